This design comes from an exercise in tuning for small area on the open sky130 flow, not from production work. RTL that was checked went through simulation tests only; none was proved equivalent to the original. Order is by start time. A run may have started before the one above it ended, and the first run may already hold edits. The series may have gaps, and a smaller design here may also do less where the tests do not look. Only the layout flow was run in runs 5, 8 to 12, 16 to 20, 23, 24 and 26; the RTL was not checked for function there. No activity file was given, so power comes from the tool's default toggle rates.

`design/flow/design.v`:
```
package disp_pkg;
    localparam int BLK_W        = 16;
    localparam int BLK_H        = 16;
    localparam int BLK_SIZE     = BLK_W * BLK_H;      
    localparam int DEC          = 2;                  
    localparam int PIX_PER_BLK  = BLK_W / DEC;
    localparam int FRAME_W      = 32;
    localparam int LINE_LEN     = FRAME_W / DEC;      
    localparam int SEARCH_W     = 48;
    localparam int COORD_BITS   = 16;
    localparam int COL_BITS     = $clog2(BLK_W);
    localparam int ROW_CNT_BITS = $clog2(BLK_H + 1);
    localparam int PIX_CNT_BITS = $clog2(PIX_PER_BLK);
    localparam int POS_BITS     = $clog2(LINE_LEN);
    localparam int CLR_BITS     = $clog2(DEC + 1);
    localparam int DISP_BITS    = $clog2(SEARCH_W - BLK_W);
    localparam int CONF_BITS    = 8;
    localparam int DC_BITS      = CONF_BITS + DISP_BITS;
    localparam int WPROD_BITS   = CONF_BITS + CLR_BITS;
    localparam int TAPS         = 3;
    localparam int SUM_C_BITS   = 10;
    localparam int SUM_DC_BITS  = 15;
    localparam int FRAC_BITS    = 3;
    localparam int NUM_BITS     = SUM_DC_BITS + FRAC_BITS;   
    localparam int QUO_BITS     = 8;
    localparam int OUT_BITS     = CONF_BITS + QUO_BITS;
    localparam int DIV_LAT      = QUO_BITS + 1;       
    localparam int BLK_GAP      = PIX_PER_BLK + 1;
endpackage
import disp_pkg::*;
module xors_to_stream (
    input  logic                     clk,
    input  logic                     arst_n,
    input  logic [BLK_SIZE-1:0]      xors_in,      
    input  logic [CONF_BITS-1:0]     confidence,
    input  logic [COORD_BITS-1:0]    min_coords,
    input  logic                     xors_valid,
    output logic [DEC-1:0]           pix_data,
    output logic [DISP_BITS-1:0]     pix_disp,
    output logic [CONF_BITS-1:0]     pix_conf,
    output logic                     pix_valid,
    output logic                     overrun
);
    logic [BLK_SIZE-1:0]     blk_q;
    logic [CONF_BITS-1:0]    conf_q;
    logic [DISP_BITS-1:0]    disp_q;
    logic                    busy;
    logic [PIX_CNT_BITS-1:0] cnt;
    logic [COL_BITS-1:0]     col_base;
    logic [ROW_CNT_BITS-1:0] ones [DEC];
    logic                    accept;
    assign accept = xors_valid && !busy;
    always_ff @(posedge clk) begin
        if (accept) begin
            blk_q  <= xors_in;
            conf_q <= confidence;
            disp_q <= min_coords[DISP_BITS-1:0];
        end
    end
    always_ff @(posedge clk or negedge arst_n) begin
        if (!arst_n) begin
            busy    <= 1'b0;
            cnt     <= '0;
            overrun <= 1'b0;
        end else begin
            if (xors_valid && busy)
                overrun <= 1'b1;         
            if (accept) begin
                busy <= 1'b1;
                cnt  <= '0;
            end else if (busy) begin
                cnt <= cnt + 1'b1;
                if (cnt == PIX_CNT_BITS'(PIX_PER_BLK - 1))
                    busy <= 1'b0;
            end
        end
    end
    assign col_base = COL_BITS'(cnt * DEC);
    always_comb begin
        for (int k = 0; k < DEC; k++) begin
            ones[k] = '0;
            for (int r = 0; r < BLK_H; r++)
                ones[k] = ones[k] + ROW_CNT_BITS'(blk_q[r * BLK_W + col_base + k]);
            pix_data[k] = (ones[k] > ROW_CNT_BITS'(BLK_H / 2));   
        end
    end
    assign pix_disp  = disp_q;
    assign pix_conf  = conf_q;
    assign pix_valid = busy;
endmodule
import disp_pkg::*;
module pixel_processor (
    input  logic                  clk,
    input  logic                  arst_n,
    input  logic [DEC-1:0]        pix_data,
    input  logic [DISP_BITS-1:0]  pix_disp,
    input  logic [CONF_BITS-1:0]  pix_conf,
    input  logic                  pix_valid,
    output logic [DC_BITS-1:0]    dc,
    output logic [CONF_BITS-1:0]  conf,
    output logic                  pp_valid
);
    logic [CLR_BITS-1:0]   clear_cnt;
    logic [CONF_BITS-1:0]  weight;
    logic [CONF_BITS-1:0]  w_q;
    logic [DISP_BITS-1:0]  d_q;
    logic                  v_q;
    always_comb begin
        clear_cnt = CLR_BITS'(DEC);
        for (int k = 0; k < DEC; k++)
            clear_cnt = clear_cnt - CLR_BITS'(pix_data[k]);
        weight = CONF_BITS'((WPROD_BITS'(pix_conf) * WPROD_BITS'(clear_cnt)) / DEC);
    end
    always_ff @(posedge clk) begin
        w_q  <= weight;
        d_q  <= pix_disp;
        dc   <= DC_BITS'(w_q) * DC_BITS'(d_q);    
        conf <= w_q;
    end
    always_ff @(posedge clk or negedge arst_n) begin
        if (!arst_n) begin
            v_q      <= 1'b0;
            pp_valid <= 1'b0;
        end else begin
            v_q      <= pix_valid;
            pp_valid <= v_q;
        end
    end
endmodule
import disp_pkg::*;
module filter_and_pad (
    input  logic                    clk,
    input  logic                    arst_n,
    input  logic [DC_BITS-1:0]      dc,
    input  logic [CONF_BITS-1:0]    conf,
    input  logic                    pp_valid,
    output logic [SUM_DC_BITS-1:0]  sum_dc,
    output logic [SUM_C_BITS-1:0]   sum_c,
    output logic                    f_valid
);
    logic [DC_BITS-1:0]   h1;
    logic [DC_BITS-1:0]   h2;
    logic [CONF_BITS-1:0] c1;
    logic [CONF_BITS-1:0] c2;
    logic [DC_BITS-1:0]   left_dc;
    logic [CONF_BITS-1:0] left_c;
    logic [POS_BITS-1:0]  pos;
    logic                 flush;
    logic                 mid_out;
    logic                 last_pix;
    assign mid_out  = pp_valid && (pos != '0);     
    assign last_pix = pp_valid && (pos == POS_BITS'(LINE_LEN - 1));
    always_comb begin
        if (pos == POS_BITS'(1)) begin
            left_dc = '0;
            left_c  = '0;
        end else begin
            left_dc = h2;
            left_c  = c2;
        end
    end
    always_ff @(posedge clk) begin
        if (pp_valid) begin
            h1 <= dc;
            h2 <= h1;
            c1 <= conf;
            c2 <= c1;
        end
        if (mid_out) begin
            sum_dc <= SUM_DC_BITS'(left_dc) + SUM_DC_BITS'(h1) + SUM_DC_BITS'(dc);
            sum_c  <= SUM_C_BITS'(left_c) + SUM_C_BITS'(c1) + SUM_C_BITS'(conf);
        end else if (flush) begin
            sum_dc <= SUM_DC_BITS'(h2) + SUM_DC_BITS'(h1);    
            sum_c  <= SUM_C_BITS'(c2) + SUM_C_BITS'(c1);
        end
    end
    always_ff @(posedge clk or negedge arst_n) begin
        if (!arst_n) begin
            pos     <= '0;
            flush   <= 1'b0;
            f_valid <= 1'b0;
        end else begin
            f_valid <= mid_out || flush;
            flush   <= last_pix;
            if (pp_valid)
                pos <= last_pix ? '0 : pos + 1'b1;
        end
    end
endmodule
import disp_pkg::*;
module conf_disp_divide (
    input  logic                    clk,
    input  logic                    arst_n,
    input  logic [SUM_DC_BITS-1:0]  sum_dc,
    input  logic [SUM_C_BITS-1:0]   sum_c,
    input  logic                    f_valid,
    output logic [OUT_BITS-1:0]     disparity,
    output logic                    disparity_valid
);
    localparam int L = DIV_LAT - 1;
    logic [NUM_BITS-1:0]   rem_q  [0:DIV_LAT-2];
    logic [SUM_C_BITS-1:0] den_q  [0:DIV_LAT-2];
    logic [QUO_BITS-1:0]   quo_q  [0:L];
    logic [CONF_BITS-1:0]  cavg_q [0:L];        
    logic                  sat_q  [0:L];
    logic                  zero_q [0:L];
    logic [DIV_LAT-1:0]    vld_q;
    logic [NUM_BITS-1:0]   trial  [1:L];
    logic                  take   [1:L];
    logic                  sat_d;
    assign sat_d = ((NUM_BITS + 1)'(sum_dc) << FRAC_BITS) >=
                   ((NUM_BITS + 1)'(sum_c) << QUO_BITS);
    always_comb begin
        for (int s = 1; s <= L; s++) begin
            trial[s] = NUM_BITS'(den_q[s-1]) << (QUO_BITS - s);
            take[s]  = rem_q[s-1] >= trial[s];
        end
    end
    always_ff @(posedge clk) begin
        rem_q[0]  <= NUM_BITS'(sum_dc) << FRAC_BITS;
        den_q[0]  <= sum_c;
        quo_q[0]  <= '0;
        cavg_q[0] <= CONF_BITS'(sum_c / TAPS);
        sat_q[0]  <= sat_d;
        zero_q[0] <= (sum_c == '0);
        for (int s = 1; s <= L; s++) begin
            quo_q[s]  <= quo_q[s-1] | (QUO_BITS'(take[s]) << (QUO_BITS - s));
            cavg_q[s] <= cavg_q[s-1];
            sat_q[s]  <= sat_q[s-1];
            zero_q[s] <= zero_q[s-1];
        end
        for (int s = 1; s < L; s++) begin
            rem_q[s] <= take[s] ? rem_q[s-1] - trial[s] : rem_q[s-1];    
            den_q[s] <= den_q[s-1];
        end
    end
    always_ff @(posedge clk or negedge arst_n) begin
        if (!arst_n)
            vld_q <= '0;
        else
            vld_q <= {vld_q[DIV_LAT-2:0], f_valid};
    end
    assign disparity[OUT_BITS-1:QUO_BITS] = cavg_q[L];
    assign disparity[QUO_BITS-1:0]        = zero_q[L] ? '0 : (sat_q[L] ? '1 : quo_q[L]);
    assign disparity_valid                = vld_q[L];
endmodule
import disp_pkg::*;
module disparity_filtering_system (
    input  logic                   clk,
    input  logic                   arst_n,
    input  logic [BLK_SIZE-1:0]    xors_in,
    input  logic [CONF_BITS-1:0]   confidence,
    input  logic [COORD_BITS-1:0]  min_coords,
    input  logic                   xors_valid,
    output logic [OUT_BITS-1:0]    disparity,     
    output logic                   disparity_valid,
    output logic                   overrun
);
    logic [DEC-1:0]         pix_data;
    logic [DISP_BITS-1:0]   pix_disp;
    logic [CONF_BITS-1:0]   pix_conf;
    logic                   pix_valid;
    logic [DC_BITS-1:0]     dc;
    logic [CONF_BITS-1:0]   conf;
    logic                   pp_valid;
    logic [SUM_DC_BITS-1:0] sum_dc;
    logic [SUM_C_BITS-1:0]  sum_c;
    logic                   f_valid;
    xors_to_stream i_xors_to_stream (
        .clk        (clk),
        .arst_n     (arst_n),
        .xors_in    (xors_in),
        .confidence (confidence),
        .min_coords (min_coords),
        .xors_valid (xors_valid),
        .pix_data   (pix_data),
        .pix_disp   (pix_disp),
        .pix_conf   (pix_conf),
        .pix_valid  (pix_valid),
        .overrun    (overrun)
    );
    pixel_processor i_pixel_processor (
        .clk       (clk),
        .arst_n    (arst_n),
        .pix_data  (pix_data),
        .pix_disp  (pix_disp),
        .pix_conf  (pix_conf),
        .pix_valid (pix_valid),
        .dc        (dc),
        .conf      (conf),
        .pp_valid  (pp_valid)
    );
    filter_and_pad i_filter_and_pad (
        .clk      (clk),
        .arst_n   (arst_n),
        .dc       (dc),
        .conf     (conf),
        .pp_valid (pp_valid),
        .sum_dc   (sum_dc),
        .sum_c    (sum_c),
        .f_valid  (f_valid)
    );
    conf_disp_divide i_conf_disp_divide (
        .clk             (clk),
        .arst_n          (arst_n),
        .sum_dc          (sum_dc),
        .sum_c           (sum_c),
        .f_valid         (f_valid),
        .disparity       (disparity),
        .disparity_valid (disparity_valid)
    );
endmodule
```
`design/flow/run.sh`:
```
#!/bin/bash
# synth_recipe.tcl (not shown) runs the flow's synth.tcl, then flattens the netlist and writes it again
# the make line also repeats each setting of config.mk as NAME=value (left out here)
make -C /OpenROAD-flow-scripts/flow DESIGN_CONFIG=/design/flow/config.mk WORK_HOME=/design/flow/orfs CLKGATE_MAP_FILE= SYNTH_SCRIPT=/design/flow/synth_recipe.tcl finish
```
`design/flow/config.mk`:
```
export PLATFORM = sky130hd
export DESIGN_NAME = disparity_filtering_system
export DESIGN_NICKNAME = disparity_filtering_system
export VERILOG_FILES = /design/flow/design.v
export SDC_FILE = /design/flow/constraint.sdc
export NUM_CORES = 4
export LEC_CHECK = 0
export CAP_MARGIN = 20
export CORE_MARGIN = 2
export CORE_UTILIZATION = 40
export SLEW_MARGIN = 20
```
`design/flow/constraint.sdc`:
```
create_clock -name core_clock -period 9.0 [get_ports {clk}]
set_input_delay 1.8000 -clock core_clock [delete_from_list [all_inputs] [get_ports {clk}]]
set_output_delay 1.8000 -clock core_clock [all_outputs]
set_load 0.01 [all_outputs]
```
==> metrics.md, run 1 <==
| Metric | Value |
|---|---|
| Status | complete, no violations |
| Synth area leaders | edfxtp_1 (33%), dfxtp_1 (24%), ha_1 (8.0%) |
| Post-cts gate resize count | 0 |
| Worst-skew pair later-pin latency | 0.63 ns |
| Post-Synthesis Cells | 2456 |
| Worst-Margin Slew | 1.02 ns |
| Most used cell, CP | fa_1 |
| Die Wd | 282 um |
| Gpl congestion | 0.836 |
| Area delta synth->final | 22.1% |
| Most frequent cells in the layout | dfxtp_1 (363), edfxtp_1 (336), clkdlybuf4s50_1 (288), inv_1 (221), ha_1 (198) |
| Total track usage | 16.0% |
| Hold_ws | 0.321 ns |
| Vias | 19020 |
| Setup TNS | 0 ns |
| Finish-stage setup viols | 0 |
| Syn Nets | 2989 |
| Commonest non-fill, non-tap cell in the layout | dfxtp_1 |
| Die area | 0.0795 mm2 |
| Slack of the worst reg-to-reg path | 0.92 ns |
| Max Slew Vio Count | 0 |
| Crit path time final | 8.08 ns |
| Main synth FF type | dfxtp_1 |
| Final wirelength | 64600 um |
| Layout fillers | 6587 |
| Post-route ant nets | 0 |
| Mapped cell area | 0.0309 mm2 |
| Flops & latches, synth | 721 |
| Arr. time, crit path | 8.62 ns |
| CP bufs+invs | 2 |
| Top cell type by total area after synthesis | edfxtp_1 |
| # DRC | 0 |
| Total number of H-tree levels | 3 |
| Die Y | 282 um |
| Max_cap viols | 0 |
| EDFF count, synth | 336 |
| Clk buf depth | 3 |
| Largest net degree at the start of global routing | 97 |
| Cell family with most CP delay | adder cells |
| Startpoint Class | register |
| Synth cell types | 86 |
| IO Pins | 301 |
| Hold/Removal Path Class | reg -> reg |
| Cts hold-fix bufs | 0 |
| Mean Syn Cell Area | 12.6 um2 |
| Worst Clk Skew | 0.0368 ns |
| Root Driver | clkbuf_16 |
| Initial drt markers | 1134 |
| Worst-path maximum fanout | 18 |
| Share of layout cells above drive strength 1 | 9.94% |
| Hpwl dp | 48500 um |
| Synth Warn # | 13 |
| WS Path Type | reg -> reg |
| Vias in the first global route | 19252 |
| CP required | 9.55 ns |
| Total CTS buffers | 78 |
| Post-CTS setup buffers | 0 |
| Row count | 101 |
| Sequential fraction of the synthesis area | 58.0% |
| Final net count | 3316 |
| CTS tree | built |
| Yosys top cell area share | 32.7% |
| 1st-pass router iterations | 6 |
| Initial Util | 40.5% |
| RSZ-0062 raised after global routing | no |
| F_max | 124 MHz |
| Final Cycle Share | 89.7% |
| Clk sinks | 721 |
| Synth async-reset ratio | 3.05% |
| PortBufs | 289 |
| Drt via density | 4.89 |
| CTS clock-pin slew for the worst setup and hold paths | 0.06 ns |
| Slowest CP cell | dfrtp_4 |
| Core Region | 0.0762 mm2 |
| Wire length per cell | 16.6 um |
| Slew headroom | 31.9% |
| Critical path endpoint category | register |
| First-pass GRT wire length | 99800 um |
| Initial antenna violation count | 15 |
| Grt total ovfl | 0 |
| Max stage delay on crit path | 0.66 ns |
| Endpoints failing hold | 0 |
-- worst reg2reg max path: cells and delay by family (launching register included) --
family	cells	cell delay, ns
adder cells (fa/ha/maj)	9	3.99
flip-flops	1	0.66
AO/OA/AOI/OAI	9	1.46
XOR/XNOR	1	0.15
multiplexers	2	0.83
AND/OR/NAND/NOR	2	0.54
buffers and inverters	2	0.40
-- per-stage QoR --
| step | area (um2) | setup slack [ns] | std cells | util [%] |
|---|---|---|---|---|
| floorplan | 30900 | 1.17 | 2456 | - |
| global placement | 35000 | 0.974 | 3733 | 45.9 |
| detailed placement | 35000 | 0.799 | 3733 | 45.9 |
| CTS | 37700 | 0.765 | 3877 | 49.4 |
| global route | 37700 | 0.395 | 3892 | 49.5 |
| finish | 37700 | 0.923 | 3892 | 49.5 |
-- sequential cells by signal, summed over array words and instances (netlist names), 9 cells and up --
signal and count:
i_conf_disp_divide.quo_q 36, i_conf_disp_divide.cavg_q 72, i_filter_and_pad.h1 13, i_conf_disp_divide.rem_q 123
i_filter_and_pad.h2 13, i_filter_and_pad.sum_dc 15, i_pixel_processor.dc 13, i_conf_disp_divide.zero_q 9
i_xors_to_stream.blk_q 256, i_conf_disp_divide.sat_q 9, i_conf_disp_divide.vld_q 9, i_filter_and_pad.sum_c 10
i_conf_disp_divide.den_q 80
-- path summary, 6_finish.rpt --
| kind | to | depth (start not counted) | startpoint |
|---|---|---|---|
| max reg2reg | i_pixel_processor.w_q[7]$_DFF_P_ | 25 | i_xors_to_stream.cnt[0]$_DFFE_PN0P_ |
| min reg2reg | i_conf_disp_divide.quo_q[4][5]$_DFF_P_ | 0 | i_conf_disp_divide.quo_q[3][5]$_DFF_P_ |
| max | i_pixel_processor.w_q[7]$_DFF_P_ | 25 | i_xors_to_stream.cnt[0]$_DFFE_PN0P_ |
| max in group asynchronous | i_xors_to_stream.cnt[0]$_DFFE_PN0P_ | 1 | arst_n |
| min | i_conf_disp_divide.quo_q[4][5]$_DFF_P_ | 0 | i_conf_disp_divide.quo_q[3][5]$_DFF_P_ |
| min in group asynchronous | i_xors_to_stream.cnt[2]$_DFFE_PN0P_ | 1 | arst_n |
-- cells by family after synthesis --
logic type | share of synthesized area [%]
buffers and inverters | 3.54
flip-flops | 58.0
AO/OA/AOI/OAI | 8.77
multiplexers | 6.49
AND/OR/NAND/NOR | 8.56
adder cells (fa/ha/maj) | 11.4
XOR/XNOR | 3.23
-- final cells by class --
type	instances	area, um2	share of cell area, %
timing repair buffer	305	3020	7.99
antenna	15	37.5	0.0995
inverter	226	848	2.25
clock inverter	46	528	1.40
sequential	721	17900	47.5
multi-input combinational	1451	11900	31.6
clock buffer	98	2170	5.76
tap	1030	1290	3.42
-- per-layer routing --
layer	vias up	GRT usage, %	share of wire, %
met5	-	0	0
li1	9405	-	-
met4	0	7.60	3.8
met1	9119	18.3	39
met2	358	29.2	54
met3	138	2.45	3.0
-- cells in the mapped netlist (all sizes together), types with 37 or more instances --
cell and n:
o21ai 117, mux4 65, fa 52, inv 224, nor2 142, nor2b 45, xnor2 86, nand2 137
ha 198, clkbuf 43, dfxtp 363, and2 37, a21oi 155, mux2 38, edfxtp 336
Power of run 1 is not shown: default switching activity piles up to over one toggle a cycle in this logic, so the estimate is an artifact.
==> inputs of run 2 (changes only) <==
==> design/flow/design.v (replaced) <==
package disp_pkg;
    localparam int BLK_W        = 16;
    localparam int BLK_H        = 16;
    localparam int BLK_SIZE     = BLK_W * BLK_H;      
    localparam int DEC          = 2;                  
    localparam int PIX_PER_BLK  = BLK_W / DEC;
    localparam int FRAME_W      = 32;
    localparam int LINE_LEN     = FRAME_W / DEC;      
    localparam int SEARCH_W     = 48;
    localparam int COORD_BITS   = 16;
    localparam int COL_BITS     = $clog2(BLK_W);
    localparam int ROW_CNT_BITS = $clog2(BLK_H + 1);
    localparam int PIX_CNT_BITS = $clog2(PIX_PER_BLK);
    localparam int POS_BITS     = $clog2(LINE_LEN);
    localparam int CLR_BITS     = $clog2(DEC + 1);
    localparam int DISP_BITS    = $clog2(SEARCH_W - BLK_W);
    localparam int CONF_BITS    = 8;
    localparam int DC_BITS      = CONF_BITS + DISP_BITS;
    localparam int WPROD_BITS   = CONF_BITS + CLR_BITS;
    localparam int TAPS         = 3;
    localparam int SUM_C_BITS   = 10;
    localparam int SUM_DC_BITS  = 15;
    localparam int FRAC_BITS    = 3;
    localparam int NUM_BITS     = SUM_DC_BITS + FRAC_BITS;   
    localparam int QUO_BITS     = 8;
    localparam int OUT_BITS     = CONF_BITS + QUO_BITS;
    localparam int DIV_LAT      = QUO_BITS + 1;       
    localparam int BLK_GAP      = PIX_PER_BLK + 1;
endpackage
import disp_pkg::*;
module disparity_filtering_system (
    input  logic                   clk,
    input  logic                   arst_n,
    input  logic [BLK_SIZE-1:0]    xors_in,
    input  logic [CONF_BITS-1:0]   confidence,
    input  logic [COORD_BITS-1:0]  min_coords,
    input  logic                   xors_valid,
    output logic [OUT_BITS-1:0]    disparity,     
    output logic                   disparity_valid,
    output logic                   overrun
);
    function automatic logic [1:0] fa(input logic a, input logic b, input logic c);
        fa = 2'(a) + 2'(b) + 2'(c);
    endfunction
    function automatic logic maj16(input logic [15:0] x);
        logic [1:0] f1, f2, f3, f4, f5, f6, f7, f8, f9, f10, f11;
        f1  = fa(x[0], x[1], x[2]);
        f2  = fa(x[3], x[4], x[5]);
        f3  = fa(x[6], x[7], x[8]);
        f4  = fa(x[9], x[10], x[11]);
        f5  = fa(x[12], x[13], x[14]);
        f6  = fa(f1[0], f2[0], f3[0]);
        f7  = fa(f4[0], f5[0], f6[0]);
        f8  = fa(f1[1], f2[1], f3[1]);
        f9  = fa(f4[1], f5[1], f6[1]);
        f10 = fa(f8[0], f9[0], f7[1]);
        f11 = fa(f8[1], f9[1], f10[1]);
        maj16 = f11[1] & (f11[0] | f10[0] | f7[0] | x[15]);
    endfunction
    function automatic logic [7:0] wgt(input logic [1:0] m, input logic [7:0] c);
        case (m)
            2'b00:   wgt = c;
            2'b11:   wgt = 8'd0;
            default: wgt = {1'b0, c[7:1]};
        endcase
    endfunction
    function automatic logic [7:0] div3(input logic [9:0] x);
        logic [1:0] r;
        logic [2:0] t;
        logic [9:0] q;
        r = 2'd0;
        for (int i = 9; i >= 0; i--) begin
            t    = {r, x[i]};
            q[i] = (t >= 3'd3);
            r    = q[i] ? 2'(t - 3'd3) : t[1:0];
        end
        div3 = q[7:0];
    endfunction
    logic        busy;
    logic [2:0]  cnt;
    logic        lastpar;       
    logic        acc;
    logic        acc0, acc1;    
    logic [15:0] maj;
    assign acc  = xors_valid && !busy;
    assign acc0 = acc && lastpar;
    assign acc1 = acc && !lastpar;
    always_comb
        for (int c = 0; c < BLK_W; c++) begin
            logic [15:0] col;
            for (int r = 0; r < BLK_H; r++)
                col[r] = xors_in[r * BLK_W + c];
            maj[c] = maj16(col);
        end
    logic [15:0] m0, m1;
    logic [7:0]  c0, c1;
    logic [4:0]  d0, d1;
    logic [7:0]  hc;
    logic [4:0]  hd;
    logic [3:0]  hp;            
    always_ff @(posedge clk) begin
        if (acc0) begin
            m0 <= maj;
            c0 <= confidence;
            d0 <= min_coords[4:0];
        end
        if (acc1) begin
            m1 <= maj;
            c1 <= confidence;
            d1 <= min_coords[4:0];
            hc <= c0;
            hd <= d0;
            hp <= m0[15:12];
        end
    end
    logic        s0, s1, spar;
    logic        orun, obpar;
    logic [3:0]  ocnt;
    logic        t9, t10, tpar;
    always_ff @(posedge clk or negedge arst_n) begin
        if (!arst_n) begin
            busy    <= 1'b0;
            cnt     <= '0;
            overrun <= 1'b0;
            lastpar <= 1'b1;
            s0      <= 1'b0;
            s1      <= 1'b0;
            orun    <= 1'b0;
            ocnt    <= '0;
            t9      <= 1'b0;
            t10     <= 1'b0;
        end else begin
            if (xors_valid && busy)
                overrun <= 1'b1;
            if (acc) begin
                busy    <= 1'b1;
                cnt     <= '0;
                lastpar <= !lastpar;
            end else if (busy) begin
                cnt <= cnt + 1'b1;
                if (cnt == 3'd7)
                    busy <= 1'b0;
            end
            s0 <= busy && (cnt == 3'd7);        
            s1 <= s0;
            if (s1) begin                       
                orun <= 1'b1;
                ocnt <= '0;
            end else if (orun) begin
                ocnt <= ocnt + 1'b1;
                if (ocnt == 4'd8)
                    orun <= 1'b0;
            end
            t9  <= orun && (ocnt == 4'd8);      
            t10 <= t9 && tpar;                  
        end
    end
    always_ff @(posedge clk) begin
        if (busy && (cnt == 3'd7))
            spar <= lastpar;
        if (s1)
            obpar <= spar;
        if (orun && (ocnt == 4'd8))
            tpar <= obpar;
    end
    logic [1:0] w0, w1, w2, w3;
    logic [7:0] oc;
    logic [4:0] od;
    logic [15:0] msel;
    assign msel = obpar ? m1 : m0;
    always_ff @(posedge clk) begin
        w0 <= msel[{ocnt[2:0], 1'b0} +: 2];
        w1 <= w0;
        w2 <= w1;
        w3 <= w2;
        if (orun && (ocnt == 4'd1)) begin
            oc <= obpar ? c1 : c0;
            od <= obpar ? d1 : d0;
        end
    end
    logic [7:0] w6, w7, w8, w9;
    logic [8:0] a7, b8;
    logic [9:0] dd7, dd8, x7, x8;
    logic       ge;
    logic [4:0] lo, dl;
    assign w6  = wgt(hp[1:0], hc);
    assign w7  = wgt(hp[3:2], hc);
    assign w8  = wgt(m1[1:0], c1);
    assign w9  = wgt(m1[3:2], c1);
    assign a7  = 9'(w6) + 9'(w7);
    assign b8  = 9'(w8) + 9'(w9);
    assign dd7 = 10'(a7) + 10'(w8);
    assign dd8 = 10'(w7) + 10'(b8);
    assign ge  = (d1 >= hd);
    assign lo  = ge ? hd : d1;
    assign dl  = ge ? (d1 - hd) : (hd - d1);
    assign x7  = ge ? 10'(w8) : 10'(a7);
    assign x8  = ge ? 10'(b8) : 10'(w7);
    logic [3:0] mcnt;
    logic [9:0] ac7, ac8;
    logic [7:0] nq7, nq8;
    always_ff @(posedge clk) begin
        if (acc1)
            mcnt <= '0;
        else if (mcnt != 4'd12)
            mcnt <= mcnt + 1'b1;
    end
    function automatic logic [17:0] mdstep(input logic [3:0] m, input logic [9:0] a,
                                           input logic [7:0] n, input logic [9:0] x,
                                           input logic [9:0] d, input logic [4:0] dl);
        logic [10:0] opa, opb;
        logic [11:0] sum;
        logic        dj, div;
        div = m[2] | m[3];
        case (m[1:0])
            2'd1:    dj = dl[2];
            2'd2:    dj = dl[3];
            2'd3:    dj = dl[4];
            default: dj = dl[1];
        endcase
        if (div) begin
            opa = {a, n[7]};
            opb = ~{1'b0, d};
        end else begin
            opa = (m[1:0] == 2'd0) ? {2'b0, (dl[0] ? x[9:1] : 9'd0)} : {1'b0, a};
            opb = dj ? {1'b0, x} : 11'd0;
        end
        sum = 12'(opa) + 12'(opb) + 12'(div);
        if (div) begin
            mdstep = {(sum[11] ? sum[9:0] : {a[8:0], n[7]}), n[6:0], sum[11]};
        end else if (m[1:0] == 2'd0) begin
            mdstep = {sum[10:1], sum[0], dl[0] & x[0], 6'd0};
        end else begin
            mdstep = {sum[10:1], sum[0], n[7:1]};
        end
    endfunction
    always_ff @(posedge clk) begin
        if (mcnt != 4'd12) begin
            {ac7, nq7} <= mdstep(mcnt, ac7, nq7, x7, dd7, dl);
            {ac8, nq8} <= mdstep(mcnt, ac8, nq8, x8, dd8, dl);
        end
    end
    logic       xwin, lmask, rmask;
    logic [7:0] wl, wc, wr;
    logic [9:0] sc, val;
    logic [7:0] qx;
    assign xwin = orun && obpar && (ocnt[3:1] == 3'd1);       
    assign lmask = orun && !obpar && (ocnt == 4'd3);
    assign rmask = t10;
    assign wl    = lmask ? 8'd0 : wgt(w3, oc);
    assign wc    = wgt(w2, oc);
    assign wr    = rmask ? 8'd0 : wgt(w1, oc);
    assign sc    = 10'(wl) + 10'(wc) + 10'(wr);
    assign val   = xwin ? (ocnt[0] ? dd8 : dd7) : sc;
    assign qx    = ocnt[0] ? {lo + nq8[7:3], nq8[2:0]} : {lo + nq7[7:3], nq7[2:0]};
    assign disparity[15:8] = div3(val);
    assign disparity[7:0]  = (val == 10'd0) ? 8'd0 : (xwin ? qx : {od, 3'b000});
    assign disparity_valid = (orun && ((obpar && (ocnt == 4'd2)) || (ocnt >= 4'd3))) || t9 || t10;
endmodule
==> run 2 against run 1 <==
Against the previous run: the layout now fails its checks (setup timing); synthesized area fell by 49%; routed wire length fell by 34%; synthesized cell count shrank 37%; cell count fell by 34%; highest routed layer unchanged; first-iteration DRC count fell by 48%.
==> metrics.md, run 2 <==
| Metric | Value |
|---|---|
| Share of layout cells above drive strength 1 | 19.3% (was 9.94%) |
| Drt via density | 4.96 (was 4.89) |
| # DRC | 0 (unchanged) |
| Hold EP | w1[1]$_DFF_P_ (was i_conf_disp_divide.quo_q[4][5]$_DFF_P_) |
| Worst Clk Skew | 0.0167 ns (was 0.0368 ns) |
| Die area | 0.0413 mm2 (was 0.0795 mm2) |
| Most used cell, CP | ha_2 (was fa_1) |
| IO Pins | 301 (unchanged) |
| Synth area leaders | fa_1 (25%), edfxtp_1 (24%), ha_1 (7.2%) (was edfxtp_1 (33%), dfxtp_1 (24%), ha_1 (8.0%)) |
| Mapped cell area | 0.0159 mm2 (was 0.0309 mm2) |
| Top cell type by total area after synthesis | fa_1 (was edfxtp_1) |
| Root Driver | clkbuf_16 (unchanged) |
| Reg2Reg Depth | 27 (was 25) |
| Most frequent cells in the layout | clkdlybuf4s50_1 (284), buf_4 (229), inv_1 (198), fa_1 (195), nand2_1 (169) (was dfxtp_1 (363), edfxtp_1 (336), clkdlybuf4s50_1 (288), inv_1 (221), ha_1 (198)) |
| Final WS setup | -2.08 ns (was 0.923 ns) |
| Max stage delay on crit path | 0.40 ns (was 0.66 ns) |
| Crit path time final | 11.08 ns (was 8.08 ns) |
| EDFF count, synth | 127 (was 336) |
| Initial antenna violation count | 0 (was 15) |
| Synth async-reset ratio | 9.74% (was 3.05%) |
| Die Wd | 203 um (was 282 um) |
| Syn Nets | 2113 (was 2989) |
| Grt total ovfl | 0 (unchanged) |
| Flops & latches, synth | 154 (was 721) |
| CP required | 7.20 ns (was 9.55 ns) |
| Sequential fraction of the synthesis area | 27.9% (was 58.0%) |
| Total CTS buffers | 17 (was 78) |
| RSZ-0062 raised after global routing | yes (was no) |
| Total number of H-tree levels | 4 (was 3) |
| DP Area | 0.0210 mm2 (was 0.0350 mm2) |
| CTS tree | built (unchanged) |
| Startpoint Class | register (unchanged) |
| Main synth FF type | edfxtp_1 (was dfxtp_1) |
| Max Slew Vio Count | 0 (unchanged) |
| Hpwl dp | 35600 um (was 48500 um) |
| Endpoints failing hold | 0 (unchanged) |
| Gpl congestion | 0.886 (was 0.836) |
| Register Area | 0.00443 mm2 (was 0.0179 mm2) |
| Worst-path maximum fanout | 4 (was 18) |
| Die Y | 203 um (was 282 um) |
| Yosys top cell area share | 24.7% (was 32.7%) |
| Final wirelength | 42400 um (was 64600 um) |
| Area delta synth->final | 37.8% (was 22.1%) |
| Worst-Margin Slew | 1.05 ns (was 1.02 ns) |
| Slew headroom | 30.2% (was 31.9%) |
| PortBufs | 289 (unchanged) |
| Initial Util | 40.3% (was 40.5%) |
| Max_cap viols | 0 (unchanged) |
| Slack of the worst reg-to-reg path | 2.30 ns (was 0.92 ns) |
| 1st-pass router iterations | 5 (was 6) |
| Arr. time, crit path | 9.28 ns (was 8.62 ns) |
| Clk sinks | 154 (was 721) |
| Final Cycle Share | 123% (was 89.7%) |
| CTS clock-pin slew for the worst setup and hold paths | 0.07 ns (was 0.06 ns) |
| Vias in the first global route | 13626 (was 19252) |
| Antenna cells | 0 (was 15) |
| Count leader, synth | inv_1 (was dfxtp_1) |
| Hold/Removal Path Class | reg -> reg (unchanged) |
| Reg2Reg Launch Point | d1[0]$_DFFE_PP_ (was i_xors_to_stream.cnt[0]$_DFFE_PN0P_) |
| Finish-stage setup viols | 4 (was 0) |
| Commonest cells in the netlist | inv_1 (205), fa_1 (196), nand2_1 (171) (was dfxtp_1 (363), edfxtp_1 (336), inv_1 (221)) |
| Commonest non-fill, non-tap cell in the layout | clkdlybuf4s50_1 (was dfxtp_1) |
| Hold path startpoint | w0[1]$_DFF_P_ (was i_conf_disp_divide.quo_q[3][5]$_DFF_P_) |
| Cts hold-fix bufs | 0 (unchanged) |
| Synth Warn # | 1 (was 13) |
| Total track usage | 20.9% (was 16.0%) |
| Wire length per cell | 16.5 um (was 16.6 um) |
| Final net count | 2594 (was 3316) |
| Vias | 12719 (was 19020) |
| Fin area | 0.0219 mm2 (was 0.0377 mm2) |
| Layout fillers | 3477 (was 6587) |
| Cells on Worst Hold Path | 0 (unchanged) |
| Top Registers | m0 x16, m1 x16 (was i_xors_to_stream.blk_q x256, i_conf_disp_divide.rem_q x123, i_conf_disp_divide.den_q x80) |
| Initial drt markers | 585 (was 1134) |
| Worst-skew pair later-pin latency | 0.44 ns (was 0.63 ns) |
| Area of the multi-input gates | 0.0109 mm2 (was 0.0119 mm2) |
| Fail Reasons | setup timing |
| Slowest CP cell | edfxtp_1 (was dfrtp_4) |
| Post-Synthesis Cells | 1543 (was 2456) |
| Synth cell types | 79 (was 86) |
| Core Region | 0.0395 mm2 (was 0.0762 mm2) |
| F_max | 90.2 MHz (was 124 MHz) |
| FF-to-FF End | ac7[7]$_DFFE_PP_ (was i_pixel_processor.w_q[7]$_DFF_P_) |
| WS Path Type | reg -> out (was reg -> reg) |
| Post-route ant nets | 0 (unchanged) |
| First-pass GRT wire length | 68100 um (was 99800 um) |
| Status | complete, but fails checks (was complete, no violations) |
| Row count | 73 (was 101) |
| Mean Syn Cell Area | 10.3 um2 (was 12.6 um2) |
| Worst setup path startpoint | m1[2]$_DFFE_PP_ (was i_xors_to_stream.cnt[0]$_DFFE_PN0P_) |
| Clk buf depth | 2 (was 3) |
| Critical path endpoint category | output pin (was register) |
| Largest net degree at the start of global routing | 71 (was 97) |
-- run 2: cell type report --
cell class              instances  share of cell area [%]
inverters                     205                    3.51
clock buffers                  17                    1.94
multi-input cells            1127                    49.6
flip-flops and latches        154                    20.2
well taps                     525                    3.00
repair buffers                519                    21.0
clock inverters                15                   0.686
-- run 2: what timing repair did --
item,CTS,global route
setup buffers,11,13
gates resized for setup,31,30
pin swaps,25,32
setup endpoints to repair,5,5
-- run 2: routing by layer --
layer / global-route usage [%] / up-vias / part of all wire [%]
met5: 0 / - / 0
met3: 3.84 / 35 / 4.7
met2: 38.9 / 294 / 52
met4: 4.98 / 0 / 1.5
li1: - / 6238 / -
met1: 24.8 / 6152 / 41
-- run 2: worst max path at each step --
stage	cells after the start	to	slack (ns)
after floorplan	53	disparity[8]	-1.58
after global placement	52	disparity[8]	-1.83
after detailed placement	52	disparity[8]	-2.11
after CTS	52	disparity[8]	-2.08
after global routing	53	disparity[8]	-2.56
final	52	disparity[8]	-2.08
-- run 2: worst max-delay path, delay by kind of cell, from the launching register on --
family,cells,cell delay [ns]
AO/OA/AOI/OAI,20,3.14
XOR/XNOR,1,0.09
adder cells (fa/ha/maj),11,2.65
buffers and inverters,4,0.34
flip-flops,1,0.40
multiplexers,3,0.55
AND/OR/NAND/NOR,13,1.65
-- run 2: logic make-up after synthesis --
logic type	Yosys count	synth area share [%]
buf+inv	262	6.25
flops	154	27.9
xor+xnor	63	3.52
compound gates	331	14.6
simple gates	378	10.6
mux	67	5.28
fa+ha+maj	288	31.9
-- run 2: through the flow --
stage	utilization, %	TNS (ns)	cells	setup slack (ns)	hold WS [ns]
floorplan	-	-3.45	1543	-1.58	0.310
global placement	53.2	-4.21	2506	-1.83	0.318
detailed placement	53.2	-5.25	2506	-2.11	0.334
CTS	55.0	-5.14	2549	-2.08	0.321
global route	55.5	-7.06	2562	-2.56	0.341
finish	55.5	-5.29	2562	-2.08	0.321
Power of run 2 is left out for the same reason.
==> inputs of run 3 (changes only) <==
--- a/design/flow/design.v
+++ b/design/flow/design.v
@@ -113,10 +113,11 @@
             hp <= m0[15:12];
         end
     end
-    logic        s0, s1, spar;
+    logic        s0, spar;
     logic        orun, obpar;
     logic [3:0]  ocnt;
     logic        t9, t10, tpar;
+    logic        dvalid;
     always_ff @(posedge clk or negedge arst_n) begin
         if (!arst_n) begin
             busy    <= 1'b0;
@@ -124,11 +125,11 @@
             overrun <= 1'b0;
             lastpar <= 1'b1;
             s0      <= 1'b0;
-            s1      <= 1'b0;
             orun    <= 1'b0;
             ocnt    <= '0;
             t9      <= 1'b0;
             t10     <= 1'b0;
+            dvalid  <= 1'b0;
         end else begin
             if (xors_valid && busy)
                 overrun <= 1'b1;
@@ -142,8 +143,7 @@
                     busy <= 1'b0;
             end
             s0 <= busy && (cnt == 3'd7);        
-            s1 <= s0;
-            if (s1) begin                       
+            if (s0) begin                       
                 orun <= 1'b1;
                 ocnt <= '0;
             end else if (orun) begin
@@ -153,12 +153,13 @@
             end
             t9  <= orun && (ocnt == 4'd8);      
             t10 <= t9 && tpar;                  
+            dvalid <= (orun && ((obpar && (ocnt == 4'd2)) || (ocnt >= 4'd3))) || t9 || t10;
         end
     end
     always_ff @(posedge clk) begin
         if (busy && (cnt == 3'd7))
             spar <= lastpar;
-        if (s1)
+        if (s0)
             obpar <= spar;
         if (orun && (ocnt == 4'd8))
             tpar <= obpar;
@@ -173,7 +174,7 @@
         w1 <= w0;
         w2 <= w1;
         w3 <= w2;
-        if (orun && (ocnt == 4'd1)) begin
+        if (orun && (ocnt == 4'd2)) begin
             oc <= obpar ? c1 : c0;
             od <= obpar ? d1 : d0;
         end
@@ -202,7 +203,7 @@
     always_ff @(posedge clk) begin
         if (acc1)
             mcnt <= '0;
-        else if (mcnt != 4'd12)
+        else
             mcnt <= mcnt + 1'b1;
     end
     function automatic logic [17:0] mdstep(input logic [3:0] m, input logic [9:0] a,
@@ -235,16 +236,15 @@
         end
     endfunction
     always_ff @(posedge clk) begin
-        if (mcnt != 4'd12) begin
-            {ac7, nq7} <= mdstep(mcnt, ac7, nq7, x7, dd7, dl);
-            {ac8, nq8} <= mdstep(mcnt, ac8, nq8, x8, dd8, dl);
-        end
+        {ac7, nq7} <= mdstep(mcnt, ac7, nq7, x7, dd7, dl);
+        {ac8, nq8} <= mdstep(mcnt - 1'b1, ac8, nq8, x8, dd8, dl);
     end
     logic       xwin, lmask, rmask;
     logic [7:0] wl, wc, wr;
     logic [9:0] sc, val;
-    logic [7:0] qx;
-    assign xwin = orun && obpar && (ocnt[3:1] == 3'd1);       
+    logic [7:0] hi_q, qx, nqs;
+    logic       zero_q, xwin_q, xsel_q;
+    assign xwin  = orun && obpar && (ocnt[3:1] == 3'd1);       
     assign lmask = orun && !obpar && (ocnt == 4'd3);
     assign rmask = t10;
     assign wl    = lmask ? 8'd0 : wgt(w3, oc);
@@ -252,8 +252,15 @@
     assign wr    = rmask ? 8'd0 : wgt(w1, oc);
     assign sc    = 10'(wl) + 10'(wc) + 10'(wr);
     assign val   = xwin ? (ocnt[0] ? dd8 : dd7) : sc;
-    assign qx    = ocnt[0] ? {lo + nq8[7:3], nq8[2:0]} : {lo + nq7[7:3], nq7[2:0]};
-    assign disparity[15:8] = div3(val);
-    assign disparity[7:0]  = (val == 10'd0) ? 8'd0 : (xwin ? qx : {od, 3'b000});
-    assign disparity_valid = (orun && ((obpar && (ocnt == 4'd2)) || (ocnt >= 4'd3))) || t9 || t10;
+    always_ff @(posedge clk) begin
+        hi_q   <= div3(val);
+        zero_q <= (val == 10'd0);
+        xwin_q <= xwin;
+        xsel_q <= ocnt[0];
+    end
+    assign nqs = xsel_q ? nq8 : nq7;
+    assign qx  = {lo + nqs[7:3], nqs[2:0]};
+    assign disparity[15:8] = hi_q;
+    assign disparity[7:0]  = zero_q ? 8'd0 : (xwin_q ? qx : {od, 3'b000});
+    assign disparity_valid = dvalid;
 endmodule
--- a/design/flow/config.mk
+++ b/design/flow/config.mk
@@ -5,6 +5,7 @@
 export SDC_FILE = /design/flow/constraint.sdc
 export NUM_CORES = 4
 export LEC_CHECK = 0
+export ABC_AREA = 1
 export CAP_MARGIN = 20
 export CORE_MARGIN = 2
 export CORE_UTILIZATION = 40
==> run 3 against run 2 <==
Against the previous run: now clean on timing, DRC and antenna; maximum frequency rose by 35%; via count is essentially flat; register-to-register slack lost 1.5 ns; hold slack better by 0.034 ns; sequential cell count rose by 11; worst setup slack gained 2.9 ns; non-clock buffer count down 215; synthesized area is 1.3% lower; largest cell class unchanged.
==> metrics.md, run 3 <==
| Metric | Value |
|---|---|
| Status | complete, no violations (was complete, but fails checks) |
| Vias in the first global route | 13093 (was 13626) |
| Sequential fraction of the synthesis area | 27.4% (was 27.9%) |
| Hold/Removal Path Class | reg -> reg (unchanged) |
| Most used cell, CP | nand2_1 (was ha_2) |
| Compound-gate portion of the synthesized area | 14.8% (was 14.6%) |
| Count leader, synth | inv_1 (unchanged) |
| First-pass GRT wire length | 66900 um (was 68100 um) |
| Commonest non-fill, non-tap cell in the layout | inv_1 (was clkdlybuf4s50_1) |
| Critical path endpoint category | register (was output pin) |
| Root Driver | clkbuf_16 (unchanged) |
| Drt via density | 4.93 (was 4.96) |
| RSZ-0062 raised after global routing | no (was yes) |
| Worst-path maximum fanout | 9 (was 4) |
| Row count | 72 (was 73) |
| Setup TNS | 0 ns (was -5.29 ns) |
| Die area | 0.0408 mm2 (was 0.0413 mm2) |
| Total CTS buffers | 17 (unchanged) |
| Final Cycle Share | 90.9% (was 123%) |
| # DRC | 0 (unchanged) |
| Cts hold-fix bufs | 0 (unchanged) |
| CP required | 9.34 ns (was 7.20 ns) |
| Synth area leaders | fa_1 (25%), edfxtp_1 (17%), inv_1 (8.4%) (was fa_1 (25%), edfxtp_1 (24%), ha_1 (7.2%)) |
| Post-synthesis xor/xnor area fraction | 2.51% (was 3.52%) |
| Synth async-reset ratio | 9.09% (was 9.74%) |
| Startpoint Class | register (unchanged) |
| Max_cap viols | 0 (unchanged) |
| Finish-stage setup viols | 0 (was 4) |
| EDFF count, synth | 91 (was 127) |
| Layout fillers | 3622 (was 3477) |
| Slew headroom | 36.7% (was 30.2%) |
| Mapped cell area | 0.0157 mm2 (was 0.0159 mm2) |
| Simple-gate portion of the synthesized area | 13.2% (was 10.6%) |
| PortBufs | 289 (unchanged) |
| Arr. time, crit path | 8.52 ns (was 9.28 ns) |
| Mean Syn Cell Area | 8.94 um2 (was 10.3 um2) |
| Post-Synthesis Cells | 1755 (was 1543) |
| Top cell type by total area after synthesis | fa_1 (unchanged) |
| Share of layout cells above drive strength 1 | 5.29% (was 19.3%) |
| Max stage delay on crit path | 0.46 ns (was 0.40 ns) |
| Multiplexer share of the synthesized area | 0.319% (was 5.28%) |
| Slack of the worst reg-to-reg path | 0.82 ns (was 2.30 ns) |
| Worst Clk Skew | 0.0104 ns (was 0.0167 ns) |
| Die Wd | 202 um (was 203 um) |
| Largest net degree at the start of global routing | 49 (was 71) |
| Most frequent cells in the layout | inv_1 (350), nand2_1 (292), clkdlybuf4s50_1 (289), fa_1 (196), o21ai_0 (129) (was clkdlybuf4s50_1 (284), buf_4 (229), inv_1 (198), fa_1 (195), nand2_1 (169)) |
| IO Pins | 301 (unchanged) |
| Clk buf depth | 2 (unchanged) |
| Largest family of logic cells by synthesized area | adder cells (unchanged) |
| Synth cell types | 53 (was 79) |
| Post-CTS setup buffers | 0 (was 11) |
| Total number of H-tree levels | 4 (unchanged) |
| Yosys top cell area share | 25.0% (was 24.7%) |
| Slowest CP cell | o311ai_1 (was edfxtp_1) |
| Area delta synth->final | 26.9% (was 37.8%) |
| Worst-Margin Slew | 0.941 ns (was 1.05 ns) |
| Wire length per cell | 16.2 um (was 16.5 um) |
| Gpl congestion | 0.887 (was 0.886) |
| Grt total ovfl | 0 (unchanged) |
| Hpwl dp | 35900 um (was 35600 um) |
| Initial antenna violation count | 3 (was 0) |
| Commonest cells in the netlist | inv_1 (350), nand2_1 (293), fa_1 (196) (was inv_1 (205), fa_1 (196), nand2_1 (171)) |
| Clk sinks | 165 (was 154) |
| CTS clock-pin slew for the worst setup and hold paths | 0.08 ns (was 0.07 ns) |
| Synth Warn # | 1 (unchanged) |
| Max Slew Vio Count | 0 (unchanged) |
| Core Region | 0.0386 mm2 (was 0.0395 mm2) |
| F_max | 122 MHz (was 90.2 MHz) |
| Main synth FF type | edfxtp_1 (unchanged) |
| Syn Nets | 2325 (was 2113) |
| Flops & latches, synth | 165 (was 154) |
| Adder-cell share of the synthesized area | 32.3% (was 31.9%) |
| 1st-pass router iterations | 5 (unchanged) |
| Vias | 12724 (was 12719) |
| Die Y | 202 um (was 203 um) |
| Final net count | 2619 (was 2594) |
| Endpoints failing hold | 0 (unchanged) |
| Total track usage | 20.9% (about the same) |
| Post-route ant nets | 0 (unchanged) |
| CTS tree | built (unchanged) |
| Top Registers | m0 x16, m1 x16 (unchanged) |
| WS Path Type | reg -> reg (was reg -> out) |
| Initial Util | 40.6% (was 40.3%) |
| Initial drt markers | 641 (was 585) |
| Worst-skew pair later-pin latency | 0.44 ns (about the same) |
| Crit path time final | 8.18 ns (was 11.08 ns) |
| Final wirelength | 41700 um (was 42400 um) |
run 3: cell type report:
class / instances / area, um2 / area share [%]
multi-input combinational: 1196 / 9950 / 50.0
sequential: 165 / 4290 / 21.6
timing repair buffer: 304 / 3010 / 15.1
inverter: 365 / 1370 / 6.90
tap: 518 / 648 / 3.26
clock buffer: 17 / 425 / 2.14
clock inverter: 15 / 196 / 0.987
antenna: 2 / 5.00 / 0.0252
run 3: timing repair:
action                                  4_1_cts  5_1_grt
endpoints found under the setup margin        0        2
resized for setup                             0        8
endpoints found under the hold margin         0        0
run 3: per-layer routing:
metal,share of wire (%),global-route usage (%),vias to the layer above
met1,42,26.1,6011
met4,1.8,5.80,2
met2,51,37.0,344
met5,0.031,0,-
li1,-,-,6328
met3,5.5,3.74,39
run 3: cells by family (layout without fill, tap and decap cells):
family,count (synthesis),count (layout)
flip-flops,165,165
multiplexers,5,5
other,0,2
adder cells (fa/ha/maj),287,287
XOR/XNOR,45,45
AO/OA/AOI/OAI,374,374
AND/OR/NAND/NOR,485,485
buffers and inverters,394,701
run 3: critical path: cells and delay by family, from the launching register on:
family | cells | cell delay (ns)
XOR/XNOR | 2 | 0.32
buffers and inverters | 15 | 1.16
adder cells (fa/ha/maj) | 11 | 2.64
AND/OR/NAND/NOR | 30 | 2.35
AO/OA/AOI/OAI | 6 | 1.26
flip-flops | 1 | 0.36
run 3: worst paths after layout:
check                           startpoint  cells past startpoint             endpoint
max                        m1[2]$_DFFE_PP_                     64      hi_q[0]$_DFF_P_
max in group asynchronous           arst_n                      1  ocnt[1]$_DFFE_PN0P_
min in group asynchronous           arst_n                      1   cnt[0]$_DFFE_PN0P_
min                          w2[1]$_DFF_P_                      0        w3[1]$_DFF_P_
min reg2reg                  w2[1]$_DFF_P_                      0        w3[1]$_DFF_P_
max reg2reg                m1[2]$_DFFE_PP_                     64      hi_q[0]$_DFF_P_
run 3: through the flow:
step / setup slack (ns) / utilization [%] / cells / hold slack [ns] / instance area [um2]
3_5_place_dp: 0.512 / 49.8 / 2548 / 0.341 / 19200
5_1_grt: 0.0000231 / 51.5 / 2582 / 0.360 / 19900
4_1_cts: 0.476 / 51.4 / 2580 / 0.354 / 19900
3_3_place_gp: 0.789 / 49.8 / 2548 / 0.337 / 19200
2_1_floorplan: 1.53 / - / 1755 / 0.310 / 15700
6_report: 0.819 / 51.5 / 2582 / 0.355 / 19900
Power of run 3 is left out for the same reason.
==> inputs of run 4 (changes only) <==
--- a/design/flow/design.v
+++ b/design/flow/design.v
@@ -57,6 +57,20 @@
         f11 = fa(f8[1], f9[1], f10[1]);
         maj16 = f11[1] & (f11[0] | f10[0] | f7[0] | x[15]);
     endfunction
+    function automatic logic [10:0] radd(input logic [9:0] a, input logic [9:0] b);
+        logic cy;
+        cy = 1'b0;
+        for (int i = 0; i < 10; i++)
+            {cy, radd[i]} = fa(a[i], b[i], cy);
+        radd[10] = cy;
+    endfunction
+    function automatic logic [9:0] radd3(input logic [7:0] a, input logic [7:0] b,
+                                         input logic [7:0] c);
+        logic [7:0] s, k;
+        for (int i = 0; i < 8; i++)
+            {k[i], s[i]} = fa(a[i], b[i], c[i]);
+        radd3 = 10'(radd(10'(s), {1'b0, k, 1'b0}));
+    endfunction
     function automatic logic [7:0] wgt(input logic [1:0] m, input logic [7:0] c);
         case (m)
             2'b00:   wgt = c;
@@ -188,10 +202,10 @@
     assign w7  = wgt(hp[3:2], hc);
     assign w8  = wgt(m1[1:0], c1);
     assign w9  = wgt(m1[3:2], c1);
-    assign a7  = 9'(w6) + 9'(w7);
-    assign b8  = 9'(w8) + 9'(w9);
-    assign dd7 = 10'(a7) + 10'(w8);
-    assign dd8 = 10'(w7) + 10'(b8);
+    assign a7  = 9'(radd(10'(w6), 10'(w7)));
+    assign b8  = 9'(radd(10'(w8), 10'(w9)));
+    assign dd7 = 10'(radd(10'(a7), 10'(w8)));
+    assign dd8 = 10'(radd(10'(w7), 10'(b8)));
     assign ge  = (d1 >= hd);
     assign lo  = ge ? hd : d1;
     assign dl  = ge ? (d1 - hd) : (hd - d1);
@@ -226,7 +240,13 @@
             opa = (m[1:0] == 2'd0) ? {2'b0, (dl[0] ? x[9:1] : 9'd0)} : {1'b0, a};
             opb = dj ? {1'b0, x} : 11'd0;
         end
-        sum = 12'(opa) + 12'(opb) + 12'(div);
+        begin
+            logic cy;
+            cy = div;
+            for (int i = 0; i < 11; i++)
+                {cy, sum[i]} = fa(opa[i], opb[i], cy);
+            sum[11] = cy;
+        end
         if (div) begin
             mdstep = {(sum[11] ? sum[9:0] : {a[8:0], n[7]}), n[6:0], sum[11]};
         end else if (m[1:0] == 2'd0) begin
@@ -250,7 +270,7 @@
     assign wl    = lmask ? 8'd0 : wgt(w3, oc);
     assign wc    = wgt(w2, oc);
     assign wr    = rmask ? 8'd0 : wgt(w1, oc);
-    assign sc    = 10'(wl) + 10'(wc) + 10'(wr);
+    assign sc    = radd3(wl, wc, wr);
     assign val   = xwin ? (ocnt[0] ? dd8 : dd7) : sc;
     always_ff @(posedge clk) begin
         hi_q   <= div3(val);
==> design/flow/flow/run.sh (new file) <==
#!/bin/bash
# Standard layout, with the port buffers taken as the smallest plain buffer.
set -euo pipefail
export BUFFER_PORTS_ARGS="-buffer_cell sky130_fd_sc_hd__buf_1"
bash standard.sh > standard.log 2>&1
==> design/flow/standard.sh (new file) <==
#!/bin/bash
# synth_recipe.tcl (not shown) runs the flow's synth.tcl, then flattens the netlist and writes it again
# the make line also repeats each setting of config.mk as NAME=value (left out here)
make -C /OpenROAD-flow-scripts/flow DESIGN_CONFIG=/design/flow/config.mk WORK_HOME=/design/flow/orfs CLKGATE_MAP_FILE= SYNTH_SCRIPT=/design/flow/synth_recipe.tcl "${@:-finish}"
removed: design/flow/run.sh
==> run 4 against run 3 <==
Against the previous run: critical path depth is 7 lower; synthesized cell count shrank 14%; hold slack worse by 0.018 ns; sequential cell count stayed put; count of clock-buffer cells in the layout is the same; non-clock buffer count up 97; global-route usage decreased by 1.2 points; worst setup slack got worse by 0.60 ns; routed wire length fell by 12%; critical path type unchanged; critical endpoint unchanged; largest cell class unchanged; highest routed layer unchanged.
==> metrics.md, run 4 <==
| Metric | Value |
|---|---|
| Startpoint Class | register (unchanged) |
| Row count | 70 (was 72) |
| Critical path endpoint category | register (unchanged) |
| F_max | 114 MHz (was 122 MHz) |
| WS Path Type | reg -> reg (unchanged) |
| Reg2Reg Depth | 57 (was 64) |
| RSZ-0062 raised after global routing | yes (was no) |
| Commonest non-fill, non-tap cell in the layout | inv_1 (unchanged) |
| Setup TNS | 0 ns (unchanged) |
| IO Pins | 301 (unchanged) |
| Vias | 11627 (was 12724) |
| Worst-Margin Slew | 0.997 ns (was 0.941 ns) |
| Initial Util | 40.4% (was 40.6%) |
| Synth async-reset ratio | 9.09% (unchanged) |
| Slowest CP cell | fa_2 (was o311ai_1) |
| Drt via density | 4.89 (was 4.93) |
| Final net count | 2468 (was 2619) |
| Mean Syn Cell Area | 9.70 um2 (was 8.94 um2) |
| Final WS setup | 0.221 ns (was 0.819 ns) |
| Total number of H-tree levels | 4 (unchanged) |
| Yosys top cell area share | 32.6% (was 25.0%) |
| Slew headroom | 33.4% (was 36.7%) |
| Share of layout cells above drive strength 1 | 15.0% (was 5.29%) |
| CP required | 9.33 ns (was 9.34 ns) |
| Top cell type by total area after synthesis | fa_1 (unchanged) |
| Flops & latches, synth | 165 (unchanged) |
| Arr. time, crit path | 9.11 ns (was 8.52 ns) |
| Slack of the worst reg-to-reg path | 0.22 ns (was 0.82 ns) |
| Pre-CTS setup slack | -0.513 ns (was 0.512 ns) |
| Main synth FF type | edfxtp_1 (unchanged) |
| Clk buf depth | 2 (unchanged) |
| Core Region | 0.0363 mm2 (was 0.0386 mm2) |
| Root Driver | clkbuf_16 (unchanged) |
| Finish-stage setup viols | 0 (unchanged) |
| Die area | 0.0382 mm2 (was 0.0408 mm2) |
| Syn Nets | 2084 (was 2325) |
| CTS tree | built (unchanged) |
| Hpwl dp | 30700 um (was 35900 um) |
| 1st-pass router iterations | 5 (unchanged) |
| Max stage delay on crit path | 0.59 ns (was 0.46 ns) |
| CTS clock-pin slew for the worst setup and hold paths | 0.08 ns (about the same) |
| Top Registers | m0 x16, m1 x16 (unchanged) |
| Worst-path maximum fanout | 4 (was 9) |
| Synth area leaders | fa_1 (33%), edfxtp_1 (19%), inv_1 (8.5%) (was fa_1 (25%), edfxtp_1 (17%), inv_1 (8.4%)) |
| Synth cell types | 51 (was 53) |
| Worst Clk Skew | 0.0143 ns (was 0.0104 ns) |
| Sequential fraction of the synthesis area | 29.2% (was 27.4%) |
| Grt total ovfl | 0 (unchanged) |
| Total track usage | 19.7% (was 20.9%) |
| Largest net degree at the start of global routing | 49 (unchanged) |
| Count leader, synth | inv_1 (unchanged) |
| DP Area | 0.0169 mm2 (was 0.0192 mm2) |
| Clk sinks | 165 (unchanged) |
| Initial antenna violation count | 1 (was 3) |
| Wire length per cell | 15.5 um (was 16.2 um) |
| Gpl congestion | 0.914 (was 0.887) |
| FF-to-FF End | hi_q[0]$_DFF_P_ (unchanged) |
| CP endpoint | hi_q[0]$_DFF_P_ (unchanged) |
| Layout fillers | 3373 (was 3622) |
| Area delta synth->final | 22.9% (was 26.9%) |
| Hold_ws | 0.336 ns (was 0.355 ns) |
| Reg2Reg Launch Point | m1[0]$_DFFE_PP_ (was m1[2]$_DFFE_PP_) |
| Crit path time final | 8.78 ns (was 8.18 ns) |
| Most frequent cells in the layout | inv_1 (309), buf_1 (289), fa_1 (216), nand2_1 (186), o21ai_0 (115) (was inv_1 (350), nand2_1 (292), clkdlybuf4s50_1 (289), fa_1 (196), o21ai_0 (129)) |
| Final wirelength | 36900 um (was 41700 um) |
| Total CTS buffers | 17 (unchanged) |
| First-pass GRT wire length | 59500 um (was 66900 um) |
| Hold/Removal Path Class | reg -> reg (unchanged) |
| Initial drt markers | 607 (was 641) |
| Status | complete, no violations (unchanged) |
| Antenna cells | 0 (was 2) |
| Post-route ant nets | 0 (unchanged) |
| Commonest cells in the netlist | inv_1 (332), fa_1 (239), nand2_1 (199) (was inv_1 (350), nand2_1 (293), fa_1 (196)) |
| Post-Synthesis Cells | 1513 (was 1755) |
| PortBufs | 289 (unchanged) |
| # DRC | 0 (unchanged) |
| Die Y | 196 um (was 202 um) |
| Endpoints failing hold | 0 (unchanged) |
| Vias in the first global route | 12271 (was 13093) |
| Worst setup path startpoint | m1[0]$_DFFE_PP_ (was m1[2]$_DFFE_PP_) |
| EDFF count, synth | 91 (unchanged) |
| Die Wd | 196 um (was 202 um) |
| Mapped cell area | 0.0147 mm2 (was 0.0157 mm2) |
| Fin area | 0.0180 mm2 (was 0.0199 mm2) |
| Max_cap viols | 0 (unchanged) |
| Cts hold-fix bufs | 0 (unchanged) |
| Max Slew Vio Count | 0 (unchanged) |
| Final Cycle Share | 97.5% (was 90.9%) |
| Synth Warn # | 1 (unchanged) |
| Worst-skew pair later-pin latency | 0.43 ns (was 0.44 ns) |
run 4: final cells by class:
| type | count | area, um2 | share of cell area [%] |
|---|---|---|---|
| timing repair buffer | 401 | 1950 | 10.8 |
| multi-input combinational | 968 | 9340 | 51.8 |
| sequential | 165 | 4290 | 23.8 |
| clock inverter | 15 | 155 | 0.860 |
| clock buffer | 17 | 425 | 2.36 |
| tap | 468 | 586 | 3.25 |
| inverter | 344 | 1290 | 7.17 |
run 4: repair_timing:
action / in CTS / in global routing
setup endpoints to repair: 3 / 3
gates resized for setup: 55 / 35
setup buffers: 21 / 3
pin swaps: 41 / 34
run 4: worst min-delay path by stage:
stage | start | endpoint | slack [ns] | cells after the start
2_1_floorplan | w0[0]$_DFF_P_ | w1[0]$_DFF_P_ | 0.31 | 0
3_3_place_gp | w0[0]$_DFF_P_ | w1[0]$_DFF_P_ | 0.31 | 0
3_5_place_dp | w0[1]$_DFF_P_ | w1[1]$_DFF_P_ | 0.32 | 0
4_1_cts | w0[0]$_DFF_P_ | w1[0]$_DFF_P_ | 0.34 | 0
5_1_grt | w0[0]$_DFF_P_ | w1[0]$_DFF_P_ | 0.36 | 0
6_report | w0[0]$_DFF_P_ | w1[0]$_DFF_P_ | 0.34 | 0
run 4: per-stage QoR:
| step | utilization (%) | std cells |
|---|---|---|
| 6_report | 49.6 | 2378 |
| 4_1_cts | 49.2 | 2375 |
| 2_1_floorplan | - | 1513 |
| 3_5_place_dp | 46.6 | 2322 |
| 3_3_place_gp | 46.6 | 2321 |
| 5_1_grt | 49.6 | 2378 |
run 4: layer usage:
metal  GRT usage, %  vias to the layer above  share of wire [%]
met5              0                        -              0.033
met4           5.03                        2                1.7
met3           3.21                       44                5.0
met2           35.8                      340                 52
met1           24.2                     5628                 41
li1               -                     5613                  -
run 4: logic make-up after synthesis:
logic type               share of synthesized area [%]
adder cells (fa/ha/maj)                           36.8
buffers and inverters                             9.90
AND/OR/NAND/NOR                                   10.5
flip-flops                                        29.2
AO/OA/AOI/OAI                                     12.9
XOR/XNOR                                         0.537
multiplexers                                     0.136
run 4: critical path: cells and delay by family, from the launching register on:
family	cells	cell delay (ns)
fa+ha+maj	14	4.37
simple gates	22	1.78
compound gates	6	0.83
flops	1	0.39
buf+inv	15	1.28
Power of run 4 is left out for the same reason.
==> inputs of run 5 (changes only) <==
--- a/design/flow/design.v
+++ b/design/flow/design.v
@@ -204,8 +204,8 @@
     assign w9  = wgt(m1[3:2], c1);
     assign a7  = 9'(radd(10'(w6), 10'(w7)));
     assign b8  = 9'(radd(10'(w8), 10'(w9)));
-    assign dd7 = 10'(radd(10'(a7), 10'(w8)));
-    assign dd8 = 10'(radd(10'(w7), 10'(b8)));
+    assign dd7 = radd3(w6, w7, w8);
+    assign dd8 = radd3(w7, w8, w9);
     assign ge  = (d1 >= hd);
     assign lo  = ge ? hd : d1;
     assign dl  = ge ? (d1 - hd) : (hd - d1);
==> design/flow/flow/run.sh (replaced) <==
#!/bin/bash
# The standard layout with two changes:
#  - port buffers are the smallest plain buffer (buffer_ports -buffer_cell buf_1);
#  - after the standard synthesis, inverters that synthesis left around full-adder cells
#    are removed (flow/invopt.py), kept only if Yosys proves the netlist unchanged.
# Each tool's output goes to a log file of its own in this folder.
set -euo pipefail
export BUFFER_PORTS_ARGS="-buffer_cell sky130_fd_sc_hd__buf_1"
R=orfs/results/${FLOW_PLATFORM}/disparity_filtering_system/base

bash standard.sh synth > synth.log 2>&1

cp $R/1_2_yosys.v synth_orig.v
if python3 flow/invopt.py synth_orig.v synth_opt.v > invopt.log 2>&1; then
    sed "s/^module ${FLOW_TOP}(/module gold(/" synth_orig.v > eq_gold.v
    sed -E -e "s/^module ${FLOW_TOP}\(/module gate(/" -e 's/\b(_[0-9]+_|_invopt_[c0-9]+_)/x\1/g' synth_opt.v > eq_gate.v
    LIB=$(ls ${FLOW_HOME}/platforms/${FLOW_PLATFORM}/lib/*tt_025C_1v80.lib | head -1)
    cat > eq.ys <<EOS
read_liberty -ignore_miss_func $LIB
read_verilog eq_gold.v
read_verilog eq_gate.v
hierarchy -check
flatten
proc
opt_clean
async2sync
dffunmap
equiv_make gold gate eq
hierarchy -top eq
equiv_simple -seq 2
equiv_induct -seq 2
equiv_status -assert
EOS
    if yosys -s eq.ys > equiv.log 2>&1; then
        cp synth_opt.v $R/1_2_yosys.v
        rm -f $R/1_synth.odb $R/1_synth.sdc
        echo "using the optimised netlist" >> invopt.log
    else
        echo "equivalence not proven; keeping the standard netlist" >> invopt.log
    fi
fi

bash standard.sh > standard.log 2>&1
==> design/flow/flow/invopt.py (new file) <==
#!/usr/bin/env python3
"""Remove inverters around full-adder cells in a Yosys-written sky130 netlist.

A full adder is self-dual: FA(~a, ~b, ~c) = (~cout, ~sum).  Synthesis often leaves
full adders whose inputs come from inverters and whose outputs feed inverters; flipping
such an adder's polarity removes those inverters.  Also collapses inverter pairs.
The netlist's function is unchanged; flip-flops are not touched.
usage: invopt.py in.v out.v
"""
import re, sys
from collections import defaultdict

src = open(sys.argv[1]).read()
m = re.search(r'^module\s+(\w+)\s*\((.*?)\);', src, re.S | re.M)
top = m.group(1)
body = src[m.end():src.rindex('endmodule')]

ports_in, ports_out = set(), set()
decl_lines = []
for line in body.split(';'):
    t = line.strip()
    mm = re.match(r'^(input|output|inout|wire)\s*(\[(\d+):(\d+)\])?\s*(\S+)$', t)
    if not mm:
        continue
    kind, rng, hi, lo, name = mm.groups()
    if kind in ('input', 'output', 'inout'):
        bits = [name] if not rng else ['%s[%d]' % (name, i) for i in range(int(lo), int(hi) + 1)]
        (ports_in if kind == 'input' else ports_out).update(bits)
if 'assign' in body:
    sys.exit('assign statements not handled')

cell_re = re.compile(r'^\s*(sky130_fd_sc_hd__\w+)\s+(\S+)\s*\((.*?)\);', re.S | re.M)
pin_re = re.compile(r'\.(\w+)\(\s*(.*?)\s*\)\s*(?:,|$)', re.S)
cells = {}
order = []
for mm in cell_re.finditer(body):
    typ, name, conns = mm.groups()
    pins = {}
    for p, n in pin_re.findall(conns.strip()):
        pins[p] = n.strip()
    cells[name] = {'type': typ, 'pins': pins}
    order.append(name)
first_cell = cell_re.search(body).start()
header = body[:first_cell]

OUTP = {'X', 'Y', 'Q', 'Q_N', 'COUT', 'SUM', 'HI', 'LO'}
def is_inv(c): return re.match(r'sky130_fd_sc_hd__(clk)?inv_\d+$', cells[c]['type']) is not None
def is_fa(c): return re.match(r'sky130_fd_sc_hd__fa_\d+$', cells[c]['type']) is not None

driver = {}
loads = defaultdict(set)
def rebuild():
    driver.clear(); loads.clear()
    for c, d in cells.items():
        for p, n in d['pins'].items():
            if p in OUTP:
                driver[n] = (c, p)
            else:
                loads[n].add((c, p))
rebuild()

new_id = [0]
new_wires = []
def fresh():
    new_id[0] += 1
    n = '_invopt_%d_' % new_id[0]
    new_wires.append(n)
    return n

def add_inv(a, y):
    new_id[0] += 1
    name = '_invopt_c%d_' % new_id[0]
    cells[name] = {'type': 'sky130_fd_sc_hd__inv_1', 'pins': {'A': a, 'Y': y}}
    order.append(name)
    driver[y] = (name, 'Y'); loads[a].add((name, 'A'))
    return name

def del_cell(c):
    for p, n in cells[c]['pins'].items():
        if p in OUTP:
            if driver.get(n) == (c, p): del driver[n]
        else:
            loads[n].discard((c, p))
    del cells[c]

def connect(c, p, n):
    old = cells[c]['pins'][p]
    loads[old].discard((c, p))
    cells[c]['pins'][p] = n
    loads[n].add((c, p))

def merge(y, n):
    """every load of net y now reads net n (y is not a port)"""
    for (c, p) in list(loads[y]):
        connect(c, p, n)

def inv_of(n):
    """an existing inverter output carrying ~n, or None"""
    for (c, p) in loads[n]:
        if is_inv(c) and cells[c]['pins']['Y'] not in ports_out:
            return cells[c]['pins']['Y']
    return None

def flip_gain(f):
    g = 0
    ins = [cells[f]['pins'][p] for p in ('A', 'B', 'CIN')]
    for n in set(ins):
        d = driver.get(n)
        if d and is_inv(d[0]):
            others = [l for l in loads[n] if l[0] != f]
            if not others and n not in ports_out:
                g += 1
        elif n.startswith("1'") or n.startswith("0'"):
            return -99
        else:
            if inv_of(n) is None:
                g -= 1
    for p in ('COUT', 'SUM'):
        n = cells[f]['pins'][p]
        invl = [c for (c, q) in loads[n] if is_inv(c) and cells[c]['pins']['Y'] not in ports_out]
        other = [l for l in loads[n] if l[0] not in invl] or (n in ports_out)
        g += len(invl)
        if other:
            g -= 1
    return g

def flip(f):
    for p in ('A', 'B', 'CIN'):
        n = cells[f]['pins'][p]
        d = driver.get(n)
        if d and is_inv(d[0]):
            src_n = cells[d[0]]['pins']['A']
            connect(f, p, src_n)
            if not loads[n] and n not in ports_out:
                del_cell(d[0])
        else:
            y = inv_of(n)
            if y is None:
                y = fresh(); add_inv(n, y)
            connect(f, p, y)
    for p in ('COUT', 'SUM'):
        n = cells[f]['pins'][p]
        nn = fresh()
        del driver[n]
        cells[f]['pins'][p] = nn
        driver[nn] = (f, p)
        for (c, q) in list(loads[n]):
            if c in cells and is_inv(c) and cells[c]['pins']['Y'] not in ports_out:
                y = cells[c]['pins']['Y']
                del_cell(c)
                merge(y, nn)
        if loads[n] or n in ports_out:
            add_inv(nn, n)

def collapse_pairs():
    changed = False
    for c in list(cells):
        if c not in cells or not is_inv(c): continue
        a = cells[c]['pins']['A']; y = cells[c]['pins']['Y']
        d = driver.get(a)
        if d and is_inv(d[0]) and y not in ports_out:
            src_n = cells[d[0]]['pins']['A']
            del_cell(c); merge(y, src_n)
            if not loads[a] and a not in ports_out:
                del_cell(d[0])
            changed = True
    return changed

before = sum(1 for c in cells if is_inv(c))
while True:
    changed = collapse_pairs()
    for f in list(cells):
        if f in cells and is_fa(f) and flip_gain(f) > 0:
            flip(f); changed = True
    if not changed:
        break
after = sum(1 for c in cells if is_inv(c))
# drop inverters with no load
for c in list(cells):
    if is_inv(c) and not loads[cells[c]['pins']['Y']] and cells[c]['pins']['Y'] not in ports_out:
        del_cell(c)
final = sum(1 for c in cells if is_inv(c))
sys.stderr.write('inverters: %d -> %d -> %d\n' % (before, after, final))

out = ['module %s(%s);' % (top, m.group(2).strip()), header.rstrip('\n')]
for w in new_wires:
    out.append('  wire %s;' % w)
for c in order:
    if c not in cells: continue
    d = cells[c]
    pins = ',\n'.join('    .%s(%s%s)' % (p, n, ' ' if n.startswith('\\') else '') for p, n in d['pins'].items())
    out.append('  %s %s (\n%s\n  );' % (d['type'], c, pins))
out.append('endmodule')
open(sys.argv[2], 'w').write(src[:m.start()] + '\n'.join(out) + '\n')
--- a/design/flow/config.mk
+++ b/design/flow/config.mk
@@ -9,4 +9,5 @@
 export CAP_MARGIN = 20
 export CORE_MARGIN = 2
 export CORE_UTILIZATION = 40
+export GPL_TIMING_DRIVEN = 0
 export SLEW_MARGIN = 20
==> run 5 against run 4 <==
Against the previous run: sequential share of layout area up 0.51 points; worst setup slack better by 0.064 ns; first-iteration DRC count up 11%; synthesized area down 1.5%; clock skew down 0.0029 ns; register-to-register slack better by 0.06 ns; count of clock-buffer cells in the layout up 2; non-clock buffer count down 28; via count down 2.1%; routed wire length up 3.1%; highest routed layer is now met4.
==> metrics.md, run 5 <==
| Metric | Value |
|---|---|
| Cts hold-fix bufs | 0 (unchanged) |
| Synth Warn # | 1 (unchanged) |
| Hold/Removal Path Class | reg -> reg (unchanged) |
| Root Driver | clkbuf_16 (unchanged) |
| CP endpoint | hi_q[0]$_DFF_P_ (unchanged) |
| Finish-stage setup viols | 0 (unchanged) |
| Worst-Margin Slew | 1.00 ns (was 0.997 ns) |
| Startpoint Class | register (unchanged) |
| Clk buf depth | 2 (unchanged) |
| Register Area | 0.00429 mm2 (about the same) |
| Area delta synth->final | 22.3% (was 22.9%) |
| # DRC | 0 (unchanged) |
| Final Cycle Share | 96.8% (was 97.5%) |
| Die Wd | 194 um (was 196 um) |
| Critical path endpoint category | register (unchanged) |
| Post-Synthesis Cells | 1399 (was 1513) |
| Die area | 0.0377 mm2 (was 0.0382 mm2) |
| Syn Nets | 1984 (was 2084) |
| Worst setup path startpoint | m1[1]$_DFFE_PP_ (was m1[0]$_DFFE_PP_) |
| Total number of H-tree levels | 4 (unchanged) |
| 1st-pass router iterations | 5 (unchanged) |
| Endpoints failing hold | 0 (unchanged) |
| Largest net degree at the start of global routing | 26 (was 49) |
| Crit path time final | 8.71 ns (was 8.78 ns) |
| Max Slew Vio Count | 0 (unchanged) |
| Mean Syn Cell Area | 10.3 um2 (was 9.70 um2) |
| Gpl congestion | 0.870 (was 0.914) |
| Worst-path maximum fanout | 5 (was 4) |
| Commonest non-fill, non-tap cell in the layout | buf_1 (was inv_1) |
| Initial drt markers | 674 (was 607) |
| Area of the multi-input gates | 0.00971 mm2 (was 0.00934 mm2) |
| IO Pins | 301 (unchanged) |
| Worst-skew pair later-pin latency | 0.44 ns (was 0.43 ns) |
| FF-to-FF End | hi_q[0]$_DFF_P_ (unchanged) |
| Grt total ovfl | 0 (unchanged) |
| Share of layout cells above drive strength 1 | 13.6% (was 15.0%) |
| Metal3 WL | 1980 um (was 1830 um) |
| Drt via density | 5.11 (was 4.89) |
| Reg2Reg Depth | 60 (was 57) |
| Most frequent cells in the layout | buf_1 (292), fa_1 (234), nand2_1 (182), inv_1 (174), o21ai_0 (136) (was inv_1 (309), buf_1 (289), fa_1 (216), nand2_1 (186), o21ai_0 (115)) |
| Slack of the worst reg-to-reg path | 0.29 ns (was 0.22 ns) |
| Top Registers | m0 x16, m1 x16 (unchanged) |
| Hpwl dp | 31200 um (was 30700 um) |
| Initial antenna violation count | 2 (was 1) |
| Hold path startpoint | w0[1]$_DFF_P_ (was w0[0]$_DFF_P_) |
| Post-route ant nets | 0 (unchanged) |
| CTS tree | built (unchanged) |
| Vias | 11387 (was 11627) |
| Arr. time, crit path | 9.05 ns (was 9.11 ns) |
| Reg2Reg Launch Point | m1[1]$_DFFE_PP_ (was m1[0]$_DFFE_PP_) |
| Non-Filler Instances | 2229 (was 2378) |
| RSZ-0062 raised after global routing | yes (unchanged) |
| Slew headroom | 32.5% (was 33.4%) |
| Worst Clk Skew | 0.0114 ns (was 0.0143 ns) |
| Clk sinks | 165 (unchanged) |
| CP required | 9.33 ns (about the same) |
| Placed cells | 2152 (was 2322) |
| Max Used Layer | met4 (was met5) |
| Row count | 69 (was 70) |
| Total track usage | 20.0% (was 19.7%) |
| Final net count | 2338 (was 2468) |
| Slowest CP cell | fa_1 (was fa_2) |
| Total CTS buffers | 17 (unchanged) |
| CTS clock-pin slew for the worst setup and hold paths | 0.07 ns (was 0.08 ns) |
| Max stage delay on crit path | 0.43 ns (was 0.59 ns) |
| Core Region | 0.0356 mm2 (was 0.0363 mm2) |
| Vias in the first global route | 11760 (was 12271) |
| Wire length per cell | 17.1 um (was 15.5 um) |
| Die Y | 194 um (was 196 um) |
| First-pass GRT wire length | 59400 um (was 59500 um) |
| Status | complete, no violations (unchanged) |
| Metal-1 WL | 15800 um (was 15300 um) |
| Mapped cell area | 0.0145 mm2 (was 0.0147 mm2) |
| Max_cap viols | 0 (unchanged) |
| F_max | 115 MHz (was 114 MHz) |
| PortBufs | 289 (unchanged) |
| Initial Util | 40.6% (was 40.4%) |
| WS Path Type | reg -> reg (unchanged) |
| Final wirelength | 38000 um (was 36900 um) |
| Layout fillers | 3295 (was 3373) |
| Detail Route met2 WL | 19400 um (was 19200 um) |
[run 5: changes by cell type in the layout (fill, tap and decap cells not counted), sizes merged, moves of 10 or more]
cell / change
inv: -132
o22ai: -10
buf: -53
fa: +12
o21ai: +23
clkbuf: +27
[run 5: repair_timing]
| action | in CTS | in global routing |
|---|---|---|
| setup endpoints to repair | 14 | 22 |
| setup buffers | 16 | 28 |
| gates resized for setup | 68 | 85 |
| cloned | 0 | 1 |
| pin swaps | 30 | 50 |
[run 5: layout make-up]
type	instances	share of cell area, %
Antenna cell	2	0.0283
Buffer	36	1.08
Clock buffer	19	2.51
Clock inverter	13	0.779
Inverter	212	4.57
Multi-Input combinational cell	984	54.9
Sequential cell	165	24.3
Tap cell	461	3.26
Timing Repair Buffer	337	8.55
[run 5: worst min-delay path by stage]
stage	endpoint	slack (ns)	cells after the start
6_report	w1[1]$_DFF_P_	0.33	0
2_1_floorplan	w1[0]$_DFF_P_	0.31	0
4_1_cts	w1[1]$_DFF_P_	0.33	0
5_1_grt	w1[0]$_DFF_P_	0.34	0
3_5_place_dp	w1[1]$_DFF_P_	0.32	0
3_3_place_gp	w1[1]$_DFF_P_	0.31	0
[run 5: worst max-delay path, delay by kind of cell, from the launching register on]
kind,cells,cell delay (ns)
and+or+nand+nor,21,1.88
adders and majority gates,15,4.17
buffers and inverters,16,1.26
AOI/OAI and AO/OA,8,0.93
DFF,1,0.34
[run 5: routing by layer]
layer	GRT usage (%)	vias up
met2	34.9	372
li1	-	5364
met5	0	-
met1	25.3	5597
met4	6.45	0
met3	3.22	54
[run 5: metrics by stage]
stage / setup slack [ns] / setup TNS, ns / hold slack [ns] / instance area (um2) / utilization, %
after global routing: -0.125 / -0.135 / 0.343 / 17700 / 49.7
after detailed placement: -1.01 / -6.05 / 0.316 / 16200 / 45.7
after global placement: -0.831 / -5.16 / 0.313 / 16200 / 45.4
after CTS: 0.0207 / 0 / 0.332 / 17100 / 48.1
after floorplan: 0.000605 / 0 / 0.310 / 14500 / -
final: 0.285 / 0 / 0.329 / 17700 / 49.7
Power of run 5 is left out for the same reason.
==> inputs of run 6 (changes only) <==
--- a/design/flow/design.v
+++ b/design/flow/design.v
@@ -267,11 +267,24 @@
     assign xwin  = orun && obpar && (ocnt[3:1] == 3'd1);       
     assign lmask = orun && !obpar && (ocnt == 4'd3);
     assign rmask = t10;
-    assign wl    = lmask ? 8'd0 : wgt(w3, oc);
-    assign wc    = wgt(w2, oc);
-    assign wr    = rmask ? 8'd0 : wgt(w1, oc);
+    always_comb begin
+        logic [1:0] pl, pc, pr;
+        logic [7:0] cl, cr;
+        pl = w3;  pc = w2;  pr = w1;
+        cl = oc;  cr = oc;
+        if (xwin) begin
+            if (!ocnt[0]) begin
+                pl = hp[1:0];  pc = hp[3:2];  pr = m1[1:0];  cr = c1;
+            end else begin
+                pl = hp[3:2];  pc = m1[1:0];  pr = m1[3:2];  cl = hc;
+            end
+        end
+        wl = lmask ? 8'd0 : wgt(pl, cl);
+        wc = wgt(pc, oc);
+        wr = rmask ? 8'd0 : wgt(pr, cr);
+    end
     assign sc    = radd3(wl, wc, wr);
-    assign val   = xwin ? (ocnt[0] ? dd8 : dd7) : sc;
+    assign val   = sc;
     always_ff @(posedge clk) begin
         hi_q   <= div3(val);
         zero_q <= (val == 10'd0);
--- a/design/flow/config.mk
+++ b/design/flow/config.mk
@@ -9,5 +9,6 @@
 export CAP_MARGIN = 20
 export CORE_MARGIN = 2
 export CORE_UTILIZATION = 40
+export CTS_BUF_LIST = sky130_fd_sc_hd__clkbuf_8
 export GPL_TIMING_DRIVEN = 0
 export SLEW_MARGIN = 20
==> run 6 against run 5 <==
Against the previous run: still clean; sequential cell count is the same; non-clock buffer count fell by 14; utilization decreased by 1.4 points; worst setup slack worse by 0.032 ns; hold slack better by 0.0081 ns; design area decreased by 3.4%; count of clock-buffer cells in the layout unchanged; critical endpoint unchanged; largest cell class unchanged; highest routed layer is now met5.
==> metrics.md, run 6 <==
| Metric | Value |
|---|---|
| Status | complete, no violations (unchanged) |
| CTS clock-pin slew for the worst setup and hold paths | 0.10 ns (was 0.07 ns) |
| Commonest non-fill, non-tap cell in the layout | buf_1 (unchanged) |
| Max Slew Vio Count | 0 (unchanged) |
| Cts hold-fix bufs | 0 (unchanged) |
| Max stage delay on crit path | 0.51 ns (was 0.43 ns) |
| Post-Synthesis Cells | 1365 (was 1399) |
| Final WS setup | 0.253 ns (was 0.285 ns) |
| IO Pins | 301 (unchanged) |
| Layout fillers | 3389 (was 3295) |
| Worst-path maximum fanout | 8 (was 5) |
| Die Wd | 193 um (was 194 um) |
| Slew headroom | 35.1% (was 32.5%) |
| CTS tree | built (unchanged) |
| Top Registers | m0 x16, m1 x16 (unchanged) |
| Wire length per cell | 17.1 um (about the same) |
| Endpoints failing hold | 0 (unchanged) |
| Placed cells | 2119 (was 2152) |
| Worst-Margin Slew | 0.967 ns (was 1.00 ns) |
| Slack of the worst reg-to-reg path | 0.25 ns (was 0.29 ns) |
| Die area | 0.0374 mm2 (was 0.0377 mm2) |
| Post-route ant nets | 0 (unchanged) |
| Area delta synth->final | 19.1% (was 22.3%) |
| Mapped cell area | 0.0143 mm2 (was 0.0145 mm2) |
| Hold path startpoint | w0[1]$_DFF_P_ (unchanged) |
| Hold/Removal Path Class | reg -> reg (unchanged) |
| Hold_ws | 0.338 ns (was 0.329 ns) |
| Clk buf depth | 2 (unchanged) |
| Worst Clk Skew | 0.0215 ns (was 0.0114 ns) |
| Vias | 11114 (was 11387) |
| Most frequent cells in the layout | buf_1 (290), fa_1 (247), nand2_1 (186), inv_1 (166), o21ai_0 (122) (was buf_1 (292), fa_1 (234), nand2_1 (182), inv_1 (174), o21ai_0 (136)) |
| Grt total ovfl | 0 (unchanged) |
| Max_cap viols | 0 (unchanged) |
| Syn Nets | 1950 (was 1984) |
| Total track usage | 20.1% (was 20.0%) |
| Most used cell, CP | nand2_2 |
| Final net count | 2292 (was 2338) |
| Share of layout cells above drive strength 1 | 10.3% (was 13.6%) |
| Final wirelength | 37400 um (was 38000 um) |
| Setup TNS | 0 ns (unchanged) |
| Largest net degree at the start of global routing | 24 (was 26) |
| Initial antenna violation count | 5 (was 2) |
| Initial drt markers | 593 (was 674) |
| Initial Util | 40.5% (was 40.6%) |
| Startpoint Class | register (unchanged) |
| Finish-stage setup viols | 0 (unchanged) |
| Total number of H-tree levels | 4 (unchanged) |
| Crit path time final | 8.75 ns (was 8.71 ns) |
| Clk sinks | 165 (unchanged) |
| Core Region | 0.0354 mm2 (was 0.0356 mm2) |
| Row count | 69 (unchanged) |
| F_max | 114 MHz (was 115 MHz) |
| Cells on Worst Hold Path | 0 (unchanged) |
| Vias in the first global route | 11897 (was 11760) |
| WS Path Type | reg -> reg (unchanged) |
| Non-Filler Instances | 2182 (was 2229) |
| Total CTS buffers | 17 (unchanged) |
| PortBufs | 289 (unchanged) |
| Slowest CP cell | fa_1 (unchanged) |
| Final Cycle Share | 97.2% (was 96.8%) |
| Hpwl dp | 31200 um (about the same) |
| Worst-skew pair later-pin latency | 0.48 ns (was 0.44 ns) |
| 1st-pass router iterations | 5 (unchanged) |
| Pre-CTS setup slack | -0.968 ns (was -1.01 ns) |
| CP required | 9.37 ns (was 9.33 ns) |
| RSZ-0062 raised after global routing | yes (unchanged) |
| Die Y | 193 um (was 194 um) |
| First-pass GRT wire length | 60000 um (was 59400 um) |
| FF-to-FF End | hi_q[0]$_DFF_P_ (unchanged) |
| Reg2Reg Depth | 55 (was 60) |
| Drt via density | 5.09 (was 5.11) |
| Gpl congestion | 0.890 (was 0.870) |
| Root Driver | clkbuf_8 (was clkbuf_16) |
| Hold EP | w1[1]$_DFF_P_ (unchanged) |
| Reg2Reg Launch Point | ocnt[3]$_DFFE_PN0P_ (was m1[1]$_DFFE_PP_) |
| # DRC | 0 (unchanged) |
| Critical path endpoint category | register (unchanged) |
| Arr. time, crit path | 9.12 ns (was 9.05 ns) |
| Synth Warn # | 1 (unchanged) |
| Mean Syn Cell Area | 10.5 um2 (was 10.3 um2) |
==> run 6: cell types whose count changed in the layout (fill, tap and decap cells not counted), moves of 9 or more <==
cell,before,now
a21oi_1,50,69
buf_4,46,31
clkbuf_16,18,0
clkbuf_8,2,19
fa_1,234,247
fa_2,17,7
inv_2,31,16
o211ai_1,20,0
o21ai_0,136,122
o22ai_1,33,42
==> run 6: worst max-delay path by stage <==
stage                         from               to  slack (ns)
2_1_floorplan  ocnt[2]$_DFFE_PN0P_  hi_q[0]$_DFF_P_       0.004
3_3_place_gp   ocnt[2]$_DFFE_PN0P_  hi_q[0]$_DFF_P_       -0.82
3_5_place_dp   ocnt[2]$_DFFE_PN0P_  hi_q[0]$_DFF_P_       -0.97
4_1_cts        ocnt[2]$_DFFE_PN0P_  hi_q[0]$_DFF_P_        0.02
5_1_grt        ocnt[3]$_DFFE_PN0P_  hi_q[0]$_DFF_P_       -0.22
6_report       ocnt[3]$_DFFE_PN0P_  hi_q[0]$_DFF_P_        0.25
==> run 6: repair_timing <==
action	CTS	global route
pin swaps	16	35
setup endpoints to repair	3	5
setup buffers	18	13
endpoints found under the hold margin	0	0
resized for setup	19	51
==> run 6: worst max-delay path, delay by kind of cell, from the launching register on <==
kind	cells	cell delay [ns]
adders and majority gates	16	4.62
and+or+nand+nor	22	2.01
AOI/OAI and AO/OA	6	0.85
buffers and inverters	11	0.72
DFF	1	0.42
==> run 6: layer usage <==
layer	vias up	track usage [%]	part of all wire [%]
li1	5253	-	-
met1	5459	25.5	41
met2	350	35.3	51
met3	46	3.63	5.2
met4	6	5.54	2.2
met5	-	0	0.091
==> run 6: area by class of cell <==
cell class,instances,area (um2),share of cell area (%)
tap,461,577,3.38
timing repair buffer,324,1410,8.27
antenna,1,2.50,0.0147
multi-input combinational,977,9500,55.6
clock buffer,19,262,1.53
inverter,187,717,4.20
clock inverter,13,156,0.916
sequential,165,4290,25.2
buffer,35,155,0.909
==> run 6: through the flow <==
step | area [um2] | util [%]
4_1_cts | 16700 | 47.3
3_5_place_dp | 16100 | 45.6
3_3_place_gp | 16000 | 45.3
6_report | 17100 | 48.2
2_1_floorplan | 14400 | -
5_1_grt | 17100 | 48.2
Power of run 6 is left out for the same reason.
==> inputs of run 7 (changes only) <==
--- a/design/flow/config.mk
+++ b/design/flow/config.mk
@@ -9,6 +9,5 @@
 export CAP_MARGIN = 20
 export CORE_MARGIN = 2
 export CORE_UTILIZATION = 40
-export CTS_BUF_LIST = sky130_fd_sc_hd__clkbuf_8
 export GPL_TIMING_DRIVEN = 0
 export SLEW_MARGIN = 20
==> run 7 against run 6 <==
Against the previous run: still clean; critical path depth stayed put; sequential cell count unchanged; design area grew 1.1%; synthesized area did not move; hold slack got worse by 0.0024 ns; register-to-register slack about the same; count of clock-buffer cells in the layout did not move; sequential share of layout area down 0.27 points; utilization grew 0.52 points.
==> metrics.md, run 7 <==
| Metric | Value |
|---|---|
| Status | complete, no violations (unchanged) |
| Layout fillers | 3361 (was 3389) |
| Final wirelength | 37400 um (about the same) |
| Slack of the worst reg-to-reg path | 0.25 ns (about the same) |
| Wire length per cell | 17.1 um (about the same) |
| Reg2Reg Depth | 55 (unchanged) |
| Slew headroom | 34.6% (was 35.1%) |
| Total track usage | 20.1% (about the same) |
| Slowest CP cell | fa_1 (unchanged) |
| Post-Synthesis Cells | 1365 (unchanged) |
| Most used cell, CP | nand2_2 (unchanged) |
| Die Y | 193 um (unchanged) |
| Cts hold-fix bufs | 0 (unchanged) |
| Vias | 11154 (was 11114) |
| DP Area | 0.0161 mm2 (unchanged) |
| Cell family with most CP delay | adder cells (unchanged) |
| Mapped cell area | 0.0143 mm2 (unchanged) |
| F_max | 114 MHz (about the same) |
| Fin area | 0.0173 mm2 (was 0.0171 mm2) |
| Max Slew Vio Count | 0 (unchanged) |
| Setup TNS | 0 ns (unchanged) |
| Mean Syn Cell Area | 10.5 um2 (unchanged) |
| # DRC | 0 (unchanged) |
| Worst-skew pair later-pin latency | 0.43 ns (was 0.48 ns) |
| Commonest non-fill, non-tap cell in the layout | buf_1 (unchanged) |
| Crit path depth | 55 (unchanged) |
| Hpwl dp | 31200 um (unchanged) |
| Hold/Removal Path Class | reg -> reg (unchanged) |
| FF-to-FF End | hi_q[0]$_DFF_P_ (unchanged) |
| Initial antenna violation count | 5 (unchanged) |
| Die area | 0.0374 mm2 (unchanged) |
| Synth Warn # | 1 (unchanged) |
| Reg2Reg Launch Point | ocnt[3]$_DFFE_PN0P_ (unchanged) |
| WS Path Type | reg -> reg (unchanged) |
| Most frequent cells in the layout | buf_1 (290), fa_1 (247), nand2_1 (186), inv_1 (166), o21ai_0 (122) (unchanged) |
| Max stage delay on crit path | 0.51 ns (about the same) |
| Clk sinks | 165 (unchanged) |
| Critical path endpoint category | register (unchanged) |
| Worst-Margin Slew | 0.973 ns (was 0.967 ns) |
| Total number of H-tree levels | 4 (unchanged) |
| Hold EP | w1[0]$_DFF_P_ (was w1[1]$_DFF_P_) |
| Vias in the first global route | 11880 (was 11897) |
| Row count | 69 (unchanged) |
| Worst-path maximum fanout | 8 (unchanged) |
| Syn Nets | 1950 (unchanged) |
| CTS clock-pin slew for the worst setup and hold paths | 0.07 ns (was 0.10 ns) |
| CP bufs+invs | 11 (unchanged) |
| Post-route ant nets | 0 (unchanged) |
| Startpoint Class | register (unchanged) |
| Largest net degree at the start of global routing | 24 (unchanged) |
| First-pass GRT wire length | 60000 um (about the same) |
| CP required | 9.32 ns (was 9.37 ns) |
| Final Cycle Share | 97.2% (about the same) |
| Final net count | 2292 (unchanged) |
| Crit path time final | 8.75 ns (about the same) |
| Initial Util | 40.5% (unchanged) |
| Drt via density | 5.11 (was 5.09) |
| Max_cap viols | 0 (unchanged) |
| Die Wd | 193 um (unchanged) |
| Gpl congestion | 0.890 (unchanged) |
| Endpoints failing hold | 0 (unchanged) |
| Top Registers | m0 x16, m1 x16 (unchanged) |
| Worst setup path startpoint | ocnt[3]$_DFFE_PN0P_ (unchanged) |
| Hold path startpoint | w0[0]$_DFF_P_ (was w0[1]$_DFF_P_) |
| Core Region | 0.0354 mm2 (unchanged) |
| Worst Clk Skew | 0.0131 ns (was 0.0215 ns) |
| Share of layout cells above drive strength 1 | 10.3% (about the same) |
| Grt total ovfl | 0 (unchanged) |
| Clk buf depth | 2 (unchanged) |
| RSZ-0062 raised after global routing | yes (unchanged) |
| 1st-pass router iterations | 5 (unchanged) |
| Initial drt markers | 677 (was 593) |
| Root Driver | clkbuf_16 (was clkbuf_8) |
| IO Pins | 301 (unchanged) |
| CTS tree | built (unchanged) |
| Total CTS buffers | 17 (unchanged) |
| Arr. time, crit path | 9.07 ns (was 9.12 ns) |
| Finish-stage setup viols | 0 (unchanged) |
| Area delta synth->final | 20.4% (was 19.1%) |
| PortBufs | 289 (unchanged) |
| Cells on Worst Hold Path | 0 (unchanged) |
## run 7: changes by cell type in the layout (fill, tap and decap cells not counted)
cell,delta
clkbuf_16,+17
o22ai_2,-1
clkbuf_8,-17
o22ai_1,+1
## run 7: per-layer routing
layer	routed length, um	track usage (%)
met2	19300	35.7
met5	34	0
met1	15400	25.6
met4	601	4.27
met3	2120	3.50
## run 7: timing repair
item,4_1_cts,5_1_grt
setup buffers,18,13
pin swaps,16,35
endpoints found under the setup margin,3,5
resized for setup,19,50
## run 7: worst max path at each step
stage | to | slack, ns
global placement | hi_q[0]$_DFF_P_ | -0.82
finish | hi_q[0]$_DFF_P_ | 0.25
global route | hi_q[0]$_DFF_P_ | -0.22
floorplan | hi_q[0]$_DFF_P_ | 0.004
CTS | hi_q[0]$_DFF_P_ | 0.02
detailed placement | hi_q[0]$_DFF_P_ | -0.97
## run 7: final cells by class
| class | instances | area [um2] | area share, % |
|---|---|---|---|
| plain buffers | 35 | 155 | 0.899 |
| well taps | 461 | 577 | 3.34 |
| clock inverters | 13 | 156 | 0.906 |
| flip-flops and latches | 165 | 4290 | 24.9 |
| clock buffers | 19 | 453 | 2.62 |
| inverters | 187 | 717 | 4.15 |
| diodes | 1 | 2.50 | 0.0145 |
| multi-input cells | 977 | 9490 | 55.0 |
| repair buffers | 324 | 1410 | 8.19 |
## run 7: through the flow
stage               util (%)  setup WS, ns  hold slack, ns  std cells
global placement        45.3        -0.825           0.312       2115
floorplan                  -       0.00423           0.310       1365
finish                  48.8         0.251           0.335       2182
detailed placement      45.6        -0.968           0.318       2119
global route            48.8        -0.216           0.339       2182
CTS                     47.8        0.0197           0.334       2168
Power of run 7 is left out for the same reason.
==> inputs of run 8 (changes only) <==
--- a/design/flow/design.v
+++ b/design/flow/design.v
@@ -262,8 +262,9 @@
     logic       xwin, lmask, rmask;
     logic [7:0] wl, wc, wr;
     logic [9:0] sc, val;
-    logic [7:0] hi_q, qx, nqs;
-    logic       zero_q, xwin_q, xsel_q;
+    logic [7:0] qx, nqs;
+    logic [9:0] sc_q;
+    logic       xwin_q, xsel_q;
     assign xwin  = orun && obpar && (ocnt[3:1] == 3'd1);       
     assign lmask = orun && !obpar && (ocnt == 4'd3);
     assign rmask = t10;
@@ -286,14 +287,13 @@
     assign sc    = radd3(wl, wc, wr);
     assign val   = sc;
     always_ff @(posedge clk) begin
-        hi_q   <= div3(val);
-        zero_q <= (val == 10'd0);
+        sc_q   <= val;
         xwin_q <= xwin;
         xsel_q <= ocnt[0];
     end
     assign nqs = xsel_q ? nq8 : nq7;
     assign qx  = {lo + nqs[7:3], nqs[2:0]};
-    assign disparity[15:8] = hi_q;
-    assign disparity[7:0]  = zero_q ? 8'd0 : (xwin_q ? qx : {od, 3'b000});
+    assign disparity[15:8] = div3(sc_q);
+    assign disparity[7:0]  = (sc_q == 10'd0) ? 8'd0 : (xwin_q ? qx : {od, 3'b000});
     assign disparity_valid = dvalid;
 endmodule
==> run 8 against run 7 <==
Against the previous run: register-to-register slack improved by 0.17 ns; synthesized cell count increased by 0.44%; critical path type unchanged; cell count is 1.1% lower; largest cell class unchanged; global-route usage down 0.38 points; still clean on timing, DRC and antenna; utilization is 1.4 points lower.
==> metrics.md, run 8 <==
| Metric | Value |
|---|---|
| Fin util | 47.4% (was 48.8%) |
| Hpwl dp | 31400 um (was 31200 um) |
| Syn Nets | 1959 (was 1950) |
| Vias | 11042 (was 11154) |
| First-pass GRT wire length | 58600 um (was 60000 um) |
| Cts hold-fix bufs | 0 (unchanged) |
| Mapped cell area | 0.0144 mm2 (was 0.0143 mm2) |
| Metal3 WL | 1890 um (was 2120 um) |
| Grt total ovfl | 0 (unchanged) |
| Max_cap viols | 0 (unchanged) |
| Finish-stage setup viols | 0 (unchanged) |
| Slack of the worst reg-to-reg path | 0.42 ns (was 0.25 ns) |
| Post-Synthesis Cells | 1371 (was 1365) |
| Drt via density | 5.12 (was 5.11) |
| Total track usage | 19.7% (was 20.1%) |
| Die Wd | 194 um (was 193 um) |
| Final net count | 2270 (was 2292) |
| Detail Route met2 WL | 19000 um (was 19300 um) |
| Synth Warn # | 1 (unchanged) |
| Clk sinks | 166 (was 165) |
| Initial Util | 40.5% (about the same) |
| Arr. time, crit path | 8.91 ns (was 9.07 ns) |
| Top Registers | m0 x16, m1 x16 (unchanged) |
| # DRC | 0 (unchanged) |
| Reg2Reg Depth | 29 (was 55) |
| IO Pins | 301 (unchanged) |
| CP endpoint | ac8[0]$_DFF_P_ (was hi_q[0]$_DFF_P_) |
| Post-route ant nets | 0 (unchanged) |
| Mean Syn Cell Area | 10.5 um2 (about the same) |
| Initial drt markers | 599 (was 677) |
| Metal-1 WL | 14900 um (was 15400 um) |
| Worst Clk Skew | 0.0165 ns (was 0.0131 ns) |
| Non-Filler Instances | 2157 (was 2182) |
| Vias in the first global route | 11508 (was 11880) |
| Worst-Margin Slew | 1.09 ns (was 0.973 ns) |
| Total CTS buffers | 17 (unchanged) |
| Gpl congestion | 0.889 (was 0.890) |
| 1st-pass router iterations | 5 (unchanged) |
| Reg2Reg Launch Point | m1[2]$_DFFE_PP_ (was ocnt[3]$_DFFE_PN0P_) |
| Max Slew Vio Count | 0 (unchanged) |
| Worst setup path startpoint | m1[2]$_DFFE_PP_ (was ocnt[3]$_DFFE_PN0P_) |
| Hold_ws | 0.339 ns (was 0.335 ns) |
| Clk buf depth | 2 (unchanged) |
| Critical path endpoint category | register (unchanged) |
| RSZ-0062 raised after global routing | no (was yes) |
| Slew headroom | 26.8% (was 34.6%) |
| Core Region | 0.0356 mm2 (was 0.0354 mm2) |
| Max Used Layer | met4 (was met5) |
| Total number of H-tree levels | 4 (unchanged) |
| Post-CTS setup buffers | 0 (was 18) |
| Most frequent cells in the layout | buf_1 (291), fa_1 (253), nand2_1 (201), inv_1 (182), o21ai_0 (117) (was buf_1 (290), fa_1 (247), nand2_1 (186), inv_1 (166), o21ai_0 (122)) |
| CP required | 9.33 ns (was 9.32 ns) |
| PortBufs | 289 (unchanged) |
| Startpoint Class | register (unchanged) |
| Setup TNS | 0 ns (unchanged) |
| Worst-path maximum fanout | 8 (unchanged) |
| FF-to-FF End | ac8[0]$_DFF_P_ (was hi_q[0]$_DFF_P_) |
| CTS tree | built (unchanged) |
| Max stage delay on crit path | 0.48 ns (was 0.51 ns) |
| Die Y | 194 um (was 193 um) |
| Final Cycle Share | 95.3% (was 97.2%) |
| Endpoints failing hold | 0 (unchanged) |
| Wire length per cell | 17.0 um (was 17.1 um) |
| CTS clock-pin slew for the worst setup and hold paths | 0.08 ns (was 0.07 ns) |
| Die area | 0.0376 mm2 (was 0.0374 mm2) |
| Most used cell, CP | fa_1 (was nand2_2) |
| WS Path Type | reg -> reg (unchanged) |
| Share of layout cells above drive strength 1 | 5.25% (was 10.3%) |
| Status | complete, no violations (unchanged) |
| Area delta synth->final | 16.9% (was 20.4%) |
| Largest net degree at the start of global routing | 25 (was 24) |
| Worst-skew pair later-pin latency | 0.44 ns (was 0.43 ns) |
| Commonest non-fill, non-tap cell in the layout | buf_1 (unchanged) |
| Crit path time final | 8.58 ns (was 8.75 ns) |
| Initial antenna violation count | 1 (was 5) |
| Root Driver | clkbuf_16 (unchanged) |
| Slowest CP cell | fa_1 (unchanged) |
| F_max | 117 MHz (was 114 MHz) |
| Row count | 69 (unchanged) |
| Final wirelength | 36600 um (was 37400 um) |
| Placed cells | 2125 (was 2119) |
| Hold/Removal Path Class | reg -> reg (unchanged) |
[run 8: cell count changes in the layout (fill, tap and decap cells not counted), moves of 6 or more]
cell | previous run | this run
buf_4 | 31 | 0
nand2_1 | 186 | 201
ha_4 | 9 | 0
clkbuf_1 | 25 | 32
ha_1 | 37 | 52
nand3_1 | 31 | 19
o21ai_1 | 1 | 9
inv_2 | 16 | 3
clkinv_8 | 2 | 9
inv_1 | 166 | 182
fa_1 | 247 | 253
fa_2 | 7 | 0
[run 8: final cells by class]
cell class	instances	area, um2
Antenna cell	1	2.50
Fill cell	3393	18700
Buffer	36	138
Clock inverter	15	221
Sequential cell	166	4310
Multi-Input combinational cell	981	9310
Clock buffer	17	425
Inverter	187	702
Tap cell	461	577
Timing Repair Buffer	293	1170
[run 8: how the worst min path moves through the flow]
| stage | startpoint | to | slack, ns | depth (start not counted) |
|---|---|---|---|---|
| after floorplan | w0[0]$_DFF_P_ | w1[0]$_DFF_P_ | 0.31 | 0 |
| after global placement | w0[1]$_DFF_P_ | w1[1]$_DFF_P_ | 0.31 | 0 |
| after detailed placement | w0[1]$_DFF_P_ | w1[1]$_DFF_P_ | 0.31 | 0 |
| after CTS | w0[1]$_DFF_P_ | w1[1]$_DFF_P_ | 0.34 | 0 |
| after global routing | w0[1]$_DFF_P_ | w1[1]$_DFF_P_ | 0.35 | 0 |
| final | w0[0]$_DFF_P_ | w1[0]$_DFF_P_ | 0.34 | 0 |
[run 8: repair_timing]
action	CTS	global route
endpoints found under the hold margin	0	0
resized for setup	0	8
endpoints found under the setup margin	0	21
[run 8: critical path, delay by kind of cell, from the launching register on]
kind / cells / cell delay [ns]
simple gates: 6 / 0.92
flops: 1 / 0.37
buf+inv: 4 / 0.65
compound gates: 5 / 0.94
fa+ha+maj: 14 / 5.58
[run 8: through the flow]
stage | area, um2 | setup slack (ns)
finish | 16900 | 0.419
global route | 16900 | 0.0331
CTS | 16800 | 0.212
detailed placement | 16200 | 0.223
global placement | 16100 | 0.285
floorplan | 14400 | 1.14
[run 8: layer usage]
layer | vias up | GRT usage [%]
met5 | - | 0
met3 | 49 | 2.33
li1 | 5211 | -
met2 | 381 | 35.0
met1 | 5401 | 25.3
met4 | 0 | 5.86
Power of run 8 is not shown: the default activity estimate is doubtful for this run.
==> inputs of run 9 (changes only) <==
--- a/design/flow/design.v
+++ b/design/flow/design.v
@@ -265,8 +265,14 @@
     logic [7:0] qx, nqs;
     logic [9:0] sc_q;
     logic       xwin_q, xsel_q;
-    assign xwin  = orun && obpar && (ocnt[3:1] == 3'd1);       
-    assign lmask = orun && !obpar && (ocnt == 4'd3);
+    logic       p7, p8, lm;
+    always_ff @(posedge clk) begin
+        p7 <= orun && obpar && (ocnt == 4'd1);
+        p8 <= p7;
+        lm <= orun && !obpar && (ocnt == 4'd2);
+    end
+    assign xwin  = p7 || p8;
+    assign lmask = lm;
     assign rmask = t10;
     always_comb begin
         logic [1:0] pl, pc, pr;
@@ -274,7 +280,7 @@
         pl = w3;  pc = w2;  pr = w1;
         cl = oc;  cr = oc;
         if (xwin) begin
-            if (!ocnt[0]) begin
+            if (p7) begin
                 pl = hp[1:0];  pc = hp[3:2];  pr = m1[1:0];  cr = c1;
             end else begin
                 pl = hp[3:2];  pc = m1[1:0];  pr = m1[3:2];  cl = hc;
@@ -289,7 +295,7 @@
     always_ff @(posedge clk) begin
         sc_q   <= val;
         xwin_q <= xwin;
-        xsel_q <= ocnt[0];
+        xsel_q <= p8;
     end
     assign nqs = xsel_q ? nq8 : nq7;
     assign qx  = {lo + nqs[7:3], nqs[2:0]};
--- a/design/flow/config.mk
+++ b/design/flow/config.mk
@@ -9,5 +9,6 @@
 export CAP_MARGIN = 20
 export CORE_MARGIN = 2
 export CORE_UTILIZATION = 40
+export CTS_BUF_LIST = sky130_fd_sc_hd__clkbuf_8
 export GPL_TIMING_DRIVEN = 0
 export SLEW_MARGIN = 20
==> run 9 against run 8 <==
Against the previous run: register-to-register slack better by 0.097 ns; sequential cell count grew 3; utilization is 0.32 points lower; routed wire length rose by 3.3%; sequential share of layout area increased by 0.41 points; cell count up 1.3%; design area fell by 0.19%; global-route usage up 0.84 points; count of clock-buffer cells in the layout unchanged; highest routed layer unchanged.
==> metrics.md, run 9 <==
| Metric | Value |
|---|---|
| Status | complete, no violations (unchanged) |
| Final wirelength | 37800 um (was 36600 um) |
| Worst-skew pair later-pin latency | 0.48 ns (was 0.44 ns) |
| Slew headroom | 42.5% (was 26.8%) |
| Initial antenna violation count | 1 (unchanged) |
| Row count | 69 (unchanged) |
| CP required | 9.38 ns (was 9.33 ns) |
| Crit path time final | 8.48 ns (was 8.58 ns) |
| Reg2Reg Depth | 34 (was 29) |
| Max stage delay on crit path | 0.48 ns (about the same) |
| Initial Util | 40.8% (was 40.5%) |
| Worst-path maximum fanout | 9 (was 8) |
| Wire length per cell | 17.3 um (was 17.0 um) |
| Drt via density | 5.10 (was 5.12) |
| Endpoints failing hold | 0 (unchanged) |
| Hold/Removal Path Class | reg -> reg (unchanged) |
| Most frequent cells in the layout | buf_1 (293), fa_1 (253), nand2_1 (198), inv_1 (183), o21ai_0 (114) (was buf_1 (291), fa_1 (253), nand2_1 (201), inv_1 (182), o21ai_0 (117)) |
| Total track usage | 20.5% (was 19.7%) |
| CTS tree | built (unchanged) |
| CTS clock-pin slew for the worst setup and hold paths | 0.10 ns (was 0.08 ns) |
| Gpl congestion | 0.908 (was 0.889) |
| Vias | 11150 (was 11042) |
| First-pass GRT wire length | 60600 um (was 58600 um) |
| Largest net degree at the start of global routing | 24 (was 25) |
| # DRC | 0 (unchanged) |
| Mean Syn Cell Area | 10.5 um2 (about the same) |
| Hpwl dp | 32400 um (was 31400 um) |
| WS Path Type | reg -> reg (unchanged) |
| Finish-stage setup viols | 0 (unchanged) |
| Max_cap viols | 0 (unchanged) |
| Cts hold-fix bufs | 0 (unchanged) |
| Most used cell, CP | fa_1 (unchanged) |
| Final net count | 2298 (was 2270) |
| Area delta synth->final | 15.4% (was 16.9%) |
| Synth Warn # | 1 (unchanged) |
| Placed cells | 2146 (was 2125) |
| Grt total ovfl | 0 (unchanged) |
| PortBufs | 289 (unchanged) |
| Final Cycle Share | 94.3% (was 95.3%) |
| Cells on Worst Hold Path | 0 (unchanged) |
| Core Region | 0.0357 mm2 (was 0.0356 mm2) |
| Total number of H-tree levels | 4 (unchanged) |
| Initial drt markers | 665 (was 599) |
| Die Wd | 195 um (was 194 um) |
| Syn Nets | 1981 (was 1959) |
| Die area | 0.0380 mm2 (was 0.0376 mm2) |
| Worst Clk Skew | 0.0162 ns (was 0.0165 ns) |
| Total CTS buffers | 17 (unchanged) |
| Post-route ant nets | 0 (unchanged) |
| Arr. time, crit path | 8.86 ns (was 8.91 ns) |
| Commonest non-fill, non-tap cell in the layout | buf_1 (unchanged) |
| Clk buf depth | 2 (unchanged) |
| Non-Filler Instances | 2185 (was 2157) |
| Mapped cell area | 0.0146 mm2 (was 0.0144 mm2) |
| Startpoint Class | register (unchanged) |
| Critical path endpoint category | register (unchanged) |
| Max Slew Vio Count | 0 (unchanged) |
| Vias in the first global route | 11892 (was 11508) |
| Slowest CP cell | fa_1 (unchanged) |
| Post-Synthesis Cells | 1393 (was 1371) |
| IO Pins | 301 (unchanged) |
| 1st-pass router iterations | 5 (unchanged) |
| Worst-Margin Slew | 0.863 ns (was 1.09 ns) |
| Root Driver | clkbuf_8 (was clkbuf_16) |
| Clk sinks | 169 (was 166) |
| Top Registers | m0 x16, m1 x16 (unchanged) |
| Share of layout cells above drive strength 1 | 5.40% (was 5.25%) |
| Die Y | 195 um (was 194 um) |
| F_max | 118 MHz (was 117 MHz) |
-- run 9: layer usage --
| layer | GRT usage (%) | wire [um] | share of wire, % |
|---|---|---|---|
| met3 | 3.35 | 1970 | 5.2 |
| met1 | 25.5 | 15900 | 42 |
| met4 | 6.90 | 1010 | 2.7 |
| met5 | 0 | 0 | 0 |
| met2 | 36.4 | 19000 | 50 |
-- run 9: repair_timing --
item / in CTS / in global routing
resized for setup: 0 / 12
endpoints found under the setup margin: 0 / 21
setup buffers: 0 / 6
-- run 9: worst max-delay path, delay by kind of cell (launching register included) --
family | cells | cell delay (ns)
AOI/OAI and AO/OA | 5 | 0.83
xor gates and xnor gates | 1 | 0.18
adders and majority gates | 12 | 5.09
buffers and inverters | 5 | 0.56
DFF | 1 | 0.43
and+or+nand+nor | 11 | 1.30
-- run 9: cell type report --
cell class	count	area (um2)
diodes	1	2.50
multi-input cells	998	9400
clock inverters	15	178
well taps	461	577
clock buffers	17	234
repair buffers	298	1200
plain buffers	35	136
flip-flops and latches	169	4370
fillers	3414	18900
inverters	191	718
-- run 9: stage by stage --
step	hold slack, ns	setup slack (ns)	setup TNS [ns]	util [%]	cell area [um2]
2_1_floorplan	0.310	1.12	0	-	14600
3_5_place_dp	0.316	0.0618	0	45.7	16300
5_1_grt	0.344	-0.00586	-0.00586	47.1	16800
4_1_cts	0.340	0.0190	0	46.8	16700
6_report	0.338	0.516	0	47.1	16800
3_3_place_gp	0.315	0.153	0	45.4	16200
-- run 9: path summary, 6_finish.rpt --
| path | startpoint | to | slack, ns |
|---|---|---|---|
| max | d1[4]$_DFFE_PP_ | ac8[0]$_DFF_P_ | 0.52 |
| min | w0[0]$_DFF_P_ | w1[0]$_DFF_P_ | 0.34 |
| max reg2reg | d1[4]$_DFFE_PP_ | ac8[0]$_DFF_P_ | 0.52 |
| min reg2reg | w0[0]$_DFF_P_ | w1[0]$_DFF_P_ | 0.34 |
| max in group asynchronous | arst_n | ocnt[1]$_DFFE_PN0P_ | 7.06 |
| min in group asynchronous | arst_n | overrun$_DFFE_PN0P_ | 1.39 |
Power of run 9 is not shown: the default activity estimate is doubtful for this run.
==> inputs of run 10 (changes only) <==
--- a/design/flow/design.v
+++ b/design/flow/design.v
@@ -274,24 +274,11 @@
     assign xwin  = p7 || p8;
     assign lmask = lm;
     assign rmask = t10;
-    always_comb begin
-        logic [1:0] pl, pc, pr;
-        logic [7:0] cl, cr;
-        pl = w3;  pc = w2;  pr = w1;
-        cl = oc;  cr = oc;
-        if (xwin) begin
-            if (p7) begin
-                pl = hp[1:0];  pc = hp[3:2];  pr = m1[1:0];  cr = c1;
-            end else begin
-                pl = hp[3:2];  pc = m1[1:0];  pr = m1[3:2];  cl = hc;
-            end
-        end
-        wl = lmask ? 8'd0 : wgt(pl, cl);
-        wc = wgt(pc, oc);
-        wr = rmask ? 8'd0 : wgt(pr, cr);
-    end
+    assign wl    = lmask ? 8'd0 : wgt(w3, oc);
+    assign wc    = wgt(w2, oc);
+    assign wr    = rmask ? 8'd0 : wgt(w1, oc);
     assign sc    = radd3(wl, wc, wr);
-    assign val   = sc;
+    assign val   = p7 ? dd7 : (p8 ? dd8 : sc);
     always_ff @(posedge clk) begin
         sc_q   <= val;
         xwin_q <= xwin;
==> run 10 against run 9 <==
Against the previous run: sequential share of layout area rose by 0.30 points; worst setup slack got worse by 0.10 ns; critical path depth fell by 5; highest routed layer is now met5; synthesized area fell by 0.83%; global-route usage fell by 0.25 points; cell count fell by 1.1%.
==> metrics.md, run 10 <==
| Metric | Value |
|---|---|
| Worst setup path startpoint | m1[0]$_DFFE_PP_ (was d1[4]$_DFFE_PP_) |
| Placed cells | 2126 (was 2146) |
| Cells on Worst Hold Path | 0 (unchanged) |
| Critical path endpoint category | register (unchanged) |
| Gpl congestion | 0.893 (was 0.908) |
| 1st-pass router iterations | 6 (was 5) |
| Final Cycle Share | 95.4% (was 94.3%) |
| Total track usage | 20.3% (was 20.5%) |
| Die Wd | 194 um (was 195 um) |
| Commonest non-fill, non-tap cell in the layout | buf_1 (unchanged) |
| Clk buf depth | 2 (unchanged) |
| Hold/Removal Path Class | reg -> reg (unchanged) |
| Crit path time final | 8.59 ns (was 8.48 ns) |
| Arr. time, crit path | 8.96 ns (was 8.86 ns) |
| Pre-CTS setup slack | 0.312 ns (was 0.0618 ns) |
| Initial drt markers | 733 (was 665) |
| Worst-path maximum fanout | 8 (was 9) |
| Non-Filler Instances | 2162 (was 2185) |
| Initial antenna violation count | 7 (was 1) |
| Area delta synth->final | 15.1% (was 15.4%) |
| CP bufs+invs | 5 (unchanged) |
| Worst Clk Skew | 0.0183 ns (was 0.0162 ns) |
| Final wirelength | 37400 um (was 37800 um) |
| Max Slew Vio Count | 0 (unchanged) |
| Top Registers | m0 x16, m1 x16 (unchanged) |
| Worst-skew pair later-pin latency | 0.49 ns (was 0.48 ns) |
| Total number of H-tree levels | 4 (unchanged) |
| Root Driver | clkbuf_8 (unchanged) |
| Finish-stage setup viols | 0 (unchanged) |
| Most used cell, CP | fa_1 (unchanged) |
| Vias | 10931 (was 11150) |
| CTS tree | built (unchanged) |
| Slowest CP cell | o22ai_1 (was fa_1) |
| Hpwl dp | 32500 um (was 32400 um) |
| CP required | 9.38 ns (about the same) |
| Most frequent cells in the layout | buf_1 (293), fa_1 (253), inv_1 (202), nand2_1 (176), o21ai_0 (103) (was buf_1 (293), fa_1 (253), nand2_1 (198), inv_1 (183), o21ai_0 (114)) |
| Post-CTS setup buffers | 0 (unchanged) |
| Die Y | 194 um (was 195 um) |
| Final net count | 2271 (was 2298) |
| Vias in the first global route | 11445 (was 11892) |
| Total CTS buffers | 17 (unchanged) |
| Drt via density | 5.06 (was 5.10) |
| Hold path startpoint | w0[0]$_DFF_P_ (unchanged) |
| Wire length per cell | 17.3 um (about the same) |
| Core Region | 0.0356 mm2 (was 0.0357 mm2) |
| Endpoints failing hold | 0 (unchanged) |
| Clk sinks | 169 (unchanged) |
| Cell family with most CP delay | adder cells (unchanged) |
| Reg2Reg Launch Point | m1[0]$_DFFE_PP_ (was d1[4]$_DFFE_PP_) |
| Setup TNS | 0 ns (unchanged) |
| Row count | 69 (unchanged) |
| First-pass GRT wire length | 59800 um (was 60600 um) |
| Slew headroom | 44.1% (was 42.5%) |
| # DRC | 0 (unchanged) |
| Largest net degree at the start of global routing | 26 (was 24) |
| Initial Util | 40.6% (was 40.8%) |
| Syn Nets | 1961 (was 1981) |
| Reg2Reg Depth | 29 (was 34) |
| Cts hold-fix bufs | 0 (unchanged) |
| CTS clock-pin slew for the worst setup and hold paths | 0.11 ns (was 0.10 ns) |
| IO Pins | 301 (unchanged) |
| Slack of the worst reg-to-reg path | 0.41 ns (was 0.52 ns) |
| Die area | 0.0377 mm2 (was 0.0380 mm2) |
| Worst-Margin Slew | 0.839 ns (was 0.863 ns) |
| Share of layout cells above drive strength 1 | 4.83% (was 5.40%) |
| Status | complete, no violations (unchanged) |
| Startpoint Class | register (unchanged) |
| WS Path Type | reg -> reg (unchanged) |
| Mapped cell area | 0.0144 mm2 (was 0.0146 mm2) |
| Final WS setup | 0.412 ns (was 0.516 ns) |
| Synth Warn # | 1 (unchanged) |
| Grt total ovfl | 0 (unchanged) |
| RSZ-0062 raised after global routing | no |
| Post-Synthesis Cells | 1373 (was 1393) |
| PortBufs | 289 (unchanged) |
| Mean Syn Cell Area | 10.5 um2 (about the same) |
| Max_cap viols | 0 (unchanged) |
| Post-route ant nets | 0 (unchanged) |
| F_max | 116 MHz (was 118 MHz) |
| FF-to-FF End | ac8[8]$_DFF_P_ (was ac8[0]$_DFF_P_) |
| Hold EP | w1[0]$_DFF_P_ (unchanged) |
| Max stage delay on crit path | 0.52 ns (was 0.48 ns) |
[run 10: layer usage]
layer | vias to the layer above | wire length, um | global-route usage (%)
li1 | 5201 | - | -
met1 | 5288 | 15200 | 24.8
met2 | 374 | 18900 | 34.8
met3 | 64 | 1930 | 3.95
met4 | 4 | 1370 | 9.18
met5 | - | 30 | 0
[run 10: final cells by class]
cell class	count	area [um2]
fill	3430	18900
tap	461	577
buffer	36	139
clock inverter	15	190
timing repair buffer	292	1140
multi-input combinational	957	9180
sequential	169	4370
inverter	210	788
clock buffer	17	234
antenna	5	12.5
[run 10: metrics by stage]
step | hold slack, ns | cell area (um2) | utilization [%]
3_5_place_dp | 0.314 | 16200 | 45.5
3_3_place_gp | 0.314 | 16100 | 45.3
4_1_cts | 0.321 | 16600 | 46.7
6_report | 0.318 | 16600 | 46.7
2_1_floorplan | 0.310 | 14400 | -
5_1_grt | 0.322 | 16600 | 46.7
[run 10: how the worst max path moves through the flow]
stage                endpoint  slack (ns)  cells past startpoint
2_1_floorplan  ac8[7]$_DFF_P_        1.33                     28
3_5_place_dp   ac7[3]$_DFF_P_        0.31                     27
6_report       ac8[8]$_DFF_P_        0.41                     29
4_1_cts        ac7[4]$_DFF_P_        0.25                     27
3_3_place_gp   ac7[6]$_DFF_P_        0.37                     27
5_1_grt        ac8[0]$_DFF_P_        0.01                     29
[run 10: repair_timing]
action,in CTS,in global routing
setup endpoints to repair,0,20
endpoints found under the hold margin,0,0
gates resized for setup,0,8
Power of run 10 is not shown: the default activity estimate is doubtful for this run.
==> inputs of run 11 (changes only) <==
--- a/design/flow/design.v
+++ b/design/flow/design.v
@@ -194,23 +194,33 @@
         end
     end
     logic [7:0] w6, w7, w8, w9;
-    logic [8:0] a7, b8;
+    logic [8:0] b8;
     logic [9:0] dd7, dd8, x7, x8;
     logic       ge;
-    logic [4:0] lo, dl;
+    logic [4:0] dl;
     assign w6  = wgt(hp[1:0], hc);
     assign w7  = wgt(hp[3:2], hc);
     assign w8  = wgt(m1[1:0], c1);
     assign w9  = wgt(m1[3:2], c1);
-    assign a7  = 9'(radd(10'(w6), 10'(w7)));
     assign b8  = 9'(radd(10'(w8), 10'(w9)));
     assign dd7 = radd3(w6, w7, w8);
     assign dd8 = radd3(w7, w8, w9);
-    assign ge  = (d1 >= hd);
-    assign lo  = ge ? hd : d1;
-    assign dl  = ge ? (d1 - hd) : (hd - d1);
-    assign x7  = ge ? 10'(w8) : 10'(a7);
-    assign x8  = ge ? 10'(b8) : 10'(w7);
+    always_comb begin
+        logic [5:0] df;
+        logic [4:0] t;
+        logic       cy;
+        cy = 1'b1;
+        for (int i = 0; i < 5; i++)
+            {cy, df[i]} = fa(d1[i], !hd[i], cy);
+        df[5] = cy;
+        ge = df[5];
+        t  = df[4:0] ^ {5{!ge}};
+        cy = !ge;
+        for (int i = 0; i < 5; i++)
+            {cy, dl[i]} = fa(t[i], 1'b0, cy);
+    end
+    assign x7  = 10'(w8);
+    assign x8  = 10'(b8);
     logic [3:0] mcnt;
     logic [9:0] ac7, ac8;
     logic [7:0] nq7, nq8;
@@ -285,7 +295,15 @@
         xsel_q <= p8;
     end
     assign nqs = xsel_q ? nq8 : nq7;
-    assign qx  = {lo + nqs[7:3], nqs[2:0]};
+    always_comb begin
+        logic [7:0] t;
+        logic       nz, cy;
+        nz = xsel_q ? (ac8 != 10'd0) : (ac7 != 10'd0);
+        t  = nqs ^ {8{!ge}};
+        cy = !ge && !nz;
+        for (int i = 0; i < 8; i++)
+            {cy, qx[i]} = fa(t[i], (i >= 3) ? hd[i - 3] : 1'b0, cy);
+    end
     assign disparity[15:8] = div3(sc_q);
     assign disparity[7:0]  = (sc_q == 10'd0) ? 8'd0 : (xwin_q ? qx : {od, 3'b000});
     assign disparity_valid = dvalid;
==> run 11 against run 10 <==
Against the previous run: design area fell by 0.60%; synthesized cell count fell by 3.4%; critical endpoint is now ac7[3]$_DFF_P_; sequential share of layout area rose by 0.16 points; global-route usage fell by 0.40 points; count of clock-buffer cells in the layout did not move; worst setup slack improved by 0.014 ns; maximum frequency rose by 0.16%.
==> metrics.md, run 11 <==
| Metric | Value |
|---|---|
| # DRC | 0 (unchanged) |
| IO Pins | 301 (unchanged) |
| Most frequent cells in the layout | buf_1 (289), fa_1 (235), nand2_1 (186), inv_1 (179), o21ai_0 (107) (was buf_1 (293), fa_1 (253), inv_1 (202), nand2_1 (176), o21ai_0 (103)) |
| Arr. time, crit path | 8.97 ns (was 8.96 ns) |
| Die Y | 193 um (was 194 um) |
| Area of the multi-input gates | 0.00917 mm2 (was 0.00918 mm2) |
| RSZ-0062 raised after global routing | no (unchanged) |
| Final net count | 2224 (was 2271) |
| Non-Filler Instances | 2119 (was 2162) |
| Crit path time final | 8.57 ns (was 8.59 ns) |
| Endpoints failing hold | 0 (unchanged) |
| Synth Warn # | 1 (unchanged) |
| Top Registers | m0 x16, m1 x16 (unchanged) |
| Slowest CP cell | fa_1 (was o22ai_1) |
| Startpoint Class | register (unchanged) |
| Clk sinks | 169 (unchanged) |
| Die Wd | 193 um (was 194 um) |
| Mapped cell area | 0.0142 mm2 (was 0.0144 mm2) |
| Slack of the worst reg-to-reg path | 0.43 ns (was 0.41 ns) |
| Clk buf depth | 2 (unchanged) |
| PortBufs | 289 (unchanged) |
| Register Area | 0.00437 mm2 (unchanged) |
| Worst-Margin Slew | 0.953 ns (was 0.839 ns) |
| Total CTS buffers | 17 (unchanged) |
| Worst-path maximum fanout | 5 (was 8) |
| Metal3 WL | 1800 um (was 1930 um) |
| Metal-1 WL | 14600 um (was 15200 um) |
| Reg2Reg Launch Point | hd[0]$_DFFE_PP_ (was m1[0]$_DFFE_PP_) |
| Total track usage | 19.9% (was 20.3%) |
| FF-to-FF End | ac7[3]$_DFF_P_ (was ac8[8]$_DFF_P_) |
| Gpl congestion | 0.909 (was 0.893) |
| Core Region | 0.0353 mm2 (was 0.0356 mm2) |
| Total number of H-tree levels | 4 (unchanged) |
| 1st-pass router iterations | 7 (was 6) |
| CP required | 9.40 ns (was 9.38 ns) |
| Grt total ovfl | 0 (unchanged) |
| Cell family with most CP delay | adder cells (unchanged) |
| Max Slew Vio Count | 0 (unchanged) |
| Cts hold-fix bufs | 0 (unchanged) |
| CTS clock-pin slew for the worst setup and hold paths | 0.10 ns (was 0.11 ns) |
| Initial Util | 40.3% (was 40.6%) |
| Hold/Removal Path Class | reg -> reg (unchanged) |
| CTS tree | built (unchanged) |
| Commonest non-fill, non-tap cell in the layout | buf_1 (unchanged) |
| Largest net degree at the start of global routing | 27 (was 26) |
| Placed cells | 2079 (was 2126) |
| Area delta synth->final | 16.3% (was 15.1%) |
| Setup TNS | 0 ns (unchanged) |
| Finish-stage setup viols | 0 (unchanged) |
| Die area | 0.0371 mm2 (was 0.0377 mm2) |
| Wire length per cell | 16.7 um (was 17.3 um) |
| Reg2Reg Depth | 34 (was 29) |
| Status | complete, no violations (unchanged) |
| WS Path Type | reg -> reg (unchanged) |
| Slew headroom | 35.8% (was 44.1%) |
| Critical path endpoint category | register (unchanged) |
| Detail Route met2 WL | 18400 um (was 18900 um) |
| Initial drt markers | 592 (was 733) |
| Max_cap viols | 0 (unchanged) |
| Mean Syn Cell Area | 10.7 um2 (was 10.5 um2) |
| Hold path startpoint | w0[1]$_DFF_P_ (was w0[0]$_DFF_P_) |
| Cells on Worst Hold Path | 0 (unchanged) |
| Layout fillers | 3359 (was 3430) |
| Final Cycle Share | 95.3% (was 95.4%) |
| Vias | 10581 (was 10931) |
| Most used cell, CP | fa_2 (was fa_1) |
| F_max | 117 MHz (was 116 MHz) |
| Final wirelength | 35400 um (was 37400 um) |
| Syn Nets | 1907 (was 1961) |
| Worst Clk Skew | 0.0144 ns (was 0.0183 ns) |
| Post-Synthesis Cells | 1327 (was 1373) |
| Worst-skew pair later-pin latency | 0.47 ns (was 0.49 ns) |
| Max stage delay on crit path | 0.46 ns (was 0.52 ns) |
| Hold EP | w1[1]$_DFF_P_ (was w1[0]$_DFF_P_) |
| Initial antenna violation count | 2 (was 7) |
| Max Used Layer | met5 (unchanged) |
| Root Driver | clkbuf_8 (unchanged) |
| Drt via density | 4.99 (was 5.06) |
| Post-route ant nets | 0 (unchanged) |
| Hpwl dp | 30300 um (was 32500 um) |
| First-pass GRT wire length | 56900 um (was 59800 um) |
| Share of layout cells above drive strength 1 | 7.12% (was 4.83%) |
| Fin util | 46.8% (was 46.7%) |
| Vias in the first global route | 11269 (was 11445) |
| Worst setup path startpoint | hd[0]$_DFFE_PP_ (was m1[0]$_DFFE_PP_) |
| CP bufs+invs | 5 (unchanged) |
| Row count | 69 (unchanged) |
## run 11: changes by cell type in the layout (fill, tap and decap cells not counted), sizes merged, moves of 5 or more
cell,delta
nand3,+11
o311ai,+7
xor2,+8
or2,+5
ha,-6
o22ai,-24
nand2,+16
a21oi,-35
inv,-28
o21ai,+7
## run 11: worst max-delay path by stage
stage,to,cells after the start
global placement,ac7[1]$_DFF_P_,34
global route,ac7[3]$_DFF_P_,34
finish,ac7[3]$_DFF_P_,34
detailed placement,ac7[3]$_DFF_P_,34
CTS,ac8[9]$_DFF_P_,37
floorplan,ac8[8]$_DFF_P_,37
## run 11: metrics by stage
stage	setup WS [ns]	instance area (um2)	hold WS, ns
global placement	-0.763	15900	0.314
CTS	0.0336	16500	0.341
floorplan	0.0412	14200	0.310
detailed placement	-0.787	15900	0.318
finish	0.425	16500	0.336
global route	0.0598	16500	0.349
## run 11: cell type report
| type | count | share of cell area, % |
|---|---|---|
| clock inverters | 15 | 1.04 |
| diodes | 1 | 0.0151 |
| multi-input cells | 943 | 55.5 |
| repair buffers | 297 | 7.09 |
| flip-flops and latches | 169 | 26.4 |
| plain buffers | 34 | 0.901 |
| clock buffers | 17 | 1.42 |
| inverters | 182 | 4.13 |
| well taps | 461 | 3.49 |
## run 11: timing repair
item / CTS / global route
resized for setup: 23 / 18
cloned: 2 / 0
pin swaps: 1 / 4
setup endpoints to repair: 22 / 22
setup buffers: 5 / 0
## run 11: layer usage
metal	track usage (%)	up-vias
met1	25.4	5166
met2	35.1	316
met5	0	-
met4	5.08	2
li1	-	5060
met3	3.16	37
## run 11: worst reg2reg max path: cells and delay by family (launching register included)
family / cells / cell delay [ns]
XOR/XNOR: 2 / 0.25
AO/OA/AOI/OAI: 5 / 0.64
flip-flops: 1 / 0.42
buffers and inverters: 5 / 0.57
adder cells (fa/ha/maj): 19 / 6.13
AND/OR/NAND/NOR: 3 / 0.51
Power of run 11 is not shown: the default activity estimate is doubtful for this run.
==> inputs of run 12 (changes only) <==
--- a/design/flow/design.v
+++ b/design/flow/design.v
@@ -135,12 +135,10 @@
     always_ff @(posedge clk or negedge arst_n) begin
         if (!arst_n) begin
             busy    <= 1'b0;
-            cnt     <= '0;
             overrun <= 1'b0;
             lastpar <= 1'b1;
             s0      <= 1'b0;
             orun    <= 1'b0;
-            ocnt    <= '0;
             t9      <= 1'b0;
             t10     <= 1'b0;
             dvalid  <= 1'b0;
@@ -149,28 +147,25 @@
                 overrun <= 1'b1;
             if (acc) begin
                 busy    <= 1'b1;
-                cnt     <= '0;
                 lastpar <= !lastpar;
-            end else if (busy) begin
-                cnt <= cnt + 1'b1;
-                if (cnt == 3'd7)
-                    busy <= 1'b0;
+            end else if (busy && (cnt == 3'd7)) begin
+                busy <= 1'b0;
             end
             s0 <= busy && (cnt == 3'd7);        
-            if (s0) begin                       
+            if (s0)                             
                 orun <= 1'b1;
-                ocnt <= '0;
-            end else if (orun) begin
-                ocnt <= ocnt + 1'b1;
-                if (ocnt == 4'd8)
-                    orun <= 1'b0;
-            end
+            else if (ocnt == 4'd8)
+                orun <= 1'b0;
             t9  <= orun && (ocnt == 4'd8);      
             t10 <= t9 && tpar;                  
             dvalid <= (orun && ((obpar && (ocnt == 4'd2)) || (ocnt >= 4'd3))) || t9 || t10;
         end
     end
     always_ff @(posedge clk) begin
+        cnt  <= acc ? 3'd0 : cnt + 1'b1;
+        ocnt <= s0 ? 4'd0 : ocnt + 1'b1;
+    end
+    always_ff @(posedge clk) begin
         if (busy && (cnt == 3'd7))
             spar <= lastpar;
         if (s0)
@@ -204,7 +199,7 @@
     assign w9  = wgt(m1[3:2], c1);
     assign b8  = 9'(radd(10'(w8), 10'(w9)));
     assign dd7 = radd3(w6, w7, w8);
-    assign dd8 = radd3(w7, w8, w9);
+    assign dd8 = 10'(radd(10'(w7), 10'(b8)));
     always_comb begin
         logic [5:0] df;
         logic [4:0] t;
==> run 12 against run 11 <==
Against the previous run: non-clock buffer count grew 7; critical endpoint is now ac7[5]$_DFF_P_; sequential cell count is the same; critical path type unchanged; synthesized cell count is 1.7% lower.
==> metrics.md, run 12 <==
| Metric | Value |
|---|---|
| Clk buf depth | 2 (unchanged) |
| Clk sinks | 169 (unchanged) |
| Core Region | 0.0344 mm2 (was 0.0353 mm2) |
| Slowest CP cell | fa_1 (unchanged) |
| Die area | 0.0363 mm2 (was 0.0371 mm2) |
| Arr. time, crit path | 9.07 ns (was 8.97 ns) |
| Worst-Margin Slew | 0.934 ns (was 0.953 ns) |
| Most frequent cells in the layout | buf_1 (290), fa_1 (231), nand2_1 (206), inv_1 (170), o21ai_0 (109) (was buf_1 (289), fa_1 (235), nand2_1 (186), inv_1 (179), o21ai_0 (107)) |
| Initial drt markers | 572 (was 592) |
| Synth Warn # | 1 (unchanged) |
| Wire length per cell | 16.3 um (was 16.7 um) |
| Post-Synthesis Cells | 1304 (was 1327) |
| Mapped cell area | 0.0139 mm2 (was 0.0142 mm2) |
| Vias in the first global route | 10928 (was 11269) |
| Final Cycle Share | 96.4% (was 95.3%) |
| Most used cell, CP | fa_2 (unchanged) |
| Worst Clk Skew | 0.0196 ns (was 0.0144 ns) |
| Critical path endpoint category | register (unchanged) |
| Die Wd | 190 um (was 193 um) |
| Total number of H-tree levels | 4 (unchanged) |
| Mean Syn Cell Area | 10.7 um2 (about the same) |
| CP required | 9.39 ns (was 9.40 ns) |
| Slew headroom | 37.1% (was 35.8%) |
| Syn Nets | 1877 (was 1907) |
| Cell family with most CP delay | adder cells (unchanged) |
| Worst-path maximum fanout | 7 (was 5) |
| First-pass GRT wire length | 54500 um (was 56900 um) |
| Vias | 10290 (was 10581) |
| Root Driver | clkbuf_8 (unchanged) |
| Hpwl dp | 29400 um (was 30300 um) |
| Gpl congestion | 0.880 (was 0.909) |
| Initial antenna violation count | 2 (unchanged) |
| Startpoint Class | register (unchanged) |
| Total CTS buffers | 17 (unchanged) |
| Largest net degree at the start of global routing | 21 (was 27) |
| Total track usage | 19.4% (was 19.9%) |
| Commonest non-fill, non-tap cell in the layout | buf_1 (unchanged) |
| Final wirelength | 34000 um (was 35400 um) |
| Worst-skew pair later-pin latency | 0.47 ns (about the same) |
| Crit path time final | 8.68 ns (was 8.57 ns) |
| Top Registers | m0 x16, m1 x16 (unchanged) |
| Endpoints failing hold | 0 (unchanged) |
| 1st-pass router iterations | 5 (was 7) |
| Max stage delay on crit path | 0.47 ns (was 0.46 ns) |
| CTS tree | built (unchanged) |
| Hold_ws | 0.342 ns (was 0.336 ns) |
| CTS clock-pin slew for the worst setup and hold paths | 0.10 ns (about the same) |
| Die Y | 190 um (was 193 um) |
| WS Path Type | reg -> reg (unchanged) |
| CP bufs+invs | 5 (unchanged) |
| Final net count | 2197 (was 2224) |
| Cts hold-fix bufs | 0 (unchanged) |
| Status | complete, no violations (unchanged) |
| Initial Util | 40.4% (was 40.3%) |
| Share of layout cells above drive strength 1 | 6.72% (was 7.12%) |
| Drt via density | 4.91 (was 4.99) |
| Row count | 68 (was 69) |
| PortBufs | 289 (unchanged) |
| Max Slew Vio Count | 0 (unchanged) |
| Hold/Removal Path Class | reg -> reg (unchanged) |
| F_max | 115 MHz (was 117 MHz) |
| Fin util | 47.5% (was 46.8%) |
| # DRC | 0 (unchanged) |
| Post-route ant nets | 0 (unchanged) |
| Finish-stage setup viols | 0 (unchanged) |
| Grt total ovfl | 0 (unchanged) |
| Max_cap viols | 0 (unchanged) |
| Area delta synth->final | 17.4% (was 16.3%) |
| IO Pins | 301 (unchanged) |
==> run 12: path summary, 6_finish.rpt <==
check / start / end / slack, ns / depth (start not counted)
max: hd[0]$_DFFE_PP_ / ac7[5]$_DFF_P_ / 0.32 / 34
min: w0[0]$_DFF_P_ / w1[0]$_DFF_P_ / 0.34 / 0
max reg2reg: hd[0]$_DFFE_PP_ / ac7[5]$_DFF_P_ / 0.32 / 34
min reg2reg: w0[0]$_DFF_P_ / w1[0]$_DFF_P_ / 0.34 / 0
max in group asynchronous: arst_n / lastpar$_DFFE_PN1P_ / 7.42 / 1
min in group asynchronous: arst_n / s0$_DFF_PN0_ / 1.24 / 1
==> run 12: layout make-up <==
cell class,instances,area [um2]
Timing Repair Buffer,301,1230
Inverter,172,646
Sequential cell,169,4340
Fill cell,3271,18100
Clock inverter,15,200
Tap cell,455,569
Buffer,37,169
Clock buffer,17,234
Multi-Input combinational cell,926,8920
Antenna cell,2,5.00
==> run 12: timing repair <==
action / in CTS / in global routing
cloned: 2 / 0
resized for setup: 24 / 14
setup endpoints to repair: 22 / 22
setup buffers: 5 / 2
hold endpoints to repair: 0 / 0
pin swaps: 3 / 3
==> run 12: per-layer routing <==
metal / share of wire, % / GRT usage [%]
met5: 0 / 0
met4: 1.8 / 5.13
met3: 5.1 / 3.24
met2: 52 / 34.9
met1: 41 / 24.0
==> run 12: through the flow <==
step | TNS [ns] | cell area (um2) | setup slack (ns) | std cells
2_1_floorplan | 0 | 13900 | 0.0316 | 1304
3_3_place_gp | -15.61 | 15600 | -0.810 | 2048
3_5_place_dp | -16.90 | 15700 | -0.868 | 2051
4_1_cts | 0 | 16300 | 0.0335 | 2090
5_1_grt | -0.000556 | 16300 | -0.000556 | 2094
6_report | 0 | 16300 | 0.321 | 2094
Power of run 12 is not shown: the default activity estimate is doubtful for this run.
==> inputs of run 13 (changes only) <==
--- a/design/flow/design.v
+++ b/design/flow/design.v
@@ -135,10 +135,12 @@
     always_ff @(posedge clk or negedge arst_n) begin
         if (!arst_n) begin
             busy    <= 1'b0;
+            cnt     <= '0;
             overrun <= 1'b0;
             lastpar <= 1'b1;
             s0      <= 1'b0;
             orun    <= 1'b0;
+            ocnt    <= '0;
             t9      <= 1'b0;
             t10     <= 1'b0;
             dvalid  <= 1'b0;
@@ -147,25 +149,28 @@
                 overrun <= 1'b1;
             if (acc) begin
                 busy    <= 1'b1;
+                cnt     <= '0;
                 lastpar <= !lastpar;
-            end else if (busy && (cnt == 3'd7)) begin
-                busy <= 1'b0;
+            end else if (busy) begin
+                cnt <= cnt + 1'b1;
+                if (cnt == 3'd7)
+                    busy <= 1'b0;
             end
             s0 <= busy && (cnt == 3'd7);        
-            if (s0)                             
+            if (s0) begin                       
                 orun <= 1'b1;
-            else if (ocnt == 4'd8)
-                orun <= 1'b0;
+                ocnt <= '0;
+            end else if (orun) begin
+                ocnt <= ocnt + 1'b1;
+                if (ocnt == 4'd8)
+                    orun <= 1'b0;
+            end
             t9  <= orun && (ocnt == 4'd8);      
             t10 <= t9 && tpar;                  
             dvalid <= (orun && ((obpar && (ocnt == 4'd2)) || (ocnt >= 4'd3))) || t9 || t10;
         end
     end
     always_ff @(posedge clk) begin
-        cnt  <= acc ? 3'd0 : cnt + 1'b1;
-        ocnt <= s0 ? 4'd0 : ocnt + 1'b1;
-    end
-    always_ff @(posedge clk) begin
         if (busy && (cnt == 3'd7))
             spar <= lastpar;
         if (s0)
==> run 13 against run 12 <==
Against the previous run: critical path depth fell by 1; worst setup slack got worse by 0.038 ns; count of clock-buffer cells in the layout rose by 2; synthesized cell count fell by 2.2%; sequential share of layout area rose by 0.30 points; utilization fell by 0.15 points; routed wire length rose by 4.0%; maximum frequency fell by 0.44%; non-clock buffer count fell by 3; register-to-register slack got worse by 0.04 ns; critical path type unchanged.
==> metrics.md, run 13 <==
| Metric | Value |
|---|---|
| Status | complete, no violations (unchanged) |
| Worst Clk Skew | 0.0173 ns (was 0.0196 ns) |
| Pre-CTS setup slack | -0.872 ns (was -0.868 ns) |
| Commonest non-fill, non-tap cell in the layout | buf_1 (unchanged) |
| DP Area | 0.0157 mm2 (about the same) |
| Hpwl dp | 30600 um (was 29400 um) |
| Reg2Reg Depth | 33 (was 34) |
| Top Registers | m0 x16, m1 x16 (unchanged) |
| Final wirelength | 35400 um (was 34000 um) |
| Mean Syn Cell Area | 10.9 um2 (was 10.7 um2) |
| Initial antenna violation count | 5 (was 2) |
| Reg2Reg Launch Point | hd[0]$_DFFE_PP_ (unchanged) |
| Area delta synth->final | 16.9% (was 17.4%) |
| Vias in the first global route | 11167 (was 10928) |
| Drt via density | 5.01 (was 4.91) |
| Placed cells | 2022 (was 2051) |
| CTS clock-pin slew for the worst setup and hold paths | 0.10 ns (about the same) |
| Clk buf depth | 2 (unchanged) |
| Total track usage | 20.3% (was 19.4%) |
| Largest net degree at the start of global routing | 25 (was 21) |
| WS Path Type | reg -> reg (unchanged) |
| Cells on Worst Hold Path | 0 (unchanged) |
| # DRC | 0 (unchanged) |
| CP required | 9.40 ns (was 9.39 ns) |
| Worst-Margin Slew | 0.834 ns (was 0.934 ns) |
| Grt total ovfl | 0 (unchanged) |
| Core Region | 0.0344 mm2 (unchanged) |
| Gpl congestion | 0.900 (was 0.880) |
| Max Slew Vio Count | 0 (unchanged) |
| Most frequent cells in the layout | buf_1 (291), fa_1 (225), inv_1 (165), nand2_1 (148), o21ai_0 (98) (was buf_1 (290), fa_1 (231), nand2_1 (206), inv_1 (170), o21ai_0 (109)) |
| Initial drt markers | 569 (was 572) |
| Hold/Removal Path Class | reg -> reg (unchanged) |
| Max_cap viols | 0 (unchanged) |
| Synth Warn # | 1 (unchanged) |
| Slack of the worst reg-to-reg path | 0.28 ns (was 0.32 ns) |
| Die Y | 190 um (about the same) |
| Final Cycle Share | 96.9% (was 96.4%) |
| Post-route ant nets | 0 (unchanged) |
| Hold EP | w1[0]$_DFF_P_ (unchanged) |
| 1st-pass router iterations | 5 (unchanged) |
| Arr. time, crit path | 9.11 ns (was 9.07 ns) |
| PortBufs | 289 (unchanged) |
| Vias | 10346 (was 10290) |
| Startpoint Class | register (unchanged) |
| Mapped cell area | 0.0139 mm2 (about the same) |
| Root Driver | clkbuf_8 (unchanged) |
| Slew headroom | 44.4% (was 37.1%) |
| Endpoints failing hold | 0 (unchanged) |
| Post-Synthesis Cells | 1275 (was 1304) |
| Critical path endpoint category | register (unchanged) |
| Wire length per cell | 17.1 um (was 16.3 um) |
| Final net count | 2170 (was 2197) |
| Die area | 0.0363 mm2 (about the same) |
| IO Pins | 301 (unchanged) |
| Hold path startpoint | w0[0]$_DFF_P_ (unchanged) |
| Fin area | 0.0163 mm2 (about the same) |
| Clk sinks | 169 (unchanged) |
| Max stage delay on crit path | 0.42 ns (was 0.47 ns) |
| Share of layout cells above drive strength 1 | 8.01% (was 6.72%) |
| Finish-stage setup viols | 0 (unchanged) |
| Non-Filler Instances | 2067 (was 2094) |
| First-pass GRT wire length | 56900 um (was 54500 um) |
| Row count | 68 (unchanged) |
| Cts hold-fix bufs | 0 (unchanged) |
| Total number of H-tree levels | 4 (unchanged) |
| Initial Util | 40.5% (was 40.4%) |
| CTS tree | built (unchanged) |
| Worst-path maximum fanout | 10 (was 7) |
| FF-to-FF End | ac8[4]$_DFF_P_ (was ac7[5]$_DFF_P_) |
| Crit path time final | 8.72 ns (was 8.68 ns) |
| Syn Nets | 1848 (was 1877) |
| Slowest CP cell | fa_2 (was fa_1) |
| Total CTS buffers | 17 (unchanged) |
| F_max | 115 MHz (about the same) |
| Worst-skew pair later-pin latency | 0.47 ns (about the same) |
| Most used cell, CP | fa_2 (unchanged) |
| Final WS setup | 0.283 ns (was 0.321 ns) |
| Die Wd | 190 um (about the same) |
## run 13: per-stage QoR
step | TNS (ns) | hold slack, ns | util, %
final | 0 | 0.338 | 47.3
after global routing | -0.00794 | 0.340 | 47.3
after CTS | 0 | 0.334 | 47.1
after detailed placement | -16.63 | 0.316 | 45.7
after global placement | -14.22 | 0.318 | 45.4
after floorplan | 0 | 0.310 | -
## run 13: layer usage
| metal | wire length [um] | global-route usage (%) | up-vias |
|---|---|---|---|
| li1 | - | - | 4912 |
| met2 | 18200 | 37.0 | 318 |
| met3 | 1710 | 3.61 | 49 |
| met1 | 14400 | 24.3 | 5061 |
| met5 | 39 | 0 | - |
| met4 | 1050 | 6.74 | 6 |
## run 13: how the worst max path moves through the flow
stage,start,end,slack (ns),cells past startpoint
global placement,hd[0]$_DFFE_PP_,ac7[4]$_DFF_P_,-0.73,35
global route,hd[0]$_DFFE_PP_,ac8[5]$_DFF_P_,-0.005,33
floorplan,hd[0]$_DFFE_PP_,ac8[9]$_DFF_P_,0.03,35
CTS,hd[0]$_DFFE_PP_,ac7[4]$_DFF_P_,0.01,35
detailed placement,hd[0]$_DFFE_PP_,ac7[4]$_DFF_P_,-0.87,35
finish,hd[0]$_DFFE_PP_,ac8[4]$_DFF_P_,0.28,33
## run 13: layout make-up
class,instances,area [um2]
clock buffers,19,262
inverters,174,653
multi-input cells,900,8890
well taps,455,569
fillers,3272,18100
plain buffers,32,145
diodes,2,5.00
repair buffers,303,1240
flip-flops and latches,169,4370
clock inverters,13,123
## run 13: worst max-delay path, delay by kind of cell (launching register included)
family | cells | cell delay (ns)
adder cells (fa/ha/maj) | 19 | 6.35
AND/OR/NAND/NOR | 5 | 0.62
AO/OA/AOI/OAI | 4 | 0.52
buffers and inverters | 3 | 0.46
flip-flops | 1 | 0.41
XOR/XNOR | 2 | 0.30
## run 13: timing repair
item	in CTS	in global routing
cloned	1	0
pin swaps	4	12
setup endpoints to repair	22	22
gates resized for setup	20	10
setup buffers	7	3
Power of run 13 is not shown: the default activity estimate is doubtful for this run.
==> inputs of run 14 (changes only) <==
--- a/design/flow/design.v
+++ b/design/flow/design.v
@@ -135,12 +135,10 @@
     always_ff @(posedge clk or negedge arst_n) begin
         if (!arst_n) begin
             busy    <= 1'b0;
-            cnt     <= '0;
             overrun <= 1'b0;
             lastpar <= 1'b1;
             s0      <= 1'b0;
             orun    <= 1'b0;
-            ocnt    <= '0;
             t9      <= 1'b0;
             t10     <= 1'b0;
             dvalid  <= 1'b0;
@@ -149,28 +147,25 @@
                 overrun <= 1'b1;
             if (acc) begin
                 busy    <= 1'b1;
-                cnt     <= '0;
                 lastpar <= !lastpar;
-            end else if (busy) begin
-                cnt <= cnt + 1'b1;
-                if (cnt == 3'd7)
-                    busy <= 1'b0;
+            end else if (busy && (cnt == 3'd7)) begin
+                busy <= 1'b0;
             end
             s0 <= busy && (cnt == 3'd7);        
-            if (s0) begin                       
+            if (s0)                             
                 orun <= 1'b1;
-                ocnt <= '0;
-            end else if (orun) begin
-                ocnt <= ocnt + 1'b1;
-                if (ocnt == 4'd8)
-                    orun <= 1'b0;
-            end
+            else if (ocnt == 4'd8)
+                orun <= 1'b0;
             t9  <= orun && (ocnt == 4'd8);      
             t10 <= t9 && tpar;                  
             dvalid <= (orun && ((obpar && (ocnt == 4'd2)) || (ocnt >= 4'd3))) || t9 || t10;
         end
     end
     always_ff @(posedge clk) begin
+        cnt  <= acc ? 3'd0 : cnt + 1'b1;
+        ocnt <= s0 ? 4'd0 : ocnt + 1'b1;
+    end
+    always_ff @(posedge clk) begin
         if (busy && (cnt == 3'd7))
             spar <= lastpar;
         if (s0)
@@ -265,9 +260,40 @@
             mdstep = {sum[10:1], sum[0], n[7:1]};
         end
     endfunction
+    function automatic logic [17:0] mdstep8(input logic [3:0] m, input logic [9:0] a,
+                                            input logic [7:0] n, input logic [9:0] x,
+                                            input logic [9:0] d, input logic [4:0] dl);
+        logic [10:0] opa, opb;
+        logic [11:0] sum;
+        logic        dj, div, first, cy;
+        first = (m == 4'd0);
+        div   = (m >= 4'd5);
+        case (m[2:0])
+            3'd1:    dj = dl[1];
+            3'd2:    dj = dl[2];
+            3'd3:    dj = dl[3];
+            3'd4:    dj = dl[4];
+            default: dj = dl[0];
+        endcase
+        if (div) begin
+            opa = {a, n[7]};
+            opb = ~{1'b0, d};
+        end else begin
+            opa = first ? 11'd0 : {1'b0, a};
+            opb = dj ? {1'b0, x} : 11'd0;
+        end
+        cy = div;
+        for (int i = 0; i < 11; i++)
+            {cy, sum[i]} = fa(opa[i], opb[i], cy);
+        sum[11] = cy;
+        if (div)
+            mdstep8 = {(sum[11] ? sum[9:0] : {a[8:0], n[7]}), n[6:0], sum[11]};
+        else
+            mdstep8 = {sum[10:1], sum[0], (first ? 7'd0 : n[7:1])};
+    endfunction
     always_ff @(posedge clk) begin
         {ac7, nq7} <= mdstep(mcnt, ac7, nq7, x7, dd7, dl);
-        {ac8, nq8} <= mdstep(mcnt - 1'b1, ac8, nq8, x8, dd8, dl);
+        {ac8, nq8} <= mdstep8(mcnt, ac8, nq8, x8, dd8, dl);
     end
     logic       xwin, lmask, rmask;
     logic [7:0] wl, wc, wr;
==> design/flow/flow/run.sh (replaced) <==
#!/bin/bash
# The standard layout with three changes, none of them touching a register:
#  - port buffers are the smallest plain buffer (buffer_ports -buffer_cell buf_1);
#  - after the standard synthesis, inverters left around full-adder cells are removed
#    (flow/invopt.py);
#  - the gates between registers and adder cells are mapped again by ABC for area
#    (flow/remap.abc), with the adder cells and flip-flops kept as they are.
# Each rewritten netlist is used only if Yosys proves it equivalent to the standard
# synthesis's netlist. Each tool's output goes to a log file of its own in this folder.
set -euo pipefail
export BUFFER_PORTS_ARGS="-buffer_cell sky130_fd_sc_hd__buf_1"
R=orfs/results/${FLOW_PLATFORM}/disparity_filtering_system/base
O=orfs/objects/${FLOW_PLATFORM}/disparity_filtering_system/base
L=orfs/logs/${FLOW_PLATFORM}/disparity_filtering_system/base
LIB=$(ls ${FLOW_HOME}/platforms/${FLOW_PLATFORM}/lib/*tt_025C_1v80.lib | head -1)

bash standard.sh synth > synth.log 2>&1
cp $R/1_2_yosys.v synth_orig.v
sed "s/^module ${FLOW_TOP}(/module gold(/" synth_orig.v > eq_gold.v

# proves $1 equivalent to the standard netlist; log in $2
prove() {
    sed -E -e "s/^module ${FLOW_TOP}\(/module gate(/" -e 's/\b(_[0-9]+_|_invopt_[c0-9]+_)/x\1/g' "$1" > eq_gate.v
    cat > eq.ys <<EOS
read_liberty -ignore_miss_func $LIB
read_verilog eq_gold.v
read_verilog eq_gate.v
hierarchy -check
flatten
proc
opt_clean
async2sync
dffunmap
equiv_make gold gate eq
hierarchy -top eq
equiv_simple -seq 2
equiv_induct -seq 2
equiv_status -assert
EOS
    yosys -s eq.ys > "$2" 2>&1
}

use=synth_orig.v
if python3 flow/invopt.py synth_orig.v synth_inv.v > invopt.log 2>&1; then
    DONT_USE=$(grep -o -- "-dont_use [A-Za-z0-9_]*" $L/1_2_yosys.log | sort -u | tr '\n' ' ')
    cat > remap.ys <<EOS
read_liberty -ignore_miss_func $LIB
read_verilog synth_inv.v
hierarchy -top ${FLOW_TOP}
setattr -mod -set keep_hierarchy 1 sky130_fd_sc_hd__fa_* sky130_fd_sc_hd__ha_* sky130_fd_sc_hd__df* sky130_fd_sc_hd__edf*
flatten
opt_clean
select -module ${FLOW_TOP}
abc -script $(pwd)/flow/remap.abc -liberty $LIB ${DONT_USE} -constr $O/abc.constr
select -clear
opt_clean -purge
hilomap -singleton -hicell sky130_fd_sc_hd__conb_1 HI -locell sky130_fd_sc_hd__conb_1 LO
splitnets
opt_clean -purge
select ${FLOW_TOP}
write_verilog -noattr -noexpr -nohex -nodec -selected synth_remap.v
EOS
    if yosys -s remap.ys > remap.log 2>&1 && ! grep -q "^\s*assign" synth_remap.v && prove synth_remap.v equiv_remap.log; then
        use=synth_remap.v
    elif prove synth_inv.v equiv_inv.log; then
        use=synth_inv.v
    fi
fi
echo "netlist used: $use" >> invopt.log
if [[ $use != synth_orig.v ]]; then
    cp $use $R/1_2_yosys.v
    rm -f $R/1_synth.odb $R/1_synth.sdc
fi

bash standard.sh > standard.log 2>&1
==> design/flow/flow/remap.abc (new file) <==
strash
&get -n
&dch -f
&nf -R 1000
&put
topo
dnsize -c
==> run 14 against run 13 <==
Against the previous run: still clean on timing, DRC and antenna; sequential share of layout area is 0.87 points higher; global-route usage is 1.8 points lower; register-to-register slack better by 0.05 ns; maximum frequency is 0.56% higher; synthesized area is 5.1% lower; synthesized cell count is 18% lower; first-iteration DRC count is 0.35% lower; clock skew is 0.0060 ns higher; die area is 5.0% lower; critical endpoint is now ac8[6]$_DFF_P_.
==> metrics.md, run 14 <==
| Metric | Value |
|---|---|
| Clk sinks | 169 (unchanged) |
| Startpoint Class | register (unchanged) |
| Vias | 9141 (was 10346) |
| Final net count | 1938 (was 2170) |
| Commonest non-fill, non-tap cell in the layout | buf_1 (unchanged) |
| FF-to-FF End | ac8[6]$_DFF_P_ (was ac8[4]$_DFF_P_) |
| Hold/Removal Path Class | reg -> reg (unchanged) |
| Root Driver | clkbuf_8 (unchanged) |
| CP bufs+invs | 2 (was 3) |
| Core Region | 0.0325 mm2 (was 0.0344 mm2) |
| Row count | 66 (was 68) |
| Total CTS buffers | 17 (unchanged) |
| Slack of the worst reg-to-reg path | 0.33 ns (was 0.28 ns) |
| Clk buf depth | 2 (unchanged) |
| Grt total ovfl | 0 (unchanged) |
| Largest net degree at the start of global routing | 36 (was 25) |
| Most Used Layer, Global Route | met2 (unchanged) |
| Most used cell, CP | fa_2 (unchanged) |
| GR Util met1 | 23.7% (was 24.3%) |
| Crit path time final | 8.67 ns (was 8.72 ns) |
| Post-route ant nets | 0 (unchanged) |
| Slew headroom | 48.6% (was 44.4%) |
| Initial Util | 40.6% (was 40.5%) |
| Die area | 0.0345 mm2 (was 0.0363 mm2) |
| Antenna cells | 0 (was 2) |
| Finish-stage setup viols | 0 (unchanged) |
| Max Slew Vio Count | 0 (unchanged) |
| Drt via density | 5.01 (about the same) |
| CTS clock-pin slew for the worst setup and hold paths | 0.10 ns (about the same) |
| Mapped cell area | 0.0132 mm2 (was 0.0139 mm2) |
| Grt met2 use | 33.5% (was 37.0%) |
| Reg2Reg Depth | 31 (was 33) |
| CP required | 9.36 ns (was 9.40 ns) |
| Hold_ws | 0.338 ns (about the same) |
| Reg2Reg Launch Point | d1[0]$_DFFE_PP_ (was hd[0]$_DFFE_PP_) |
| Total track usage | 18.6% (was 20.3%) |
| Gpl congestion | 0.879 (was 0.900) |
| Hpwl dp | 25500 um (was 30600 um) |
| Cell family with most CP delay | adder cells (unchanged) |
| Area delta synth->final | 18.4% (was 16.9%) |
| Area of the multi-input gates | 0.00875 mm2 (was 0.00889 mm2) |
| Initial antenna violation count | 2 (was 5) |
| Final Cycle Share | 96.3% (was 96.9%) |
| Grt met3 use | 3.03% (was 3.61%) |
| Worst Clk Skew | 0.0233 ns (was 0.0173 ns) |
| Crit path depth | 31 (was 33) |
| Worst-Margin Slew | 0.770 ns (was 0.834 ns) |
| Initial drt markers | 567 (was 569) |
| Most frequent cells in the layout | buf_1 (289), fa_1 (224), nor2_1 (122), edfxtp_1 (91), a21oi_1 (71) (was buf_1 (291), fa_1 (225), inv_1 (165), nand2_1 (148), o21ai_0 (98)) |
| Register Area | 0.00434 mm2 (was 0.00437 mm2) |
| Endpoints failing hold | 0 (unchanged) |
| Arr. time, crit path | 9.03 ns (was 9.11 ns) |
| Slowest CP cell | fa_2 (unchanged) |
| Fin area | 0.0156 mm2 (was 0.0163 mm2) |
| Critical path endpoint category | register (unchanged) |
| CTS tree | built (unchanged) |
| Die Wd | 186 um (was 190 um) |
| Wire length per cell | 16.4 um (was 17.1 um) |
| Synth Warn # | 1 (unchanged) |
| Status | complete, no violations (unchanged) |
| Layout fillers | 3048 (was 3272) |
| PortBufs | 289 (unchanged) |
| Fin util | 48.0% (was 47.3%) |
| Final wirelength | 30000 um (was 35400 um) |
| Vias in the first global route | 9990 (was 11167) |
| Share of layout cells above drive strength 1 | 6.73% (was 8.01%) |
| # DRC | 0 (unchanged) |
| Max_cap viols | 0 (unchanged) |
| Top Registers | m0 x16, m1 x16 (unchanged) |
| DP Area | 0.0151 mm2 (was 0.0157 mm2) |
| IO Pins | 301 (unchanged) |
| Hold EP | w1[0]$_DFF_P_ (unchanged) |
| Post-Synthesis Cells | 1044 (was 1275) |
| Syn Nets | 1614 (was 1848) |
| First-pass GRT wire length | 49500 um (was 56900 um) |
| 1st-pass router iterations | 5 (unchanged) |
| Worst-path maximum fanout | 11 (was 10) |
| Cells on Worst Hold Path | 0 (unchanged) |
| Total number of H-tree levels | 4 (unchanged) |
| Die Y | 186 um (was 190 um) |
| Hold path startpoint | w0[0]$_DFF_P_ (unchanged) |
| WS Path Type | reg -> reg (unchanged) |
| Max stage delay on crit path | 0.44 ns (was 0.42 ns) |
| RSZ-0062 raised after global routing | no |
| Worst-skew pair later-pin latency | 0.47 ns (about the same) |
| Mean Syn Cell Area | 12.6 um2 (was 10.9 um2) |
| F_max | 115 MHz (about the same) |
run 14: worst max-delay path by stage:
stage,startpoint,end
after global routing,sc_q[8]$_DFF_P_,disparity[8]
after CTS,d1[0]$_DFFE_PP_,ac7[8]$_DFF_P_
after detailed placement,hd[0]$_DFFE_PP_,ac7[1]$_DFF_P_
final,d1[0]$_DFFE_PP_,ac8[6]$_DFF_P_
after global placement,mcnt[2]$_SDFF_PP0_,ac8[5]$_DFF_P_
after floorplan,hd[0]$_DFFE_PP_,ac8[0]$_DFF_P_
run 14: repair_timing:
action	4_1_cts	5_1_grt
setup buffers	7	2
gates resized for setup	13	15
hold buffers	0	0
pin swaps	3	8
setup endpoints to repair	22	22
run 14: per-layer routing:
metal	vias up	wire length (um)
li1	4323	-
met1	4524	12800
met2	262	15600
met3	28	1300
met4	4	347
met5	-	26
run 14: final cells by class:
class | count | share of cell area [%]
Multi-Input combinational cell | 805 | 56.0
Sequential cell | 169 | 27.7
Timing Repair Buffer | 305 | 8.64
Tap cell | 442 | 3.54
Inverter | 70 | 1.68
Clock buffer | 17 | 1.50
Clock inverter | 15 | 0.873
run 14: per-stage QoR:
| stage | TNS, ns | setup slack (ns) | std cells |
|---|---|---|---|
| final | 0 | 0.331 | 1823 |
| after global routing | 0 | 0.0149 | 1823 |
| after CTS | 0 | 0.0247 | 1821 |
| after detailed placement | -15.67 | -0.843 | 1782 |
| after global placement | -27.28 | -1.76 | 1775 |
| after floorplan | 0 | 0.000122 | 1044 |
Power of run 14 is not shown: the default activity estimate is doubtful for this run.
==> inputs of run 15 (changes only) <==
--- a/design/flow/design.v
+++ b/design/flow/design.v
@@ -127,7 +127,7 @@
             hp <= m0[15:12];
         end
     end
-    logic        s0, spar;
+    logic        s0;
     logic        orun, obpar;
     logic [3:0]  ocnt;
     logic        t9, t10, tpar;
@@ -166,10 +166,8 @@
         ocnt <= s0 ? 4'd0 : ocnt + 1'b1;
     end
     always_ff @(posedge clk) begin
-        if (busy && (cnt == 3'd7))
-            spar <= lastpar;
         if (s0)
-            obpar <= spar;
+            obpar <= lastpar;       
         if (orun && (ocnt == 4'd8))
             tpar <= obpar;
     end
@@ -301,6 +299,7 @@
     logic [7:0] qx, nqs;
     logic [9:0] sc_q;
     logic       xwin_q, xsel_q;
+    assign xwin_q = p8 || xsel_q;      
     logic       p7, p8, lm;
     always_ff @(posedge clk) begin
         p7 <= orun && obpar && (ocnt == 4'd1);
@@ -317,7 +316,6 @@
     assign val   = p7 ? dd7 : (p8 ? dd8 : sc);
     always_ff @(posedge clk) begin
         sc_q   <= val;
-        xwin_q <= xwin;
         xsel_q <= p8;
     end
     assign nqs = xsel_q ? nq8 : nq7;
--- a/design/flow/config.mk
+++ b/design/flow/config.mk
@@ -6,9 +6,9 @@
 export NUM_CORES = 4
 export LEC_CHECK = 0
 export ABC_AREA = 1
-export CAP_MARGIN = 20
+export CAP_MARGIN = 5
 export CORE_MARGIN = 2
 export CORE_UTILIZATION = 40
 export CTS_BUF_LIST = sky130_fd_sc_hd__clkbuf_8
 export GPL_TIMING_DRIVEN = 0
-export SLEW_MARGIN = 20
+export SLEW_MARGIN = 5
==> run 15 against run 14 <==
Against the previous run: critical path type unchanged; sequential share of layout area fell by 0.23 points; global-route usage up 0.077 points; first-iteration DRC count shrank 7.6%; via count hardly changed.
==> metrics.md, run 15 <==
| Metric | Value |
|---|---|
| Cell family with most CP delay | adder cells (unchanged) |
| Worst Clk Skew | 0.0192 ns (was 0.0233 ns) |
| Final Cycle Share | 96.6% (was 96.3%) |
| Final net count | 1935 (was 1938) |
| 1st-pass router iterations | 5 (unchanged) |
| Commonest non-fill, non-tap cell in the layout | buf_1 (unchanged) |
| Placed cells | 1777 (was 1782) |
| Final wirelength | 30800 um (was 30000 um) |
| Area of the multi-input gates | 0.00879 mm2 (was 0.00875 mm2) |
| Initial antenna violation count | 1 (was 2) |
| Slowest CP cell | fa_1 (was fa_2) |
| Top Registers | m0 x16, m1 x16 (unchanged) |
| Hpwl dp | 26200 um (was 25500 um) |
| Final Power | 6.23 mW |
| PortBufs | 289 (unchanged) |
| Mapped cell area | 0.0131 mm2 (was 0.0132 mm2) |
| CTS clock-pin slew for the worst setup and hold paths | 0.11 ns (was 0.10 ns) |
| Post-Synthesis Cells | 1041 (was 1044) |
| Most used cell, CP | fa_2 (unchanged) |
| Initial drt markers | 524 (was 567) |
| Gpl congestion | 0.848 (was 0.879) |
| Largest net degree at the start of global routing | 42 (was 36) |
| Wire length per cell | 16.9 um (was 16.4 um) |
| Non-Filler Instances | 1820 (was 1823) |
| WS Path Type | reg -> reg (unchanged) |
| IR drop worst, VDD | 245 uV |
| CP bufs+invs | 1 (was 2) |
| Area delta synth->final | 18.6% (was 18.4%) |
| Critical path endpoint category | register (unchanged) |
| Most frequent cells in the layout | buf_1 (289), fa_1 (227), nor2_1 (113), edfxtp_1 (90), dfxtp_1 (69) (was buf_1 (289), fa_1 (224), nor2_1 (122), edfxtp_1 (91), a21oi_1 (71)) |
| Worst-Margin Slew | 1.29 ns (was 0.770 ns) |
| Max_cap viols | 0 (unchanged) |
| Vias | 9138 (was 9141) |
| Layout fillers | 2983 (was 3048) |
| First-pass GRT wire length | 49100 um (was 49500 um) |
| Root Driver | clkbuf_8 (unchanged) |
| Share of layout cells above drive strength 1 | 6.54% (was 6.73%) |
| CP required | 9.41 ns (was 9.36 ns) |
| Status | complete, no violations (unchanged) |
| Hold/Removal Path Class | reg -> reg (unchanged) |
| Finish-stage setup viols | 0 (unchanged) |
| Core Region | 0.0325 mm2 (about the same) |
| Max Slew Vio Count | 0 (unchanged) |
| Die Y | 185 um (was 186 um) |
| Row count | 66 (unchanged) |
| Syn Nets | 1612 (was 1614) |
| Worst-skew pair later-pin latency | 0.48 ns (was 0.47 ns) |
| Post-route ant nets | 0 (unchanged) |
| IO Pins | 301 (unchanged) |
| Endpoints failing hold | 0 (unchanged) |
| Slew headroom | 13.4% (was 48.6%) |
| # DRC | 0 (unchanged) |
| Clk buf depth | 2 (unchanged) |
| Total track usage | 18.7% (was 18.6%) |
| Drt via density | 5.02 (was 5.01) |
| Grt total ovfl | 0 (unchanged) |
| Worst-path maximum fanout | 5 (was 11) |
| CTS tree | built (unchanged) |
| Mean Syn Cell Area | 12.6 um2 (about the same) |
| Pre-CTS setup slack | -0.775 ns (was -0.843 ns) |
| Die area | 0.0343 mm2 (was 0.0345 mm2) |
| Vias in the first global route | 9691 (was 9990) |
| Pleak | 5.47 nW |
| F_max | 115 MHz (about the same) |
| Initial Util | 40.5% (was 40.6%) |
| Arr. time, crit path | 9.11 ns (was 9.03 ns) |
| Total CTS buffers | 17 (unchanged) |
| Register Area | 0.00429 mm2 (was 0.00434 mm2) |
| Total number of H-tree levels | 4 (unchanged) |
| Die Wd | 185 um (was 186 um) |
| PwrDens | 400 mW/mm2 |
| Hold_ws | 0.336 ns (was 0.338 ns) |
| Crit path time final | 8.69 ns (was 8.67 ns) |
| Final WS setup | 0.306 ns (was 0.331 ns) |
| Cts hold-fix bufs | 0 (unchanged) |
| Clk sinks | 167 (was 169) |
| Synth Warn # | 1 (unchanged) |
| Max stage delay on crit path | 0.47 ns (was 0.44 ns) |
| Startpoint Class | register (unchanged) |
## run 15: path summary, 6_finish.rpt
path                       slack, ns  cells after the start       startpoint                   to
setup / recovery                0.31                     30  hd[0]$_DFFE_PP_       ac8[0]$_DFF_P_
hold / removal                  0.34                      0    w0[1]$_DFF_P_        w1[1]$_DFF_P_
setup reg to reg                0.31                     30  hd[0]$_DFFE_PP_       ac8[0]$_DFF_P_
hold reg to reg                 0.34                      0    w0[1]$_DFF_P_        w1[1]$_DFF_P_
max in group asynchronous       7.45                      1           arst_n  lastpar$_DFFE_PN1P_
min in group asynchronous       1.21                      1           arst_n         t9$_DFF_PN0_
## run 15: worst reg2reg max path: cells and delay by family (launching register included)
family	cells	cell delay, ns
xor gates and xnor gates	2	0.29
adders and majority gates	19	6.68
DFF	1	0.41
buffers and inverters	1	0.16
AOI/OAI and AO/OA	6	0.94
and+or+nand+nor	2	0.13
## run 15: area by class of cell
class                      instances  area share [%]
clock inverter                    15            1.17
timing repair buffer             303            8.24
clock buffer                      17            1.50
multi-input combinational        811            56.5
inverter                          64            1.54
sequential                       167            27.5
tap                              442            3.55
antenna                            1          0.0161
## run 15: where the power goes
part / internal [mW] / switching [mW]
combinational: 1.98 / 2.38
clock: 0.213 / 0.336
sequential: 1.10 / 0.211
## run 15: routing by layer
layer  GRT usage, %  routed length [um]
met1           22.9               12600
met2           34.4               16700
met3           3.26                1320
met5              0                   0
met4           3.94                 291
## run 15: timing repair
action | in CTS | in global routing
pin swaps | 2 | 6
setup buffers | 6 | 3
resized for setup | 7 | 11
setup endpoints to repair | 22 | 23
gates cloned | 1 | 0
## run 15: per-stage QoR
step	setup TNS, ns	cell area, um2	util, %
CTS	0	15500	47.7
global route	-0.00308	15600	48.0
floorplan	0	13200	-
detailed placement	-15.52	15000	46.2
finish	0	15600	48.0
global placement	-29.98	14800	45.7
==> inputs of run 16 (changes only) <==
--- a/design/flow/design.v
+++ b/design/flow/design.v
@@ -301,11 +301,9 @@
     logic       xwin_q, xsel_q;
     assign xwin_q = p8 || xsel_q;      
     logic       p7, p8, lm;
-    always_ff @(posedge clk) begin
-        p7 <= orun && obpar && (ocnt == 4'd1);
-        p8 <= p7;
-        lm <= orun && !obpar && (ocnt == 4'd2);
-    end
+    assign p7 = orun && obpar && (ocnt == 4'd2);
+    assign p8 = orun && obpar && (ocnt == 4'd3);
+    assign lm = orun && !obpar && (ocnt == 4'd3);
     assign xwin  = p7 || p8;
     assign lmask = lm;
     assign rmask = t10;
==> design/flow/flow/remap.abc (replaced) <==
strash
&get -n
&dch -f
&nf -R 1000
&put
strash
&get -n
&dch -f
&nf -R 1000
&put
topo
dnsize -c
==> run 16 against run 15 <==
Against the previous run: still clean on timing, DRC and antenna; die area fell by 0.75%; utilization shrank 0.17 points; via count shrank 0.50%; hold slack improved by 0.0040 ns; non-clock buffer count fell by 1; synthesized cell count down 1.3%; sequential share of layout area is 0.15 points lower; global-route usage shrank 0.24 points; design area down 0.85%; critical endpoint is now ac8[5]$_DFF_P_; largest cell class unchanged; highest routed layer unchanged.
==> metrics.md, run 16 <==
| Metric | Value |
|---|---|
| Status | complete, no violations (unchanged) |
| Largest net degree at the start of global routing | 34 (was 42) |
| Gpl congestion | 0.891 (was 0.848) |
| Most frequent cells in the layout | buf_1 (289), fa_1 (224), nor2_1 (100), edfxtp_1 (90), nand2_1 (78) (was buf_1 (289), fa_1 (227), nor2_1 (113), edfxtp_1 (90), dfxtp_1 (69)) |
| Top Registers | m0 x16, m1 x16 (unchanged) |
| Root Driver | clkbuf_8 (unchanged) |
| Mapped cell area | 0.0130 mm2 (was 0.0131 mm2) |
| CTS clock-pin slew for the worst setup and hold paths | 0.09 ns (was 0.11 ns) |
| Worst-Margin Slew | 1.09 ns (was 1.29 ns) |
| Grt total ovfl | 0 (unchanged) |
| Initial Util | 40.4% (was 40.5%) |
| Drt via density | 5.04 (was 5.02) |
| First-pass GRT wire length | 48600 um (was 49100 um) |
| Setup TNS | 0 ns (unchanged) |
| Max_cap viols | 0 (unchanged) |
| Cells on Worst Hold Path | 0 (unchanged) |
| Finish-stage setup viols | 0 (unchanged) |
| Commonest non-fill, non-tap cell in the layout | buf_1 (unchanged) |
| Vias | 9092 (was 9138) |
| Die Wd | 185 um (about the same) |
| Hold EP | w1[1]$_DFF_P_ (unchanged) |
| Mean Syn Cell Area | 12.7 um2 (was 12.6 um2) |
| Slowest CP cell | fa_2 (was fa_1) |
| PortBufs | 289 (unchanged) |
| Arr. time, crit path | 9.01 ns (was 9.11 ns) |
| Max stage delay on crit path | 0.45 ns (was 0.47 ns) |
| Worst-skew pair later-pin latency | 0.48 ns (about the same) |
| Worst-path maximum fanout | 4 (was 5) |
| Fin area | 0.0154 mm2 (was 0.0156 mm2) |
| WS Path Type | reg -> reg (unchanged) |
| IO Pins | 301 (unchanged) |
| Critical path endpoint category | register (unchanged) |
| Hpwl dp | 25600 um (was 26200 um) |
| Non-Filler Instances | 1803 (was 1820) |
| Die area | 0.0340 mm2 (was 0.0343 mm2) |
| Vias in the first global route | 9615 (was 9691) |
| Die Y | 185 um (about the same) |
| Final Cycle Share | 95.6% (was 96.6%) |
| Endpoints failing hold | 0 (unchanged) |
| Antenna cells | 0 (was 1) |
| Total CTS buffers | 17 (unchanged) |
| Clk buf depth | 2 (unchanged) |
| Register Area | 0.00423 mm2 (was 0.00429 mm2) |
| Area delta synth->final | 18.5% (was 18.6%) |
| CTS tree | built (unchanged) |
| Initial antenna violation count | 0 (was 1) |
| DP Area | 0.0148 mm2 (was 0.0150 mm2) |
| Wire length per cell | 16.8 um (was 16.9 um) |
| Post-Synthesis Cells | 1027 (was 1041) |
| 1st-pass router iterations | 6 (was 5) |
| Layout fillers | 2933 (was 2983) |
| Fin util | 47.8% (was 48.0%) |
| Area of the multi-input gates | 0.00877 mm2 (was 0.00879 mm2) |
| Reg2Reg Depth | 30 (unchanged) |
| Initial drt markers | 482 (was 524) |
| Slew headroom | 27.2% (was 13.4%) |
| Reg2Reg Launch Point | d1[0]$_DFFE_PP_ (was hd[0]$_DFFE_PP_) |
| Max Slew Vio Count | 0 (unchanged) |
| Post-route ant nets | 0 (unchanged) |
| Final wirelength | 30300 um (was 30800 um) |
| Syn Nets | 1597 (was 1612) |
| Crit path time final | 8.61 ns (was 8.69 ns) |
| FF-to-FF End | ac8[5]$_DFF_P_ (was ac8[0]$_DFF_P_) |
| Hold/Removal Path Class | reg -> reg (unchanged) |
| Total number of H-tree levels | 4 (unchanged) |
| F_max | 116 MHz (was 115 MHz) |
| Cts hold-fix bufs | 0 (unchanged) |
| Total track usage | 18.4% (was 18.7%) |
| Row count | 66 (unchanged) |
| Final net count | 1918 (was 1935) |
| Slack of the worst reg-to-reg path | 0.39 ns (was 0.31 ns) |
| Placed cells | 1762 (was 1777) |
| Share of layout cells above drive strength 1 | 6.91% (was 6.54%) |
| Startpoint Class | register (unchanged) |
| CP required | 9.40 ns (was 9.41 ns) |
| Most used cell, CP | fa_2 (unchanged) |
| Clk sinks | 164 (was 167) |
| Synth Warn # | 1 (unchanged) |
| Core Region | 0.0323 mm2 (was 0.0325 mm2) |
| Hold path startpoint | w0[1]$_DFF_P_ (unchanged) |
| Worst Clk Skew | 0.0174 ns (was 0.0192 ns) |
| # DRC | 0 (unchanged) |
run 16: critical path, delay by kind of cell, from the launching register on:
| kind | cells | cell delay (ns) |
|---|---|---|
| flops | 1 | 0.34 |
| compound gates | 7 | 1.11 |
| xor+xnor | 1 | 0.15 |
| fa+ha+maj | 19 | 6.62 |
| simple gates | 1 | 0.03 |
| buf+inv | 2 | 0.28 |
run 16: worst max-delay path by stage:
stage / slack, ns / start / endpoint / cells past startpoint
after CTS: 0.02 / d1[0]$_DFFE_PP_ / ac8[9]$_DFF_P_ / 29
final: 0.39 / d1[0]$_DFFE_PP_ / ac8[5]$_DFF_P_ / 30
after global routing: -0.02 / d1[0]$_DFFE_PP_ / ac7[8]$_DFF_P_ / 32
after floorplan: -0.02 / hd[0]$_DFFE_PP_ / nq8[0]$_DFF_P_ / 27
after detailed placement: -0.79 / hd[0]$_DFFE_PP_ / ac7[5]$_DFF_P_ / 31
after global placement: -2.09 / mcnt[2]$_SDFF_PP0_ / nq8[0]$_DFF_P_ / 18
run 16: final cells by class:
type	instances	share of cell area, %
Clock buffer	17	1.52
Tap cell	442	3.58
Sequential cell	164	27.4
Inverter	56	1.36
Clock inverter	15	0.981
Multi-Input combinational cell	807	56.8
Timing Repair Buffer	302	8.37
run 16: through the flow:
stage	setup slack, ns	hold slack, ns
floorplan	-0.0228	0.310
global placement	-2.09	0.319
detailed placement	-0.786	0.317
CTS	0.0155	0.344
global route	-0.0165	0.359
finish	0.394	0.340
run 16: timing repair:
item                                   CTS  global route
pin swaps                                2            10
endpoints found under the hold margin    0             0
setup endpoints to repair               22            24
gates cloned                             0             1
setup buffers                            5             2
gates resized for setup                 11            26
run 16: metal layers:
| metal | part of all wire (%) | GRT usage, % | vias up | routed length (um) |
|---|---|---|---|---|
| li1 | - | - | 4287 | - |
| met1 | 41 | 23.3 | 4500 | 12400 |
| met2 | 53 | 32.9 | 271 | 16100 |
| met3 | 4.2 | 2.75 | 34 | 1280 |
| met4 | 2.0 | 5.02 | 0 | 599 |
| met5 | 0 | 0 | - | 0 |
Power of run 16 is not shown: the default activity estimate is doubtful for this run.
==> inputs of run 17 (changes only) <==
--- a/design/flow/design.v
+++ b/design/flow/design.v
@@ -171,14 +171,15 @@
         if (orun && (ocnt == 4'd8))
             tpar <= obpar;
     end
-    logic [1:0] w0, w1, w2, w3;
+    logic [1:0] w1, w2, w3;
+    logic [2:0] rdp;
     logic [7:0] oc;
     logic [4:0] od;
     logic [15:0] msel;
     assign msel = obpar ? m1 : m0;
+    assign rdp  = ocnt[2:0] - 3'd1;      
     always_ff @(posedge clk) begin
-        w0 <= msel[{ocnt[2:0], 1'b0} +: 2];
-        w1 <= w0;
+        w1 <= msel[{rdp, 1'b0} +: 2];
         w2 <= w1;
         w3 <= w2;
         if (orun && (ocnt == 4'd2)) begin
@@ -187,7 +188,7 @@
         end
     end
     logic [7:0] w6, w7, w8, w9;
-    logic [8:0] b8;
+    logic [8:0] s78;
     logic [9:0] dd7, dd8, x7, x8;
     logic       ge;
     logic [4:0] dl;
@@ -195,9 +196,9 @@
     assign w7  = wgt(hp[3:2], hc);
     assign w8  = wgt(m1[1:0], c1);
     assign w9  = wgt(m1[3:2], c1);
-    assign b8  = 9'(radd(10'(w8), 10'(w9)));
-    assign dd7 = radd3(w6, w7, w8);
-    assign dd8 = 10'(radd(10'(w7), 10'(b8)));
+    assign s78 = 9'(radd(10'(w7), 10'(w8)));
+    assign dd7 = 10'(radd(10'(w6), 10'(s78)));
+    assign dd8 = 10'(radd(10'(s78), 10'(w9)));
     always_comb begin
         logic [5:0] df;
         logic [4:0] t;
@@ -213,7 +214,7 @@
             {cy, dl[i]} = fa(t[i], 1'b0, cy);
     end
     assign x7  = 10'(w8);
-    assign x8  = 10'(b8);
+    assign x8  = 10'(w7);
     logic [3:0] mcnt;
     logic [9:0] ac7, ac8;
     logic [7:0] nq7, nq8;
@@ -319,12 +320,15 @@
     assign nqs = xsel_q ? nq8 : nq7;
     always_comb begin
         logic [7:0] t;
-        logic       nz, cy;
+        logic       nz, cy, neg;
+        logic [4:0] base;
         nz = xsel_q ? (ac8 != 10'd0) : (ac7 != 10'd0);
-        t  = nqs ^ {8{!ge}};
-        cy = !ge && !nz;
+        neg  = xsel_q ? ge : !ge;        
+        base = xsel_q ? d1 : hd;
+        t  = nqs ^ {8{neg}};
+        cy = neg && !nz;
         for (int i = 0; i < 8; i++)
-            {cy, qx[i]} = fa(t[i], (i >= 3) ? hd[i - 3] : 1'b0, cy);
+            {cy, qx[i]} = fa(t[i], (i >= 3) ? base[i - 3] : 1'b0, cy);
     end
     assign disparity[15:8] = div3(sc_q);
     assign disparity[7:0]  = (sc_q == 10'd0) ? 8'd0 : (xwin_q ? qx : {od, 3'b000});
==> run 17 against run 16 <==
Against the previous run: via count up 0.48%; hold slack better by 0.021 ns; global-route usage up 1.2 points; synthesized area down 1.1%; maximum frequency down 0.28%; worst setup slack worse by 0.024 ns; critical path depth up 1; non-clock buffer count up 2; first-iteration DRC count down 6.4%.
==> metrics.md, run 17 <==
| Metric | Value |
|---|---|
| IO Pins | 301 (unchanged) |
| DP Area | 0.0146 mm2 (was 0.0148 mm2) |
| PortBufs | 289 (unchanged) |
| Finish-stage setup viols | 0 (unchanged) |
| Largest net degree at the start of global routing | 48 (was 34) |
| Critical path endpoint category | register (unchanged) |
| Top Registers | m0 x16, m1 x16 (unchanged) |
| Mapped cell area | 0.0129 mm2 (was 0.0130 mm2) |
| Post-Synthesis Cells | 1015 (was 1027) |
| Synth Warn # | 1 (unchanged) |
| Metal-1 WL | 12700 um (was 12400 um) |
| Fin area | 0.0153 mm2 (was 0.0154 mm2) |
| Clk buf depth | 2 (unchanged) |
| Max_cap viols | 0 (unchanged) |
| Cells on Worst Hold Path | 0 (unchanged) |
| Hpwl dp | 26600 um (was 25600 um) |
| Hold/Removal Path Class | reg -> reg (unchanged) |
| Slowest CP cell | fa_1 (was fa_2) |
| Max Used Layer | met5 (was met4) |
| F_max | 116 MHz (about the same) |
| Final wirelength | 31600 um (was 30300 um) |
| Initial antenna violation count | 3 (was 0) |
| Gpl congestion | 0.890 (was 0.891) |
| Core Region | 0.0316 mm2 (was 0.0323 mm2) |
| Status | complete, no violations (unchanged) |
| Total CTS buffers | 17 (unchanged) |
| Commonest non-fill, non-tap cell in the layout | buf_1 (unchanged) |
| Metal3 WL | 1690 um (was 1280 um) |
| Syn Nets | 1579 (was 1597) |
| Row count | 65 (was 66) |
| Reg2Reg Depth | 31 (was 30) |
| Worst Clk Skew | 0.0173 ns (was 0.0174 ns) |
| WS Path Type | reg -> reg (unchanged) |
| First-pass GRT wire length | 50900 um (was 48600 um) |
| Crit path time final | 8.63 ns (was 8.61 ns) |
| Vias in the first global route | 9933 (was 9615) |
| Worst-skew pair later-pin latency | 0.48 ns (about the same) |
| 1st-pass router iterations | 5 (was 6) |
| Total track usage | 19.6% (was 18.4%) |
| Most frequent cells in the layout | buf_1 (289), fa_1 (221), edfxtp_1 (90), nor2_1 (87), nand2_1 (70) (was buf_1 (289), fa_1 (224), nor2_1 (100), edfxtp_1 (90), nand2_1 (78)) |
| Die Wd | 183 um (was 185 um) |
| Worst-path maximum fanout | 11 (was 4) |
| Vias | 9136 (was 9092) |
| Root Driver | clkbuf_8 (unchanged) |
| Worst-Margin Slew | 1.27 ns (was 1.09 ns) |
| Mean Syn Cell Area | 12.7 um2 (about the same) |
| Arr. time, crit path | 9.01 ns (about the same) |
| CP required | 9.38 ns (was 9.40 ns) |
| # DRC | 0 (unchanged) |
| Detail Route met2 WL | 16600 um (was 16100 um) |
| Max stage delay on crit path | 0.45 ns (about the same) |
| CTS tree | built (unchanged) |
| Initial Util | 40.7% (was 40.4%) |
| Drt via density | 5.21 (was 5.04) |
| Max Slew Vio Count | 0 (unchanged) |
| Die Y | 183 um (was 185 um) |
| Post-route ant nets | 0 (unchanged) |
| Slew headroom | 15.3% (was 27.2%) |
| Final net count | 1902 (was 1918) |
| Wire length per cell | 18.0 um (was 16.8 um) |
| Most used cell, CP | fa_2 (unchanged) |
| Share of layout cells above drive strength 1 | 7.03% (was 6.91%) |
| CTS clock-pin slew for the worst setup and hold paths | 0.10 ns (was 0.09 ns) |
| Final Cycle Share | 95.9% (was 95.6%) |
| Clk sinks | 162 (was 164) |
| Area delta synth->final | 18.4% (was 18.5%) |
| Endpoints failing hold | 0 (unchanged) |
| Startpoint Class | register (unchanged) |
| Total number of H-tree levels | 4 (unchanged) |
| Initial drt markers | 451 (was 482) |
| Die area | 0.0337 mm2 (was 0.0340 mm2) |
| Grt total ovfl | 0 (unchanged) |
-- run 17: metrics by stage --
stage / setup TNS [ns] / worst slack, ns / hold slack, ns / instances / util (%)
after floorplan: 0 / 0.0387 / 0.338 / 1015 / -
after global placement: -13.45 / -0.779 / 0.348 / 1706 / 45.8
after detailed placement: -14.39 / -0.775 / 0.350 / 1711 / 46.2
after CTS: 0 / 0.0509 / 0.364 / 1746 / 47.8
after global routing: -0.0529 / -0.0529 / 0.370 / 1755 / 48.2
final: 0 / 0.369 / 0.362 / 1755 / 48.2
-- run 17: final cells by class --
| cell class | instances | area, um2 |
|---|---|---|
| Tap cell | 402 | 503 |
| Antenna cell | 2 | 5.00 |
| Fill cell | 2891 | 16400 |
| Clock buffer | 17 | 234 |
| Clock inverter | 15 | 161 |
| Inverter | 62 | 234 |
| Sequential cell | 162 | 4190 |
| Multi-Input combinational cell | 791 | 8660 |
| Timing Repair Buffer | 304 | 1270 |
-- run 17: worst paths after layout --
check	from	end	slack, ns
worst max-delay path	hd[0]$_DFFE_PP_	ac8[8]$_DFF_P_	0.37
worst max register to register	hd[0]$_DFFE_PP_	ac8[8]$_DFF_P_	0.37
worst min-delay path	w1[0]$_DFF_P_	w2[0]$_DFF_P_	0.36
max in group asynchronous	arst_n	lastpar$_DFFE_PN1P_	7.46
min in group asynchronous	arst_n	busy$_DFFE_PN0P_	1.21
worst min register to register	w1[0]$_DFF_P_	w2[0]$_DFF_P_	0.36
-- run 17: critical path, delay by kind of cell, from the launching register on --
family	cells	cell delay, ns
flops	1	0.41
compound gates	8	1.32
simple gates	2	0.17
xor+xnor	1	0.14
buf+inv	2	0.17
fa+ha+maj	18	6.31
-- run 17: routing by layer --
layer,global-route usage (%),vias up
li1,-,4288
met3,3.76,33
met1,24.0,4514
met4,5.76,2
met2,35.1,299
met5,0,-
-- run 17: timing repair --
action / in CTS / in global routing
gates resized for setup: 18 / 23
endpoints found under the hold margin: 0 / 0
setup buffers: 3 / 7
setup endpoints to repair: 22 / 23
hold buffers: 0 / 0
pin swaps: 4 / 5
Power of run 17 is not shown: the default activity estimate is doubtful for this run.
==> inputs of run 18 (changes only) <==
--- a/design/flow/design.v
+++ b/design/flow/design.v
@@ -295,7 +295,6 @@
         {ac8, nq8} <= mdstep8(mcnt, ac8, nq8, x8, dd8, dl);
     end
     logic       xwin, lmask, rmask;
-    logic [7:0] wl, wc, wr;
     logic [9:0] sc, val;
     logic [7:0] qx, nqs;
     logic [9:0] sc_q;
@@ -308,10 +307,29 @@
     assign xwin  = p7 || p8;
     assign lmask = lm;
     assign rmask = t10;
-    assign wl    = lmask ? 8'd0 : wgt(w3, oc);
-    assign wc    = wgt(w2, oc);
-    assign wr    = rmask ? 8'd0 : wgt(w1, oc);
-    assign sc    = radd3(wl, wc, wr);
+    always_comb begin
+        logic [1:0] zl, zc, zr, f1, f2, f3;
+        logic [2:0] k;
+        logic [1:0] n2;
+        logic [6:0] h;
+        logic [9:0] p0, p1, p2;
+        logic [9:0] ss, cc;
+        zl = lmask ? 2'b00 : ~w3;
+        zc = ~w2;
+        zr = rmask ? 2'b00 : ~w1;
+        f1 = fa(zl[0], zl[1], zc[0]);
+        f2 = fa(zc[1], zr[0], zr[1]);
+        f3 = fa(f1[0], f2[0], 1'b0);
+        k  = 3'(f3[0]) + 3'({f3[1], 1'b0}) + 3'({f1[1], 1'b0}) + 3'({f2[1], 1'b0});
+        n2 = fa(&zl, &zc, &zr);
+        h  = oc[7:1];
+        p0 = {3'b0, h & {7{k[0]}}};
+        p1 = {2'b0, h & {7{k[1]}}, n2[0] & oc[0]};
+        p2 = {1'b0, h & {7{k[2]}}, n2[1] & oc[0], 1'b0};
+        for (int i = 0; i < 10; i++)
+            {cc[i], ss[i]} = fa(p0[i], p1[i], p2[i]);
+        sc = 10'(radd(ss, {cc[8:0], 1'b0}));
+    end
     assign val   = p7 ? dd7 : (p8 ? dd8 : sc);
     always_ff @(posedge clk) begin
         sc_q   <= val;
==> run 18 against run 17 <==
Against the previous run: register-to-register slack improved by 0.02 ns; cell count down 0.28%; highest routed layer is now met4; maximum frequency grew 0.18%; via count shrank 1.6%; still clean on timing, DRC and antenna; critical path type unchanged.
==> metrics.md, run 18 <==
| Metric | Value |
|---|---|
| Core Region | 0.0316 mm2 (about the same) |
| Share of layout cells above drive strength 1 | 6.31% (was 7.03%) |
| IO Pins | 301 (unchanged) |
| Mean Syn Cell Area | 12.6 um2 (was 12.7 um2) |
| Cells on Worst Hold Path | 0 (unchanged) |
| Area delta synth->final | 18.3% (was 18.4%) |
| Gpl congestion | 0.884 (was 0.890) |
| Slack of the worst reg-to-reg path | 0.38 ns (was 0.37 ns) |
| Max Slew Vio Count | 0 (unchanged) |
| F_max | 116 MHz (about the same) |
| Root Driver | clkbuf_8 (unchanged) |
| Worst-path maximum fanout | 11 (unchanged) |
| Syn Nets | 1581 (was 1579) |
| Synth Warn # | 1 (unchanged) |
| Worst-Margin Slew | 1.12 ns (was 1.27 ns) |
| Total track usage | 19.0% (was 19.6%) |
| Vias | 8994 (was 9136) |
| RSZ-0062 raised after global routing | no |
| FF-to-FF End | ac7[8]$_DFF_P_ (was ac8[8]$_DFF_P_) |
| CP required | 9.37 ns (was 9.38 ns) |
| Mapped cell area | 0.0128 mm2 (was 0.0129 mm2) |
| Cts hold-fix bufs | 0 (unchanged) |
| Clk buf depth | 2 (unchanged) |
| Status | complete, no violations (unchanged) |
| Startpoint Class | register (unchanged) |
| Max_cap viols | 0 (unchanged) |
| Crit path time final | 8.62 ns (was 8.63 ns) |
| Total CTS buffers | 17 (unchanged) |
| Wire length per cell | 17.4 um (was 18.0 um) |
| Vias in the first global route | 9785 (was 9933) |
| Largest net degree at the start of global routing | 44 (was 48) |
| Most used cell, CP | fa_2 (unchanged) |
| PortBufs | 289 (unchanged) |
| Worst Clk Skew | 0.0216 ns (was 0.0173 ns) |
| Grt total ovfl | 0 (unchanged) |
| CTS clock-pin slew for the worst setup and hold paths | 0.10 ns (about the same) |
| Initial Util | 40.6% (was 40.7%) |
| Endpoints failing hold | 0 (unchanged) |
| CTS tree | built (unchanged) |
| Hold path startpoint | w1[1]$_DFF_P_ (was w1[0]$_DFF_P_) |
| Die area | 0.0334 mm2 (was 0.0337 mm2) |
| Final WS setup | 0.384 ns (was 0.369 ns) |
| Finish-stage setup viols | 0 (unchanged) |
| First-pass GRT wire length | 49200 um (was 50900 um) |
| Post-Synthesis Cells | 1015 (unchanged) |
| Hold/Removal Path Class | reg -> reg (unchanged) |
| Layout fillers | 2901 (was 2891) |
| WS Path Type | reg -> reg (unchanged) |
| Row count | 65 (unchanged) |
| Top Registers | m0 x16, m1 x16 (unchanged) |
| Max stage delay on crit path | 0.46 ns (was 0.45 ns) |
| Arr. time, crit path | 8.98 ns (was 9.01 ns) |
| Clk sinks | 162 (unchanged) |
| Hold EP | w2[1]$_DFF_P_ (was w2[0]$_DFF_P_) |
| Most frequent cells in the layout | buf_1 (289), fa_1 (225), nor2_1 (99), nand2_1 (92), edfxtp_1 (90) (was buf_1 (289), fa_1 (221), edfxtp_1 (90), nor2_1 (87), nand2_1 (70)) |
| Reg2Reg Depth | 32 (was 31) |
| Final wirelength | 30500 um (was 31600 um) |
| Post-route ant nets | 0 (unchanged) |
| Register Area | 0.00419 mm2 (unchanged) |
| Total number of H-tree levels | 4 (unchanged) |
| 1st-pass router iterations | 5 (unchanged) |
| DP Area | 0.0145 mm2 (was 0.0146 mm2) |
| Fin area | 0.0151 mm2 (was 0.0153 mm2) |
| Final Cycle Share | 95.7% (was 95.9%) |
| Final net count | 1900 (was 1902) |
| Hpwl dp | 25900 um (was 26600 um) |
| Die Y | 183 um (about the same) |
| Slew headroom | 24.9% (was 15.3%) |
| Commonest non-fill, non-tap cell in the layout | buf_1 (unchanged) |
| # DRC | 0 (unchanged) |
| Die Wd | 183 um (about the same) |
| Reg2Reg Launch Point | d1[0]$_DFFE_PP_ (was hd[0]$_DFFE_PP_) |
| Critical path endpoint category | register (unchanged) |
| Initial drt markers | 521 (was 451) |
| Pre-CTS setup slack | -0.583 ns (was -0.775 ns) |
| Slowest CP cell | fa_1 (unchanged) |
| Area of the multi-input gates | 0.00863 mm2 (was 0.00866 mm2) |
| Drt via density | 5.14 (was 5.21) |
| Worst-skew pair later-pin latency | 0.48 ns (about the same) |
| Initial antenna violation count | 1 (was 3) |
run 18: cell type report:
class | instances | area share, %
multi-input cells | 805 | 57.0
flip-flops and latches | 162 | 27.6
repair buffers | 299 | 8.09
well taps | 402 | 3.32
clock buffers | 18 | 1.64
inverters | 49 | 1.21
clock inverters | 14 | 1.05
diodes | 1 | 0.0165
run 18: through the flow:
stage | util [%] | TNS (ns) | hold slack [ns] | std cells
final | 48.0 | 0 | 0.374 | 1750
after global routing | 48.0 | 0 | 0.391 | 1750
after CTS | 47.7 | 0 | 0.373 | 1748
after detailed placement | 46.0 | -11.63 | 0.354 | 1709
after global placement | 45.7 | -11.00 | 0.356 | 1706
after floorplan | - | 0 | 0.336 | 1015
run 18: what timing repair did:
action | in CTS | in global routing
cloned | 1 | 0
setup endpoints to repair | 22 | 22
setup buffers | 6 | 0
resized for setup | 17 | 14
pin swaps | 6 | 4
run 18: how the worst max path moves through the flow:
stage | start | end | slack, ns
CTS | d1[0]$_DFFE_PP_ | ac8[8]$_DFF_P_ | 0.005
detailed placement | d1[0]$_DFFE_PP_ | ac8[5]$_DFF_P_ | -0.58
finish | d1[0]$_DFFE_PP_ | ac7[8]$_DFF_P_ | 0.38
floorplan | d1[0]$_DFFE_PP_ | ac7[8]$_DFF_P_ | 0.005
global route | hd[0]$_DFFE_PP_ | ac7[8]$_DFF_P_ | 0.009
global placement | d1[0]$_DFFE_PP_ | ac8[8]$_DFF_P_ | -0.63
run 18: worst max-delay path: cells and delay by family, from the launching register on:
family,cells,cell delay [ns]
AOI/OAI and AO/OA,8,1.26
buffers and inverters,3,0.22
and+or+nand+nor,2,0.26
adders and majority gates,19,6.41
DFF,1,0.36
run 18: metal layers:
metal  share of wire [%]  track usage (%)  vias to the layer above
li1                    -                -                     4224
met5                   0                0                        -
met4                 2.3             5.92                        0
met2                  53             34.8                      250
met3                 4.7             3.63                       44
met1                  40             22.7                     4476
Power of run 18 is not shown: the default activity estimate is doubtful for this run.
==> inputs of run 19 (changes only) <==
--- a/design/flow/config.mk
+++ b/design/flow/config.mk
@@ -10,5 +10,7 @@
 export CORE_MARGIN = 2
 export CORE_UTILIZATION = 40
 export CTS_BUF_LIST = sky130_fd_sc_hd__clkbuf_8
+export CTS_CLUSTER_DIAMETER = 120
+export CTS_CLUSTER_SIZE = 22
 export GPL_TIMING_DRIVEN = 0
 export SLEW_MARGIN = 5
==> run 19 against run 18 <==
Against the previous run: largest cell class unchanged; non-clock buffer count unchanged; global-route usage unchanged; design area stayed put; worst setup slack unchanged; hold slack stayed put; synthesized area is the same; routed wire length stayed put; critical path type unchanged; die area stayed put; critical path depth unchanged; critical endpoint unchanged.
==> metrics.md, run 19 <==
| Metric | Value |
|---|---|
| Status | complete, no violations (unchanged) |
| Endpoints failing hold | 0 (unchanged) |
| Clk buf depth | 2 (unchanged) |
| # DRC | 0 (unchanged) |
| Clk sinks | 162 (unchanged) |
| Reg2Reg Launch Point | d1[0]$_DFFE_PP_ (unchanged) |
| Mapped cell area | 0.0128 mm2 (unchanged) |
| Post-route ant nets | 0 (unchanged) |
| Cts hold-fix bufs | 0 (unchanged) |
| Crit path time final | 8.62 ns (unchanged) |
| Arr. time, crit path | 8.98 ns (about the same) |
| Synth Warn # | 1 (unchanged) |
| Die Y | 183 um (unchanged) |
| Initial antenna violation count | 1 (unchanged) |
| Gpl congestion | 0.884 (unchanged) |
| Crit path depth | 32 (unchanged) |
| Total CTS buffers | 17 (unchanged) |
| Max_cap viols | 0 (unchanged) |
| Total number of H-tree levels | 4 (unchanged) |
| DP Area | 0.0145 mm2 (unchanged) |
| Hpwl dp | 25900 um (unchanged) |
| F_max | 116 MHz (unchanged) |
| PortBufs | 289 (unchanged) |
| FF-to-FF End | ac7[8]$_DFF_P_ (unchanged) |
| Final net count | 1900 (unchanged) |
| Wire length per cell | 17.4 um (unchanged) |
| Critical path endpoint category | register (unchanged) |
| Startpoint Class | register (unchanged) |
| 1st-pass router iterations | 5 (unchanged) |
| Layout fillers | 2901 (unchanged) |
| Cell family with most CP delay | adder cells (unchanged) |
| Hold/Removal Path Class | reg -> reg (unchanged) |
| Worst Clk Skew | 0.0216 ns (unchanged) |
| Vias | 8994 (unchanged) |
| Most frequent cells in the layout | buf_1 (289), fa_1 (225), nor2_1 (99), nand2_1 (92), edfxtp_1 (90) (unchanged) |
| Worst-Margin Slew | 1.12 ns (unchanged) |
| Root Driver | clkbuf_8 (unchanged) |
| Worst-path maximum fanout | 11 (unchanged) |
| Area delta synth->final | 18.3% (unchanged) |
| Commonest non-fill, non-tap cell in the layout | buf_1 (unchanged) |
| Reg2Reg Depth | 32 (unchanged) |
| Core Region | 0.0316 mm2 (unchanged) |
| CTS tree | built (unchanged) |
| Largest net degree at the start of global routing | 44 (unchanged) |
| Most used cell, CP | fa_2 (unchanged) |
| Final wirelength | 30500 um (unchanged) |
| Slowest CP cell | fa_1 (unchanged) |
| Top Registers | m0 x16, m1 x16 (unchanged) |
| Share of layout cells above drive strength 1 | 6.31% (unchanged) |
| Die area | 0.0334 mm2 (unchanged) |
| Post-Synthesis Cells | 1015 (unchanged) |
| WS Path Type | reg -> reg (unchanged) |
| Mean Syn Cell Area | 12.6 um2 (unchanged) |
| Grt total ovfl | 0 (unchanged) |
| Die Wd | 183 um (unchanged) |
| Syn Nets | 1581 (unchanged) |
| CTS clock-pin slew for the worst setup and hold paths | 0.10 ns (about the same) |
| First-pass GRT wire length | 49200 um (unchanged) |
| Row count | 65 (unchanged) |
| Slack of the worst reg-to-reg path | 0.38 ns (about the same) |
| Total track usage | 19.0% (unchanged) |
| IO Pins | 301 (unchanged) |
| CP endpoint | ac7[8]$_DFF_P_ (unchanged) |
| Max Slew Vio Count | 0 (unchanged) |
| Slew headroom | 24.9% (unchanged) |
| RSZ-0062 raised after global routing | no (unchanged) |
| Initial Util | 40.6% (unchanged) |
| Finish-stage setup viols | 0 (unchanged) |
| Vias in the first global route | 9785 (unchanged) |
| CP required | 9.37 ns (about the same) |
| Worst setup path startpoint | d1[0]$_DFFE_PP_ (unchanged) |
| Initial drt markers | 521 (unchanged) |
| Fin area | 0.0151 mm2 (unchanged) |
| Final Cycle Share | 95.7% (unchanged) |
| CP bufs+invs | 3 (unchanged) |
| Worst-skew pair later-pin latency | 0.48 ns (about the same) |
| Drt via density | 5.14 (unchanged) |
| Hold_ws | 0.374 ns (unchanged) |
| Max stage delay on crit path | 0.46 ns (about the same) |
==> run 19: how the worst min path moves through the flow <==
stage,start,endpoint,cells past startpoint
after CTS,w1[1]$_DFF_P_,w2[1]$_DFF_P_,0
after detailed placement,w1[0]$_DFF_P_,w2[0]$_DFF_P_,0
after global placement,w1[1]$_DFF_P_,w2[1]$_DFF_P_,0
after floorplan,w1[0]$_DFF_P_,w2[0]$_DFF_P_,0
after global routing,w1[1]$_DFF_P_,w2[1]$_DFF_P_,0
final,w1[1]$_DFF_P_,w2[1]$_DFF_P_,0
==> run 19: metal layers <==
layer,part of all wire [%],track usage (%),up-vias
met3,4.7,3.63,44
li1,-,-,4224
met4,2.3,5.92,0
met5,0,0,-
met2,53,34.8,250
met1,40,22.7,4476
==> run 19: area by class of cell <==
type,instances,area [um2],area share [%]
diodes,1,2.50,0.0165
clock buffers,18,248,1.64
clock inverters,14,159,1.05
inverters,49,184,1.21
multi-input cells,805,8630,57.0
flip-flops and latches,162,4190,27.6
well taps,402,503,3.32
repair buffers,299,1220,8.09
==> run 19: timing repair <==
item / in CTS / in global routing
setup buffers: 6 / 0
resized for setup: 17 / 14
setup endpoints to repair: 22 / 22
pin swaps: 6 / 4
gates cloned: 1 / 0
==> run 19: per-stage QoR <==
stage | util, % | worst slack, ns | std cells | setup TNS, ns
after floorplan | - | 0.00468 | 1015 | 0
after global placement | 45.7 | -0.628 | 1706 | -11.00
after detailed placement | 46.0 | -0.583 | 1709 | -11.63
after CTS | 47.7 | 0.00529 | 1748 | 0
after global routing | 48.0 | 0.00949 | 1750 | 0
final | 48.0 | 0.384 | 1750 | 0
Power of run 19 is not shown: the default activity estimate is doubtful for this run.
==> inputs of run 20 (changes only) <==
--- a/design/flow/design.v
+++ b/design/flow/design.v
@@ -109,9 +109,7 @@
     logic [15:0] m0, m1;
     logic [7:0]  c0, c1;
     logic [4:0]  d0, d1;
-    logic [7:0]  hc;
-    logic [4:0]  hd;
-    logic [3:0]  hp;            
+    logic [3:0]  hp;
     always_ff @(posedge clk) begin
         if (acc0) begin
             m0 <= maj;
@@ -122,8 +120,6 @@
             m1 <= maj;
             c1 <= confidence;
             d1 <= min_coords[4:0];
-            hc <= c0;
-            hd <= d0;
             hp <= m0[15:12];
         end
     end
@@ -132,6 +128,7 @@
     logic [3:0]  ocnt;
     logic        t9, t10, tpar;
     logic        dvalid;
+    logic        ofirst;
     always_ff @(posedge clk or negedge arst_n) begin
         if (!arst_n) begin
             busy    <= 1'b0;
@@ -142,6 +139,7 @@
             t9      <= 1'b0;
             t10     <= 1'b0;
             dvalid  <= 1'b0;
+            ofirst  <= 1'b0;
         end else begin
             if (xors_valid && busy)
                 overrun <= 1'b1;
@@ -158,6 +156,10 @@
                 orun <= 1'b0;
             t9  <= orun && (ocnt == 4'd8);      
             t10 <= t9 && tpar;                  
+            if (orun && !obpar && (ocnt == 4'd2))
+                ofirst <= 1'b1;
+            else if (orun && obpar && (ocnt == 4'd3))
+                ofirst <= 1'b0;
             dvalid <= (orun && ((obpar && (ocnt == 4'd2)) || (ocnt >= 4'd3))) || t9 || t10;
         end
     end
@@ -182,7 +184,7 @@
         w1 <= msel[{rdp, 1'b0} +: 2];
         w2 <= w1;
         w3 <= w2;
-        if (orun && (ocnt == 4'd2)) begin
+        if (orun && (obpar ? (ocnt == 4'd3) : (ocnt == 4'd2))) begin
             oc <= obpar ? c1 : c0;
             od <= obpar ? d1 : d0;
         end
@@ -192,6 +194,13 @@
     logic [9:0] dd7, dd8, x7, x8;
     logic       ge;
     logic [4:0] dl;
+    logic [7:0] hc;
+    logic [4:0] hd;
+    logic       ge_q;
+    assign hc  = ofirst ? oc : c0;
+    assign hd  = ofirst ? od : d0;
+    always_ff @(posedge clk)
+        ge_q <= ge;
     assign w6  = wgt(hp[1:0], hc);
     assign w7  = wgt(hp[3:2], hc);
     assign w8  = wgt(m1[1:0], c1);
@@ -341,7 +350,7 @@
         logic       nz, cy, neg;
         logic [4:0] base;
         nz = xsel_q ? (ac8 != 10'd0) : (ac7 != 10'd0);
-        neg  = xsel_q ? ge : !ge;        
+        neg  = xsel_q ? ge_q : !ge;
         base = xsel_q ? d1 : hd;
         t  = nqs ^ {8{neg}};
         cy = neg && !nz;
--- a/design/flow/config.mk
+++ b/design/flow/config.mk
@@ -10,7 +10,5 @@
 export CORE_MARGIN = 2
 export CORE_UTILIZATION = 40
 export CTS_BUF_LIST = sky130_fd_sc_hd__clkbuf_8
-export CTS_CLUSTER_DIAMETER = 120
-export CTS_CLUSTER_SIZE = 22
 export GPL_TIMING_DRIVEN = 0
 export SLEW_MARGIN = 5
==> run 20 against run 19 <==
Against the previous run: design area fell by 1.0%; worst setup slack got worse by 0.13 ns; utilization rose by 0.74 points; hold slack got worse by 0.033 ns; synthesized cell count fell by 3.2%; register-to-register slack got worse by 0.13 ns; global-route usage barely moved; critical path depth rose by 4; first-iteration DRC count fell by 29%; critical path type unchanged.
==> metrics.md, run 20 <==
| Metric | Value |
|---|---|
| Slew headroom | 18.0% (was 24.9%) |
| Cell family with most CP delay | adder cells (unchanged) |
| Worst Clk Skew | 0.0285 ns (was 0.0216 ns) |
| CTS tree | built (unchanged) |
| Worst-Margin Slew | 1.23 ns (was 1.12 ns) |
| Root Driver | clkbuf_8 (unchanged) |
| Hpwl dp | 25300 um (was 25900 um) |
| Slowest CP cell | dfrtp_4 (was fa_1) |
| Max_cap viols | 0 (unchanged) |
| Crit path time final | 8.75 ns (was 8.62 ns) |
| Syn Nets | 1549 (was 1581) |
| Total number of H-tree levels | 4 (unchanged) |
| Most used cell, CP | fa_2 (unchanged) |
| Total CTS buffers | 17 (unchanged) |
| Initial drt markers | 369 (was 521) |
| Die area | 0.0329 mm2 (was 0.0334 mm2) |
| Clk sinks | 151 (was 162) |
| Max stage delay on crit path | 0.54 ns (was 0.46 ns) |
| CP bufs+invs | 5 (was 3) |
| Crit path depth | 36 (was 32) |
| Largest net degree at the start of global routing | 29 (was 44) |
| Final wirelength | 30000 um (was 30500 um) |
| Vias in the first global route | 9668 (was 9785) |
| Grt met3 use | 3.59% (was 3.63%) |
| CTS clock-pin slew for the worst setup and hold paths | 0.11 ns (was 0.10 ns) |
| Initial antenna violation count | 1 (unchanged) |
| Clk buf depth | 2 (unchanged) |
| Vias | 8670 (was 8994) |
| Grt met2 use | 35.0% (was 34.8%) |
| Reg2Reg Depth | 36 (was 32) |
| Fin area | 0.0150 mm2 (was 0.0151 mm2) |
| Grt total ovfl | 0 (unchanged) |
| Layout fillers | 2814 (was 2901) |
| Final net count | 1874 (was 1900) |
| Total track usage | 19.0% (about the same) |
| CP required | 9.39 ns (was 9.37 ns) |
| 1st-pass router iterations | 7 (was 5) |
| Antenna cells | 0 (was 1) |
| Post-Synthesis Cells | 983 (was 1015) |
| Share of layout cells above drive strength 1 | 8.40% (was 6.31%) |
| Wire length per cell | 17.5 um (was 17.4 um) |
| Most Used Layer, Global Route | met2 (unchanged) |
| DP Area | 0.0143 mm2 (was 0.0145 mm2) |
| Endpoints failing hold | 0 (unchanged) |
| IO Pins | 301 (unchanged) |
| F_max | 114 MHz (was 116 MHz) |
| Commonest non-fill, non-tap cell in the layout | buf_1 (unchanged) |
| Status | complete, no violations (unchanged) |
| Worst-path maximum fanout | 5 (was 11) |
| Finish-stage setup viols | 0 (unchanged) |
| WS Path Type | reg -> reg (unchanged) |
| Startpoint Class | register (unchanged) |
| Drt via density | 5.05 (was 5.14) |
| Worst-skew pair later-pin latency | 0.48 ns (about the same) |
| Hold/Removal Path Class | reg -> reg (unchanged) |
| Max Slew Vio Count | 0 (unchanged) |
| Gpl congestion | 0.834 (was 0.884) |
| Post-route ant nets | 0 (unchanged) |
| Cells on Worst Hold Path | 0 (unchanged) |
| Mean Syn Cell Area | 12.8 um2 (was 12.6 um2) |
| GR Util met1 | 22.6% (was 22.7%) |
| Area delta synth->final | 19.2% (was 18.3%) |
| Critical path endpoint category | register (unchanged) |
| Die Wd | 181 um (was 183 um) |
| Final Cycle Share | 97.2% (was 95.7%) |
| Row count | 64 (was 65) |
| Die Y | 181 um (was 183 um) |
| Mapped cell area | 0.0126 mm2 (was 0.0128 mm2) |
| Arr. time, crit path | 9.14 ns (was 8.98 ns) |
| Synth Warn # | 1 (unchanged) |
| # DRC | 0 (unchanged) |
| PortBufs | 289 (unchanged) |
| Initial Util | 40.9% (was 40.6%) |
| First-pass GRT wire length | 48800 um (was 49200 um) |
| Core Region | 0.0307 mm2 (was 0.0316 mm2) |
| Most frequent cells in the layout | buf_1 (289), fa_1 (220), nand2_1 (83), edfxtp_1 (77), o21ai_0 (67) (was buf_1 (289), fa_1 (225), nor2_1 (99), nand2_1 (92), edfxtp_1 (90)) |
| Top Registers | m0 x16, m1 x16 (unchanged) |
-- run 20: cell types whose count changed in the layout (fill, tap and decap cells not counted), moves of 6 or more --
cell      delta
a21oi_1     -30
a22o_1       +9
a31o_1       -6
edfxtp_1    -13
mux2_1      +11
mux2i_1     +17
nand2_1      -9
nand2b_1     +8
nor2_1      -39
o21ai_0     +13
o22ai_1      +6
-- run 20: final cells by class --
| class | instances | area [um2] | area share [%] |
|---|---|---|---|
| clock buffers | 17 | 234 | 1.56 |
| clock inverters | 15 | 143 | 0.952 |
| inverters | 50 | 188 | 1.25 |
| multi-input cells | 782 | 8770 | 58.5 |
| flip-flops and latches | 151 | 3840 | 25.7 |
| well taps | 396 | 495 | 3.31 |
| repair buffers | 306 | 1310 | 8.73 |
-- run 20: metal layers --
metal	wire, um	vias up
li1	-	4133
met1	11900	4273
met2	16100	227
met3	1300	35
met4	643	2
met5	14	-
-- run 20: worst reg2reg max path: cells and delay by family, from the launching register on --
| family | cells | cell delay, ns |
|---|---|---|
| AOI/OAI and AO/OA | 6 | 0.90 |
| xor gates and xnor gates | 2 | 0.31 |
| adders and majority gates | 19 | 5.92 |
| buffers and inverters | 5 | 0.49 |
| DFF | 1 | 0.54 |
| muxes | 1 | 0.23 |
| and+or+nand+nor | 3 | 0.28 |
-- run 20: what timing repair did --
item | in CTS | in global routing
endpoints found under the setup margin | 22 | 23
gates resized for setup | 14 | 28
setup buffers | 8 | 2
gates cloned | 0 | 1
pin swaps | 7 | 27
hold buffers | 0 | 0
-- run 20: path summary, 6_finish.rpt --
check                                         from                 end  slack [ns]
worst min-delay path                 w1[0]$_DFF_P_       w2[0]$_DFF_P_        0.34
worst max-delay path            ofirst$_DFFE_PN0P_      ac8[6]$_DFF_P_        0.25
worst max register to register  ofirst$_DFFE_PN0P_      ac8[6]$_DFF_P_        0.25
worst min register to register       w1[0]$_DFF_P_       w2[0]$_DFF_P_        0.34
min in group asynchronous                   arst_n    orun$_DFFE_PN0P_        1.26
max in group asynchronous                   arst_n  ofirst$_DFFE_PN0P_        7.35
-- run 20: metrics by stage --
step / cells / setup WS [ns] / hold WS, ns / TNS [ns] / utilization (%)
5_1_grt: 1717 / -0.0553 / 0.374 / -0.378 / 48.7
3_3_place_gp: 1668 / -0.735 / 0.357 / -13.88 / 46.2
6_report: 1717 / 0.254 / 0.341 / 0 / 48.7
2_1_floorplan: 983 / -0.0338 / 0.336 / -0.0338 / -
3_5_place_dp: 1674 / -0.799 / 0.357 / -13.01 / 46.7
4_1_cts: 1714 / 0.0155 / 0.348 / 0 / 48.3
Power of run 20 is not shown: the default activity estimate is doubtful for this run.
==> inputs of run 21 (changes only) <==
--- a/design/flow/design.v
+++ b/design/flow/design.v
@@ -64,13 +64,6 @@
             {cy, radd[i]} = fa(a[i], b[i], cy);
         radd[10] = cy;
     endfunction
-    function automatic logic [9:0] radd3(input logic [7:0] a, input logic [7:0] b,
-                                         input logic [7:0] c);
-        logic [7:0] s, k;
-        for (int i = 0; i < 8; i++)
-            {k[i], s[i]} = fa(a[i], b[i], c[i]);
-        radd3 = 10'(radd(10'(s), {1'b0, k, 1'b0}));
-    endfunction
     function automatic logic [7:0] wgt(input logic [1:0] m, input logic [7:0] c);
         case (m)
             2'b00:   wgt = c;
@@ -235,22 +228,22 @@
     end
     function automatic logic [17:0] mdstep(input logic [3:0] m, input logic [9:0] a,
                                            input logic [7:0] n, input logic [9:0] x,
-                                           input logic [9:0] d, input logic [4:0] dl);
+                                           input logic [9:0] d, input logic [4:0] mb);
         logic [10:0] opa, opb;
         logic [11:0] sum;
         logic        dj, div;
         div = m[2] | m[3];
         case (m[1:0])
-            2'd1:    dj = dl[2];
-            2'd2:    dj = dl[3];
-            2'd3:    dj = dl[4];
-            default: dj = dl[1];
+            2'd1:    dj = mb[2];
+            2'd2:    dj = mb[3];
+            2'd3:    dj = mb[4];
+            default: dj = mb[1];
         endcase
         if (div) begin
             opa = {a, n[7]};
             opb = ~{1'b0, d};
         end else begin
-            opa = (m[1:0] == 2'd0) ? {2'b0, (dl[0] ? x[9:1] : 9'd0)} : {1'b0, a};
+            opa = (m[1:0] == 2'd0) ? {2'b0, (mb[0] ? x[9:1] : 9'd0)} : {1'b0, a};
             opb = dj ? {1'b0, x} : 11'd0;
         end
         begin
@@ -263,25 +256,25 @@
         if (div) begin
             mdstep = {(sum[11] ? sum[9:0] : {a[8:0], n[7]}), n[6:0], sum[11]};
         end else if (m[1:0] == 2'd0) begin
-            mdstep = {sum[10:1], sum[0], dl[0] & x[0], 6'd0};
+            mdstep = {sum[10:1], sum[0], mb[0] & x[0], 6'd0};
         end else begin
             mdstep = {sum[10:1], sum[0], n[7:1]};
         end
     endfunction
     function automatic logic [17:0] mdstep8(input logic [3:0] m, input logic [9:0] a,
                                             input logic [7:0] n, input logic [9:0] x,
-                                            input logic [9:0] d, input logic [4:0] dl);
+                                            input logic [9:0] d, input logic [4:0] mb);
         logic [10:0] opa, opb;
         logic [11:0] sum;
         logic        dj, div, first, cy;
         first = (m == 4'd0);
         div   = (m >= 4'd5);
         case (m[2:0])
-            3'd1:    dj = dl[1];
-            3'd2:    dj = dl[2];
-            3'd3:    dj = dl[3];
-            3'd4:    dj = dl[4];
-            default: dj = dl[0];
+            3'd1:    dj = mb[1];
+            3'd2:    dj = mb[2];
+            3'd3:    dj = mb[3];
+            3'd4:    dj = mb[4];
+            default: dj = mb[0];
         endcase
         if (div) begin
             opa = {a, n[7]};
@@ -303,18 +296,14 @@
         {ac7, nq7} <= mdstep(mcnt, ac7, nq7, x7, dd7, dl);
         {ac8, nq8} <= mdstep8(mcnt, ac8, nq8, x8, dd8, dl);
     end
-    logic       xwin, lmask, rmask;
+    logic       p7, p8, lmask, rmask;
     logic [9:0] sc, val;
     logic [7:0] qx, nqs;
     logic [9:0] sc_q;
     logic       xwin_q, xsel_q;
-    assign xwin_q = p8 || xsel_q;      
-    logic       p7, p8, lm;
-    assign p7 = orun && obpar && (ocnt == 4'd2);
-    assign p8 = orun && obpar && (ocnt == 4'd3);
-    assign lm = orun && !obpar && (ocnt == 4'd3);
-    assign xwin  = p7 || p8;
-    assign lmask = lm;
+    assign p7    = orun && obpar && (ocnt == 4'd2);
+    assign p8    = orun && obpar && (ocnt == 4'd3);
+    assign lmask = orun && !obpar && (ocnt == 4'd3);
     assign rmask = t10;
     always_comb begin
         logic [1:0] zl, zc, zr, f1, f2, f3;
@@ -344,6 +333,7 @@
         sc_q   <= val;
         xsel_q <= p8;
     end
+    assign xwin_q = p8 || xsel_q;      
     assign nqs = xsel_q ? nq8 : nq7;
     always_comb begin
         logic [7:0] t;
==> run 21 against run 20 <==
Against the previous run: still clean; clock skew is 0.014 ns lower; critical path depth is 2 lower; synthesized area is 0.39% higher; hold slack better by 0.021 ns; first-iteration DRC count is 19% higher; routed wire length is 0.40% lower; synthesized cell count is 1.8% higher; register-to-register slack better by 0.03 ns; utilization is 0.83 points lower; critical path type unchanged.
==> metrics.md, run 21 <==
| Metric | Value |
|---|---|
| Max_cap viols | 0 (unchanged) |
| # DRC | 0 (unchanged) |
| DP Area | 0.0144 mm2 (was 0.0143 mm2) |
| 1st-pass router iterations | 4 (was 7) |
| Hpwl dp | 25300 um (about the same) |
| Clk sinks | 151 (unchanged) |
| Max stage delay on crit path | 0.53 ns (was 0.54 ns) |
| Top Registers | m0 x16, m1 x16 (unchanged) |
| Synth Warn # | 1 (unchanged) |
| Fin area | 0.0150 mm2 (about the same) |
| Non-Filler Instances | 1742 (was 1717) |
| Total CTS buffers | 17 (unchanged) |
| Startpoint Class | register (unchanged) |
| Mean Syn Cell Area | 12.6 um2 (was 12.8 um2) |
| Status | complete, no violations (unchanged) |
| Drt via density | 5.13 (was 5.05) |
| Area delta synth->final | 18.9% (was 19.2%) |
| Post-route ant nets | 0 (unchanged) |
| Placed cells | 1696 (was 1674) |
| Die Wd | 182 um (was 181 um) |
| Slowest CP cell | dfrtp_4 (unchanged) |
| Largest net degree at the start of global routing | 43 (was 29) |
| Initial Util | 40.3% (was 40.9%) |
| Root Driver | clkbuf_8 (unchanged) |
| Slew headroom | 18.5% (was 18.0%) |
| Die Y | 182 um (was 181 um) |
| IO Pins | 301 (unchanged) |
| Initial drt markers | 439 (was 369) |
| Reg2Reg Launch Point | ofirst$_DFFE_PN0P_ (unchanged) |
| CP required | 9.36 ns (was 9.39 ns) |
| Critical path endpoint category | register (unchanged) |
| Vias | 8944 (was 8670) |
| Syn Nets | 1567 (was 1549) |
| Core Region | 0.0313 mm2 (was 0.0307 mm2) |
| CTS clock-pin slew for the worst setup and hold paths | 0.09 ns (was 0.11 ns) |
| Clk buf depth | 2 (unchanged) |
| Row count | 65 (was 64) |
| Total track usage | 19.1% (was 19.0%) |
| Most used cell, CP | fa_2 (unchanged) |
| Finish-stage setup viols | 0 (unchanged) |
| Die area | 0.0330 mm2 (was 0.0329 mm2) |
| Grt total ovfl | 0 (unchanged) |
| Worst-path maximum fanout | 7 (was 5) |
| CTS tree | built (unchanged) |
| Max Slew Vio Count | 0 (unchanged) |
| Final Cycle Share | 96.8% (was 97.2%) |
| Arr. time, crit path | 9.08 ns (was 9.14 ns) |
| Gpl congestion | 0.843 (was 0.834) |
| Worst-Margin Slew | 1.22 ns (was 1.23 ns) |
| PortBufs | 289 (unchanged) |
| Vias in the first global route | 9865 (was 9668) |
| Endpoints failing hold | 0 (unchanged) |
| WS Path Type | reg -> reg (unchanged) |
| Cts hold-fix bufs | 0 (unchanged) |
| Fin util | 47.9% (was 48.7%) |
| Crit path time final | 8.71 ns (was 8.75 ns) |
| Layout fillers | 2910 (was 2814) |
| Total number of H-tree levels | 4 (unchanged) |
| Final wirelength | 29900 um (was 30000 um) |
| Worst-skew pair later-pin latency | 0.46 ns (was 0.48 ns) |
| Hold path startpoint | w1[0]$_DFF_P_ (unchanged) |
| Worst Clk Skew | 0.0149 ns (was 0.0285 ns) |
| Commonest non-fill, non-tap cell in the layout | buf_1 (unchanged) |
| Final net count | 1891 (was 1874) |
| Most frequent cells in the layout | buf_1 (289), fa_1 (221), nand2_1 (82), nor2_1 (78), edfxtp_1 (77) (was buf_1 (289), fa_1 (220), nand2_1 (83), edfxtp_1 (77), o21ai_0 (67)) |
| Post-Synthesis Cells | 1001 (was 983) |
| Share of layout cells above drive strength 1 | 7.77% (was 8.40%) |
| Worst setup path startpoint | ofirst$_DFFE_PN0P_ (unchanged) |
| First-pass GRT wire length | 49400 um (was 48800 um) |
| Mapped cell area | 0.0126 mm2 (about the same) |
| F_max | 115 MHz (was 114 MHz) |
| Initial antenna violation count | 3 (was 1) |
| Wire length per cell | 17.2 um (was 17.5 um) |
| Area of the multi-input gates | 0.00884 mm2 (was 0.00877 mm2) |
| Hold/Removal Path Class | reg -> reg (unchanged) |
| Register Area | 0.00384 mm2 (unchanged) |
-- run 21: changes by cell type in the layout (fill, tap and decap cells not counted), moves of 3 or more --
cell     before  now
a21oi_1      26   50
a22o_1       40   26
o21ai_0      67   56
o21ai_2       4    1
buf_4         8   11
nand3_1       4    9
a31o_1        0    6
and3_1        0    3
nor2_1       60   78
-- run 21: per-stage QoR --
| step | setup TNS, ns | setup slack, ns | hold slack, ns |
|---|---|---|---|
| floorplan | 0 | 0.0112 | 0.336 |
| global placement | -18.79 | -1.14 | 0.350 |
| detailed placement | -13.99 | -0.769 | 0.355 |
| CTS | 0 | 0.00126 | 0.367 |
| global route | -0.0196 | -0.0101 | 0.378 |
| finish | 0 | 0.286 | 0.363 |
-- run 21: final timing paths --
| kind | cells past startpoint | slack, ns | endpoint |
|---|---|---|---|
| hold reg to reg | 0 | 0.36 | w2[0]$_DFF_P_ |
| setup reg to reg | 34 | 0.29 | ac7[8]$_DFF_P_ |
| max in group asynchronous | 1 | 7.36 | ofirst$_DFFE_PN0P_ |
| min in group asynchronous | 1 | 1.26 | busy$_DFFE_PN0P_ |
| hold / removal | 0 | 0.36 | w2[0]$_DFF_P_ |
| setup / recovery | 34 | 0.29 | ac7[8]$_DFF_P_ |
-- run 21: cell type report --
cell class / count / area share, %
antenna: 2 / 0.0334
inverter: 47 / 1.18
multi-input combinational: 805 / 58.9
clock buffer: 17 / 1.56
tap: 402 / 3.35
timing repair buffer: 303 / 8.23
clock inverter: 15 / 1.10
sequential: 151 / 25.6
-- run 21: timing repair --
action,4_1_cts,5_1_grt
cloned,0,2
setup buffers,7,5
pin swaps,6,18
gates resized for setup,7,27
endpoints found under the setup margin,22,23
-- run 21: routing by layer --
layer / share of wire [%] / global-route usage [%]
met4: 2.5 / 6.76
met1: 40 / 22.7
met2: 52 / 34.6
met3: 4.8 / 3.61
met5: 0.044 / 0
-- run 21: critical path: cells and delay by family, from the launching register on --
kind / cells / cell delay (ns)
buffers and inverters: 5 / 0.44
multiplexers: 1 / 0.22
AO/OA/AOI/OAI: 7 / 1.18
adder cells (fa/ha/maj): 18 / 5.82
XOR/XNOR: 2 / 0.29
flip-flops: 1 / 0.53
AND/OR/NAND/NOR: 1 / 0.12
Power of run 21 is not shown: the default activity estimate is doubtful for this run.
==> inputs of run 22 (changes only) <==
--- a/design/flow/config.mk
+++ b/design/flow/config.mk
@@ -8,7 +8,7 @@
 export ABC_AREA = 1
 export CAP_MARGIN = 5
 export CORE_MARGIN = 2
-export CORE_UTILIZATION = 40
+export CORE_UTILIZATION = 65
 export CTS_BUF_LIST = sky130_fd_sc_hd__clkbuf_8
 export GPL_TIMING_DRIVEN = 0
 export SLEW_MARGIN = 5
==> run 22 against run 21 <==
Against the previous run: still clean; utilization grew 30 points; clock skew grew 0.00057 ns; cell count shrank 8.1%; hold slack gained 0.0038 ns; sequential cell count is the same.
==> metrics.md, run 22 <==
| Metric | Value |
|---|---|
| Layout fillers | 1237 (was 2910) |
| Most used cell, CP | fa_2 (unchanged) |
| Detail Route met2 WL | 15600 um (was 15700 um) |
| Hpwl dp | 24900 um (was 25300 um) |
| Mean Syn Cell Area | 12.6 um2 (unchanged) |
| Worst-path maximum fanout | 10 (was 7) |
| Die Wd | 143 um (was 182 um) |
| Total number of H-tree levels | 4 (unchanged) |
| Max_cap viols | 0 (unchanged) |
| Most frequent cells in the layout | buf_1 (289), fa_1 (223), nand2_1 (82), nor2_1 (78), edfxtp_1 (77) (was buf_1 (289), fa_1 (221), nand2_1 (82), nor2_1 (78), edfxtp_1 (77)) |
| First-pass GRT wire length | 47200 um (was 49400 um) |
| Top Registers | m0 x16, m1 x16 (unchanged) |
| Endpoints failing hold | 0 (unchanged) |
| Worst-skew pair later-pin latency | 0.47 ns (was 0.46 ns) |
| Register Area | 0.00384 mm2 (unchanged) |
| Drt via density | 5.69 (was 5.13) |
| Startpoint Class | register (unchanged) |
| Hold_ws | 0.366 ns (was 0.363 ns) |
| Worst-Margin Slew | 1.29 ns (was 1.22 ns) |
| Total CTS buffers | 17 (unchanged) |
| Hold/Removal Path Class | reg -> reg (unchanged) |
| Critical path endpoint category | register (unchanged) |
| Clk sinks | 151 (unchanged) |
| Slack of the worst reg-to-reg path | 0.25 ns (was 0.29 ns) |
| Arr. time, crit path | 9.15 ns (was 9.08 ns) |
| Area of the multi-input gates | 0.00878 mm2 (was 0.00884 mm2) |
| Root Driver | clkbuf_8 (unchanged) |
| Post-route ant nets | 0 (unchanged) |
| Slowest CP cell | dfrtp_4 (unchanged) |
| 1st-pass router iterations | 5 (was 4) |
| Crit path time final | 8.75 ns (was 8.71 ns) |
| Initial antenna violation count | 3 (unchanged) |
| Status | complete, no violations (unchanged) |
| Final Cycle Share | 97.2% (was 96.8%) |
| Commonest non-fill, non-tap cell in the layout | buf_1 (unchanged) |
| Core Region | 0.0189 mm2 (was 0.0313 mm2) |
| Finish-stage setup viols | 0 (unchanged) |
| CTS tree | built (unchanged) |
| Share of layout cells above drive strength 1 | 6.81% (was 7.77%) |
| Mapped cell area | 0.0126 mm2 (unchanged) |
| Slew headroom | 13.9% (was 18.5%) |
| Die area | 0.0205 mm2 (was 0.0330 mm2) |
| DP Area | 0.0142 mm2 (was 0.0144 mm2) |
| Initial Util | 66.8% (was 40.3%) |
| Metal-1 WL | 11500 um (was 12000 um) |
| Gpl congestion | 0.884 (was 0.843) |
| Metal3 WL | 1770 um (was 1450 um) |
| Wire length per cell | 18.5 um (was 17.2 um) |
| # DRC | 0 (unchanged) |
| Max Slew Vio Count | 0 (unchanged) |
| Final WS setup | 0.249 ns (was 0.286 ns) |
| Post-Synthesis Cells | 1001 (unchanged) |
| Total track usage | 30.5% (was 19.1%) |
| CTS clock-pin slew for the worst setup and hold paths | 0.09 ns (about the same) |
| F_max | 114 MHz (was 115 MHz) |
| Clk buf depth | 2 (unchanged) |
| Pre-CTS setup slack | -0.812 ns (was -0.769 ns) |
| Die Y | 143 um (was 182 um) |
| Syn Nets | 1567 (unchanged) |
| Final net count | 1890 (was 1891) |
| Final wirelength | 29600 um (was 29900 um) |
| Vias | 9112 (was 8944) |
| WS Path Type | reg -> reg (unchanged) |
| Largest net degree at the start of global routing | 43 (unchanged) |
| Area delta synth->final | 16.9% (was 18.9%) |
| Synth Warn # | 1 (unchanged) |
| Row count | 50 (was 65) |
| Grt total ovfl | 0 (unchanged) |
| Initial drt markers | 480 (was 439) |
| Fin area | 0.0147 mm2 (was 0.0150 mm2) |
| Max stage delay on crit path | 0.54 ns (was 0.53 ns) |
| PortBufs | 289 (unchanged) |
| CP required | 9.40 ns (was 9.36 ns) |
| Worst Clk Skew | 0.0155 ns (was 0.0149 ns) |
| Vias in the first global route | 9564 (was 9865) |
| IO Pins | 301 (unchanged) |
| Max Used Layer | met4 (was met5) |
[run 22: per-stage QoR]
stage / util, % / TNS, ns / std cells
finish: 78.1 / 0 / 1601
global route: 78.0 / -0.0371 / 1599
CTS: 77.7 / 0 / 1594
detailed placement: 75.2 / -14.34 / 1554
global placement: 74.6 / -18.08 / 1550
floorplan: - / 0 / 1001
[run 22: path summary, 6_finish.rpt]
| kind | startpoint | end | depth (start not counted) |
|---|---|---|---|
| worst min-delay path | w1[1]$_DFF_P_ | w2[1]$_DFF_P_ | 0 |
| min in group asynchronous | arst_n | t9$_DFF_PN0_ | 1 |
| max in group asynchronous | arst_n | ofirst$_DFFE_PN0P_ | 1 |
| worst max register to register | ofirst$_DFFE_PN0P_ | ac7[6]$_DFF_P_ | 33 |
| worst max-delay path | ofirst$_DFFE_PN0P_ | ac7[6]$_DFF_P_ | 33 |
| worst min register to register | w1[1]$_DFF_P_ | w2[1]$_DFF_P_ | 0 |
[run 22: critical path, delay by kind of cell (launching register included)]
family | cells | cell delay, ns
XOR/XNOR | 2 | 0.30
buffers and inverters | 3 | 0.15
flip-flops | 1 | 0.54
adder cells (fa/ha/maj) | 19 | 6.01
AO/OA/AOI/OAI | 7 | 1.33
multiplexers | 1 | 0.23
AND/OR/NAND/NOR | 1 | 0.12
[run 22: area by class of cell]
class | count | share of cell area, %
well taps | 260 | 2.21
inverters | 47 | 1.20
multi-input cells | 804 | 59.6
repair buffers | 303 | 8.48
diodes | 4 | 0.0679
clock buffers | 18 | 1.68
flip-flops and latches | 151 | 26.1
clock inverters | 14 | 0.747
[run 22: routing by layer]
metal | GRT usage [%] | up-vias
met4 | 10.5 | 0
met3 | 6.60 | 43
met2 | 53.5 | 306
li1 | - | 4203
met5 | 0 | -
met1 | 37.8 | 4560
[run 22: repair_timing]
action,CTS,global route
gates cloned,0,1
pin swaps,5,15
setup endpoints to repair,24,23
setup buffers,8,2
resized for setup,8,23
hold buffers,0,0
Power of run 22 is not shown: the default activity estimate is doubtful for this run.
==> inputs of run 23 (changes only) <==
--- a/design/flow/design.v
+++ b/design/flow/design.v
@@ -187,15 +187,15 @@
     logic [9:0] dd7, dd8, x7, x8;
     logic       ge;
     logic [4:0] dl;
-    logic [7:0] hc;
+    logic [7:0] w7x;
     logic [4:0] hd;
     logic       ge_q;
-    assign hc  = ofirst ? oc : c0;
     assign hd  = ofirst ? od : d0;
     always_ff @(posedge clk)
         ge_q <= ge;
-    assign w6  = wgt(hp[1:0], hc);
-    assign w7  = wgt(hp[3:2], hc);
+    assign w6  = wgt(hp[1:0], oc);
+    assign w7  = wgt(hp[3:2], oc);
+    assign w7x = ofirst ? w7 : wgt(hp[3:2], c0);
     assign w8  = wgt(m1[1:0], c1);
     assign w9  = wgt(m1[3:2], c1);
     assign s78 = 9'(radd(10'(w7), 10'(w8)));
@@ -216,7 +216,7 @@
             {cy, dl[i]} = fa(t[i], 1'b0, cy);
     end
     assign x7  = 10'(w8);
-    assign x8  = 10'(w7);
+    assign x8  = 10'(w7x);
     logic [3:0] mcnt;
     logic [9:0] ac7, ac8;
     logic [7:0] nq7, nq8;
==> run 23 against run 22 <==
Against the previous run: still clean; clock skew increased by 0.0045 ns; die area is 0.40% lower; utilization is 0.98 points higher; non-clock buffer count increased by 7; sequential share of layout area decreased by 0.24 points; register-to-register slack worse by 0.12 ns; synthesized cell count down 1.1%.
==> metrics.md, run 23 <==
| Metric | Value |
|---|---|
| Status | complete, no violations (unchanged) |
| Die area | 0.0205 mm2 (about the same) |
| PortBufs | 289 (unchanged) |
| Share of layout cells above drive strength 1 | 8.93% (was 6.81%) |
| 1st-pass router iterations | 5 (unchanged) |
| Core Region | 0.0188 mm2 (was 0.0189 mm2) |
| Root Driver | clkbuf_8 (unchanged) |
| Total number of H-tree levels | 4 (unchanged) |
| IO Pins | 301 (unchanged) |
| Cells on Worst Hold Path | 0 (unchanged) |
| Final wirelength | 31800 um (was 29600 um) |
| Layout fillers | 1199 (was 1237) |
| Initial antenna violation count | 3 (unchanged) |
| Commonest non-fill, non-tap cell in the layout | buf_1 (unchanged) |
| Endpoints failing hold | 0 (unchanged) |
| Max stage delay on crit path | 0.54 ns (about the same) |
| Post-route ant nets | 0 (unchanged) |
| Slew headroom | 17.8% (was 13.9%) |
| Total CTS buffers | 17 (unchanged) |
| Max Used Layer | met5 (was met4) |
| Max Slew Vio Count | 0 (unchanged) |
| Largest net degree at the start of global routing | 32 (was 43) |
| Worst-path maximum fanout | 6 (was 10) |
| Gpl congestion | 0.935 (was 0.884) |
| Worst-skew pair later-pin latency | 0.47 ns (about the same) |
| Arr. time, crit path | 9.24 ns (was 9.15 ns) |
| Final Cycle Share | 98.6% (was 97.2%) |
| Mean Syn Cell Area | 12.7 um2 (was 12.6 um2) |
| Vias | 9261 (was 9112) |
| Post-Synthesis Cells | 990 (was 1001) |
| Die Wd | 143 um (about the same) |
| Clk buf depth | 2 (unchanged) |
| Syn Nets | 1556 (was 1567) |
| Clk sinks | 151 (unchanged) |
| Cts hold-fix bufs | 0 (unchanged) |
| Crit path time final | 8.87 ns (was 8.75 ns) |
| Startpoint Class | register (unchanged) |
| CTS tree | built (unchanged) |
| Final net count | 1885 (was 1890) |
| Slowest CP cell | dfrtp_4 (unchanged) |
| Metal3 WL | 1990 um (was 1770 um) |
| Placed cells | 1546 (was 1554) |
| Top Registers | m0 x16, m1 x16 (unchanged) |
| Non-Filler Instances | 1595 (was 1601) |
| Drt via density | 5.81 (was 5.69) |
| Initial drt markers | 593 (was 480) |
| CTS clock-pin slew for the worst setup and hold paths | 0.10 ns (was 0.09 ns) |
| WS Path Type | reg -> reg (unchanged) |
| Reg2Reg Depth | 35 (was 33) |
| Hold/Removal Path Class | reg -> reg (unchanged) |
| Area delta synth->final | 18.4% (was 16.9%) |
| Mapped cell area | 0.0126 mm2 (about the same) |
| Total track usage | 32.8% (was 30.5%) |
| Initial Util | 66.7% (was 66.8%) |
| Fin util | 79.0% (was 78.1%) |
| Most frequent cells in the layout | buf_1 (289), fa_1 (219), nand2_1 (82), edfxtp_1 (77), dfxtp_1 (65) (was buf_1 (289), fa_1 (223), nand2_1 (82), nor2_1 (78), edfxtp_1 (77)) |
| CP required | 9.37 ns (was 9.40 ns) |
| Detail Route met2 WL | 16300 um (was 15600 um) |
| Die Y | 143 um (about the same) |
| RSZ-0062 raised after global routing | yes |
| Grt total ovfl | 0 (unchanged) |
| Max_cap viols | 0 (unchanged) |
| Critical path endpoint category | register (unchanged) |
| Hpwl dp | 26400 um (was 24900 um) |
| First-pass GRT wire length | 50300 um (was 47200 um) |
| Setup TNS | 0 ns (unchanged) |
| Most used cell, CP | fa_2 (unchanged) |
| Worst-Margin Slew | 1.23 ns (was 1.29 ns) |
| Vias in the first global route | 10061 (was 9564) |
| F_max | 113 MHz (was 114 MHz) |
| Row count | 50 (unchanged) |
| Finish-stage setup viols | 0 (unchanged) |
| Slack of the worst reg-to-reg path | 0.13 ns (was 0.25 ns) |
| Synth Warn # | 1 (unchanged) |
| Wire length per cell | 19.9 um (was 18.5 um) |
| # DRC | 0 (unchanged) |
| Worst Clk Skew | 0.0201 ns (was 0.0155 ns) |
| Metal-1 WL | 12300 um (was 11500 um) |
## run 23: path summary, 6_finish.rpt
kind                                     from            endpoint
setup reg to reg           ofirst$_DFFE_PN0P_      ac8[8]$_DFF_P_
setup / recovery           ofirst$_DFFE_PN0P_      ac8[8]$_DFF_P_
hold reg to reg                 w2[0]$_DFF_P_       w3[0]$_DFF_P_
min in group asynchronous              arst_n  ofirst$_DFFE_PN0P_
max in group asynchronous              arst_n  ofirst$_DFFE_PN0P_
hold / removal                  w2[0]$_DFF_P_       w3[0]$_DFF_P_
## run 23: area by class of cell
type | instances | area, um2 | share of cell area [%]
well taps | 260 | 325 | 2.19
clock inverters | 15 | 156 | 1.05
inverters | 54 | 205 | 1.38
flip-flops and latches | 151 | 3840 | 25.8
diodes | 3 | 7.51 | 0.0504
repair buffers | 310 | 1330 | 8.94
clock buffers | 17 | 234 | 1.57
multi-input cells | 785 | 8780 | 59.0
## run 23: per-layer routing
metal	vias up	track usage [%]
met5	-	2.26
met4	2	12.2
met3	67	6.64
met2	376	56.0
met1	4628	41.5
li1	4188	-
## run 23: timing repair
action,4_1_cts,5_1_grt
pin swaps,13,40
gates resized for setup,14,45
setup buffers,9,5
setup endpoints to repair,22,22
## run 23: metrics by stage
stage,worst slack (ns),cell area [um2],hold WS [ns]
final,0.126,14900,0.384
after global routing,-0.156,14900,0.387
after CTS,0.0166,14700,0.389
after detailed placement,-0.863,14200,0.374
after global placement,-0.856,14100,0.373
after floorplan,0.00338,12600,0.324
## run 23: critical path, delay by kind of cell (launching register included)
kind                     cells  cell delay, ns
adder cells (fa/ha/maj)     19            6.02
AO/OA/AOI/OAI                8            1.21
flip-flops                   1            0.54
XOR/XNOR                     3            0.47
buffers and inverters        4            0.27
multiplexers                 1            0.24
Power of run 23 is not shown: the default activity estimate is doubtful for this run.
==> inputs of run 24 (changes only) <==
--- a/design/flow/design.v
+++ b/design/flow/design.v
@@ -187,36 +187,37 @@
     logic [9:0] dd7, dd8, x7, x8;
     logic       ge;
     logic [4:0] dl;
-    logic [7:0] w7x;
+    logic [7:0] hc;
     logic [4:0] hd;
     logic       ge_q;
+    assign hc  = ofirst ? oc : c0;
     assign hd  = ofirst ? od : d0;
-    always_ff @(posedge clk)
+    logic [4:0] dl_q;
+    always_ff @(posedge clk) begin
         ge_q <= ge;
-    assign w6  = wgt(hp[1:0], oc);
-    assign w7  = wgt(hp[3:2], oc);
-    assign w7x = ofirst ? w7 : wgt(hp[3:2], c0);
+        dl_q <= dl;
+    end
+    assign w6  = wgt(hp[1:0], hc);
+    assign w7  = wgt(hp[3:2], hc);
     assign w8  = wgt(m1[1:0], c1);
     assign w9  = wgt(m1[3:2], c1);
     assign s78 = 9'(radd(10'(w7), 10'(w8)));
     assign dd7 = 10'(radd(10'(w6), 10'(s78)));
     assign dd8 = 10'(radd(10'(s78), 10'(w9)));
     always_comb begin
-        logic [5:0] df;
-        logic [4:0] t;
-        logic       cy;
-        cy = 1'b1;
-        for (int i = 0; i < 5; i++)
-            {cy, df[i]} = fa(d1[i], !hd[i], cy);
-        df[5] = cy;
-        ge = df[5];
-        t  = df[4:0] ^ {5{!ge}};
-        cy = !ge;
-        for (int i = 0; i < 5; i++)
-            {cy, dl[i]} = fa(t[i], 1'b0, cy);
+        logic [4:0] dp, dn;
+        logic       cp, cn;
+        cp = 1'b1;
+        cn = 1'b1;
+        for (int i = 0; i < 5; i++) begin
+            {cp, dp[i]} = fa(d1[i], !hd[i], cp);
+            {cn, dn[i]} = fa(hd[i], !d1[i], cn);
+        end
+        ge = (d1 >= hd);
+        dl = ge ? dp : dn;
     end
     assign x7  = 10'(w8);
-    assign x8  = 10'(w7x);
+    assign x8  = 10'(w7);
     logic [3:0] mcnt;
     logic [9:0] ac7, ac8;
     logic [7:0] nq7, nq8;
@@ -293,8 +294,8 @@
             mdstep8 = {sum[10:1], sum[0], (first ? 7'd0 : n[7:1])};
     endfunction
     always_ff @(posedge clk) begin
-        {ac7, nq7} <= mdstep(mcnt, ac7, nq7, x7, dd7, dl);
-        {ac8, nq8} <= mdstep8(mcnt, ac8, nq8, x8, dd8, dl);
+        {ac7, nq7} <= mdstep(mcnt, ac7, nq7, x7, dd7, {dl_q[4:2], dl[1:0]});
+        {ac8, nq8} <= mdstep8(mcnt, ac8, nq8, x8, dd8, {dl_q[4:1], dl[0]});
     end
     logic       p7, p8, lmask, rmask;
     logic [9:0] sc, val;
==> run 24 against run 23 <==
Against the previous run: still clean; worst setup slack gained 0.44 ns; cell count grew 1.5%; count of clock-buffer cells in the layout is the same; register-to-register slack gained 0.44 ns; maximum frequency grew 5.2%; critical path depth shrank 5; die area grew 1.7%; sequential cell count grew 4; critical endpoint is now ac7[8]$_DFF_P_; largest cell class unchanged; highest routed layer is now met4.
==> metrics.md, run 24 <==
| Metric | Value |
|---|---|
| Initial drt markers | 555 (was 593) |
| Wire length per cell | 18.7 um (was 19.9 um) |
| PortBufs | 289 (unchanged) |
| Area delta synth->final | 15.7% (was 18.4%) |
| Mean Syn Cell Area | 12.5 um2 (was 12.7 um2) |
| Vias in the first global route | 9544 (was 10061) |
| Clk buf depth | 2 (unchanged) |
| Hold/Removal Path Class | reg -> reg (unchanged) |
| Grt total ovfl | 0 (unchanged) |
| Max Slew Vio Count | 0 (unchanged) |
| Total CTS buffers | 17 (unchanged) |
| Initial Util | 65.9% (was 66.7%) |
| Cts hold-fix bufs | 0 (unchanged) |
| Most frequent cells in the layout | buf_1 (289), fa_1 (242), nand2_1 (109), edfxtp_1 (77), dfxtp_1 (69) (was buf_1 (289), fa_1 (219), nand2_1 (82), edfxtp_1 (77), dfxtp_1 (65)) |
| Max_cap viols | 0 (unchanged) |
| Die Y | 144 um (was 143 um) |
| Final Cycle Share | 93.8% (was 98.6%) |
| Mapped cell area | 0.0128 mm2 (was 0.0126 mm2) |
| # DRC | 0 (unchanged) |
| CTS clock-pin slew for the worst setup and hold paths | 0.09 ns (was 0.10 ns) |
| Vias | 9210 (was 9261) |
| Arr. time, crit path | 8.80 ns (was 9.24 ns) |
| Worst-path maximum fanout | 14 (was 6) |
| Post-Synthesis Cells | 1023 (was 990) |
| IO Pins | 301 (unchanged) |
| Final net count | 1907 (was 1885) |
| Worst-Margin Slew | 1.17 ns (was 1.23 ns) |
| Total track usage | 30.7% (was 32.8%) |
| Row count | 51 (was 50) |
| Drt via density | 5.69 (was 5.81) |
| Clk sinks | 155 (was 151) |
| F_max | 119 MHz (was 113 MHz) |
| Final WS setup | 0.562 ns (was 0.126 ns) |
| Top Registers | m0 x16, m1 x16 (unchanged) |
| Gpl congestion | 0.902 (was 0.935) |
| Layout fillers | 1366 (was 1199) |
| Worst-skew pair later-pin latency | 0.47 ns (about the same) |
| Syn Nets | 1593 (was 1556) |
| Post-route ant nets | 0 (unchanged) |
| RSZ-0062 raised after global routing | no (was yes) |
| First-pass GRT wire length | 47600 um (was 50300 um) |
| Worst Clk Skew | 0.0177 ns (was 0.0201 ns) |
| Status | complete, no violations (unchanged) |
| Critical path endpoint category | register (unchanged) |
| Slew headroom | 21.7% (was 17.8%) |
| Total number of H-tree levels | 4 (unchanged) |
| Hpwl dp | 25900 um (was 26400 um) |
| Final wirelength | 30300 um (was 31800 um) |
| Crit path time final | 8.44 ns (was 8.87 ns) |
| Root Driver | clkbuf_8 (unchanged) |
| WS Path Type | reg -> reg (unchanged) |
| CP required | 9.37 ns (about the same) |
| Finish-stage setup viols | 0 (unchanged) |
| Hold_ws | 0.369 ns (was 0.384 ns) |
| 1st-pass router iterations | 5 (unchanged) |
| Core Region | 0.0194 mm2 (was 0.0188 mm2) |
| Pre-CTS setup slack | -0.770 ns (was -0.863 ns) |
| Largest net degree at the start of global routing | 30 (was 32) |
| Synth Warn # | 1 (unchanged) |
| Share of layout cells above drive strength 1 | 3.78% (was 8.93%) |
| Endpoints failing hold | 0 (unchanged) |
| Max stage delay on crit path | 0.59 ns (was 0.54 ns) |
| Slowest CP cell | dfrtp_4 (unchanged) |
| Commonest non-fill, non-tap cell in the layout | buf_1 (unchanged) |
| Initial antenna violation count | 2 (was 3) |
| Most used cell, CP | fa_1 (was fa_2) |
| Startpoint Class | register (unchanged) |
| Die Wd | 144 um (was 143 um) |
| CTS tree | built (unchanged) |
| Die area | 0.0208 mm2 (was 0.0205 mm2) |
## run 24: per-layer routing
metal	up-vias	GRT usage [%]	routed length, um
met5	-	0	0
met4	0	12.0	1020
met3	64	5.86	1620
met2	328	52.8	15800
met1	4590	39.1	11900
li1	4228	-	-
## run 24: area by class of cell
type	instances	area [um2]	share of cell area [%]
Sequential cell	155	3920	26.5
Clock buffer	17	234	1.58
Timing Repair Buffer	295	1200	8.15
Clock inverter	15	176	1.19
Tap cell	265	332	2.24
Inverter	58	218	1.47
Multi-Input combinational cell	810	8690	58.8
Antenna cell	4	10.0	0.0677
## run 24: worst max-delay path: cells and delay by family (launching register included)
kind,cells,cell delay [ns]
AO/OA/AOI/OAI,9,1.79
adder cells (fa/ha/maj),12,4.70
multiplexers,2,0.50
buffers and inverters,3,0.30
flip-flops,1,0.59
AND/OR/NAND/NOR,4,0.42
## run 24: timing repair
action	CTS	global route
gates resized for setup	4	4
setup buffers	0	0
endpoints found under the setup margin	12	11
## run 24: metrics by stage
stage               cells  utilization, %  setup TNS (ns)  instance area [um2]
global route         1617            76.2               0                14800
detailed placement   1582            73.8           -7.84                14300
global placement     1577            73.2           -8.33                14200
floorplan            1023               -               0                12800
finish               1619            76.3               0                14800
CTS                  1614            76.0               0                14700
## run 24: path summary, 6_finish.rpt
check	from	end	slack [ns]	depth (start not counted)
max in group asynchronous	arst_n	ofirst$_DFFE_PN0P_	7.38	1
worst min register to register	w1[0]$_DFF_P_	w2[0]$_DFF_P_	0.37	0
worst min-delay path	w1[0]$_DFF_P_	w2[0]$_DFF_P_	0.37	0
worst max-delay path	ofirst$_DFFE_PN0P_	ac7[8]$_DFF_P_	0.56	30
min in group asynchronous	arst_n	dvalid$_DFF_PN0_	1.25	1
worst max register to register	ofirst$_DFFE_PN0P_	ac7[8]$_DFF_P_	0.56	30
Power of run 24 is not shown: the default activity estimate is doubtful for this run.
==> inputs of run 25 (changes only) <==
--- a/design/flow/design.v
+++ b/design/flow/design.v
@@ -205,16 +205,18 @@
     assign dd7 = 10'(radd(10'(w6), 10'(s78)));
     assign dd8 = 10'(radd(10'(s78), 10'(w9)));
     always_comb begin
-        logic [4:0] dp, dn;
-        logic       cp, cn;
-        cp = 1'b1;
-        cn = 1'b1;
-        for (int i = 0; i < 5; i++) begin
-            {cp, dp[i]} = fa(d1[i], !hd[i], cp);
-            {cn, dn[i]} = fa(hd[i], !d1[i], cn);
-        end
-        ge = (d1 >= hd);
-        dl = ge ? dp : dn;
+        logic [5:0] df;
+        logic [4:0] t;
+        logic       cy;
+        cy = 1'b1;
+        for (int i = 0; i < 5; i++)
+            {cy, df[i]} = fa(d1[i], !hd[i], cy);
+        df[5] = cy;
+        ge = df[5];
+        t  = df[4:0] ^ {5{!ge}};
+        cy = !ge;
+        for (int i = 0; i < 5; i++)
+            {cy, dl[i]} = fa(t[i], 1'b0, cy);
     end
     assign x7  = 10'(w8);
     assign x8  = 10'(w7);
==> run 25 against run 24 <==
Against the previous run: largest cell class unchanged; worst setup slack worse by 0.16 ns; first-iteration DRC count is 14% higher; synthesized cell count down 1.1%; routed wire length is 1.2% higher; register-to-register slack lost 0.16 ns; die area fell by 0.90%; sequential cell count unchanged; cell count down 0.31%; non-clock buffer count grew 5.
==> metrics.md, run 25 <==
| Metric | Value |
|---|---|
| Wire length per cell | 19.0 um (was 18.7 um) |
| Post-Synthesis Cells | 1012 (was 1023) |
| IO Pins | 301 (unchanged) |
| Worst-skew pair later-pin latency | 0.47 ns (about the same) |
| Worst Clk Skew | 0.0142 ns (was 0.0177 ns) |
| Hold_ws | 0.396 ns (was 0.369 ns) |
| Final wirelength | 30600 um (was 30300 um) |
| PortBufs | 289 (unchanged) |
| Gpl congestion | 0.906 (was 0.902) |
| Largest net degree at the start of global routing | 31 (was 30) |
| Die Wd | 144 um (about the same) |
| Mapped cell area | 0.0127 mm2 (was 0.0128 mm2) |
| Final Cycle Share | 95.5% (was 93.8%) |
| Slowest CP cell | dfrtp_4 (unchanged) |
| Non-Filler Instances | 1614 (was 1619) |
| Core Region | 0.0193 mm2 (was 0.0194 mm2) |
| Critical path endpoint category | register (unchanged) |
| Finish-stage setup viols | 0 (unchanged) |
| Clk sinks | 155 (unchanged) |
| Vias in the first global route | 9558 (was 9544) |
| Hpwl dp | 25900 um (about the same) |
| Initial Util | 65.7% (was 65.9%) |
| Layout fillers | 1345 (was 1366) |
| Share of layout cells above drive strength 1 | 5.06% (was 3.78%) |
| F_max | 116 MHz (was 119 MHz) |
| Arr. time, crit path | 8.96 ns (was 8.80 ns) |
| RSZ-0062 raised after global routing | no (unchanged) |
| Root Driver | clkbuf_8 (unchanged) |
| Max_cap viols | 0 (unchanged) |
| CP bufs+invs | 3 (unchanged) |
| Startpoint Class | register (unchanged) |
| CP required | 9.37 ns (about the same) |
| Drt via density | 5.68 (was 5.69) |
| Max stage delay on crit path | 0.54 ns (was 0.59 ns) |
| Total track usage | 31.6% (was 30.7%) |
| Cell family with most CP delay | adder cells (unchanged) |
| Die Y | 144 um (about the same) |
| Endpoints failing hold | 0 (unchanged) |
| Initial antenna violation count | 3 (was 2) |
| # DRC | 0 (unchanged) |
| Mean Syn Cell Area | 12.5 um2 (about the same) |
| CTS clock-pin slew for the worst setup and hold paths | 0.09 ns (about the same) |
| WS Path Type | reg -> reg (unchanged) |
| CTS tree | built (unchanged) |
| First-pass GRT wire length | 48500 um (was 47600 um) |
| Post-route ant nets | 0 (unchanged) |
| Clk buf depth | 2 (unchanged) |
| Most frequent cells in the layout | buf_1 (289), fa_1 (233), nor2_1 (93), nand2_1 (85), edfxtp_1 (77) (was buf_1 (289), fa_1 (242), nand2_1 (109), edfxtp_1 (77), dfxtp_1 (69)) |
| Placed cells | 1571 (was 1582) |
| Worst-path maximum fanout | 11 (was 14) |
| 1st-pass router iterations | 5 (unchanged) |
| Commonest non-fill, non-tap cell in the layout | buf_1 (unchanged) |
| Die area | 0.0206 mm2 (was 0.0208 mm2) |
| Final net count | 1896 (was 1907) |
| Hold/Removal Path Class | reg -> reg (unchanged) |
| Top Registers | m0 x16, m1 x16 (unchanged) |
| Max Slew Vio Count | 0 (unchanged) |
| Most used cell, CP | fa_2 (was fa_1) |
| Syn Nets | 1577 (was 1593) |
| Initial drt markers | 633 (was 555) |
| Area delta synth->final | 15.9% (was 15.7%) |
| Total number of H-tree levels | 4 (unchanged) |
| Synth Warn # | 1 (unchanged) |
| Row count | 51 (unchanged) |
| Worst-Margin Slew | 1.28 ns (was 1.17 ns) |
| Crit path time final | 8.60 ns (was 8.44 ns) |
| Vias | 9168 (was 9210) |
| Grt total ovfl | 0 (unchanged) |
| Slew headroom | 14.8% (was 21.7%) |
| Status | complete, no violations (unchanged) |
| Total CTS buffers | 17 (unchanged) |
## run 25: final timing paths
kind                       slack [ns]                from                  end  cells after the start
setup / recovery                 0.40  ofirst$_DFFE_PN0P_       ac7[8]$_DFF_P_                     31
hold / removal                   0.40       w1[1]$_DFF_P_        w2[1]$_DFF_P_                      0
setup reg to reg                 0.40  ofirst$_DFFE_PN0P_       ac7[8]$_DFF_P_                     31
hold reg to reg                  0.40       w1[1]$_DFF_P_        w2[1]$_DFF_P_                      0
max in group asynchronous        7.36              arst_n   ofirst$_DFFE_PN0P_                      1
min in group asynchronous        1.26              arst_n  overrun$_DFFE_PN0P_                      1
## run 25: area by class of cell
class | count | area, um2 | share of cell area, %
clock buffers | 18 | 248 | 1.69
inverters | 55 | 206 | 1.41
repair buffers | 300 | 1230 | 8.36
well taps | 265 | 332 | 2.26
flip-flops and latches | 155 | 3920 | 26.7
multi-input cells | 802 | 8620 | 58.7
diodes | 5 | 12.5 | 0.0852
clock inverters | 14 | 111 | 0.758
## run 25: what timing repair did
item	in CTS	in global routing
resized for setup	10	8
setup endpoints to repair	14	13
setup buffers	6	0
pin swaps	1	1
hold buffers	0	0
## run 25: routing by layer
metal | global-route usage, % | up-vias | share of wire [%]
li1 | - | 4204 | -
met1 | 40.7 | 4573 | 39
met2 | 53.0 | 338 | 52
met3 | 7.03 | 51 | 6.0
met4 | 11.9 | 2 | 3.0
met5 | 2.01 | - | 0.18
## run 25: through the flow
step           area, um2  TNS (ns)  setup slack [ns]  utilization (%)
2_1_floorplan      12700         0            0.0446                -
3_3_place_gp       14100     -8.24            -0.798             73.1
3_5_place_dp       14200    -10.13            -0.990             73.7
4_1_cts            14600         0            0.0259             76.0
5_1_grt            14700         0            0.0407             76.2
6_report           14700         0             0.404             76.2
Power of run 25 is not shown: the default activity estimate is doubtful for this run.
==> inputs of run 26 (changes only) <==
--- a/design/flow/design.v
+++ b/design/flow/design.v
@@ -212,7 +212,7 @@
         for (int i = 0; i < 5; i++)
             {cy, df[i]} = fa(d1[i], !hd[i], cy);
         df[5] = cy;
-        ge = df[5];
+        ge = (d1 >= hd);            
         t  = df[4:0] ^ {5{!ge}};
         cy = !ge;
         for (int i = 0; i < 5; i++)
==> run 26 against run 25 <==
Against the previous run: global-route usage fell by 3.2 points; design area rose by 0.23%; hold slack got worse by 0.037 ns; synthesized area rose by 0.44%; first-iteration DRC count fell by 31%; via count fell by 1.4%; worst setup slack improved by 0.078 ns; highest routed layer unchanged.
==> metrics.md, run 26 <==
| Metric | Value |
|---|---|
| Area delta synth->final | 15.7% (was 15.9%) |
| Syn Nets | 1570 (was 1577) |
| Non-Filler Instances | 1601 (was 1614) |
| Final Cycle Share | 94.6% (was 95.5%) |
| Final WS setup | 0.482 ns (was 0.404 ns) |
| Fin util | 76.1% (was 76.2%) |
| Final wirelength | 28300 um (was 30600 um) |
| First-pass GRT wire length | 44600 um (was 48500 um) |
| Slew headroom | 18.6% (was 14.8%) |
| Worst-skew pair later-pin latency | 0.48 ns (was 0.47 ns) |
| Worst-Margin Slew | 1.22 ns (was 1.28 ns) |
| Total track usage | 28.4% (was 31.6%) |
| Die area | 0.0207 mm2 (was 0.0206 mm2) |
| Arr. time, crit path | 8.92 ns (was 8.96 ns) |
| Total CTS buffers | 17 (unchanged) |
| Hold path startpoint | w1[1]$_DFF_P_ (unchanged) |
| CTS tree | built (unchanged) |
| PortBufs | 289 (unchanged) |
| Die Wd | 144 um (about the same) |
| Share of layout cells above drive strength 1 | 4.28% (was 5.06%) |
| WS Path Type | reg -> reg (unchanged) |
| IO Pins | 301 (unchanged) |
| Synth Warn # | 1 (unchanged) |
| Most frequent cells in the layout | buf_1 (289), fa_1 (239), nand2_1 (84), edfxtp_1 (77), o21ai_0 (72) (was buf_1 (289), fa_1 (233), nor2_1 (93), nand2_1 (85), edfxtp_1 (77)) |
| Clk sinks | 155 (unchanged) |
| 1st-pass router iterations | 5 (unchanged) |
| Initial antenna violation count | 4 (was 3) |
| Max Slew Vio Count | 0 (unchanged) |
| Critical path endpoint category | register (unchanged) |
| Initial Util | 65.8% (was 65.7%) |
| Post-Synthesis Cells | 1001 (was 1012) |
| # DRC | 0 (unchanged) |
| CP required | 9.40 ns (was 9.37 ns) |
| Reg2Reg Launch Point | m1[1]$_DFFE_PP_ (was ofirst$_DFFE_PN0P_) |
| Largest net degree at the start of global routing | 37 (was 31) |
| Max_cap viols | 0 (unchanged) |
| Finish-stage setup viols | 0 (unchanged) |
| Worst Clk Skew | 0.0186 ns (was 0.0142 ns) |
| Initial drt markers | 439 (was 633) |
| Hold/Removal Path Class | reg -> reg (unchanged) |
| Endpoints failing hold | 0 (unchanged) |
| CTS clock-pin slew for the worst setup and hold paths | 0.09 ns (about the same) |
| Cts hold-fix bufs | 0 (unchanged) |
| Root Driver | clkbuf_8 (unchanged) |
| Final net count | 1889 (was 1896) |
| Mean Syn Cell Area | 12.7 um2 (was 12.5 um2) |
| Crit path time final | 8.52 ns (was 8.60 ns) |
| Wire length per cell | 17.7 um (was 19.0 um) |
| Row count | 51 (unchanged) |
| Pre-CTS setup slack | -0.467 ns (was -0.990 ns) |
| Layout fillers | 1363 (was 1345) |
| Clk buf depth | 2 (unchanged) |
| Top Registers | m0 x16, m1 x16 (unchanged) |
| Startpoint Class | register (unchanged) |
| Placed cells | 1558 (was 1571) |
| Drt via density | 5.65 (was 5.68) |
| Commonest non-fill, non-tap cell in the layout | buf_1 (unchanged) |
| Die Y | 144 um (about the same) |
| Hpwl dp | 23700 um (was 25900 um) |
| Post-route ant nets | 0 (unchanged) |
| Vias | 9042 (was 9168) |
| Total number of H-tree levels | 4 (unchanged) |
| Worst setup path startpoint | m1[1]$_DFFE_PP_ (was ofirst$_DFFE_PN0P_) |
| RSZ-0062 raised after global routing | no (unchanged) |
| Status | complete, no violations (unchanged) |
| Worst-path maximum fanout | 9 (was 11) |
| Core Region | 0.0193 mm2 (about the same) |
| Vias in the first global route | 9609 (was 9558) |
| Grt total ovfl | 0 (unchanged) |
| F_max | 117 MHz (was 116 MHz) |
| Gpl congestion | 0.876 (was 0.906) |
| Mapped cell area | 0.0127 mm2 (about the same) |
-- run 26: final timing paths --
check / end / slack [ns] / depth (start not counted)
setup / recovery: ac8[5]$_DFF_P_ / 0.48 / 26
hold / removal: w2[1]$_DFF_P_ / 0.36 / 0
setup reg to reg: ac8[5]$_DFF_P_ / 0.48 / 26
hold reg to reg: w2[1]$_DFF_P_ / 0.36 / 0
max in group asynchronous: ofirst$_DFFE_PN0P_ / 7.32 / 1
min in group asynchronous: t10$_DFF_PN0_ / 1.27 / 1
-- run 26: metal layers --
layer  track usage (%)  wire (um)
met1              34.1      10900
met2              50.5      15000
met3              6.00       1430
met4              10.8        902
met5                 0         15
-- run 26: worst max-delay path, cell delays in order (launching register included) --
cell,delay [ns]
edfxtp_1,0.36
clkinv_1,0.07
ha_1,0.45
nor2b_1,0.20
a22oi_1,0.37
clkinv_1,0.12
ha_1,0.21
fa_1,0.43
fa_1,0.46
fa_1,0.45
fa_1,0.45
fa_1,0.45
fa_1,0.46
fa_1,0.53
clkinv_1,0.13
fa_1,0.58
nand2_1,0.06
o21ai_0,0.15
fa_1,0.22
clkinv_1,0.08
fa_1,0.46
fa_1,0.45
clkinv_1,0.06
ha_1,0.25
a21oi_1,0.62
o21ai_0,0.15
o21ai_0,0.20
-- run 26: timing repair --
item	in CTS	in global routing
pin swaps	0	1
cloned	0	0
gates resized for setup	3	5
setup buffers	0	8
endpoints found under the setup margin	11	11
-- run 26: per-stage QoR --
step | TNS [ns] | instance area [um2] | hold slack, ns
finish | 0 | 14700 | 0.359
global route | 0 | 14700 | 0.375
CTS | 0 | 14600 | 0.361
detailed placement | -4.30 | 14200 | 0.348
global placement | -14.11 | 14100 | 0.344
floorplan | 0 | 12700 | 0.336
-- run 26: final cells by class --
type                    instances  area [um2]  area share (%)
diodes                          3        7.51          0.0510
well taps                     265         332            2.25
clock inverters                15         173            1.17
clock buffers                  17         234            1.59
repair buffers                300        1190            8.12
multi-input cells             784        8620            58.6
inverters                      62         233            1.58
flip-flops and latches        155        3920            26.7
Power of run 26 is not shown: the default activity estimate is doubtful for this run.
==> inputs of run 27 (changes only) <==
--- a/design/flow/design.v
+++ b/design/flow/design.v
@@ -212,7 +212,7 @@
         for (int i = 0; i < 5; i++)
             {cy, df[i]} = fa(d1[i], !hd[i], cy);
         df[5] = cy;
-        ge = (d1 >= hd);            
+        ge = df[5];
         t  = df[4:0] ^ {5{!ge}};
         cy = !ge;
         for (int i = 0; i < 5; i++)
--- a/design/flow/config.mk
+++ b/design/flow/config.mk
@@ -9,6 +9,6 @@
 export CAP_MARGIN = 5
 export CORE_MARGIN = 2
 export CORE_UTILIZATION = 65
-export CTS_BUF_LIST = sky130_fd_sc_hd__clkbuf_8
+export CTS_BUF_LIST = sky130_fd_sc_hd__clkbuf_4 sky130_fd_sc_hd__clkbuf_8
 export GPL_TIMING_DRIVEN = 0
 export SLEW_MARGIN = 5
==> run 27 against run 26 <==
Against the previous run: synthesized cell count up 1.1%; synthesized area down 0.44%; highest routed layer unchanged; first-iteration DRC count up 47%; global-route usage up 3.2 points; still clean; hold slack improved by 0.039 ns.
==> metrics.md, run 27 <==
| Metric | Value |
|---|---|
| Vias | 9158 (was 9042) |
| Post-route ant nets | 0 (unchanged) |
| Die area | 0.0206 mm2 (was 0.0207 mm2) |
| Worst-Margin Slew | 1.27 ns (was 1.22 ns) |
| Clk sinks | 155 (unchanged) |
| PortBufs | 289 (unchanged) |
| Most frequent cells in the layout | buf_1 (289), fa_1 (233), nor2_1 (93), nand2_1 (85), edfxtp_1 (77) (was buf_1 (289), fa_1 (239), nand2_1 (84), edfxtp_1 (77), o21ai_0 (72)) |
| Hold/Removal Path Class | reg -> reg (unchanged) |
| Die Y | 144 um (about the same) |
| WS Path Type | reg -> reg (unchanged) |
| Wire length per cell | 19.0 um (was 17.7 um) |
| Max Used Layer | met5 (unchanged) |
| Metal3 WL | 1790 um (was 1430 um) |
| Area delta synth->final | 15.9% (was 15.7%) |
| RSZ-0062 raised after global routing | no (unchanged) |
| Max_cap viols | 0 (unchanged) |
| Total track usage | 31.6% (was 28.4%) |
| Clk buf depth | 2 (unchanged) |
| Mean Syn Cell Area | 12.5 um2 (was 12.7 um2) |
| Most used cell, CP | fa_2 (was fa_1) |
| Commonest non-fill, non-tap cell in the layout | buf_1 (unchanged) |
| Post-Synthesis Cells | 1012 (was 1001) |
| Metal-1 WL | 12100 um (was 10900 um) |
| Mapped cell area | 0.0127 mm2 (about the same) |
| Largest net degree at the start of global routing | 31 (was 37) |
| CTS clock-pin slew for the worst setup and hold paths | 0.09 ns (about the same) |
| CTS tree | built (unchanged) |
| Crit path time final | 8.61 ns (was 8.52 ns) |
| Top Registers | m0 x16, m1 x16 (unchanged) |
| Worst-path maximum fanout | 11 (was 9) |
| Initial drt markers | 646 (was 439) |
| Total CTS buffers | 17 (unchanged) |
| Status | complete, no violations (unchanged) |
| Grt total ovfl | 0 (unchanged) |
| Area of the multi-input gates | 0.00862 mm2 (about the same) |
| Vias in the first global route | 9552 (was 9609) |
| Synth Warn # | 1 (unchanged) |
| Startpoint Class | register (unchanged) |
| Worst Clk Skew | 0.0148 ns (was 0.0186 ns) |
| Syn Nets | 1577 (was 1570) |
| Detail Route met2 WL | 15700 um (was 15000 um) |
| Core Region | 0.0193 mm2 (about the same) |
| Arr. time, crit path | 8.98 ns (was 8.92 ns) |
| First-pass GRT wire length | 48500 um (was 44600 um) |
| Gpl congestion | 0.906 (was 0.876) |
| # DRC | 0 (unchanged) |
| Critical path endpoint category | register (unchanged) |
| Finish-stage setup viols | 0 (unchanged) |
| Initial antenna violation count | 3 (was 4) |
| Final wirelength | 30600 um (was 28300 um) |
| Register Area | 0.00392 mm2 (unchanged) |
| Final net count | 1896 (was 1889) |
| Die Wd | 144 um (about the same) |
| Max Slew Vio Count | 0 (unchanged) |
| Endpoints failing hold | 0 (unchanged) |
| Non-Filler Instances | 1614 (was 1601) |
| IO Pins | 301 (unchanged) |
| Drt via density | 5.67 (was 5.65) |
| 1st-pass router iterations | 5 (unchanged) |
| Root Driver | clkbuf_8 (unchanged) |
| Layout fillers | 1343 (was 1363) |
| Total number of H-tree levels | 4 (unchanged) |
| Placed cells | 1571 (was 1558) |
| Final Cycle Share | 95.7% (was 94.6%) |
| Slew headroom | 15.1% (was 18.6%) |
| Worst-skew pair later-pin latency | 0.48 ns (about the same) |
| Hpwl dp | 25900 um (was 23700 um) |
| Max stage delay on crit path | 0.54 ns (was 0.62 ns) |
| Slowest CP cell | dfrtp_4 (was a21oi_1) |
| Share of layout cells above drive strength 1 | 5.13% (was 4.28%) |
| Row count | 51 (unchanged) |
| CP required | 9.37 ns (was 9.40 ns) |
| F_max | 116 MHz (was 117 MHz) |
| Initial Util | 65.7% (was 65.8%) |
run 27: changes by cell type in the layout (fill, tap and decap cells not counted), moves of 7 or more:
cell / before / now
fa_2: 0 / 7
clkinv_1: 64 / 55
a22o_1: 34 / 13
o21ai_0: 72 / 60
nor3_1: 2 / 11
nor2_1: 59 / 93
xor2_1: 11 / 4
run 27: per-stage QoR:
stage | hold WS (ns) | util (%) | setup slack, ns | TNS, ns | instance area, um2
final | 0.398 | 76.2 | 0.391 | 0 | 14700
after detailed placement | 0.383 | 73.7 | -0.990 | -10.13 | 14200
after global routing | 0.403 | 76.2 | 0.0407 | 0 | 14700
after floorplan | 0.336 | - | 0.0446 | 0 | 12700
after CTS | 0.396 | 76.0 | 0.0259 | 0 | 14600
after global placement | 0.379 | 73.1 | -0.798 | -8.24 | 14100
run 27: timing repair:
action                     4_1_cts  5_1_grt
setup buffers                    6        0
cloned                           0        0
gates resized for setup         10        8
pin swaps                        1        1
setup endpoints to repair       14       13
hold buffers                     0        0
run 27: critical path, delay by kind of cell (launching register included):
kind                     cells  cell delay (ns)
adder cells (fa/ha/maj)     17             6.17
AO/OA/AOI/OAI                7             0.97
flip-flops                   1             0.54
buffers and inverters        3             0.24
multiplexers                 1             0.24
AND/OR/NAND/NOR              2             0.18
XOR/XNOR                     1             0.16
run 27: cell type report:
type	count	area share [%]
clock inverters	13	0.733
repair buffers	300	8.36
diodes	5	0.0852
multi-input cells	802	58.7
clock buffers	19	1.74
flip-flops and latches	155	26.7
well taps	265	2.26
inverters	55	1.41
run 27: per-layer routing:
metal,vias to the layer above,global-route usage (%)
li1,4207,-
met1,4591,40.7
met2,305,53.0
met3,53,7.03
met4,2,11.9
met5,-,2.01
run 27: final timing paths:
kind	start	to	slack, ns	depth (start not counted)
max	ofirst$_DFFE_PN0P_	ac7[8]$_DFF_P_	0.39	31
min	w1[0]$_DFF_P_	w2[0]$_DFF_P_	0.40	0
max reg2reg	ofirst$_DFFE_PN0P_	ac7[8]$_DFF_P_	0.39	31
min reg2reg	w1[0]$_DFF_P_	w2[0]$_DFF_P_	0.40	0
max in group asynchronous	arst_n	ofirst$_DFFE_PN0P_	7.36	1
min in group asynchronous	arst_n	overrun$_DFFE_PN0P_	1.26	1
Power of run 27 is not shown: the default activity estimate is doubtful for this run.

[re-timing with driven ports]
Ports are ideal in the flow. The routed layouts listed here were re-timed in OpenROAD.
Step 1: set_driving_cell puts a clkbuf_16 on clk and a buf_2 on each other input, an assumption about the parent block.
Step 2, shift: input delay + t, output delay - t, t = (earliest + latest rising clock arrival at the registers) / 2. This alone moves slack from input paths to output paths.
a / b / c = ideal / step 1 / step 2; a / b = the first two.
run | shift t [ns] | setup WS [ns] | worst slew at a driven data input, ns
run 1 | 0.670 | 0.923 / 0.923 / 0.923 | 0.11
run 2 | 0.480 | -2.082 / -2.129 / -1.648 | 0.11
run 3 | 0.484 | 0.819 / 0.819 / 0.819 | 0.09
run 4 | 0.476 | 0.221 / 0.221 / 0.221 | 0.13
run 5 | 0.487 | 0.285 / 0.285 / 0.285 | 0.10
run 6 | 0.515 | 0.253 / 0.253 / 0.253 | 0.11
run 7 | 0.475 | 0.251 / 0.251 / 0.251 | 0.11
run 8 | 0.479 | 0.419 / 0.419 / 0.419 | 0.10
run 9 | 0.514 | 0.516 / 0.516 / 0.516 | 0.10
run 10 | 0.534 | 0.412 / 0.412 / 0.412 | 0.16
run 11 | 0.502 | 0.425 / 0.425 / 0.425 | 0.10
run 12 | 0.505 | 0.321 / 0.321 / 0.321 | 0.10
run 13 | 0.508 | 0.283 / 0.283 / 0.283 | 0.13
run 14 | 0.501 | 0.331 / 0.331 / 0.331 | 0.11
run 15 | 0.510 | 0.306 / 0.306 / 0.306 | 0.12
run 16 | 0.509 | 0.394 / 0.394 / 0.394 | 0.10
run 17 | 0.514 | 0.369 / 0.369 / 0.369 | 0.11
run 18 | 0.512 | 0.384 / 0.384 / 0.384 | 0.08
run 19 | 0.512 | 0.384 / 0.384 / 0.384 | 0.08
run 20 | 0.506 | 0.254 / 0.254 / 0.254 | 0.09
run 21 | 0.497 | 0.286 / 0.286 / 0.286 | 0.08
run 22 | 0.502 | 0.249 / 0.249 / 0.249 | 0.10
run 23 | 0.498 | 0.126 / 0.126 / 0.126 | 0.10
run 24 | 0.499 | 0.562 / 0.562 / 0.562 | 0.13
run 25 | 0.506 | 0.404 / 0.404 / 0.404 | 0.10
run 26 | 0.516 | 0.482 / 0.482 / 0.482 | 0.08
run 27 | 0.508 | 0.391 / 0.391 / 0.391 | 0.10
